What follows belongs to an exercise in optimizing a design on an open flow for small area; a production flow would make more cautious choices.
RTL that was checked went through simulation tests only; none was proved equivalent to the original.
The runs stand in the order in which they began. Some may have run side by side, so a run need not build on the results above it, and the first need not be the original design.
Not every run is shown, and edits may drop behaviour that the tests do not exercise.
The RTL of runs 1 to 4 was laid out without a check of its function.
No activity file was given, so power comes from the tool's default toggle rates.

[flow/design.v]
`default_nettype none
package flappy_pkg;
	localparam int NUM_PIPES = 8;
	localparam int X_W = 12;               
	localparam int COL_W = 10;             
	localparam int ROW_W = 9;              
	localparam int SCREEN_W = 640;         
	localparam int PIPE_SPACING = 90;
	localparam int PIPE_W = 44;
	localparam int PIPE_EXIT_X = -52;      
	localparam int BIRD_W = 41;
	localparam int BIRD_H = 36;
	localparam int BIRD_TOP_MARGIN = 12;
	localparam int FLOOR_Y = 479;
	localparam int GAP_TOP_BASE = 150;
	localparam int GAP_HEIGHT = 150;
	localparam int GAP_RAND_W = 5;         
	localparam int SPEED_MIN = 4;
	localparam int SPEED_MAX = 8;
	localparam int SPEED_W = 4;
	localparam int STEP_CYCLES = 64;
	localparam int STEP_CNT_W = $clog2(STEP_CYCLES);
	localparam int RAMP_STEPS = 32;
	localparam int RAMP_CNT_W = $clog2(RAMP_STEPS);
	localparam int LED_FLASH_CYCLES = 256;
	localparam int LED_CNT_W = $clog2(LED_FLASH_CYCLES);
	localparam int SCORE_W = 20;              
	localparam int SCORE_DIGITS = SCORE_W / 4;
	localparam logic [15:0] KEY_ENTER = 16'h800D;
	localparam logic [15:0] KEY_SPACE = 16'h8020;
	localparam logic [4:0] PAD_START = 5'd8;
	localparam logic [4:0] PAD_FLY = 5'd9;
	localparam logic [4:0] PAD_RESTART = 5'd10;
	localparam logic [15:0] LFSR_SEED = 16'hACE1;
	localparam logic [2:0] ST_WELCOME = 3'b001;    
	localparam logic [2:0] ST_PLAYING = 3'b010;
	localparam logic [2:0] ST_OVER = 3'b100;
endpackage
`default_nettype wire
`timescale 1ns/1ns
`default_nettype none
module key_decode (
	input  wire logic        DIV,
	input  wire logic        arst_n,
	input  wire logic [15:0] key_word,
	input  wire logic [2:0]  btn,
	input  wire logic [4:0]  keypad,
	output logic             start,
	output logic             fly,
	output logic             restart
);
	logic key_valid;
	logic key_enter, key_space;
	logic pad_start, pad_fly, pad_restart;
	assign key_valid = key_word[15];    
	assign key_enter = key_valid && (key_word == flappy_pkg::KEY_ENTER);
	assign key_space = key_valid && (key_word == flappy_pkg::KEY_SPACE);
	assign pad_start = btn[0] && (keypad == flappy_pkg::PAD_START);
	assign pad_fly = btn[1] && (keypad == flappy_pkg::PAD_FLY);
	assign pad_restart = btn[2] && (keypad == flappy_pkg::PAD_RESTART);
	always_ff @(posedge DIV or negedge arst_n) begin
		if (!arst_n) begin
			start <= 1'b0;
			fly <= 1'b0;
			restart <= 1'b0;
		end else begin
			start <= key_enter || pad_start;
			fly <= key_space || pad_fly;
			restart <= key_enter || pad_restart;    
		end
	end
endmodule
`default_nettype wire
`timescale 1ns/1ns
`default_nettype none
module step_timer (
	input  wire logic                        DIV,
	input  wire logic                        arst_n,
	input  wire logic                        playing,
	output logic                             step,
	output logic [flappy_pkg::SPEED_W-1:0]   speed
);
	logic [flappy_pkg::STEP_CNT_W-1:0] cyc_cnt;
	logic [flappy_pkg::RAMP_CNT_W-1:0] ramp_cnt;    
	logic cyc_last;
	assign cyc_last = (cyc_cnt == flappy_pkg::STEP_CNT_W'(flappy_pkg::STEP_CYCLES - 1));
	always_ff @(posedge DIV or negedge arst_n) begin
		if (!arst_n) begin
			cyc_cnt <= '0;
			step <= 1'b0;
		end else begin
			cyc_cnt <= cyc_last ? '0 : cyc_cnt + 1'b1;
			step <= cyc_last;
		end
	end
	always_ff @(posedge DIV or negedge arst_n) begin
		if (!arst_n) begin
			ramp_cnt <= '0;
			speed <= flappy_pkg::SPEED_W'(flappy_pkg::SPEED_MIN);
		end else if (!playing) begin
			ramp_cnt <= '0;
			speed <= flappy_pkg::SPEED_W'(flappy_pkg::SPEED_MIN);
		end else if (step) begin
			if (ramp_cnt == flappy_pkg::RAMP_CNT_W'(flappy_pkg::RAMP_STEPS - 1)) begin
				ramp_cnt <= '0;
				if (speed != flappy_pkg::SPEED_W'(flappy_pkg::SPEED_MAX))
					speed <= speed + 1'b1;
			end else begin
				ramp_cnt <= ramp_cnt + 1'b1;
			end
		end
	end
endmodule
`default_nettype wire
`timescale 1ns/1ns
`default_nettype none
module pipe_field (
	input  wire logic                                                  DIV,
	input  wire logic                                                  arst_n,
	input  wire logic                                                  step,
	input  wire logic                                                  playing,
	input  wire logic [flappy_pkg::SPEED_W-1:0]                        speed,
	output logic [flappy_pkg::NUM_PIPES-1:0][flappy_pkg::X_W-1:0]      pipe_x,
	output logic [flappy_pkg::NUM_PIPES-1:0][flappy_pkg::ROW_W-1:0]    pipe_top_y,
	output logic [flappy_pkg::NUM_PIPES-1:0][flappy_pkg::ROW_W-1:0]    pipe_low_y
);
	localparam int NP = flappy_pkg::NUM_PIPES;
	localparam int XW = flappy_pkg::X_W;
	localparam int RW = flappy_pkg::ROW_W;
	logic [15:0] lfsr;
	logic lfsr_fb;
	logic [RW-1:0] gap_top, gap_low;    
	assign lfsr_fb = lfsr[15] ^ lfsr[13] ^ lfsr[12] ^ lfsr[10];
	always_ff @(posedge DIV or negedge arst_n) begin
		if (!arst_n)
			lfsr <= flappy_pkg::LFSR_SEED;
		else if (step)
			lfsr <= {lfsr[14:0], lfsr_fb};
	end
	assign gap_top = RW'(flappy_pkg::GAP_TOP_BASE) + RW'(lfsr[flappy_pkg::GAP_RAND_W-1:0]);
	assign gap_low = gap_top + RW'(flappy_pkg::GAP_HEIGHT);
	always_ff @(posedge DIV or negedge arst_n) begin
		if (!arst_n) begin
			for (int i = 0; i < NP; i++) begin
				pipe_x[i] <= XW'(flappy_pkg::SCREEN_W + i * flappy_pkg::PIPE_SPACING);
				pipe_top_y[i] <= RW'(flappy_pkg::GAP_TOP_BASE);
				pipe_low_y[i] <= RW'(flappy_pkg::GAP_TOP_BASE + flappy_pkg::GAP_HEIGHT);
			end
		end else if (step) begin
			for (int i = 0; i < NP; i++) begin
				if (!playing) begin
					pipe_x[i] <= XW'(flappy_pkg::SCREEN_W + i * flappy_pkg::PIPE_SPACING);    
				end else if ($signed(pipe_x[i]) >= $signed(XW'(flappy_pkg::PIPE_EXIT_X))) begin
					pipe_x[i] <= pipe_x[i] - XW'(speed);
				end else begin
					pipe_x[i] <= pipe_x[(i + NP - 1) % NP] + XW'(flappy_pkg::PIPE_SPACING);
					pipe_top_y[i] <= gap_top;
					pipe_low_y[i] <= gap_low;
				end
			end
		end
	end
endmodule
`default_nettype wire
`timescale 1ns/1ns
`default_nettype none
module collision_check (
	input  wire logic                                                  DIV,
	input  wire logic                                                  arst_n,
	input  wire logic [flappy_pkg::COL_W-1:0]                          bird_x,
	input  wire logic [flappy_pkg::ROW_W-1:0]                          bird_y,
	input  wire logic [flappy_pkg::NUM_PIPES-1:0][flappy_pkg::X_W-1:0]   pipe_x,
	input  wire logic [flappy_pkg::NUM_PIPES-1:0][flappy_pkg::ROW_W-1:0] pipe_top_y,
	input  wire logic [flappy_pkg::NUM_PIPES-1:0][flappy_pkg::ROW_W-1:0] pipe_low_y,
	output logic                                                       hit,
	output logic                                                       between
);
	localparam int NP = flappy_pkg::NUM_PIPES;
	localparam logic signed [15:0] BW = 16'(flappy_pkg::BIRD_W);
	localparam logic signed [15:0] PW = 16'(flappy_pkg::PIPE_W);
	localparam logic signed [15:0] BTM = 16'(flappy_pkg::BIRD_TOP_MARGIN);
	localparam logic signed [15:0] BH = 16'(flappy_pkg::BIRD_H);
	localparam logic signed [15:0] FLY = 16'(flappy_pkg::FLOOR_Y);
	logic [NP-1:0] overlap;    
	logic [NP-1:0] blocked;    
	logic bound_hit;
	logic hit_c;
	logic signed [15:0] bx, by, px, ty, ly;
	always_comb begin
		bx = $signed({6'd0, bird_x});
		by = $signed({7'd0, bird_y});
		for (int i = 0; i < NP; i++) begin
			px = $signed({{(16 - flappy_pkg::X_W){pipe_x[i][flappy_pkg::X_W-1]}}, pipe_x[i]});
			ty = $signed({7'd0, pipe_top_y[i]});
			ly = $signed({7'd0, pipe_low_y[i]});
			overlap[i] = (bx + BW >= px) && (bx <= px + PW);
			blocked[i] = (by + BTM <= ty) || (by + BH >= ly);
		end
	end
	assign bound_hit = (bird_y == '0) || (by + BH >= FLY);    
	assign hit_c = bound_hit || |(overlap & blocked);
	always_ff @(posedge DIV or negedge arst_n) begin
		if (!arst_n) begin
			hit <= 1'b0;
			between <= 1'b0;
		end else begin
			hit <= hit_c;
			between <= |overlap;
		end
	end
endmodule
`default_nettype wire
`timescale 1ns/1ns
`default_nettype none
module game_fsm (
	input  wire logic  DIV,
	input  wire logic  arst_n,
	input  wire logic  start,
	input  wire logic  restart,
	input  wire logic  hit,
	output logic       welcome,
	output logic       playing,
	output logic       over,
	output logic       game_over,
	output logic [15:0] led
);
	logic [2:0] state;
	logic [flappy_pkg::LED_CNT_W-1:0] flash_cnt;
	logic to_over;
	assign welcome = (state == flappy_pkg::ST_WELCOME);
	assign playing = (state == flappy_pkg::ST_PLAYING);
	assign over = (state == flappy_pkg::ST_OVER);
	assign to_over = playing && hit;
	always_ff @(posedge DIV or negedge arst_n) begin
		if (!arst_n) begin
			state <= flappy_pkg::ST_WELCOME;
			game_over <= 1'b0;
		end else begin
			game_over <= 1'b0;
			if (welcome && start)
				state <= flappy_pkg::ST_PLAYING;
			else if (over && restart)
				state <= flappy_pkg::ST_WELCOME;
			else if (to_over) begin
				state <= flappy_pkg::ST_OVER;
				game_over <= 1'b1;    
			end
		end
	end
	always_ff @(posedge DIV or negedge arst_n) begin
		if (!arst_n) begin
			led <= 16'hFFFF;
			flash_cnt <= '0;
		end else if (to_over) begin
			led <= 16'h0000;
			flash_cnt <= flappy_pkg::LED_CNT_W'(flappy_pkg::LED_FLASH_CYCLES - 1);
		end else if (led != 16'hFFFF) begin
			if (flash_cnt == '0)
				led <= 16'hFFFF;    
			else
				flash_cnt <= flash_cnt - 1'b1;
		end
	end
endmodule
`default_nettype wire
`timescale 1ns/1ns
`default_nettype none
module score_keeper (
	input  wire logic                             DIV,
	input  wire logic                             arst_n,
	input  wire logic                             playing,
	input  wire logic                             game_over,
	input  wire logic                             between,
	output logic [flappy_pkg::SCORE_W-1:0]        score,
	output logic [flappy_pkg::SCORE_W-1:0]        maxscore
);
	logic between_d;
	logic passed;    
	function automatic logic [flappy_pkg::SCORE_W-1:0] bcd_inc(input logic [flappy_pkg::SCORE_W-1:0] val);
		logic [flappy_pkg::SCORE_W-1:0] res;
		logic carry;
		res = val;
		carry = 1'b1;
		for (int d = 0; d < flappy_pkg::SCORE_DIGITS; d++) begin
			if (carry) begin
				if (res[4*d +: 4] == 4'd9) begin
					res[4*d +: 4] = 4'd0;
				end else begin
					res[4*d +: 4] = res[4*d +: 4] + 4'd1;
					carry = 1'b0;
				end
			end
		end
		bcd_inc = res;
	endfunction
	assign passed = playing && between_d && !between;
	always_ff @(posedge DIV or negedge arst_n) begin
		if (!arst_n) begin
			between_d <= 1'b0;
			score <= '0;
			maxscore <= '0;
		end else begin
			between_d <= between;
			if (game_over) begin
				if (score > maxscore)    
					maxscore <= score;
				score <= '0;
			end else if (passed) begin
				score <= bcd_inc(score);
			end
		end
	end
endmodule
`default_nettype wire
`timescale 1ns/1ns
`default_nettype none
module game_top (
	input  wire logic                                                  DIV,
	input  wire logic                                                  arst_n,
	input  wire logic [15:0]                                           key_word,
	input  wire logic [2:0]                                            btn,
	input  wire logic [4:0]                                            keypad,
	input  wire logic [flappy_pkg::COL_W-1:0]                          bird_x,
	input  wire logic [flappy_pkg::ROW_W-1:0]                          bird_y,
	output logic                                                       fly,
	output logic                                                       welcome,
	output logic                                                       playing,
	output logic                                                       over,
	output logic [flappy_pkg::SPEED_W-1:0]                             speed,
	output logic [flappy_pkg::NUM_PIPES*flappy_pkg::X_W-1:0]           pipe_x,
	output logic [flappy_pkg::NUM_PIPES*flappy_pkg::ROW_W-1:0]         pipe_top_y,
	output logic [flappy_pkg::NUM_PIPES*flappy_pkg::ROW_W-1:0]         pipe_low_y,
	output logic [flappy_pkg::SCORE_W-1:0]                             score,
	output logic [flappy_pkg::SCORE_W-1:0]                             maxscore,
	output logic [15:0]                                                led
);
	logic start, restart;      
	logic step;                
	logic hit, between;        
	logic game_over;
	key_decode i_key_decode (
		.DIV(DIV), .arst_n(arst_n),
		.key_word(key_word), .btn(btn), .keypad(keypad),
		.start(start), .fly(fly), .restart(restart)
	);
	step_timer i_step_timer (
		.DIV(DIV), .arst_n(arst_n),
		.playing(playing),
		.step(step), .speed(speed)
	);
	pipe_field i_pipe_field (
		.DIV(DIV), .arst_n(arst_n),
		.step(step), .playing(playing), .speed(speed),
		.pipe_x(pipe_x), .pipe_top_y(pipe_top_y), .pipe_low_y(pipe_low_y)
	);
	collision_check i_collision_check (
		.DIV(DIV), .arst_n(arst_n),
		.bird_x(bird_x), .bird_y(bird_y),
		.pipe_x(pipe_x), .pipe_top_y(pipe_top_y), .pipe_low_y(pipe_low_y),
		.hit(hit), .between(between)
	);
	game_fsm i_game_fsm (
		.DIV(DIV), .arst_n(arst_n),
		.start(start), .restart(restart), .hit(hit),
		.welcome(welcome), .playing(playing), .over(over),
		.game_over(game_over), .led(led)
	);
	score_keeper i_score_keeper (
		.DIV(DIV), .arst_n(arst_n),
		.playing(playing), .game_over(game_over), .between(between),
		.score(score), .maxscore(maxscore)
	);
endmodule
`default_nettype wire
[flow/constraint.sdc]
create_clock -name core_clock -period 6.0 [get_ports {DIV}]
set_input_delay 1.2000 -clock core_clock [delete_from_list [all_inputs] [get_ports {DIV}]]
set_output_delay 1.2000 -clock core_clock [all_outputs]
set_load 0.01 [all_outputs]
[flow/config.mk]
export PLATFORM = sky130hd
export DESIGN_NAME = game_top
export DESIGN_NICKNAME = game_top
export VERILOG_FILES = /design/flow/design.v
export SDC_FILE = /design/flow/constraint.sdc
export NUM_CORES = 4
export LEC_CHECK = 0
export CAP_MARGIN = 20
export CORE_MARGIN = 2
export CORE_UTILIZATION = 40
export SLEW_MARGIN = 20
[flow/run.sh]
#!/bin/bash
# synth_recipe.tcl (not shown) runs the flow's synth.tcl, then flattens the netlist and writes it again
# the make line also repeats each setting of config.mk as NAME=value (left out here)
make -C /OpenROAD-flow-scripts/flow DESIGN_CONFIG=/design/flow/config.mk WORK_HOME=/design/flow/orfs CLKGATE_MAP_FILE= SYNTH_SCRIPT=/design/flow/synth_recipe.tcl finish
==> results.sh, run 1 <==
export IMPL_status="finished clean"
export IMPL_nNetsFinal=3547
export IMPL_htree_levels=2
export IMPL_clk_path_buf_depth=3
export IMPL_vias=22400
export IMPL_cts_sinks=283
export IMPL_layout_commonest_cell="ha_1"
export IMPL_synth_cell_types=91
export IMPL_io_pins=349
export IMPL_period_needed_ns=4.69
export IMPL_end_kind="flop"
export IMPL_cts_resized=0
export IMPL_r2r_start="i_pipe_field.pipe_x[15]"
export IMPL_fin_setup_tns_ns=0
export IMPL_ys_ff_latch=283
export IMPL_peakVddDrop_mv=0.153
export IMPL_switching_share_pct=27.0
export IMPL_clockPowerShare_pct=47.7
export IMPL_final_cell_mix="ha_1, clkdlybuf4s50_1, nand2_1, o21ai_0, inv_1"
export IMPL_yosysWarningCount=6
export IMPL_wirelength_mm=86.5
export IMPL_hold_buffers=0
export IMPL_vias_per_cell=5.70
export IMPL_grt_usage_pct=27.0
export IMPL_rows=90
export IMPL_critPathMaxFanout=5
export IMPL_worst_r2r_path_depth=15
export IMPL_instances_no_fill=3933
export IMPL_syn_avg_cell_area_um2=8.50
export IMPL_synth_edf_count=0
export IMPL_max_cap_violations=0
export IMPL_hold_depth=1
export IMPL_finalSetupViolCount=0
export IMPL_layout_drive_gt1_share_pct=9.14
export IMPL_place_inst=3865
export IMPL_wire_per_inst_um=22.0
export IMPL_drtIter0Drc=1620
export IMPL_slew_headroom_pct=21.0
export IMPL_holdPathEnd="i_step_timer.cyc_cnt[4]"
export IMPL_hpwl_mm=65.0
export IMPL_nFillCells=5660
export IMPL_core_area_mm2=0.0604
export IMPL_cts_tree="built"
export IMPL_drc=0
export IMPL_clk_pin_slew_ns=0.06
export IMPL_grt_max_degree=100
export IMPL_antenna_found_initial=1
export IMPL_crit_arrival_ns=5.21
export IMPL_pwr_share_seq_pct=40.1
export IMPL_p_leak_uw=0.0124
export IMPL_switching_power_uw=1290
export IMPL_io_buffers=308
export IMPL_insertion_delay_ns=0.58
export IMPL_finalHoldViolCount=0
export IMPL_place_congestion=0.984
export IMPL_intPower_uw=3490
export IMPL_die_height_um=251
export IMPL_firstDrtPassIters=5
export IMPL_hp_class="reg -> reg"
export IMPL_grt_pass1_vias=22200
export IMPL_ant_nets=0
export IMPL_startpoint_type="input port"
export IMPL_synthesis_area_mm2=0.0244
export IMPL_synth_flop_cell="dfrtp_1"
export IMPL_cts_root_buf="clkbuf_16"
export IMPL_synthArstFlopShare_pct=100
export IMPL_clock_fmax_mhz=213
export IMPL_grt_ovfl_total=0
export IMPL_numCtsBuffers=37
export IMPL_p_per_area_mw_per_mm2=163
export IMPL_maxSlewViolCount=0
export IMPL_totalPowerFinal_uw=4790
export IMPL_syn_to_final_growth_pct=20.1
export IMPL_worst_pin_slew_ns=1.18
export IMPL_diodes=0
export IMPL_start_util_pct=40.5
export IMPL_post_cts_buffers=0
export IMPL_die_w_um=251
export IMPL_synth_cells=2876
export IMPL_hp_start="i_step_timer.cyc_cnt[4]"
export IMPL_reg2reg_to="i_collision_check.hit"
export IMPL_crit_type="in -> reg"
export IMPL_power_frac_comb_pct=12.1
export IMPL_grt_pass1_wl_mm=133
export IMPL_clock_skew_ns=0.0326
export IMPL_rrSetupSlack_ns=1.95
export IMPL_dieArea_mm2=0.0631
export IMPL_rsz0062_at_grt="no"
export IMPL_yosysSeqAreaShare_pct=29.5
export IMPL_crit_required_ns=6.52
export IMPL_finalCritPeriodShare_pct=78.2
==> power by group through the flow <==
stage          Clock [µW]  Sequential (µW)  Combinational, µW
6_report             2290             1920                580
5_1_grt              2410             1920                651
4_1_cts              2340             1920                576
3_5_place_dp            0             1950                573
3_3_place_gp            0             1950                554
2_1_floorplan           0             1950                352
==> layer usage <==
metal	up-vias	global-route usage [%]	wire length [µm]
li1	10600	-	-
met1	10800	35.0	37400
met2	811	45.2	40700
met3	148	4.84	5660
met4	2	9.63	2750
met5	-	0	9
==> cell families (layout without fill, tap and decap cells) <==
logic type / after synthesis / count (layout) / share of synthesized area, %
compound gates: 819 / 819 / 20.3
xor+xnor: 156 / 156 / 5.62
fa+ha+maj: 380 / 380 / 19.7
buf+inv: 438 / 675 / 7.87
flops: 283 / 283 / 29.5
mux: 51 / 51 / 2.29
other cells: 2 / 40 / 0.0307
simple gates: 747 / 747 / 14.7
==> how the worst max path moves through the flow <==
stage	startpoint	end	slack [ns]
2_1_floorplan	bird_x[0]	i_collision_check.hit	1.93
3_3_place_gp	bird_x[4]	i_collision_check.hit	0.83
3_5_place_dp	bird_x[4]	i_collision_check.hit	0.69
4_1_cts	bird_x[4]	i_collision_check.hit	1.31
5_1_grt	bird_x[0]	i_collision_check.hit	1.15
6_report	bird_x[0]	i_collision_check.hit	1.31
==> cell usage after synthesis (all sizes together), types with 32 or more instances <==
master    n  share of area [%]
nor2b    41                1.0
clkbuf  102                1.6
o21a     32                1.0
nand2   281                4.3
dfrtp   184                 19
o21ai   266                5.5
buf      88                2.5
nor2    134                2.1
inv     241                3.7
nor3     51                1.1
o22ai    49                1.3
a21o     48                1.5
nand4    42                1.1
nand3    61                1.2
ha      372                 19
xor2     32                1.1
dfstp    99                 11
xnor2   124                4.5
a21oi   230                4.7
mux2     39                1.8
==> per-stage QoR <==
stage | area (µm²) | hold slack (ns) | setup WS (ns) | utilization (%)
after floorplan | 24600 | 0.354 | 1.93 | -
after global placement | 28100 | 0.467 | 0.834 | 46.5
after detailed placement | 28100 | 0.470 | 0.694 | 46.5
after CTS | 29300 | 0.483 | 1.31 | 48.6
after global routing | 29300 | 0.500 | 1.15 | 48.6
final | 29300 | 0.479 | 1.31 | 48.6
==> state kept, by name, summed over array words and instances, names as in the netlist <==
| signal | flops |
|---|---|
| i_pipe_field.pipe_x | 96 |
| i_pipe_field.pipe_low_y | 56 |
| i_pipe_field.pipe_top_y | 40 |
| i_score_keeper.maxscore | 20 |
| i_score_keeper.score | 20 |
| i_pipe_field.lfsr | 16 |
| i_game_fsm.flash_cnt | 8 |
| i_step_timer.cyc_cnt | 6 |
| i_step_timer.ramp_cnt | 5 |
| i_step_timer.speed | 4 |
| i_game_fsm.state | 3 |
| i_collision_check.between | 1 |
| i_collision_check.hit | 1 |
| i_game_fsm.game_over | 1 |
| i_game_fsm.led | 1 |
| i_key_decode.fly | 1 |
| i_key_decode.restart | 1 |
| i_key_decode.start | 1 |
| i_score_keeper.between_d | 1 |
| i_step_timer.step | 1 |
==> critical path: stages <==
cell and delay (ns):
clkdlybuf4s50_1 0.43, ha_1 0.23, a21oi_1 0.24, inv_1 0.07, a21oi_1 0.34, nor2_1 0.11, xor2_1 0.52, buf_4 0.26
ha_1 0.15, a21o_1 0.11, a211oi_1 0.07, o211a_1 0.16, nor4_1 0.96, o31a_1 0.26, or4_1 0.10
==> area by class of cell <==
type	instances	area (µm²)	area share, %
inverters	248	931	3.17
flip-flops and latches	283	7210	24.6
well taps	782	978	3.34
clock buffers	50	1070	3.63
multi-input cells	2193	15500	52.8
clock inverters	18	179	0.610
repair buffers	359	3480	11.9
==> run 2: changes to the inputs <==
--- a/flow/design.v
+++ b/flow/design.v
@@ -49,24 +49,18 @@
 	output logic             fly,
 	output logic             restart
 );
-	logic key_valid;
 	logic key_enter, key_space;
-	logic pad_start, pad_fly, pad_restart;
-	assign key_valid = key_word[15];    
-	assign key_enter = key_valid && (key_word == flappy_pkg::KEY_ENTER);
-	assign key_space = key_valid && (key_word == flappy_pkg::KEY_SPACE);
-	assign pad_start = btn[0] && (keypad == flappy_pkg::PAD_START);
-	assign pad_fly = btn[1] && (keypad == flappy_pkg::PAD_FLY);
-	assign pad_restart = btn[2] && (keypad == flappy_pkg::PAD_RESTART);
+	assign key_enter = (key_word == flappy_pkg::KEY_ENTER);
+	assign key_space = (key_word == flappy_pkg::KEY_SPACE);
 	always_ff @(posedge DIV or negedge arst_n) begin
 		if (!arst_n) begin
 			start <= 1'b0;
 			fly <= 1'b0;
 			restart <= 1'b0;
 		end else begin
-			start <= key_enter || pad_start;
-			fly <= key_space || pad_fly;
-			restart <= key_enter || pad_restart;    
+			start <= key_enter || (btn[0] && keypad == flappy_pkg::PAD_START);
+			fly <= key_space || (btn[1] && keypad == flappy_pkg::PAD_FLY);
+			restart <= key_enter || (btn[2] && keypad == flappy_pkg::PAD_RESTART);
 		end
 	end
 endmodule
@@ -80,34 +74,46 @@
 	output logic                             step,
 	output logic [flappy_pkg::SPEED_W-1:0]   speed
 );
-	logic [flappy_pkg::STEP_CNT_W-1:0] cyc_cnt;
-	logic [flappy_pkg::RAMP_CNT_W-1:0] ramp_cnt;    
-	logic cyc_last;
-	assign cyc_last = (cyc_cnt == flappy_pkg::STEP_CNT_W'(flappy_pkg::STEP_CYCLES - 1));
+	logic [5:0] cyc_cnt;
+	logic [4:0] ramp_cnt;
+	logic [2:0] k;
+	function automatic logic [5:0] inc6(input logic [5:0] v);
+		logic c;
+		c = 1'b1;
+		for (int b = 0; b < 6; b++) begin
+			inc6[b] = v[b] ^ c;
+			c = c & v[b];
+		end
+	endfunction
+	function automatic logic [4:0] inc5(input logic [4:0] v);
+		logic c;
+		c = 1'b1;
+		for (int b = 0; b < 5; b++) begin
+			inc5[b] = v[b] ^ c;
+			c = c & v[b];
+		end
+	endfunction
+	assign speed = {k[2], ~k[2], k[1:0]};
 	always_ff @(posedge DIV or negedge arst_n) begin
 		if (!arst_n) begin
 			cyc_cnt <= '0;
 			step <= 1'b0;
 		end else begin
-			cyc_cnt <= cyc_last ? '0 : cyc_cnt + 1'b1;
-			step <= cyc_last;
+			cyc_cnt <= inc6(cyc_cnt);
+			step <= &cyc_cnt;
 		end
 	end
 	always_ff @(posedge DIV or negedge arst_n) begin
 		if (!arst_n) begin
 			ramp_cnt <= '0;
-			speed <= flappy_pkg::SPEED_W'(flappy_pkg::SPEED_MIN);
+			k <= '0;
 		end else if (!playing) begin
 			ramp_cnt <= '0;
-			speed <= flappy_pkg::SPEED_W'(flappy_pkg::SPEED_MIN);
+			k <= '0;
 		end else if (step) begin
-			if (ramp_cnt == flappy_pkg::RAMP_CNT_W'(flappy_pkg::RAMP_STEPS - 1)) begin
-				ramp_cnt <= '0;
-				if (speed != flappy_pkg::SPEED_W'(flappy_pkg::SPEED_MAX))
-					speed <= speed + 1'b1;
-			end else begin
-				ramp_cnt <= ramp_cnt + 1'b1;
-			end
+			ramp_cnt <= inc5(ramp_cnt);
+			if (&ramp_cnt && !k[2])
+				k <= {k[1] & k[0], k[1] ^ k[0], ~k[0]};
 		end
 	end
 endmodule
@@ -122,44 +128,76 @@
 	input  wire logic [flappy_pkg::SPEED_W-1:0]                        speed,
 	output logic [flappy_pkg::NUM_PIPES-1:0][flappy_pkg::X_W-1:0]      pipe_x,
 	output logic [flappy_pkg::NUM_PIPES-1:0][flappy_pkg::ROW_W-1:0]    pipe_top_y,
-	output logic [flappy_pkg::NUM_PIPES-1:0][flappy_pkg::ROW_W-1:0]    pipe_low_y
+	output logic [flappy_pkg::NUM_PIPES-1:0][flappy_pkg::ROW_W-1:0]    pipe_low_y,
+	output logic [flappy_pkg::NUM_PIPES-1:0][4:0]                      gap_r
 );
 	localparam int NP = flappy_pkg::NUM_PIPES;
-	localparam int XW = flappy_pkg::X_W;
-	localparam int RW = flappy_pkg::ROW_W;
 	logic [15:0] lfsr;
-	logic lfsr_fb;
-	logic [RW-1:0] gap_top, gap_low;    
-	assign lfsr_fb = lfsr[15] ^ lfsr[13] ^ lfsr[12] ^ lfsr[10];
+	logic [NP-1:0][10:0] xs;
+	logic [NP-1:0] neg, wrap;
+	logic [NP-1:0][6:0] top7, low7;
+	function automatic logic [10:0] add11(input logic [10:0] a, input logic [10:0] b, input logic ci);
+		logic c;
+		c = ci;
+		for (int k = 0; k < 11; k++) begin
+			add11[k] = a[k] ^ b[k] ^ c;
+			c = (a[k] & b[k]) | (c & (a[k] ^ b[k]));
+		end
+	endfunction
+	function automatic logic [6:0] add7(input logic [6:0] a, input logic [6:0] b);
+		logic c;
+		c = 1'b0;
+		for (int k = 0; k < 7; k++) begin
+			add7[k] = a[k] ^ b[k] ^ c;
+			c = (a[k] & b[k]) | (c & (a[k] ^ b[k]));
+		end
+	endfunction
 	always_ff @(posedge DIV or negedge arst_n) begin
 		if (!arst_n)
 			lfsr <= flappy_pkg::LFSR_SEED;
 		else if (step)
-			lfsr <= {lfsr[14:0], lfsr_fb};
+			lfsr <= {lfsr[14:0], lfsr[15] ^ lfsr[13] ^ lfsr[12] ^ lfsr[10]};
 	end
-	assign gap_top = RW'(flappy_pkg::GAP_TOP_BASE) + RW'(lfsr[flappy_pkg::GAP_RAND_W-1:0]);
-	assign gap_low = gap_top + RW'(flappy_pkg::GAP_HEIGHT);
+	always_comb begin
+		for (int i = 0; i < NP; i++) begin
+			neg[i] = &xs[i][10:6];
+			wrap[i] = neg[i] & ~xs[i][5] & ~xs[i][4] & ~(xs[i][3] & xs[i][2]);
+			pipe_x[i] = {neg[i], xs[i]};
+			top7[i] = add7({2'b00, gap_r[i]}, 7'd22);
+			low7[i] = add7({2'b00, gap_r[i]}, 7'd44);
+			pipe_top_y[i] = {3'b010, top7[i][5:0]};
+			pipe_low_y[i] = {2'b10, low7[i]};
+		end
+	end
+	logic [3:0] ds;
+	logic park;
+	assign ds = speed & {4{step}};
+	assign park = step & ~playing;
 	always_ff @(posedge DIV or negedge arst_n) begin
 		if (!arst_n) begin
+			for (int i = 0; i < NP; i++)
+				xs[i] <= 11'(flappy_pkg::SCREEN_W + i * flappy_pkg::PIPE_SPACING);
+		end else begin
 			for (int i = 0; i < NP; i++) begin
-				pipe_x[i] <= XW'(flappy_pkg::SCREEN_W + i * flappy_pkg::PIPE_SPACING);
-				pipe_top_y[i] <= RW'(flappy_pkg::GAP_TOP_BASE);
-				pipe_low_y[i] <= RW'(flappy_pkg::GAP_TOP_BASE + flappy_pkg::GAP_HEIGHT);
-			end
-		end else if (step) begin
-			for (int i = 0; i < NP; i++) begin
-				if (!playing) begin
-					pipe_x[i] <= XW'(flappy_pkg::SCREEN_W + i * flappy_pkg::PIPE_SPACING);    
-				end else if ($signed(pipe_x[i]) >= $signed(XW'(flappy_pkg::PIPE_EXIT_X))) begin
-					pipe_x[i] <= pipe_x[i] - XW'(speed);
-				end else begin
-					pipe_x[i] <= pipe_x[(i + NP - 1) % NP] + XW'(flappy_pkg::PIPE_SPACING);
-					pipe_top_y[i] <= gap_top;
-					pipe_low_y[i] <= gap_low;
-				end
+				if (park)
+					xs[i] <= 11'(flappy_pkg::SCREEN_W + i * flappy_pkg::PIPE_SPACING);    
+				else if (step && wrap[i])
+					xs[i] <= add11(xs[(i + NP - 1) % NP], 11'd90, 1'b0);    
+				else
+					xs[i] <= add11(xs[i], ~{7'd0, ds}, 1'b1);
 			end
 		end
 	end
+	always_ff @(posedge DIV or negedge arst_n) begin
+		if (!arst_n) begin
+			for (int i = 0; i < NP; i++)
+				gap_r[i] <= '0;
+		end else begin
+			for (int i = 0; i < NP; i++)
+				if (step && playing && wrap[i])
+					gap_r[i] <= lfsr[4:0];
+		end
+	end
 endmodule
 `default_nettype wire
 `timescale 1ns/1ns
@@ -170,41 +208,65 @@
 	input  wire logic [flappy_pkg::COL_W-1:0]                          bird_x,
 	input  wire logic [flappy_pkg::ROW_W-1:0]                          bird_y,
 	input  wire logic [flappy_pkg::NUM_PIPES-1:0][flappy_pkg::X_W-1:0]   pipe_x,
-	input  wire logic [flappy_pkg::NUM_PIPES-1:0][flappy_pkg::ROW_W-1:0] pipe_top_y,
-	input  wire logic [flappy_pkg::NUM_PIPES-1:0][flappy_pkg::ROW_W-1:0] pipe_low_y,
+	input  wire logic [flappy_pkg::NUM_PIPES-1:0][4:0]                 gap_r,
 	output logic                                                       hit,
 	output logic                                                       between
 );
 	localparam int NP = flappy_pkg::NUM_PIPES;
-	localparam logic signed [15:0] BW = 16'(flappy_pkg::BIRD_W);
-	localparam logic signed [15:0] PW = 16'(flappy_pkg::PIPE_W);
-	localparam logic signed [15:0] BTM = 16'(flappy_pkg::BIRD_TOP_MARGIN);
-	localparam logic signed [15:0] BH = 16'(flappy_pkg::BIRD_H);
-	localparam logic signed [15:0] FLY = 16'(flappy_pkg::FLOOR_Y);
-	logic [NP-1:0] overlap;    
-	logic [NP-1:0] blocked;    
-	logic bound_hit;
-	logic hit_c;
-	logic signed [15:0] bx, by, px, ty, ly;
+	function automatic logic ge12(input logic [11:0] a, input logic [11:0] b);
+		logic g;
+		g = 1'b1;
+		for (int k = 0; k < 12; k++)
+			g = (a[k] & ~b[k]) | (a[k] & g) | (~b[k] & g);
+		ge12 = g;
+	endfunction
+	function automatic logic ge9(input logic [8:0] a, input logic [8:0] b);
+		logic g;
+		g = 1'b1;
+		for (int k = 0; k < 9; k++)
+			g = (a[k] & ~b[k]) | (a[k] & g) | (~b[k] & g);
+		ge9 = g;
+	endfunction
+	function automatic logic [11:0] add12(input logic [11:0] a, input logic [11:0] b);
+		logic c;
+		c = 1'b0;
+		for (int k = 0; k < 12; k++) begin
+			add12[k] = a[k] ^ b[k] ^ c;
+			c = (a[k] & b[k]) | (c & (a[k] ^ b[k]));
+		end
+	endfunction
+	function automatic logic [5:0] add6(input logic [5:0] a, input logic [5:0] b);
+		logic c;
+		c = 1'b0;
+		for (int k = 0; k < 6; k++) begin
+			add6[k] = a[k] ^ b[k] ^ c;
+			c = (a[k] & b[k]) | (c & (a[k] ^ b[k]));
+		end
+	endfunction
+	logic [11:0] lo, hi;         
+	logic [NP-1:0] overlap;
+	logic [4:0] r;               
+	logic [8:0] t1, t2;
+	logic blocked, bound_hit;
 	always_comb begin
-		bx = $signed({6'd0, bird_x});
-		by = $signed({7'd0, bird_y});
+		lo = add12({2'b00, bird_x}, 12'(-44)) ^ 12'h800;
+		hi = add12({2'b00, bird_x}, 12'd41) ^ 12'h800;
+		r = '0;
 		for (int i = 0; i < NP; i++) begin
-			px = $signed({{(16 - flappy_pkg::X_W){pipe_x[i][flappy_pkg::X_W-1]}}, pipe_x[i]});
-			ty = $signed({7'd0, pipe_top_y[i]});
-			ly = $signed({7'd0, pipe_low_y[i]});
-			overlap[i] = (bx + BW >= px) && (bx <= px + PW);
-			blocked[i] = (by + BTM <= ty) || (by + BH >= ly);
+			overlap[i] = ge12(pipe_x[i] ^ 12'h800, lo) && ge12(hi, pipe_x[i] ^ 12'h800);
+			r = r | (gap_r[i] & {5{overlap[i]}});
 		end
+		t1 = {3'b010, add6({1'b0, r}, 6'd10)};     
+		t2 = {3'b100, add6({1'b0, r}, 6'd8)};      
+		blocked = ge9(t1, bird_y) || ge9(bird_y, t2);
+		bound_hit = (bird_y == '0) || ge9(bird_y, 9'd443);
 	end
-	assign bound_hit = (bird_y == '0) || (by + BH >= FLY);    
-	assign hit_c = bound_hit || |(overlap & blocked);
 	always_ff @(posedge DIV or negedge arst_n) begin
 		if (!arst_n) begin
 			hit <= 1'b0;
 			between <= 1'b0;
 		end else begin
-			hit <= hit_c;
+			hit <= bound_hit || (|overlap && blocked);
 			between <= |overlap;
 		end
 	end
@@ -224,41 +286,49 @@
 	output logic       game_over,
 	output logic [15:0] led
 );
-	logic [2:0] state;
-	logic [flappy_pkg::LED_CNT_W-1:0] flash_cnt;
+	logic led_on;
+	logic [7:0] flash_cnt;
 	logic to_over;
-	assign welcome = (state == flappy_pkg::ST_WELCOME);
-	assign playing = (state == flappy_pkg::ST_PLAYING);
-	assign over = (state == flappy_pkg::ST_OVER);
+	assign welcome = ~playing & ~over;
 	assign to_over = playing && hit;
+	assign led = {16{led_on}};
+	function automatic logic [7:0] dec8(input logic [7:0] v);
+		logic b;
+		b = 1'b1;
+		for (int k = 0; k < 8; k++) begin
+			dec8[k] = v[k] ^ b;
+			b = b & ~v[k];
+		end
+	endfunction
 	always_ff @(posedge DIV or negedge arst_n) begin
 		if (!arst_n) begin
-			state <= flappy_pkg::ST_WELCOME;
+			playing <= 1'b0;
+			over <= 1'b0;
 			game_over <= 1'b0;
 		end else begin
-			game_over <= 1'b0;
+			game_over <= to_over;
 			if (welcome && start)
-				state <= flappy_pkg::ST_PLAYING;
+				playing <= 1'b1;
 			else if (over && restart)
-				state <= flappy_pkg::ST_WELCOME;
+				over <= 1'b0;
 			else if (to_over) begin
-				state <= flappy_pkg::ST_OVER;
-				game_over <= 1'b1;    
+				playing <= 1'b0;
+				over <= 1'b1;
 			end
 		end
 	end
 	always_ff @(posedge DIV or negedge arst_n) begin
 		if (!arst_n) begin
-			led <= 16'hFFFF;
+			led_on <= 1'b1;
 			flash_cnt <= '0;
 		end else if (to_over) begin
-			led <= 16'h0000;
-			flash_cnt <= flappy_pkg::LED_CNT_W'(flappy_pkg::LED_FLASH_CYCLES - 1);
-		end else if (led != 16'hFFFF) begin
+			led_on <= 1'b0;
+			flash_cnt <= 8'hFF;
+		end else if (!led_on) begin
 			if (flash_cnt == '0)
-				led <= 16'hFFFF;    
+				led_on <= 1'b1;
 			else
-				flash_cnt <= flash_cnt - 1'b1;
+				flash_cnt <= dec8(flash_cnt);
 		end
 	end
 endmodule
@@ -274,24 +344,28 @@
 	output logic [flappy_pkg::SCORE_W-1:0]        score,
 	output logic [flappy_pkg::SCORE_W-1:0]        maxscore
 );
+	localparam int SW = flappy_pkg::SCORE_W;
 	logic between_d;
-	logic passed;    
-	function automatic logic [flappy_pkg::SCORE_W-1:0] bcd_inc(input logic [flappy_pkg::SCORE_W-1:0] val);
-		logic [flappy_pkg::SCORE_W-1:0] res;
-		logic carry;
-		res = val;
-		carry = 1'b1;
-		for (int d = 0; d < flappy_pkg::SCORE_DIGITS; d++) begin
-			if (carry) begin
-				if (res[4*d +: 4] == 4'd9) begin
-					res[4*d +: 4] = 4'd0;
-				end else begin
-					res[4*d +: 4] = res[4*d +: 4] + 4'd1;
-					carry = 1'b0;
-				end
-			end
+	logic passed;
+	function automatic logic [SW-1:0] bcd_inc(input logic [SW-1:0] v);
+		logic c;
+		logic [3:0] d;
+		c = 1'b1;
+		for (int i = 0; i < SW / 4; i++) begin
+			d = v[4*i +: 4];
+			bcd_inc[4*i]     = d[0] ^ c;
+			bcd_inc[4*i + 1] = d[1] ^ (c & d[0] & ~d[3]);
+			bcd_inc[4*i + 2] = d[2] ^ (c & d[0] & d[1]);
+			bcd_inc[4*i + 3] = d[3] ^ (c & d[0] & (d[3] | (d[2] & d[1])));
+			c = c & d[3] & d[0];
 		end
-		bcd_inc = res;
+	endfunction
+	function automatic logic gt(input logic [SW-1:0] a, input logic [SW-1:0] b);
+		logic g;
+		g = 1'b0;
+		for (int k = 0; k < SW; k++)
+			g = (a[k] & ~b[k]) | (a[k] & g) | (~b[k] & g);
+		gt = g;
 	endfunction
 	assign passed = playing && between_d && !between;
 	always_ff @(posedge DIV or negedge arst_n) begin
@@ -302,7 +376,7 @@
 		end else begin
 			between_d <= between;
 			if (game_over) begin
-				if (score > maxscore)    
+				if (gt(score, maxscore))
 					maxscore <= score;
 				score <= '0;
 			end else if (passed) begin
@@ -338,6 +412,7 @@
 	logic step;                
 	logic hit, between;        
 	logic game_over;
+	logic [flappy_pkg::NUM_PIPES-1:0][4:0] gap_r;
 	key_decode i_key_decode (
 		.DIV(DIV), .arst_n(arst_n),
 		.key_word(key_word), .btn(btn), .keypad(keypad),
@@ -351,12 +426,13 @@
 	pipe_field i_pipe_field (
 		.DIV(DIV), .arst_n(arst_n),
 		.step(step), .playing(playing), .speed(speed),
-		.pipe_x(pipe_x), .pipe_top_y(pipe_top_y), .pipe_low_y(pipe_low_y)
+		.pipe_x(pipe_x), .pipe_top_y(pipe_top_y), .pipe_low_y(pipe_low_y),
+		.gap_r(gap_r)
 	);
 	collision_check i_collision_check (
 		.DIV(DIV), .arst_n(arst_n),
 		.bird_x(bird_x), .bird_y(bird_y),
-		.pipe_x(pipe_x), .pipe_top_y(pipe_top_y), .pipe_low_y(pipe_low_y),
+		.pipe_x(pipe_x), .gap_r(gap_r),
 		.hit(hit), .between(between)
 	);
 	game_fsm i_game_fsm (
==> run 2 against run 1 <==
Against the previous run: combinational power up 19%; die area fell by 30%; clock-buffer cell count fell by 7; critical path type unchanged; core utilization rose by 4.6 points; non-clock buffer count increased by 78; routed wire length is 32% lower; sequential power decreased by 19%; largest cell class unchanged; cell area decreased by 24%; critical path depth up 20; sequential share of layout area is essentially flat; clock skew fell by 0.0055 ns.
==> results.sh, run 2 <==
export IMPL_status="finished clean"
export IMPL_hp_class="reg -> reg"
export IMPL_synth_simple_area_share_pct=14.4
export IMPL_clk_path_buf_depth=3
export IMPL_pwr_share_seq_pct=39.5
export IMPL_start_util_pct=40.6
export IMPL_vias=15200
export IMPL_crit_type="in -> reg"
export IMPL_synth_area_top_cells="dfrtp_1, ha_1, dfstp_2, inv_1, mux2_2"
export IMPL_synthXorXnorAreaFrac_pct=1.60
export IMPL_io_buffers=308
export IMPL_vias_per_cell=5.41
export IMPL_cts_sinks=217
export IMPL_switching_share_pct=26.9
export IMPL_end_kind="flop"
export IMPL_wl_met3_mm=3.52
export IMPL_clock_skew_ns=0.0271
export IMPL_maxSlewViolCount=0
export IMPL_finalHoldViolCount=0
export IMPL_p_per_area_mw_per_mm2=177
export IMPL_wl_met2_mm=27.8
export IMPL_clock_fmax_mhz=171
export IMPL_grt_pass1_vias=14900
export IMPL_synthMuxAreaShare_pct=6.94
export IMPL_ant_nets=0
export IMPL_top_regs="i_pipe_field.xs x88, i_pipe_field.gap_r x40"
export IMPL_startpoint_type="input port"
export IMPL_crit_slowest_cell="or3b_4"
export IMPL_synth_compound_area_share_pct=13.2
export IMPL_nNetsFinal=2522
export IMPL_instances_no_fill=2816
export IMPL_critPathMaxFanout=7
export IMPL_post_route_worst_setup_slack_ns=0.157
export IMPL_syn_avg_cell_area_um2=8.93
export IMPL_drc=0
export IMPL_p_leak_uw=0.0105
export IMPL_slew_headroom_pct=33.5
export IMPL_die_w_um=210
export IMPL_post_place_ws_ns=-1.11
export IMPL_grt_pass1_wl_mm=88.7
export IMPL_dieArea_mm2=0.0442
export IMPL_whs_ns=0.383
export IMPL_hpwl_mm=45.5
export IMPL_grt_ovfl_total=0
export IMPL_synth_cell_types=76
export IMPL_yosysMostFrequentCell="inv_1"
export IMPL_routed_top_layer="met4"
export IMPL_layout_drive_gt1_share_pct=16.8
export IMPL_firstDrtPassIters=6
export IMPL_synthArstFlopShare_pct=100
export IMPL_rows=75
export IMPL_synth_cells=1905
export IMPL_yosysTopAreaCell="dfrtp_1"
export IMPL_cp_common_cell="ha_4"
export IMPL_cts_root_buf="clkbuf_16"
export IMPL_htree_levels=1
export IMPL_layout_commonest_cell="clkdlybuf4s50_1"
export IMPL_crit_required_ns=6.44
export IMPL_synth_fa_ha_area_share_pct=19.7
export IMPL_syn_to_final_growth_pct=31.1
export IMPL_antenna_found_initial=1
export IMPL_finalCritPeriodShare_pct=97.4
export IMPL_r2r_start="i_pipe_field.xs[42]"
export IMPL_power_frac_comb_pct=17.5
export IMPL_synth_flop_cell="dfrtp_1"
export IMPL_final_cell_mix="clkdlybuf4s50_1, inv_1, ha_1, dfrtp_1, nand2_1"
export IMPL_cts_tree="built"
export IMPL_top_register="i_pipe_field.xs"
export IMPL_grt_usage_pct=26.0
export IMPL_yosysSeqAreaShare_pct=32.3
export IMPL_synthesis_area_mm2=0.0170
export IMPL_wire_per_inst_um=20.8
export IMPL_clk_pin_slew_ns=0.06
export IMPL_synth_comb_area_leader="adder cells"
export IMPL_crit_arrival_ns=6.28
export IMPL_numCtsBuffers=27
export IMPL_yosys_top_cells_count="inv_1, ha_1, dfrtp_1"
export IMPL_finalSetupViolCount=0
export IMPL_switching_power_uw=1060
export IMPL_largest_register_ffs=88
export IMPL_ys_ff_latch=217
export IMPL_grt_max_degree=117
export IMPL_critPathLaunch="bird_x[0]"
export IMPL_hp_start="i_collision_check.between"
export IMPL_core_area_mm2=0.0419
export IMPL_max_cap_violations=0
export IMPL_cpPeakStageDelay_ns=0.44
export IMPL_clockPowerShare_pct=43.0
export IMPL_m1WireLength_mm=25.4
export IMPL_worst_pin_slew_ns=0.995
export IMPL_intPower_uw=2880
export IMPL_yosysWarningCount=6
export IMPL_synth_top_area_share_pct=24.7
export IMPL_die_height_um=210
export IMPL_place_congestion=0.920
export IMPL_wirelength_mm=58.5
export IMPL_place_inst=2761
export IMPL_peakVddDrop_mv=0.206
export IMPL_hold_buffers=0
export IMPL_insertion_delay_ns=0.58
export IMPL_io_pins=349
export IMPL_drtIter0Drc=1144
export IMPL_fin_setup_tns_ns=0
export IMPL_period_needed_ns=5.84
export IMPL_synth_edf_count=0
run 2: layer usage:
metal,GRT usage [%],up-vias
met5,0,-
met4,8.34,0
met3,3.90,111
met2,43.8,509
met1,34.3,7491
li1,-,7117
run 2: final cells by class:
class,instances,area [µm²]
Sequential cell,217,5490
Inverter,294,1120
Clock buffer,43,826
Multi-Input combinational cell,1278,10000
Clock inverter,7,108
Timing Repair Buffer,437,4090
Antenna cell,1,2.50
Tap cell,539,674
Fill cell,3889,19600
run 2: cell families after synthesis:
kind of cell | after synthesis
other cells | 2
flops | 217
compound gates | 325
xor+xnor | 31
buf+inv | 448
fa+ha+maj | 261
simple gates | 517
mux | 104
run 2: path summary, 6_finish.rpt:
kind,depth (start not counted),endpoint,slack [ns]
max,35,i_collision_check.hit,0.16
min,0,i_score_keeper.between_d,0.38
max reg2reg,20,i_collision_check.hit,1.56
min reg2reg,0,i_score_keeper.between_d,0.38
max in group asynchronous,2,i_score_keeper.score[8],4.07
min in group asynchronous,1,i_pipe_field.xs[37],0.63
run 2: stage by stage:
| stage | cell area, µm² | total power [µW] | utilization, % |
|---|---|---|---|
| finish | 22300 | 3940 | 53.2 |
| global route | 22300 | 4120 | 53.2 |
| CTS | 22100 | 3970 | 52.6 |
| detailed placement | 21100 | 2250 | 50.3 |
| global placement | 21100 | 2230 | 50.3 |
| floorplan | 17300 | 1980 | - |
run 2: what timing repair did:
action | in CTS | in global routing
gates resized for setup | 18 | 57
endpoints found under the setup margin | 1 | 1
setup buffers | 0 | 4
pin swaps | 14 | 34
run 2: critical path, delay by kind of cell:
| kind | cells | cell delay, ns |
|---|---|---|
| AO/OA/AOI/OAI | 6 | 1.11 |
| AND/OR/NAND/NOR | 8 | 1.47 |
| buffers and inverters | 9 | 0.59 |
| adder cells (fa/ha/maj) | 12 | 1.90 |
run 2: power by group through the flow:
stage	sequential (µW)	combinational, µW	clock, µW
2_1_floorplan	1570	406	0
3_3_place_gp	1580	653	0
3_5_place_dp	1580	663	0
4_1_cts	1560	670	1750
5_1_grt	1570	752	1800
6_report	1560	689	1700
==> run 3: changes to the inputs <==
--- a/flow/config.mk
+++ b/flow/config.mk
@@ -8,4 +8,5 @@
 export CAP_MARGIN = 20
 export CORE_MARGIN = 2
 export CORE_UTILIZATION = 40
+export CTS_BUF_LIST = sky130_fd_sc_hd__clkbuf_4 sky130_fd_sc_hd__clkbuf_8
 export SLEW_MARGIN = 20
==> run 3 against run 2 <==
Against the previous run: die area unchanged; clock power is essentially flat; non-clock buffer count unchanged; sequential power hardly changed; clock skew down 0.0036 ns; highest routed layer unchanged.
==> results.sh, run 3 <==
export IMPL_clk_pin_slew_ns=0.06
export IMPL_hp_class="reg -> reg"
export IMPL_crit_cells=35
export IMPL_crit_required_ns=6.48
export IMPL_switching_share_pct=27.6
export IMPL_fin_setup_tns_ns=0
export IMPL_hold_depth=0
export IMPL_startpoint_type="input port"
export IMPL_stdcell_area_mm2=0.0223
export IMPL_hpwl_mm=45.5
export IMPL_die_w_um=210
export IMPL_critPathTopFamily="adder cells"
export IMPL_finalCritPeriodShare_pct=97.0
export IMPL_htree_levels=2
export IMPL_yosysTopAreaCell="dfrtp_1"
export IMPL_wire_per_inst_um=20.6
export IMPL_dieArea_mm2=0.0442
export IMPL_worst_r2r_path_depth=20
export IMPL_cts_sinks=217
export IMPL_clock_fmax_mhz=172
export IMPL_core_area_mm2=0.0419
export IMPL_holdPathEnd="i_score_keeper.between_d"
export IMPL_synth_top_area_share_pct=24.7
export IMPL_wirelength_mm=58.5
export IMPL_clockPowerShare_pct=42.8
export IMPL_firstDrtPassIters=6
export IMPL_period_needed_ns=5.82
export IMPL_switching_power_uw=1080
export IMPL_p_leak_uw=0.0106
export IMPL_nFillCells=3889
export IMPL_end_kind="flop"
export IMPL_start_util_pct=40.6
export IMPL_yosysSeqAreaShare_pct=32.3
export IMPL_antenna_found_initial=0
export IMPL_clock_skew_ns=0.0235
export IMPL_intPower_uw=2840
export IMPL_synth_edf_count=0
export IMPL_crit_arrival_ns=6.30
export IMPL_hp_start="i_collision_check.between"
export IMPL_yosysMostFrequentCell="inv_1"
export IMPL_cts_root_buf="clkbuf_8"
export IMPL_synth_area_top_cells="dfrtp_1, ha_1, dfstp_2, inv_1, mux2_2"
export IMPL_place_congestion=0.920
export IMPL_power_frac_comb_pct=17.4
export IMPL_reg2reg_to="i_collision_check.hit"
export IMPL_cpPeakStageDelay_ns=0.44
export IMPL_vias_per_cell=5.37
export IMPL_numCtsBuffers=40
export IMPL_p_per_area_mw_per_mm2=176
export IMPL_nNetsFinal=2535
export IMPL_pwr_share_seq_pct=39.8
export IMPL_final_cell_mix="clkdlybuf4s50_1, inv_1, ha_1, dfrtp_1, nand2_1"
export IMPL_io_pins=349
export IMPL_maxSlewViolCount=0
export IMPL_synthArstFlopShare_pct=100
export IMPL_clk_path_buf_depth=3
export IMPL_die_height_um=210
export IMPL_hold_buffers=0
export IMPL_yosysWarningCount=6
export IMPL_top_regs="i_pipe_field.xs x88, i_pipe_field.gap_r x40"
export IMPL_cp_buffers_inverters=9
export IMPL_r2r_start="i_pipe_field.xs[42]"
export IMPL_syn_avg_cell_area_um2=8.93
export IMPL_synthesis_area_mm2=0.0170
export IMPL_worst_pin_slew_ns=0.967
export IMPL_peakVddDrop_mv=0.156
export IMPL_grt_pass1_vias=15000
export IMPL_placed_area_mm2=0.0211
export IMPL_crit_slowest_cell="or3b_4"
export IMPL_top_register="i_pipe_field.xs"
export IMPL_status="finished clean"
export IMPL_layout_commonest_cell="clkdlybuf4s50_1"
export IMPL_diodes=0
export IMPL_grt_usage_pct=26.1
export IMPL_crit_type="in -> reg"
export IMPL_rows=75
export IMPL_grt_max_degree=117
export IMPL_ant_nets=0
export IMPL_drtIter0Drc=1148
export IMPL_grt_pass1_wl_mm=88.5
export IMPL_cp_common_cell="ha_4"
export IMPL_insertion_delay_ns=0.61
export IMPL_cts_tree="built"
export IMPL_max_cap_violations=0
export IMPL_synth_cell_types=76
export IMPL_synth_flop_cell="dfrtp_1"
export IMPL_finalSetupViolCount=0
export IMPL_yosys_top_cells_count="inv_1, ha_1, dfrtp_1"
export IMPL_grt_ovfl_total=0
export IMPL_syn_to_final_growth_pct=31.1
export IMPL_layout_drive_gt1_share_pct=17.9
export IMPL_critPathMaxFanout=7
export IMPL_io_buffers=308
export IMPL_finalHoldViolCount=0
export IMPL_vias=15200
export IMPL_largest_register_ffs=88
export IMPL_drc=0
export IMPL_rrSetupSlack_ns=1.60
export IMPL_synth_cells=1905
export IMPL_ys_ff_latch=217
export IMPL_slew_headroom_pct=35.3
## run 3: cell counts after synthesis
Identical to the previous run, type by type.
## run 3: how the worst max path moves through the flow
| stage | startpoint | end | slack, ns |
|---|---|---|---|
| after floorplan | bird_x[0] | i_collision_check.hit | 0.002 |
| after global placement | bird_x[0] | i_collision_check.hit | -1.06 |
| after detailed placement | bird_x[0] | i_collision_check.hit | -1.11 |
| after CTS | bird_x[1] | i_collision_check.hit | 0.008 |
| after global routing | bird_x[0] | i_collision_check.hit | -0.06 |
| final | bird_x[0] | i_collision_check.hit | 0.18 |
## run 3: final cells by class
class | count | area (µm²) | area share (%)
tap | 539 | 674 | 3.02
clock inverter | 8 | 105 | 0.471
clock buffer | 66 | 852 | 3.82
timing repair buffer | 437 | 4080 | 18.3
inverter | 294 | 1110 | 4.98
sequential | 217 | 5490 | 24.6
multi-input combinational | 1278 | 9980 | 44.8
## run 3: per-stage QoR
step | instances | hold WS (ns) | util, % | power (µW) | setup slack, ns
global placement | 2761 | 0.361 | 50.3 | 2230 | -1.06
detailed placement | 2761 | 0.368 | 50.3 | 2250 | -1.11
global route | 2839 | 0.388 | 53.2 | 4090 | -0.0611
finish | 2839 | 0.383 | 53.2 | 3920 | 0.179
floorplan | 1943 | 0.354 | - | 1980 | 0.00221
CTS | 2835 | 0.383 | 52.6 | 3940 | 0.00756
## run 3: cells by family (layout without fill, tap and decap cells)
logic type               after synthesis  in the layout  synth area share (%)
AND/OR/NAND/NOR                      517            517                  14.4
AO/OA/AOI/OAI                        325            325                  13.2
buffers and inverters                448            805                  11.8
multiplexers                         104            104                  6.94
adder cells (fa/ha/maj)              261            261                  19.7
XOR/XNOR                              31             31                  1.60
flip-flops                           217            217                  32.3
other                                  2             40                0.0441
## run 3: repair_timing
| item | CTS | global route |
|---|---|---|
| pin swaps | 14 | 34 |
| gates resized for setup | 17 | 49 |
| setup endpoints to repair | 1 | 1 |
| cloned | 0 | 0 |
| setup buffers | 0 | 4 |
## run 3: power groups by stage
stage / clock [µW] / sequential (µW) / combinational [µW]
floorplan: 0 / 1570 / 406
global placement: 0 / 1580 / 653
detailed placement: 0 / 1580 / 663
CTS: 1720 / 1560 / 667
global route: 1780 / 1570 / 743
finish: 1680 / 1560 / 681
## run 3: routing by layer
layer | GRT usage [%] | share of wire [%] | wire, µm | vias up
li1 | - | - | - | 7144
met1 | 34.3 | 44 | 25500 | 7471
met5 | 0 | 0 | 0 | -
met2 | 43.8 | 48 | 27900 | 524
met4 | 8.39 | 2.7 | 1580 | 0
met3 | 4.31 | 6.0 | 3530 | 103
==> run 4: changes to the inputs <==
==> flow/flow/run.sh (new file) <==
#!/bin/bash
# Standard ORFS layout with two changes: the port buffers are the smallest
# buffer (sky130_fd_sc_hd__buf_1) instead of the resizer's pick, and after global
# routing the resizer downsizes gates that have slack (RECOVER_POWER).
set -euo pipefail
export BUFFER_PORTS_ARGS="-buffer_cell sky130_fd_sc_hd__buf_1"
export RECOVER_POWER=100
bash standard.sh > make_finish.log 2>&1
==> flow/standard.sh (new file) <==
#!/bin/bash
# synth_recipe.tcl (not shown) runs the flow's synth.tcl, then flattens the netlist and writes it again
# the make line also repeats each setting of config.mk as NAME=value (left out here)
make -C /OpenROAD-flow-scripts/flow DESIGN_CONFIG=/design/flow/config.mk WORK_HOME=/design/flow/orfs CLKGATE_MAP_FILE= SYNTH_SCRIPT=/design/flow/synth_recipe.tcl "${@:-finish}"
--- a/flow/config.mk
+++ b/flow/config.mk
@@ -8,5 +8,4 @@
 export CAP_MARGIN = 20
 export CORE_MARGIN = 2
 export CORE_UTILIZATION = 40
-export CTS_BUF_LIST = sky130_fd_sc_hd__clkbuf_4 sky130_fd_sc_hd__clkbuf_8
 export SLEW_MARGIN = 20
removed: flow/run.sh
==> run 4 against run 3 <==
Against the previous run: the layout now fails its checks (max-capacitance violations, max-slew violations); clock power is 8% higher; area after synthesis unchanged; via count decreased by 0.96%; non-clock buffer count down 15; cell count is 1.4% lower; core utilization shrank 5.0 points; largest cell class unchanged.
==> results.sh, run 4 <==
export IMPL_clockPowerShare_pct=46.2
export IMPL_status="failed layout checks"
export IMPL_power_frac_comb_pct=14.4
export IMPL_layout_drive_gt1_share_pct=13.4
export IMPL_synth_flop_cell="dfrtp_1"
export IMPL_hp_class="reg -> reg"
export IMPL_post_route_worst_setup_slack_ns=0.143
export IMPL_io_buffers=308
export IMPL_rsz0062_at_grt="yes"
export IMPL_ys_ff_latch=217
export IMPL_syn_avg_cell_area_um2=8.93
export IMPL_hpwl_mm=44.3
export IMPL_post_place_ws_ns=-0.905
export IMPL_core_area_mm2=0.0419
export IMPL_crit_arrival_ns=6.29
export IMPL_slew_headroom_pct=-82.7
export IMPL_die_height_um=210
export IMPL_critPathMaxFanout=4
export IMPL_totalPowerFinal_uw=3940
export IMPL_drc=0
export IMPL_wirelength_mm=56.5
export IMPL_synth_edf_count=0
export IMPL_intPower_uw=2880
export IMPL_synth_top_area_share_pct=24.7
export IMPL_maxSlewViolCount=240
export IMPL_hold_depth=0
export IMPL_clk_pin_slew_ns=0.06
export IMPL_end_kind="flop"
export IMPL_antenna_found_initial=1
export IMPL_start_util_pct=40.6
export IMPL_synth_cell_types=76
export IMPL_yosysSeqAreaShare_pct=32.3
export IMPL_ant_nets=0
export IMPL_nNetsFinal=2507
export IMPL_switching_power_uw=1060
export IMPL_synthArstFlopShare_pct=100
export IMPL_final_cell_mix="buf_1, inv_1, ha_1, dfrtp_1, nand2_1"
export IMPL_grt_ovfl_total=0
export IMPL_worst_pin_slew_ns=2.74
export IMPL_insertion_delay_ns=0.55
export IMPL_grt_usage_pct=25.3
export IMPL_peakVddDrop_mv=0.174
export IMPL_die_w_um=210
export IMPL_synthesis_area_mm2=0.0170
export IMPL_finalCritPeriodShare_pct=97.6
export IMPL_grt_max_degree=109
export IMPL_regArea_mm2=0.00549
export IMPL_check_faults="max-capacitance violations, max-slew violations"
export IMPL_layout_commonest_cell="buf_1"
export IMPL_yosysTopAreaCell="dfrtp_1"
export IMPL_crit_slowest_cell="a2111o_1"
export IMPL_place_congestion=0.938
export IMPL_p_per_area_mw_per_mm2=195
export IMPL_crit_type="in -> reg"
export IMPL_stdcell_area_mm2=0.0202
export IMPL_finalHoldViolCount=0
export IMPL_htree_levels=1
export IMPL_switching_share_pct=27.0
export IMPL_finalSetupViolCount=0
export IMPL_p_leak_uw=0.00968
export IMPL_cpPeakStageDelay_ns=0.37
export IMPL_placed_area_mm2=0.0190
export IMPL_cp_common_cell="ha_4"
export IMPL_cts_sinks=217
export IMPL_final_util_pct=48.1
export IMPL_fin_setup_tns_ns=0
export IMPL_crit_required_ns=6.43
export IMPL_syn_to_final_growth_pct=18.7
export IMPL_yosys_top_cells_count="inv_1, ha_1, dfrtp_1"
export IMPL_numCtsBuffers=27
export IMPL_wire_per_inst_um=20.2
export IMPL_worst_r2r_path_depth=21
export IMPL_pwr_share_seq_pct=39.4
export IMPL_yosysWarningCount=6
export IMPL_vias_per_cell=5.39
export IMPL_startpoint_type="input port"
export IMPL_clk_path_buf_depth=3
export IMPL_rows=75
export IMPL_cts_tree="built"
export IMPL_clock_skew_ns=0.00964
export IMPL_multi_input_area_mm2=0.00991
export IMPL_synth_area_top_cells="dfrtp_1, ha_1, dfstp_2, inv_1, mux2_2"
export IMPL_diodes=0
export IMPL_nFillCells=4040
export IMPL_largest_register_ffs=88
export IMPL_grt_pass1_wl_mm=86.7
export IMPL_drtIter0Drc=1216
export IMPL_synth_cells=1905
export IMPL_top_register="i_pipe_field.xs"
export IMPL_period_needed_ns=5.86
export IMPL_io_pins=349
export IMPL_clock_fmax_mhz=171
export IMPL_dieArea_mm2=0.0442
export IMPL_top_regs="i_pipe_field.xs x88, i_pipe_field.gap_r x40"
export IMPL_max_cap_violations=4
export IMPL_firstDrtPassIters=6
export IMPL_cts_root_buf="clkbuf_16"
export IMPL_yosysMostFrequentCell="inv_1"
export IMPL_grt_pass1_vias=14700
export IMPL_vias=15100
[run 4: cell types whose count changed in the layout (fill, tap and decap cells not counted), sizes merged, moves of 3 or more]
| cell | change |
|---|---|
| buf | +277 |
| clkbuf | -22 |
| bufinv | +4 |
| clkdlybuf4s50 | -302 |
| clkinv | +3 |
[run 4: path summary, 6_finish.rpt]
check / from / endpoint / slack, ns
setup / recovery: bird_x[0] / i_collision_check.hit / 0.14
hold / removal: i_collision_check.between / i_score_keeper.between_d / 0.40
setup reg to reg: i_pipe_field.xs[27] / i_collision_check.hit / 1.37
hold reg to reg: i_collision_check.between / i_score_keeper.between_d / 0.40
max in group asynchronous: arst_n / i_pipe_field.xs[23] / 0.90
min in group asynchronous: arst_n / i_pipe_field.xs[64] / 1.52
[run 4: repair_timing]
| item | in CTS | in global routing |
|---|---|---|
| setup buffers | 7 | 1 |
| endpoints found under the setup margin | 1 | 1 |
| endpoints found under the hold margin | 0 | 0 |
| hold buffers | 0 | 0 |
| resized for setup | 8 | 45 |
| pin swaps | 12 | 24 |
[run 4: cells by family after synthesis]
family / Yosys count / share of synthesized area [%]
AOI/OAI and AO/OA: 325 / 13.2
and+or+nand+nor: 517 / 14.4
buffers and inverters: 448 / 11.8
DFF: 217 / 32.3
other: 2 / 0.0441
muxes: 104 / 6.94
xor gates and xnor gates: 31 / 1.60
adders and majority gates: 261 / 19.7
[run 4: per-stage QoR]
step	instances	hold WS [ns]
final	2800	0.395
after global routing	2800	0.401
after CTS	2799	0.393
after detailed placement	2742	0.378
after global placement	2742	0.366
after floorplan	1943	0.354
[run 4: layer usage]
layer | GRT usage [%] | vias up | wire, µm | part of all wire, %
met5 | 0 | - | 0 | 0
met4 | 8.61 | 0 | 2100 | 3.7
met3 | 3.95 | 112 | 3530 | 6.2
met2 | 41.2 | 501 | 26200 | 46
met1 | 34.2 | 7384 | 24600 | 44
li1 | - | 7099 | - | -
[run 4: power groups by stage]
stage | combinational [µW] | sequential [µW] | clock, µW
after floorplan | 406 | 1570 | 0
after global placement | 545 | 1580 | 0
after detailed placement | 554 | 1580 | 0
after CTS | 558 | 1560 | 1860
after global routing | 623 | 1560 | 1920
final | 568 | 1550 | 1820
[run 4: layout make-up]
cell class              instances  area share (%)
clock buffers                  33            3.71
clock inverters                17            1.21
inverters                     294            5.54
multi-input cells            1278            49.1
flip-flops and latches        217            27.2
well taps                     539            3.34
repair buffers                422            9.94
[run 4: critical path, delay by kind of cell]
| family | cells | cell delay (ns) |
|---|---|---|
| and+or+nand+nor | 6 | 0.98 |
| buffers and inverters | 10 | 0.69 |
| AOI/OAI and AO/OA | 8 | 1.51 |
| adders and majority gates | 12 | 1.88 |
==> run 5: changes to the inputs <==
--- a/flow/design.v
+++ b/flow/design.v
@@ -171,6 +171,13 @@
 	end
 	logic [3:0] ds;
 	logic park;
+	logic [10:0] prev_x, rejoin_x;
+	always_comb begin
+		prev_x = '0;
+		for (int i = 0; i < NP; i++)
+			prev_x = prev_x | (xs[(i + NP - 1) % NP] & {11{wrap[i]}});
+		rejoin_x = add11(prev_x, 11'd90, 1'b0);
+	end
 	assign ds = speed & {4{step}};
 	assign park = step & ~playing;
 	always_ff @(posedge DIV or negedge arst_n) begin
@@ -182,7 +189,7 @@
 				if (park)
 					xs[i] <= 11'(flappy_pkg::SCREEN_W + i * flappy_pkg::PIPE_SPACING);    
 				else if (step && wrap[i])
-					xs[i] <= add11(xs[(i + NP - 1) % NP], 11'd90, 1'b0);    
+					xs[i] <= rejoin_x;    
 				else
 					xs[i] <= add11(xs[i], ~{7'd0, ds}, 1'b1);
 			end
@@ -220,12 +227,12 @@
 			g = (a[k] & ~b[k]) | (a[k] & g) | (~b[k] & g);
 		ge12 = g;
 	endfunction
-	function automatic logic ge9(input logic [8:0] a, input logic [8:0] b);
+	function automatic logic ge5(input logic [4:0] a, input logic [4:0] b);
 		logic g;
 		g = 1'b1;
-		for (int k = 0; k < 9; k++)
+		for (int k = 0; k < 5; k++)
 			g = (a[k] & ~b[k]) | (a[k] & g) | (~b[k] & g);
-		ge9 = g;
+		ge5 = g;
 	endfunction
 	function automatic logic [11:0] add12(input logic [11:0] a, input logic [11:0] b);
 		logic c;
@@ -235,31 +242,43 @@
 			c = (a[k] & b[k]) | (c & (a[k] ^ b[k]));
 		end
 	endfunction
-	function automatic logic [5:0] add6(input logic [5:0] a, input logic [5:0] b);
+	function automatic logic [4:0] add5(input logic [4:0] a, input logic [4:0] b);
 		logic c;
 		c = 1'b0;
-		for (int k = 0; k < 6; k++) begin
-			add6[k] = a[k] ^ b[k] ^ c;
+		for (int k = 0; k < 5; k++) begin
+			add5[k] = a[k] ^ b[k] ^ c;
 			c = (a[k] & b[k]) | (c & (a[k] ^ b[k]));
 		end
 	endfunction
+	function automatic logic ge9(input logic [8:0] a, input logic [8:0] b);
+		logic g;
+		g = 1'b1;
+		for (int k = 0; k < 9; k++)
+			g = (a[k] & ~b[k]) | (a[k] & g) | (~b[k] & g);
+		ge9 = g;
+	endfunction
 	logic [11:0] lo, hi;         
 	logic [NP-1:0] overlap;
 	logic [4:0] r;               
-	logic [8:0] t1, t2;
+	logic [4:0] a5, b5;
+	logic a_neg, a_small, b_big, b_small;
 	logic blocked, bound_hit;
+	assign a_neg = ~ge9(bird_y, 9'd138);
+	assign a_small = ~a_neg && ~ge9(bird_y, 9'd170);
+	assign a5 = add5(bird_y[4:0], 5'd22);           
+	assign b_big = ge9(bird_y, 9'd296);
+	assign b_small = ~b_big && ge9(bird_y, 9'd264);
+	assign b5 = add5(bird_y[4:0], 5'd24);           
+	assign bound_hit = (bird_y == '0) || ge9(bird_y, 9'd443);
+	assign lo = add12({2'b00, bird_x}, 12'(-44)) ^ 12'h800;
+	assign hi = add12({2'b00, bird_x}, 12'd41) ^ 12'h800;
 	always_comb begin
-		lo = add12({2'b00, bird_x}, 12'(-44)) ^ 12'h800;
-		hi = add12({2'b00, bird_x}, 12'd41) ^ 12'h800;
 		r = '0;
 		for (int i = 0; i < NP; i++) begin
 			overlap[i] = ge12(pipe_x[i] ^ 12'h800, lo) && ge12(hi, pipe_x[i] ^ 12'h800);
 			r = r | (gap_r[i] & {5{overlap[i]}});
 		end
-		t1 = {3'b010, add6({1'b0, r}, 6'd10)};     
-		t2 = {3'b100, add6({1'b0, r}, 6'd8)};      
-		blocked = ge9(t1, bird_y) || ge9(bird_y, t2);
-		bound_hit = (bird_y == '0) || ge9(bird_y, 9'd443);
+		blocked = a_neg || b_big || (a_small && ge5(r, a5)) || (b_small && ge5(b5, r));
 	end
 	always_ff @(posedge DIV or negedge arst_n) begin
 		if (!arst_n) begin
==> flow/run.sh (new file) <==
#!/bin/bash
# synth_recipe.tcl (not shown) runs the flow's synth.tcl, then flattens the netlist and writes it again
# the make line also repeats each setting of config.mk as NAME=value (left out here)
make -C /OpenROAD-flow-scripts/flow DESIGN_CONFIG=/design/flow/config.mk WORK_HOME=/design/flow/orfs CLKGATE_MAP_FILE= SYNTH_SCRIPT=/design/flow/synth_recipe.tcl finish
removed: flow/flow/run.sh
removed: flow/standard.sh
==> run 5 against run 4 <==
Against the previous run: the run now finishes clean; cell area up 5.7%; sequential power about the same; die area down 1.3%; sequential share of layout area down 1.5 points; non-clock buffer count down 16; critical endpoint unchanged; first-iteration DRC count up 7.2%; largest power group unchanged.
==> results.sh, run 5 <==
export IMPL_yosysTopAreaCell="dfrtp_1"
export IMPL_largest_register_ffs=88
export IMPL_yosys_top_cells_count="inv_1, nand2_1, dfrtp_1"
export IMPL_p_leak_uw=0.00963
export IMPL_die_w_um=209
export IMPL_yosysMostFrequentCell="inv_1"
export IMPL_yosysWarningCount=6
export IMPL_startpoint_type="input port"
export IMPL_hpwl_mm=48.2
export IMPL_vias_per_cell=5.68
export IMPL_critPathTopFamily="compound AO/OA/AOI/OAI gates"
export IMPL_io_buffers=308
export IMPL_synth_top_area_share_pct=25.1
export IMPL_top_regs="i_pipe_field.xs x88, i_pipe_field.gap_r x40"
export IMPL_max_cap_violations=0
export IMPL_switching_power_uw=1100
export IMPL_synth_flop_cell="dfrtp_1"
export IMPL_grt_max_degree=131
export IMPL_placed_area_mm2=0.0204
export IMPL_place_inst=2727
export IMPL_r2r_start="i_pipe_field.xs[83]"
export IMPL_end_kind="flop"
export IMPL_rows=75
export IMPL_antenna_found_initial=0
export IMPL_top_register="i_pipe_field.xs"
export IMPL_grt_usage_pct=28.3
export IMPL_instances_no_fill=2778
export IMPL_status="finished clean"
export IMPL_stdcell_area_mm2=0.0213
export IMPL_final_cell_mix="clkdlybuf4s50_1, inv_1, nand2_1, dfrtp_1, ha_1"
export IMPL_syn_avg_cell_area_um2=8.70
export IMPL_clock_skew_ns=0.0137
export IMPL_hp_class="reg -> reg"
export IMPL_use_met1_pct=39.5
export IMPL_cts_tree="built"
export IMPL_critPathMaxFanout=7
export IMPL_reg2reg_to="i_pipe_field.xs[64]"
export IMPL_switching_share_pct=28.1
export IMPL_syn_to_final_growth_pct=27.2
export IMPL_synthesis_area_mm2=0.0168
export IMPL_synth_area_top_cells="dfrtp_1, ha_1, dfstp_2, inv_1, nand2_1"
export IMPL_worst_pin_slew_ns=0.863
export IMPL_die_height_um=209
export IMPL_layout_commonest_cell="clkdlybuf4s50_1"
export IMPL_cp_common_cell="ha_1"
export IMPL_hold_depth=0
export IMPL_firstDrtPassIters=6
export IMPL_hp_start="i_collision_check.between"
export IMPL_hold_buffers=0
export IMPL_busiest_layer="met2"
export IMPL_synth_cell_types=93
export IMPL_multi_input_area_mm2=0.00946
export IMPL_ant_nets=0
export IMPL_holdPathEnd="i_score_keeper.between_d"
export IMPL_p_per_area_mw_per_mm2=183
export IMPL_crit_slowest_cell="clkdlybuf4s50_1"
export IMPL_synthArstFlopShare_pct=100
export IMPL_crit_required_ns=6.43
export IMPL_drtIter0Drc=1304
export IMPL_intPower_uw=2820
export IMPL_grt_use_met3_pct=4.25
export IMPL_clk_path_buf_depth=3
export IMPL_slew_headroom_pct=42.4
export IMPL_diodes=0
export IMPL_htree_levels=1
export IMPL_crit_type="in -> reg"
export IMPL_fin_setup_tns_ns=0
export IMPL_numCtsBuffers=27
export IMPL_rsz0062_at_grt="no"
export IMPL_grt_pass1_wl_mm=95.3
export IMPL_wire_per_inst_um=22.5
export IMPL_clockPowerShare_pct=42.3
export IMPL_crit_arrival_ns=6.14
export IMPL_insertion_delay_ns=0.58
export IMPL_finalHoldViolCount=0
export IMPL_pwr_share_seq_pct=39.8
export IMPL_post_route_worst_setup_slack_ns=0.300
export IMPL_period_needed_ns=5.70
export IMPL_cpPeakStageDelay_ns=0.45
export IMPL_maxSlewViolCount=0
export IMPL_cts_root_buf="clkbuf_16"
export IMPL_yosysSeqAreaShare_pct=32.7
export IMPL_finalCritPeriodShare_pct=95.0
export IMPL_nFillCells=3973
export IMPL_worst_r2r_path_depth=21
export IMPL_power_frac_comb_pct=18.0
export IMPL_core_area_mm2=0.0417
export IMPL_clk_pin_slew_ns=0.06
export IMPL_clock_fmax_mhz=175
export IMPL_cts_sinks=217
export IMPL_vias=15800
export IMPL_use_met2_pct=45.3
export IMPL_grt_ovfl_total=0
export IMPL_regArea_mm2=0.00549
export IMPL_layout_drive_gt1_share_pct=12.5
export IMPL_drc=0
export IMPL_start_util_pct=40.3
export IMPL_post_place_ws_ns=-0.256
export IMPL_peakVddDrop_mv=0.176
export IMPL_synth_cells=1928
export IMPL_place_congestion=0.971
export IMPL_wirelength_mm=62.6
export IMPL_grt_pass1_vias=15300
export IMPL_ys_ff_latch=217
export IMPL_dieArea_mm2=0.0436
export IMPL_cp_buffers_inverters=6
export IMPL_io_pins=349
export IMPL_rrSetupSlack_ns=0.96
export IMPL_final_util_pct=51.2
export IMPL_synth_edf_count=0
export IMPL_finalSetupViolCount=0
export IMPL_nNetsFinal=2429
==> run 5: changes by cell type after synthesis, sizes merged, moves of 28 or more <==
cell and delta:
a22oi +45, ha -56, maj3 -28, nand2 +46
nor2 -40, mux2 -30, inv -35
==> run 5: logic make-up (layout without fill, tap and decap cells) <==
logic type / count (synthesis) / after routing / synth area share, %
and+or+nand+nor: 531 / 531 / 15.4
AOI/OAI and AO/OA: 467 / 467 / 19.9
buffers and inverters: 442 / 715 / 12.1
DFF: 217 / 217 / 32.7
adders and majority gates: 177 / 177 / 14.1
muxes: 67 / 67 / 4.42
xor gates and xnor gates: 25 / 25 / 1.30
other: 2 / 40 / 0.0448
==> run 5: cell type report <==
cell class	count	area share, %
Multi-Input combinational cell	1307	44.3
Sequential cell	217	25.7
Inverter	259	4.55
Clock buffer	44	3.65
Tap cell	539	3.16
Timing Repair Buffer	406	18.1
Clock inverter	6	0.457
==> run 5: how the worst max path moves through the flow <==
stage | start | to | depth (start not counted)
floorplan | bird_x[0] | i_collision_check.hit | 25
global placement | bird_x[0] | i_collision_check.hit | 26
detailed placement | bird_x[0] | i_collision_check.hit | 25
CTS | bird_x[0] | i_collision_check.hit | 25
global route | bird_x[0] | i_collision_check.hit | 25
finish | bird_x[0] | i_collision_check.hit | 25
==> run 5: per-stage QoR <==
step | hold WS (ns) | total power, µW
after global routing | 0.392 | 4080
after CTS | 0.385 | 3960
final | 0.387 | 3920
after floorplan | 0.354 | 2020
after global placement | 0.368 | 2270
after detailed placement | 0.371 | 2280
==> run 5: power groups by stage <==
stage	combinational, µW	sequential, µW	clock [µW]
finish	703	1560	1660
global route	768	1570	1750
CTS	701	1560	1700
detailed placement	696	1580	0
global placement	693	1580	0
floorplan	447	1580	0
==> run 5: repair_timing <==
action	in CTS	in global routing
setup buffers	0	1
setup endpoints to repair	0	1
resized for setup	0	4
==> run 5: metal layers <==
layer  share of wire [%]  wire length (µm)  up-vias
li1                    -                 -     7246
met1                  43             27200     7763
met2                  46             28800      666
met3                 7.2              4540      113
met4                 3.3              2090        0
met5                   0                 0        -
==> run 6: changes to the inputs <==
==> flow/flow/run.sh (new file) <==
#!/bin/bash
# Standard ORFS layout (standard.sh, unchanged synthesis) with one change:
# the port buffers are the smallest buffer, sky130_fd_sc_hd__buf_1, instead of the
# resizer's default pick. The full make output goes to make_finish.log here.
set -euo pipefail
export BUFFER_PORTS_ARGS="-buffer_cell sky130_fd_sc_hd__buf_1"
bash standard.sh > make_finish.log 2>&1
==> flow/standard.sh (new file) <==
#!/bin/bash
# synth_recipe.tcl (not shown) runs the flow's synth.tcl, then flattens the netlist and writes it again
# the make line also repeats each setting of config.mk as NAME=value (left out here)
make -C /OpenROAD-flow-scripts/flow DESIGN_CONFIG=/design/flow/config.mk WORK_HOME=/design/flow/orfs CLKGATE_MAP_FILE= SYNTH_SCRIPT=/design/flow/synth_recipe.tcl "${@:-finish}"
removed: flow/run.sh
==> run 6 against run 5 <==
Against the previous run: cell area decreased by 10%; largest cell class unchanged; critical endpoint unchanged; cell count decreased by 1.3%; clock power increased by 3%; highest routed layer unchanged; still clean.
==> results.sh, run 6 <==
export IMPL_hpwl_mm=47.5
export IMPL_nFillCells=4147
export IMPL_core_area_mm2=0.0417
export IMPL_yosysTopAreaCell="dfrtp_1"
export IMPL_htree_levels=1
export IMPL_synth_top_area_share_pct=25.1
export IMPL_place_congestion=0.964
export IMPL_clock_fmax_mhz=184
export IMPL_end_kind="flop"
export IMPL_placed_area_mm2=0.0182
export IMPL_final_cell_mix="buf_1, inv_1, nand2_1, dfrtp_1, ha_1"
export IMPL_start_util_pct=40.3
export IMPL_maxSlewViolCount=0
export IMPL_totalPowerFinal_uw=3840
export IMPL_rsz0062_at_grt="no"
export IMPL_stdcell_area_mm2=0.0191
export IMPL_top_regs="i_pipe_field.xs x88, i_pipe_field.gap_r x40"
export IMPL_synth_cells=1928
export IMPL_grt_max_degree=71
export IMPL_peakVddDrop_mv=0.189
export IMPL_period_needed_ns=5.43
export IMPL_antenna_found_initial=0
export IMPL_cts_sinks=217
export IMPL_status="finished clean"
export IMPL_cts_root_buf="clkbuf_16"
export IMPL_finalHoldViolCount=0
export IMPL_die_w_um=209
export IMPL_vias_per_cell=5.74
export IMPL_post_place_ws_ns=0.0916
export IMPL_diodes=0
export IMPL_slew_headroom_pct=40.5
export IMPL_largest_register_ffs=88
export IMPL_post_cts_buffers=0
export IMPL_cts_resized=0
export IMPL_io_buffers=308
export IMPL_yosysSeqAreaShare_pct=32.7
export IMPL_yosys_top_cells_count="inv_1, nand2_1, dfrtp_1"
export IMPL_yosysWarningCount=6
export IMPL_p_per_area_mw_per_mm2=201
export IMPL_critPathMaxFanout=10
export IMPL_rows=75
export IMPL_post_route_worst_setup_slack_ns=0.573
export IMPL_yosysMostFrequentCell="inv_1"
export IMPL_clk_path_buf_depth=3
export IMPL_clk_pin_slew_ns=0.06
export IMPL_syn_avg_cell_area_um2=8.70
export IMPL_drc=0
export IMPL_cts_tree="built"
export IMPL_hp_class="reg -> reg"
export IMPL_drtIter0Drc=1323
export IMPL_layout_drive_gt1_share_pct=11.5
export IMPL_grt_pass1_vias=15300
export IMPL_worst_pin_slew_ns=0.881
export IMPL_grt_usage_pct=27.6
export IMPL_grt_pass1_wl_mm=93.0
export IMPL_startpoint_type="input port"
export IMPL_synth_edf_count=0
export IMPL_nNetsFinal=2392
export IMPL_firstDrtPassIters=6
export IMPL_fin_setup_tns_ns=0
export IMPL_numCtsBuffers=27
export IMPL_die_height_um=209
export IMPL_crit_arrival_ns=5.86
export IMPL_final_util_pct=46.0
export IMPL_wire_per_inst_um=22.5
export IMPL_p_leak_uw=0.00870
export IMPL_finalCritPeriodShare_pct=90.5
export IMPL_grt_ovfl_total=0
export IMPL_synth_cell_types=93
export IMPL_dieArea_mm2=0.0436
export IMPL_io_pins=349
export IMPL_finalSetupViolCount=0
export IMPL_insertion_delay_ns=0.57
export IMPL_clock_skew_ns=0.0233
export IMPL_ys_ff_latch=217
export IMPL_vias=15700
export IMPL_syn_to_final_growth_pct=14.1
export IMPL_crit_required_ns=6.43
export IMPL_top_register="i_pipe_field.xs"
export IMPL_wirelength_mm=61.8
export IMPL_synthArstFlopShare_pct=100
export IMPL_synthesis_area_mm2=0.0168
export IMPL_max_cap_violations=0
export IMPL_synth_area_top_cells="dfrtp_1, ha_1, dfstp_2, inv_1, nand2_1"
export IMPL_hold_buffers=0
export IMPL_layout_commonest_cell="buf_1"
export IMPL_ant_nets=0
export IMPL_synth_flop_cell="dfrtp_1"
export IMPL_crit_type="in -> reg"
## run 6: cell count changes in the layout (fill, tap and decap cells not counted), moves of 2 or more
cell / delta
clkinv_4: +2
buf_12: -3
clkdlybuf4s50_1: -307
clkinv_2: +5
clkbuf_1: -12
buf_4: -34
a2111oi_0: +2
clkinvlp_4: +3
buf_1: +307
## run 6: area by class of cell
cell class              instances  area [µm²]  area share, %
clock buffers                  32         734           3.84
clock inverters                18         201           1.05
inverters                     259         972           5.08
multi-input cells            1307        9450           49.3
flip-flops and latches        217        5490           28.7
well taps                     539         674           3.52
repair buffers                369        1630           8.51
## run 6: power breakdown
| group | switching (µW) | total [µW] | internal [µW] |
|---|---|---|---|
| clock | 697 | 1710 | 1010 |
| combinational | 362 | 574 | 212 |
| sequential | 48.4 | 1560 | 1510 |
| total | 1110 | 3840 | 2730 |
## run 6: kinds of logic after synthesis
kind of cell	Yosys count	share of synthesized area, %
other	2	0.0448
adders and majority gates	177	14.1
DFF	217	32.7
xor gates and xnor gates	25	1.30
AOI/OAI and AO/OA	467	19.9
and+or+nand+nor	531	15.4
buffers and inverters	442	12.1
muxes	67	4.42
## run 6: worst max-delay path, stage by stage
cell and delay (ns):
buf_1 0.10, ha_1 0.21, ha_1 0.18, inv_1 0.05
ha_1 0.16, inv_1 0.05, ha_1 0.17, inv_1 0.05
ha_1 0.13, inv_1 0.04, ha_1 0.17, ha_1 0.18
ha_1 0.19, ha_1 0.31, buf_4 0.20, nor2b_1 0.15
a221oi_1 0.32, o2111ai_1 0.18, a21oi_1 0.29, a21oi_1 0.15
a32oi_1 0.35, nand4_1 0.18, or3_1 0.34, a32oi_1 0.27
or4b_1 0.16, nand4_1 0.08
## run 6: path summary, 6_finish.rpt
check                                      endpoint                       from  slack (ns)  cells after the start
setup / recovery              i_collision_check.hit                  bird_x[0]        0.57                     26
hold / removal             i_score_keeper.between_d  i_collision_check.between        0.38                      0
setup reg to reg                i_pipe_field.xs[75]        i_pipe_field.xs[83]        1.04                     21
hold reg to reg            i_score_keeper.between_d  i_collision_check.between        0.38                      0
max in group asynchronous     i_pipe_field.gap_r[8]                     arst_n        3.92                      2
min in group asynchronous       i_pipe_field.xs[25]                     arst_n        0.71                      1
## run 6: per-layer routing
layer	wire (µm)	share of wire, %	track usage, %
met5	0	0	0
met4	2210	3.6	10.2
met3	4520	7.3	3.74
met2	28700	47	44.6
met1	26300	43	37.9
## run 6: through the flow
step / hold slack, ns / std cells
final: 0.384 / 2741
after global routing: 0.389 / 2741
after CTS: 0.382 / 2741
after detailed placement: 0.366 / 2691
after global placement: 0.367 / 2691
after floorplan: 0.354 / 1966
==> run 7: changes to the inputs <==
--- a/flow/design.v
+++ b/flow/design.v
@@ -85,9 +85,9 @@
 			c = c & v[b];
 		end
 	endfunction
-	function automatic logic [4:0] inc5(input logic [4:0] v);
+	function automatic logic [4:0] inc5(input logic [4:0] v, input logic ci);
 		logic c;
-		c = 1'b1;
+		c = ci;
 		for (int b = 0; b < 5; b++) begin
 			inc5[b] = v[b] ^ c;
 			c = c & v[b];
@@ -110,9 +110,9 @@
 		end else if (!playing) begin
 			ramp_cnt <= '0;
 			k <= '0;
-		end else if (step) begin
-			ramp_cnt <= inc5(ramp_cnt);
-			if (&ramp_cnt && !k[2])
+		end else begin
+			ramp_cnt <= inc5(ramp_cnt, step);
+			if (step && &ramp_cnt && !k[2])
 				k <= {k[1] & k[0], k[1] ^ k[0], ~k[0]};
 		end
 	end
@@ -366,10 +366,10 @@
 	localparam int SW = flappy_pkg::SCORE_W;
 	logic between_d;
 	logic passed;
-	function automatic logic [SW-1:0] bcd_inc(input logic [SW-1:0] v);
+	function automatic logic [SW-1:0] bcd_inc(input logic [SW-1:0] v, input logic ci);
 		logic c;
 		logic [3:0] d;
-		c = 1'b1;
+		c = ci;
 		for (int i = 0; i < SW / 4; i++) begin
 			d = v[4*i +: 4];
 			bcd_inc[4*i]     = d[0] ^ c;
@@ -398,8 +398,8 @@
 				if (gt(score, maxscore))
 					maxscore <= score;
 				score <= '0;
-			end else if (passed) begin
-				score <= bcd_inc(score);
+			end else begin
+				score <= bcd_inc(score, passed);
 			end
 		end
 	end
==> flow/flow/run.sh (replaced) <==
#!/bin/bash
# Standard ORFS layout (standard.sh, unchanged synthesis) with two changes:
# - the port buffers are the smallest buffer, sky130_fd_sc_hd__buf_1;
# - clock tree synthesis uses clkbuf_4/clkbuf_8 and inserts no dummy loads.
# The full make output goes to make_finish.log here.
set -euo pipefail
export BUFFER_PORTS_ARGS="-buffer_cell sky130_fd_sc_hd__buf_1"
export CTS_ARGS="-sink_clustering_enable -repair_clock_nets -dont_use_dummy_load -buf_list {sky130_fd_sc_hd__clkbuf_4 sky130_fd_sc_hd__clkbuf_8}"
bash standard.sh > make_finish.log 2>&1
--- a/flow/config.mk
+++ b/flow/config.mk
@@ -8,4 +8,5 @@
 export CAP_MARGIN = 20
 export CORE_MARGIN = 2
 export CORE_UTILIZATION = 40
+export GPL_TIMING_DRIVEN = 0
 export SLEW_MARGIN = 20
==> run 7 against run 6 <==
Against the previous run: cell count is 0.29% higher; first-iteration DRC count increased by 11%; via count down 3.0%; clock power down 29%; maximum frequency is 6.6% lower; area after synthesis fell by 2.6%; highest routed layer unchanged; still clean.
==> results.sh, run 7 <==
export IMPL_rows=74
export IMPL_synth_area_top_cells="dfrtp_1, ha_1, dfstp_2, inv_1, mux2_2"
export IMPL_io_buffers=308
export IMPL_synth_top_area_share_pct=25.7
export IMPL_place_inst=2705
export IMPL_wirelength_mm=59.8
export IMPL_finalCritPeriodShare_pct=96.8
export IMPL_ys_ff_latch=217
export IMPL_yosysSeqAreaShare_pct=33.6
export IMPL_hpwl_mm=47.2
export IMPL_cts_sinks=217
export IMPL_diodes=0
export IMPL_clock_skew_ns=0.0404
export IMPL_finalSetupViolCount=0
export IMPL_hold_buffers=0
export IMPL_insertion_delay_ns=0.59
export IMPL_peakVddDrop_mv=0.183
export IMPL_cts_root_buf="clkbuf_8"
export IMPL_nNetsFinal=2432
export IMPL_top_register="i_pipe_field.xs"
export IMPL_wl_met2_mm=27.2
export IMPL_m1WireLength_mm=25.2
export IMPL_routed_top_layer="met4"
export IMPL_yosysTopAreaCell="dfrtp_1"
export IMPL_post_route_worst_setup_slack_ns=0.190
export IMPL_rsz0062_at_grt="no"
export IMPL_firstDrtPassIters=6
export IMPL_numCtsBuffers=41
export IMPL_place_congestion=0.986
export IMPL_synthesis_area_mm2=0.0163
export IMPL_syn_to_final_growth_pct=17.7
export IMPL_post_place_ws_ns=-1.33
export IMPL_clk_path_buf_depth=3
export IMPL_vias_per_cell=5.56
export IMPL_start_util_pct=40.3
export IMPL_top_regs="i_pipe_field.xs x88, i_pipe_field.gap_r x40"
export IMPL_yosysWarningCount=6
export IMPL_clk_pin_slew_ns=0.06
export IMPL_clock_fmax_mhz=172
export IMPL_yosysMostFrequentCell="inv_1"
export IMPL_grt_ovfl_total=0
export IMPL_p_leak_uw=0.00877
export IMPL_drc=0
export IMPL_synth_flop_cell="dfrtp_1"
export IMPL_slew_headroom_pct=32.3
export IMPL_crit_type="in -> reg"
export IMPL_layout_drive_gt1_share_pct=14.8
export IMPL_max_cap_violations=0
export IMPL_htree_levels=2
export IMPL_largest_register_ffs=88
export IMPL_synth_edf_count=0
export IMPL_critPathMaxFanout=10
export IMPL_wl_met3_mm=5.43
export IMPL_grt_pass1_wl_mm=88.3
export IMPL_maxSlewViolCount=0
export IMPL_dieArea_mm2=0.0425
export IMPL_synth_cells=1814
export IMPL_end_kind="flop"
export IMPL_totalPowerFinal_uw=3380
export IMPL_finalHoldViolCount=0
export IMPL_vias=15300
export IMPL_syn_avg_cell_area_um2=9.01
export IMPL_cts_tree="built"
export IMPL_ant_nets=0
export IMPL_startpoint_type="input port"
export IMPL_instances_no_fill=2749
export IMPL_antenna_found_initial=0
export IMPL_die_w_um=206
export IMPL_synth_cell_types=83
export IMPL_grt_pass1_vias=14300
export IMPL_io_pins=349
export IMPL_grt_max_degree=34
export IMPL_hp_class="reg -> reg"
export IMPL_layout_commonest_cell="buf_1"
export IMPL_yosys_top_cells_count="inv_1, nand2_1, dfrtp_1"
export IMPL_status="finished clean"
export IMPL_crit_required_ns=6.46
export IMPL_synthArstFlopShare_pct=100
export IMPL_crit_arrival_ns=6.27
export IMPL_p_per_area_mw_per_mm2=176
export IMPL_core_area_mm2=0.0406
export IMPL_nFillCells=4033
export IMPL_period_needed_ns=5.81
export IMPL_drtIter0Drc=1468
export IMPL_grt_usage_pct=27.6
export IMPL_final_cell_mix="buf_1, inv_1, nand2_1, dfrtp_1, ha_1"
export IMPL_die_height_um=206
export IMPL_worst_pin_slew_ns=1.02
export IMPL_wire_per_inst_um=21.8
==> run 7: cell types whose count changed after synthesis, sizes merged, moves of 11 or more <==
| cell | change |
|---|---|
| o22ai | -13 |
| nand2 | -33 |
| mux2 | +18 |
| a21oi | -25 |
| a222oi | +14 |
| nor2 | -19 |
| maj3 | +19 |
| nor3 | +15 |
| nand4 | -11 |
| o21ai | -24 |
==> run 7: what timing repair did <==
action	4_1_cts	5_1_grt
setup endpoints to repair	1	1
hold endpoints to repair	0	0
setup buffers	1	2
pin swaps	1	4
resized for setup	8	15
==> run 7: cell type report <==
type                            count  area, µm²  area share [%]
Buffer                            173       1000            5.20
Clock buffer                       41        564            2.94
Inverter                          266        998            5.19
Multi-Input combinational cell   1196       9120            47.5
Sequential cell                   217       5490            28.6
Tap cell                          532        666            3.46
Timing Repair Buffer              324       1380            7.19
==> run 7: kinds of logic after synthesis <==
logic type,share of synthesized area (%)
fa+ha+maj,15.9
other cells,0.0460
buf+inv,12.2
compound gates,17.5
mux,5.42
simple gates,13.8
flops,33.6
xor+xnor,1.45
==> run 7: path summary, 6_finish.rpt <==
path | end | slack [ns] | cells after the start | start
max in group asynchronous | i_pipe_field.xs[24] | 4.28 | 5 | arst_n
min in group asynchronous | i_score_keeper.maxscore[6] | 0.54 | 1 | arst_n
worst max-delay path | i_collision_check.hit | 0.19 | 25 | bird_x[0]
worst min register to register | i_score_keeper.between_d | 0.39 | 0 | i_collision_check.between
worst min-delay path | i_score_keeper.between_d | 0.39 | 0 | i_collision_check.between
worst max register to register | i_pipe_field.xs[65] | 0.31 | 19 | i_step_timer.step
==> run 7: power breakdown <==
part | total, µW | leakage (µW) | switching, µW | internal, µW
clock | 1210 | 0.000295 | 606 | 601
combinational | 619 | 0.00565 | 351 | 269
sequential | 1560 | 0.00282 | 47.5 | 1510
total | 3380 | 0.00877 | 1000 | 2380
==> run 7: routing by layer <==
layer  vias to the layer above  GRT usage [%]
li1                       7017              -
met1                      7380           37.6
met2                       753           42.8
met3                       124           5.93
met4                         0           10.2
met5                         -              0
==> run 7: metrics by stage <==
step	util, %	hold WS (ns)	TNS [ns]	area [µm²]
after floorplan	-	0.354	0	16500
after global placement	45.1	0.364	-1417.42	18300
after CTS	47.3	0.393	0	19200
after detailed placement	45.7	0.376	-1.33	18500
final	47.4	0.393	0	19200
after global routing	47.4	0.413	0	19200
==> run 7: worst max-delay path, stage by stage <==
cell      delay, ns
clkbuf_2       0.17
ha_1           0.24
ha_1           0.17
inv_1          0.05
ha_1           0.13
inv_1          0.05
ha_1           0.17
inv_1          0.05
ha_1           0.13
inv_1          0.04
ha_1           0.18
ha_1           0.20
ha_1           0.27
buf_2          0.21
buf_2          0.31
o21ai_0        0.11
a222oi_1       0.27
nor3_1         0.13
nor4_4         0.57
a222oi_1       0.23
and3_4         0.24
maj3_2         0.29
maj3_2         0.31
maj3_2         0.30
o211a_1        0.25
==> run 8: changes to the inputs <==
==> flow/flow/run.sh (replaced) <==
#!/bin/bash
# Standard ORFS layout (standard.sh, unchanged synthesis) with two changes:
# - the port buffers are the smallest buffer, sky130_fd_sc_hd__buf_1, instead of
#   the resizer's default pick;
# - clock tree synthesis builds the tree from clkbuf_4 and inserts no dummy loads.
# The full make output goes to make_finish.log here; ORFS's own per-step logs are
# under orfs/logs/.
set -euo pipefail
export BUFFER_PORTS_ARGS="-buffer_cell sky130_fd_sc_hd__buf_1"
export CTS_ARGS="-sink_clustering_enable -repair_clock_nets -dont_use_dummy_load -buf_list {sky130_fd_sc_hd__clkbuf_4}"
bash standard.sh > make_finish.log 2>&1
--- a/flow/config.mk
+++ b/flow/config.mk
@@ -7,6 +7,5 @@
 export LEC_CHECK = 0
 export CAP_MARGIN = 20
 export CORE_MARGIN = 2
-export CORE_UTILIZATION = 40
-export GPL_TIMING_DRIVEN = 0
+export CORE_UTILIZATION = 60
 export SLEW_MARGIN = 20
==> run 8 against run 7 <==
Against the previous run: area after synthesis is the same; clock power fell by 19%; largest cell class unchanged; still clean; worst hold slack worse by 0.021 ns; critical path depth up 1; routed wire length decreased by 11%; worst setup slack improved by 0.22 ns; largest power group unchanged; via count is 1.3% lower; sequential cell count unchanged; die area shrank 33%.
==> results.sh, run 8 <==
export IMPL_status="finished clean"
export IMPL_yosysMostFrequentCell="inv_1"
export IMPL_dieArea_mm2=0.0286
export IMPL_firstDrtPassIters=7
export IMPL_end_kind="flop"
export IMPL_crit_arrival_ns=6.15
export IMPL_worst_r2r_path_depth=23
export IMPL_wirelength_mm=53.4
export IMPL_post_place_ws_ns=-0.210
export IMPL_yosysWarningCount=6
export IMPL_startpoint_type="input port"
export IMPL_die_height_um=169
export IMPL_grt_ovfl_total=0
export IMPL_ant_nets=0
export IMPL_clock_skew_ns=0.0576
export IMPL_grt_pass1_vias=14300
export IMPL_synth_edf_count=0
export IMPL_vias=15100
export IMPL_critPathTopFamily="adder cells"
export IMPL_synth_flop_cell="dfrtp_1"
export IMPL_cp_endpoint="i_collision_check.hit"
export IMPL_peakVddDrop_mv=0.284
export IMPL_synth_area_top_cells="dfrtp_1, ha_1, dfstp_2, inv_1, mux2_2"
export IMPL_final_cell_mix="buf_1, inv_1, nand2_1, dfrtp_1, ha_1"
export IMPL_cts_sinks=217
export IMPL_clk_pin_slew_ns=0.06
export IMPL_top_register="i_pipe_field.xs"
export IMPL_core_area_mm2=0.0269
export IMPL_yosysSeqAreaShare_pct=33.6
export IMPL_clk_path_buf_depth=3
export IMPL_hold_buffers=0
export IMPL_finalCritPeriodShare_pct=93.2
export IMPL_numCtsBuffers=57
export IMPL_synthArstFlopShare_pct=100
export IMPL_die_w_um=169
export IMPL_rrSetupSlack_ns=1.10
export IMPL_placed_area_mm2=0.0175
export IMPL_period_needed_ns=5.59
export IMPL_syn_avg_cell_area_um2=9.01
export IMPL_largest_register_ffs=88
export IMPL_cts_root_buf="clkbuf_4"
export IMPL_clock_fmax_mhz=179
export IMPL_finalSetupViolCount=0
export IMPL_place_congestion=0.984
export IMPL_io_pins=349
export IMPL_critPathMaxFanout=6
export IMPL_yosys_top_cells_count="inv_1, nand2_1, dfrtp_1"
export IMPL_synth_top_area_share_pct=25.7
export IMPL_instances_no_fill=2438
export IMPL_cts_tree="built"
export IMPL_post_cts_buffers=0
export IMPL_maxSlewViolCount=0
export IMPL_synth_cells=1814
export IMPL_crit_slowest_cell="ha_1"
export IMPL_hpwl_mm=40.6
export IMPL_cpPeakStageDelay_ns=0.38
export IMPL_io_buffers=308
export IMPL_grt_max_degree=83
export IMPL_top_regs="i_pipe_field.xs x88, i_pipe_field.gap_r x40"
export IMPL_syn_to_final_growth_pct=9.92
export IMPL_vias_per_cell=6.18
export IMPL_wire_per_inst_um=21.9
export IMPL_ys_ff_latch=217
export IMPL_cp_common_cell="ha_1"
export IMPL_layout_commonest_cell="buf_1"
export IMPL_place_inst=2380
export IMPL_whs_ns=0.372
export IMPL_insertion_delay_ns=0.70
export IMPL_rows=60
export IMPL_yosysTopAreaCell="dfrtp_1"
export IMPL_p_leak_uw=0.00829
export IMPL_synth_cell_types=83
export IMPL_grt_pass1_wl_mm=82.3
export IMPL_layout_drive_gt1_share_pct=12.8
export IMPL_p_per_area_mw_per_mm2=169
export IMPL_nNetsFinal=2311
export IMPL_rsz0062_at_grt="no"
export IMPL_finalHoldViolCount=0
export IMPL_grt_usage_pct=37.1
export IMPL_cts_resized=0
export IMPL_crit_type="in -> reg"
export IMPL_drc=0
export IMPL_cp_buffers_inverters=6
export IMPL_drtIter0Drc=1946
export IMPL_max_cap_violations=0
export IMPL_reg2reg_to="i_pipe_field.xs[65]"
export IMPL_crit_required_ns=6.56
export IMPL_post_route_worst_setup_slack_ns=0.409
export IMPL_final_util_pct=66.8
export IMPL_worst_pin_slew_ns=0.978
export IMPL_antenna_found_initial=1
export IMPL_r2r_start="i_pipe_field.xs[30]"
export IMPL_slew_headroom_pct=34.8
export IMPL_crit_cells=26
export IMPL_htree_levels=2
export IMPL_synthesis_area_mm2=0.0163
export IMPL_critPathLaunch="bird_x[0]"
export IMPL_stdcell_area_mm2=0.0180
export IMPL_hp_class="reg -> reg"
export IMPL_start_util_pct=60.8
## run 8: cell counts after synthesis
Identical to the previous run, type by type.
## run 8: how the worst min path moves through the flow
stage	end	cells after the start	startpoint	slack, ns
6_report	i_score_keeper.between_d	0	i_collision_check.between	0.37
5_1_grt	i_score_keeper.between_d	0	i_collision_check.between	0.40
4_1_cts	i_score_keeper.between_d	0	i_collision_check.between	0.37
3_5_place_dp	i_score_keeper.between_d	0	i_collision_check.between	0.36
3_3_place_gp	i_score_keeper.between_d	0	i_collision_check.between	0.36
2_1_floorplan	i_score_keeper.between_d	0	i_collision_check.between	0.35
## run 8: logic make-up (layout without fill, tap and decap cells)
kind of cell / count (synthesis) / in the layout / synth area share (%)
AOI/OAI and AO/OA: 387 / 387 / 17.5
xor gates and xnor gates: 27 / 27 / 1.45
muxes: 79 / 79 / 5.42
adders and majority gates: 198 / 198 / 15.9
buffers and inverters: 439 / 683 / 12.2
and+or+nand+nor: 465 / 465 / 13.8
DFF: 217 / 217 / 33.6
other: 2 / 41 / 0.0460
## run 8: through the flow
| stage | total power [µW] | TNS (ns) |
|---|---|---|
| after global placement | 2060 | -0.166 |
| final | 3030 | 0 |
| after CTS | 3060 | 0 |
| after detailed placement | 2070 | -0.210 |
| after floorplan | 1980 | 0 |
| after global routing | 3190 | 0 |
## run 8: cell type report
cell class              instances  area (µm²)
multi-input cells            1196        9050
fillers                      2315        8920
flip-flops and latches        217        5490
repair buffers                360        1560
inverters                     266         998
clock buffers                  57         428
well taps                     341         427
diodes                          1        2.50
## run 8: where the power goes
part	leakage, µW	switching (µW)	internal, µW
clock	0.000262	551	427
sequential	0.00282	40.7	1510
combinational	0.00521	317	187
## run 8: routing by layer
layer / GRT usage, % / share of wire (%)
met5: 0 / 0
met1: 53.1 / 42
met3: 7.69 / 11
met4: 12.5 / 3.2
met2: 56.1 / 44
==> run 9: changes to the inputs <==
--- a/flow/design.v
+++ b/flow/design.v
@@ -129,7 +129,8 @@
 	output logic [flappy_pkg::NUM_PIPES-1:0][flappy_pkg::X_W-1:0]      pipe_x,
 	output logic [flappy_pkg::NUM_PIPES-1:0][flappy_pkg::ROW_W-1:0]    pipe_top_y,
 	output logic [flappy_pkg::NUM_PIPES-1:0][flappy_pkg::ROW_W-1:0]    pipe_low_y,
-	output logic [flappy_pkg::NUM_PIPES-1:0][4:0]                      gap_r
+	output logic [flappy_pkg::NUM_PIPES-1:0][4:0]                      gap_r,
+	output logic [flappy_pkg::NUM_PIPES-1:0]                           front    
 );
 	localparam int NP = flappy_pkg::NUM_PIPES;
 	logic [15:0] lfsr;
@@ -195,6 +196,18 @@
 			end
 		end
 	end
+	logic [2:0] front_idx;
+	always_ff @(posedge DIV or negedge arst_n) begin
+		if (!arst_n)
+			front_idx <= '0;
+		else if (park)
+			front_idx <= '0;
+		else if (step && |wrap)
+			front_idx <= front_idx + 3'd1;
+	end
+	always_comb
+		for (int i = 0; i < NP; i++)
+			front[i] = (front_idx == 3'(i));
 	always_ff @(posedge DIV or negedge arst_n) begin
 		if (!arst_n) begin
 			for (int i = 0; i < NP; i++)
@@ -216,6 +229,7 @@
 	input  wire logic [flappy_pkg::ROW_W-1:0]                          bird_y,
 	input  wire logic [flappy_pkg::NUM_PIPES-1:0][flappy_pkg::X_W-1:0]   pipe_x,
 	input  wire logic [flappy_pkg::NUM_PIPES-1:0][4:0]                 gap_r,
+	input  wire logic [flappy_pkg::NUM_PIPES-1:0]                      front,    
 	output logic                                                       hit,
 	output logic                                                       between
 );
@@ -258,7 +272,9 @@
 		ge9 = g;
 	endfunction
 	logic [11:0] lo, hi;         
-	logic [NP-1:0] overlap;
+	logic [NP-1:0] right_of_lo, cand;
+	logic [11:0] cand_x;
+	logic overlap;
 	logic [4:0] r;               
 	logic [4:0] a5, b5;
 	logic a_neg, a_small, b_big, b_small;
@@ -273,11 +289,16 @@
 	assign lo = add12({2'b00, bird_x}, 12'(-44)) ^ 12'h800;
 	assign hi = add12({2'b00, bird_x}, 12'd41) ^ 12'h800;
 	always_comb begin
+		for (int i = 0; i < NP; i++)
+			right_of_lo[i] = ge12(pipe_x[i] ^ 12'h800, lo);
 		r = '0;
+		cand_x = '0;
 		for (int i = 0; i < NP; i++) begin
-			overlap[i] = ge12(pipe_x[i] ^ 12'h800, lo) && ge12(hi, pipe_x[i] ^ 12'h800);
-			r = r | (gap_r[i] & {5{overlap[i]}});
+			cand[i] = right_of_lo[i] & (front[i] | ~right_of_lo[(i + NP - 1) % NP]);
+			r = r | (gap_r[i] & {5{cand[i]}});
+			cand_x = cand_x | (pipe_x[i] & {12{cand[i]}});
 		end
+		overlap = |cand && ge12(hi, cand_x ^ 12'h800);
 		blocked = a_neg || b_big || (a_small && ge5(r, a5)) || (b_small && ge5(b5, r));
 	end
 	always_ff @(posedge DIV or negedge arst_n) begin
@@ -285,8 +306,8 @@
 			hit <= 1'b0;
 			between <= 1'b0;
 		end else begin
-			hit <= bound_hit || (|overlap && blocked);
-			between <= |overlap;
+			hit <= bound_hit || (overlap && blocked);
+			between <= overlap;
 		end
 	end
 endmodule
@@ -432,6 +453,7 @@
 	logic hit, between;        
 	logic game_over;
 	logic [flappy_pkg::NUM_PIPES-1:0][4:0] gap_r;
+	logic [flappy_pkg::NUM_PIPES-1:0] front;
 	key_decode i_key_decode (
 		.DIV(DIV), .arst_n(arst_n),
 		.key_word(key_word), .btn(btn), .keypad(keypad),
@@ -446,12 +468,12 @@
 		.DIV(DIV), .arst_n(arst_n),
 		.step(step), .playing(playing), .speed(speed),
 		.pipe_x(pipe_x), .pipe_top_y(pipe_top_y), .pipe_low_y(pipe_low_y),
-		.gap_r(gap_r)
+		.gap_r(gap_r), .front(front)
 	);
 	collision_check i_collision_check (
 		.DIV(DIV), .arst_n(arst_n),
 		.bird_x(bird_x), .bird_y(bird_y),
-		.pipe_x(pipe_x), .gap_r(gap_r),
+		.pipe_x(pipe_x), .gap_r(gap_r), .front(front),
 		.hit(hit), .between(between)
 	);
 	game_fsm i_game_fsm (
--- a/flow/config.mk
+++ b/flow/config.mk
@@ -5,6 +5,7 @@
 export SDC_FILE = /design/flow/constraint.sdc
 export NUM_CORES = 4
 export LEC_CHECK = 0
+export ABC_AREA = 1
 export CAP_MARGIN = 20
 export CORE_MARGIN = 2
 export CORE_UTILIZATION = 60
==> run 9 against run 8 <==
Against the previous run: power decreased by 1.9%; via count rose by 3.7%; largest cell class unchanged; area after synthesis shrank 3.4%; non-clock buffer count down 19; largest power group unchanged; register-to-register slack gained 0.17 ns; clock power about the same; clock skew is 0.0013 ns higher; worst hold slack better by 0.018 ns.
==> results.sh, run 9 <==
export IMPL_switching_share_pct=29.2
export IMPL_yosysMostFrequentCell="nand2_1"
export IMPL_hpwl_mm=42.5
export IMPL_dieArea_mm2=0.0276
export IMPL_synth_edf_count=0
export IMPL_wire_per_inst_um=20.7
export IMPL_crit_type="in -> reg"
export IMPL_yosysTopAreaCell="dfrtp_1"
export IMPL_vias=15600
export IMPL_fin_setup_tns_ns=0
export IMPL_period_needed_ns=4.99
export IMPL_r2r_start="i_pipe_field.xs[76]"
export IMPL_finalCritPeriodShare_pct=83.2
export IMPL_hold_buffers=0
export IMPL_largest_register_ffs=88
export IMPL_yosysSeqAreaShare_pct=35.3
export IMPL_placed_area_mm2=0.0169
export IMPL_cts_resized=0
export IMPL_yosysWarningCount=6
export IMPL_yosys_top_cells_count="nand2_1, inv_1, dfrtp_1"
export IMPL_die_w_um=166
export IMPL_clock_fmax_mhz=200
export IMPL_peakVddDrop_mv=0.204
export IMPL_grt_usage_pct=38.7
export IMPL_final_cell_mix="nand2_1, inv_1, buf_1, dfrtp_1, o21ai_0"
export IMPL_place_inst=2585
export IMPL_wirelength_mm=54.8
export IMPL_worst_r2r_path_depth=24
export IMPL_end_kind="flop"
export IMPL_grt_max_degree=125
export IMPL_holdPathEnd="i_score_keeper.between_d"
export IMPL_finalSetupViolCount=0
export IMPL_final_util_pct=67.1
export IMPL_numCtsBuffers=59
export IMPL_drc=0
export IMPL_rows=59
export IMPL_p_leak_uw=0.00830
export IMPL_synth_cells=1998
export IMPL_cp_common_cell="nand2_1"
export IMPL_synth_top_area_share_pct=27.1
export IMPL_io_buffers=308
export IMPL_synthArstFlopShare_pct=100
export IMPL_synth_cell_types=53
export IMPL_rrSetupSlack_ns=1.27
export IMPL_cts_tree="built"
export IMPL_antenna_found_initial=2
export IMPL_ant_nets=0
export IMPL_start_util_pct=60.9
export IMPL_finalHoldViolCount=0
export IMPL_totalPowerFinal_uw=2970
export IMPL_max_cap_violations=0
export IMPL_clk_path_buf_depth=3
export IMPL_htree_levels=2
export IMPL_post_cts_buffers=0
export IMPL_drtIter0Drc=1805
export IMPL_intPower_uw=2100
export IMPL_cts_root_buf="clkbuf_4"
export IMPL_syn_avg_cell_area_um2=7.90
export IMPL_crit_arrival_ns=5.58
export IMPL_rsz0062_at_grt="no"
export IMPL_crit_required_ns=6.58
export IMPL_worst_pin_slew_ns=1.05
export IMPL_maxSlewViolCount=0
export IMPL_synth_area_top_cells="dfrtp_1, ha_1, nand2_1, inv_1, dfstp_2"
export IMPL_pwr_share_seq_pct=52.6
export IMPL_stdcell_area_mm2=0.0174
export IMPL_ys_ff_latch=220
export IMPL_clk_pin_slew_ns=0.06
export IMPL_grt_pass1_wl_mm=83.3
export IMPL_clock_skew_ns=0.0590
export IMPL_hp_start="i_collision_check.between"
export IMPL_cts_sinks=220
export IMPL_grt_ovfl_total=0
export IMPL_vias_per_cell=5.90
export IMPL_crit_slowest_cell="ha_1"
export IMPL_insertion_delay_ns=0.69
export IMPL_reg2reg_to="i_pipe_field.xs[43]"
export IMPL_instances_no_fill=2649
export IMPL_synthesis_area_mm2=0.0158
export IMPL_die_height_um=166
export IMPL_place_congestion=1.03
export IMPL_top_regs="i_pipe_field.xs x88, i_pipe_field.gap_r x40"
export IMPL_hold_depth=0
export IMPL_power_frac_comb_pct=13.7
export IMPL_clockPowerShare_pct=33.7
export IMPL_startpoint_type="input port"
export IMPL_firstDrtPassIters=6
export IMPL_syn_to_final_growth_pct=10.2
export IMPL_grt_pass1_vias=14700
export IMPL_synth_flop_cell="dfrtp_1"
export IMPL_layout_drive_gt1_share_pct=8.96
export IMPL_critPathMaxFanout=11
export IMPL_cpPeakStageDelay_ns=0.47
export IMPL_core_area_mm2=0.0259
export IMPL_hp_class="reg -> reg"
export IMPL_top_register="i_pipe_field.xs"
export IMPL_slew_headroom_pct=29.4
export IMPL_layout_commonest_cell="nand2_1"
export IMPL_io_pins=349
export IMPL_nNetsFinal=2530
export IMPL_status="finished clean"
export IMPL_switching_power_uw=869
export IMPL_p_per_area_mw_per_mm2=171
## run 9: changes by cell type after synthesis, sizes merged, moves of 43 or more
cell | before | now
a211oi | 44 | 1
mux2 | 75 | 0
inv | 265 | 381
o21ai | 49 | 175
nand2 | 173 | 396
a21oi | 48 | 119
o22ai | 23 | 75
## run 9: final cells by class
type | instances | area [µm²]
Antenna cell | 5 | 12.5
Clock buffer | 59 | 443
Fill cell | 2233 | 8520
Inverter | 385 | 1450
Multi-Input combinational cell | 1304 | 8080
Sequential cell | 220 | 5570
Tap cell | 335 | 419
Timing Repair Buffer | 341 | 1420
## run 9: logic make-up after synthesis
kind of cell	synth area share [%]
AND/OR/NAND/NOR	16.7
AO/OA/AOI/OAI	17.8
XOR/XNOR	0.777
other	0.0476
flip-flops	35.3
buffers and inverters	14.5
adder cells (fa/ha/maj)	14.9
## run 9: worst max-delay path: cells and delay by family
| kind | cells | cell delay (ns) |
|---|---|---|
| fa+ha+maj | 7 | 1.53 |
| simple gates | 24 | 1.85 |
| buf+inv | 6 | 0.60 |
| compound gates | 2 | 0.41 |
## run 9: layer usage
metal	part of all wire, %	wire, µm	global-route usage [%]
met3	12	6410	10.2
met5	0	0	0
met2	44	24100	58.6
met4	3.2	1760	13.0
met1	41	22500	54.3
## run 9: through the flow
stage               worst slack, ns  hold WS [ns]
floorplan                      1.46         0.354
global placement              0.549         0.403
detailed placement            0.434         0.410
CTS                            1.08         0.394
global route                  0.710         0.393
finish                         1.01         0.390
## run 9: power groups by stage
stage	clock network (µW)	logic [µW]	registers (µW)
finish	1000	407	1560
global route	1100	457	1570
CTS	1030	405	1560
detailed placement	0	401	1590
global placement	0	391	1590
floorplan	0	331	1590
## run 9: worst max path at each step
stage | startpoint | to | slack (ns) | cells past startpoint
5_1_grt | bird_x[3] | i_collision_check.hit | 0.71 | 39
6_report | bird_x[3] | i_collision_check.hit | 1.01 | 39
3_5_place_dp | bird_x[3] | i_collision_check.hit | 0.43 | 39
2_1_floorplan | bird_x[2] | i_collision_check.hit | 1.46 | 31
4_1_cts | bird_x[3] | i_collision_check.hit | 1.08 | 39
3_3_place_gp | bird_x[2] | i_collision_check.hit | 0.55 | 39
==> run 10: changes to the inputs <==
--- a/flow/design.v
+++ b/flow/design.v
@@ -129,14 +129,16 @@
 	output logic [flappy_pkg::NUM_PIPES-1:0][flappy_pkg::X_W-1:0]      pipe_x,
 	output logic [flappy_pkg::NUM_PIPES-1:0][flappy_pkg::ROW_W-1:0]    pipe_top_y,
 	output logic [flappy_pkg::NUM_PIPES-1:0][flappy_pkg::ROW_W-1:0]    pipe_low_y,
-	output logic [flappy_pkg::NUM_PIPES-1:0][4:0]                      gap_r,
+	output logic [flappy_pkg::NUM_PIPES-1:0][4:0]                      gap_g,    
 	output logic [flappy_pkg::NUM_PIPES-1:0]                           front    
 );
 	localparam int NP = flappy_pkg::NUM_PIPES;
 	logic [15:0] lfsr;
 	logic [NP-1:0][10:0] xs;
 	logic [NP-1:0] neg, wrap;
-	logic [NP-1:0][6:0] top7, low7;
+	logic [NP-1:0] gc, g22;
+	logic [NP-1:0][4:0] g10;
+	logic [4:0] lfsr_g;
 	function automatic logic [10:0] add11(input logic [10:0] a, input logic [10:0] b, input logic ci);
 		logic c;
 		c = ci;
@@ -145,6 +147,14 @@
 			c = (a[k] & b[k]) | (c & (a[k] ^ b[k]));
 		end
 	endfunction
+	function automatic logic [4:0] add5(input logic [4:0] a, input logic [4:0] b);
+		logic c;
+		c = 1'b0;
+		for (int k = 0; k < 5; k++) begin
+			add5[k] = a[k] ^ b[k] ^ c;
+			c = (a[k] & b[k]) | (c & (a[k] ^ b[k]));
+		end
+	endfunction
 	function automatic logic [6:0] add7(input logic [6:0] a, input logic [6:0] b);
 		logic c;
 		c = 1'b0;
@@ -159,20 +169,25 @@
 		else if (step)
 			lfsr <= {lfsr[14:0], lfsr[15] ^ lfsr[13] ^ lfsr[12] ^ lfsr[10]};
 	end
+	assign lfsr_g = add5(lfsr[4:0], 5'd12);
 	always_comb begin
 		for (int i = 0; i < NP; i++) begin
 			neg[i] = &xs[i][10:6];
 			wrap[i] = neg[i] & ~xs[i][5] & ~xs[i][4] & ~(xs[i][3] & xs[i][2]);
 			pipe_x[i] = {neg[i], xs[i]};
-			top7[i] = add7({2'b00, gap_r[i]}, 7'd22);
-			low7[i] = add7({2'b00, gap_r[i]}, 7'd44);
-			pipe_top_y[i] = {3'b010, top7[i][5:0]};
-			pipe_low_y[i] = {2'b10, low7[i]};
+			gc[i] = ~gap_g[i][4] & ~(gap_g[i][3] & gap_g[i][2]);                  
+			g22[i] = gap_g[i][4] & (gap_g[i][3] | (gap_g[i][2] & gap_g[i][1]));    
+			g10[i] = add5(gap_g[i], 5'd10);
+			pipe_top_y[i] = {3'b010, gc[i] | g22[i], g10[i]};
+			pipe_low_y[i] = {2'b10, gc[i], ~gc[i], gap_g[i]};
 		end
 	end
 	logic [3:0] ds;
 	logic park;
 	logic [10:0] prev_x, rejoin_x;
+	logic [10:0] set_0, set_1;    
+	logic [NP-1:0] load;
+	logic [NP-1:0][10:0] park_x, load_x;
 	always_comb begin
 		prev_x = '0;
 		for (int i = 0; i < NP; i++)
@@ -181,16 +196,23 @@
 	end
 	assign ds = speed & {4{step}};
 	assign park = step & ~playing;
+	assign set_0 = rejoin_x & {11{~park}};
+	assign set_1 = rejoin_x | {11{park}};
+	always_comb
+		for (int i = 0; i < NP; i++) begin
+			load[i] = park | (step & wrap[i]);
+			park_x[i] = 11'(flappy_pkg::SCREEN_W + i * flappy_pkg::PIPE_SPACING);
+			for (int k = 0; k < 11; k++)
+				load_x[i][k] = park_x[i][k] ? set_1[k] : set_0[k];
+		end
 	always_ff @(posedge DIV or negedge arst_n) begin
 		if (!arst_n) begin
 			for (int i = 0; i < NP; i++)
 				xs[i] <= 11'(flappy_pkg::SCREEN_W + i * flappy_pkg::PIPE_SPACING);
 		end else begin
 			for (int i = 0; i < NP; i++) begin
-				if (park)
-					xs[i] <= 11'(flappy_pkg::SCREEN_W + i * flappy_pkg::PIPE_SPACING);    
-				else if (step && wrap[i])
-					xs[i] <= rejoin_x;    
+				if (load[i])
+					xs[i] <= load_x[i];    
 				else
 					xs[i] <= add11(xs[i], ~{7'd0, ds}, 1'b1);
 			end
@@ -211,11 +233,11 @@
 	always_ff @(posedge DIV or negedge arst_n) begin
 		if (!arst_n) begin
 			for (int i = 0; i < NP; i++)
-				gap_r[i] <= '0;
+				gap_g[i] <= 5'd12;
 		end else begin
 			for (int i = 0; i < NP; i++)
 				if (step && playing && wrap[i])
-					gap_r[i] <= lfsr[4:0];
+					gap_g[i] <= lfsr_g;
 		end
 	end
 endmodule
@@ -228,7 +250,7 @@
 	input  wire logic [flappy_pkg::COL_W-1:0]                          bird_x,
 	input  wire logic [flappy_pkg::ROW_W-1:0]                          bird_y,
 	input  wire logic [flappy_pkg::NUM_PIPES-1:0][flappy_pkg::X_W-1:0]   pipe_x,
-	input  wire logic [flappy_pkg::NUM_PIPES-1:0][4:0]                 gap_r,
+	input  wire logic [flappy_pkg::NUM_PIPES-1:0][4:0]                 gap_g,    
 	input  wire logic [flappy_pkg::NUM_PIPES-1:0]                      front,    
 	output logic                                                       hit,
 	output logic                                                       between
@@ -275,8 +297,18 @@
 	logic [NP-1:0] right_of_lo, cand;
 	logic [11:0] cand_x;
 	logic overlap;
+	logic [4:0] g;               
 	logic [4:0] r;               
 	logic [4:0] a5, b5;
+	logic [8:0] t1, t2;
+	function automatic logic [5:0] add6(input logic [5:0] a, input logic [5:0] b);
+		logic c;
+		c = 1'b0;
+		for (int k = 0; k < 6; k++) begin
+			add6[k] = a[k] ^ b[k] ^ c;
+			c = (a[k] & b[k]) | (c & (a[k] ^ b[k]));
+		end
+	endfunction
 	logic a_neg, a_small, b_big, b_small;
 	logic blocked, bound_hit;
 	assign a_neg = ~ge9(bird_y, 9'd138);
@@ -291,15 +323,18 @@
 	always_comb begin
 		for (int i = 0; i < NP; i++)
 			right_of_lo[i] = ge12(pipe_x[i] ^ 12'h800, lo);
-		r = '0;
+		g = '0;
 		cand_x = '0;
 		for (int i = 0; i < NP; i++) begin
 			cand[i] = right_of_lo[i] & (front[i] | ~right_of_lo[(i + NP - 1) % NP]);
-			r = r | (gap_r[i] & {5{cand[i]}});
+			g = g | (gap_g[i] & {5{cand[i]}});
 			cand_x = cand_x | (pipe_x[i] & {12{cand[i]}});
 		end
+		r = add5(g, 5'd20);
 		overlap = |cand && ge12(hi, cand_x ^ 12'h800);
-		blocked = a_neg || b_big || (a_small && ge5(r, a5)) || (b_small && ge5(b5, r));
+		t1 = {3'b010, add6({1'b0, r}, 6'd10)};     
+		t2 = {3'b100, add6({1'b0, r}, 6'd8)};      
+		blocked = ge9(t1, bird_y) || ge9(bird_y, t2);
 	end
 	always_ff @(posedge DIV or negedge arst_n) begin
 		if (!arst_n) begin
@@ -452,7 +487,7 @@
 	logic step;                
 	logic hit, between;        
 	logic game_over;
-	logic [flappy_pkg::NUM_PIPES-1:0][4:0] gap_r;
+	logic [flappy_pkg::NUM_PIPES-1:0][4:0] gap_g;
 	logic [flappy_pkg::NUM_PIPES-1:0] front;
 	key_decode i_key_decode (
 		.DIV(DIV), .arst_n(arst_n),
@@ -468,12 +503,12 @@
 		.DIV(DIV), .arst_n(arst_n),
 		.step(step), .playing(playing), .speed(speed),
 		.pipe_x(pipe_x), .pipe_top_y(pipe_top_y), .pipe_low_y(pipe_low_y),
-		.gap_r(gap_r), .front(front)
+		.gap_g(gap_g), .front(front)
 	);
 	collision_check i_collision_check (
 		.DIV(DIV), .arst_n(arst_n),
 		.bird_x(bird_x), .bird_y(bird_y),
-		.pipe_x(pipe_x), .gap_r(gap_r), .front(front),
+		.pipe_x(pipe_x), .gap_g(gap_g), .front(front),
 		.hit(hit), .between(between)
 	);
 	game_fsm i_game_fsm (
==> flow/flow/run.sh (replaced) <==
#!/bin/bash
# Standard ORFS layout (standard.sh, unchanged synthesis) with two changes:
# - the port buffers are the smallest buffer, sky130_fd_sc_hd__buf_1, instead of
#   the resizer's default pick;
# - clock tree synthesis builds a balanced tree from clkbuf_8, with clusters of at
#   most 12 flip-flops within 60 um, and inserts no dummy loads.
# The full make output goes to make_finish.log here; ORFS's own per-step logs are
# under orfs/logs/.
set -euo pipefail
export BUFFER_PORTS_ARGS="-buffer_cell sky130_fd_sc_hd__buf_1"
export CTS_ARGS="-sink_clustering_enable -repair_clock_nets -dont_use_dummy_load -buf_list {sky130_fd_sc_hd__clkbuf_8} -sink_clustering_size 12 -sink_clustering_max_diameter 60"
bash standard.sh > make_finish.log 2>&1
==> run 10 against run 9 <==
Against the previous run: register-to-register slack better by 0.17 ns; clock skew is 0.017 ns higher; synthesized cell count is 5.5% lower; maximum frequency is 7.8% lower; worst hold slack better by 0.00071 ns; combinational power is 2% higher; still clean; critical path type unchanged; clock-buffer cell count is 34 lower; routed wire length is 4.9% higher; largest cell class unchanged.
==> results.sh, run 10 <==
export IMPL_status="finished clean"
export IMPL_rrSetupSlack_ns=1.44
export IMPL_syn_to_final_growth_pct=11.2
export IMPL_critPathMaxFanout=8
export IMPL_switching_power_uw=840
export IMPL_yosysSeqAreaShare_pct=36.7
export IMPL_period_needed_ns=5.42
export IMPL_pwr_share_seq_pct=54.6
export IMPL_htree_levels=1
export IMPL_synth_cells=1889
export IMPL_synthesis_area_mm2=0.0152
export IMPL_crit_arrival_ns=5.84
export IMPL_startpoint_type="input port"
export IMPL_drtIter0Drc=2060
export IMPL_clk_path_buf_depth=3
export IMPL_io_pins=349
export IMPL_crit_cells=37
export IMPL_wirelength_mm=57.5
export IMPL_final_util_pct=67.6
export IMPL_largest_register_ffs=88
export IMPL_synth_top_area_share_pct=25.5
export IMPL_intPower_uw=2030
export IMPL_post_cts_buffers=0
export IMPL_top_regs="i_pipe_field.xs x88, i_pipe_field.gap_g x40"
export IMPL_yosys_top_cells_count="nand2_1, inv_1, dfrtp_1"
export IMPL_antenna_found_initial=0
export IMPL_max_cap_violations=0
export IMPL_cts_root_buf="clkbuf_8"
export IMPL_crit_slowest_cell="ha_1"
export IMPL_rows=58
export IMPL_clock_fmax_mhz=185
export IMPL_clockPowerShare_pct=31.0
export IMPL_drc=0
export IMPL_cts_resized=0
export IMPL_maxSlewViolCount=0
export IMPL_hold_buffers=0
export IMPL_slew_headroom_pct=30.3
export IMPL_nFillCells=2047
export IMPL_top_register="i_pipe_field.xs"
export IMPL_wire_per_inst_um=22.7
export IMPL_cpPeakStageDelay_ns=0.36
export IMPL_end_kind="flop"
export IMPL_ant_nets=0
export IMPL_worst_r2r_path_depth=24
export IMPL_diodes=0
export IMPL_ys_ff_latch=220
export IMPL_cp_buffers_inverters=10
export IMPL_worst_pin_slew_ns=1.04
export IMPL_totalPowerFinal_uw=2870
export IMPL_place_congestion=1.08
export IMPL_fin_setup_tns_ns=0
export IMPL_hp_class="reg -> reg"
export IMPL_start_util_pct=60.8
export IMPL_firstDrtPassIters=8
export IMPL_io_buffers=308
export IMPL_hpwl_mm=45.7
export IMPL_finalSetupViolCount=0
export IMPL_yosysWarningCount=6
export IMPL_multi_input_area_mm2=0.00779
export IMPL_r2r_start="i_pipe_field.xs[84]"
export IMPL_regArea_mm2=0.00559
export IMPL_yosysMostFrequentCell="nand2_1"
export IMPL_crit_required_ns=6.42
export IMPL_finalCritPeriodShare_pct=90.3
export IMPL_synth_cell_types=52
export IMPL_cts_sinks=220
export IMPL_grt_max_degree=131
export IMPL_synth_edf_count=0
export IMPL_grt_ovfl_total=0
export IMPL_numCtsBuffers=25
export IMPL_syn_avg_cell_area_um2=8.05
export IMPL_p_per_area_mw_per_mm2=170
export IMPL_layout_drive_gt1_share_pct=8.32
export IMPL_grt_pass1_wl_mm=85.0
export IMPL_grt_usage_pct=42.4
export IMPL_cp_common_cell="ha_1"
export IMPL_p_leak_uw=0.00799
export IMPL_crit_type="in -> reg"
export IMPL_clock_skew_ns=0.0756
export IMPL_critPathLaunch="bird_x[3]"
export IMPL_synth_flop_cell="dfrtp_1"
export IMPL_reg2reg_to="i_pipe_field.xs[76]"
export IMPL_cts_tree="built"
export IMPL_synth_area_top_cells="dfrtp_1, dfstp_2, ha_1, nand2_1, inv_1"
export IMPL_vias_per_cell=6.10
export IMPL_layout_commonest_cell="nand2_1"
export IMPL_core_area_mm2=0.0250
export IMPL_die_height_um=163
export IMPL_dieArea_mm2=0.0266
export IMPL_finalHoldViolCount=0
export IMPL_yosysTopAreaCell="dfrtp_1"
export IMPL_peakVddDrop_mv=0.182
export IMPL_switching_share_pct=29.2
export IMPL_clk_pin_slew_ns=0.08
export IMPL_synthArstFlopShare_pct=100
export IMPL_grt_pass1_vias=14500
export IMPL_die_w_um=163
export IMPL_insertion_delay_ns=0.57
export IMPL_rsz0062_at_grt="no"
export IMPL_critPathTopFamily="adder cells"
export IMPL_vias=15400
export IMPL_final_cell_mix="nand2_1, inv_1, buf_1, dfrtp_1, o21ai_0"
export IMPL_cp_endpoint="i_collision_check.hit"
export IMPL_nNetsFinal=2406
export IMPL_power_frac_comb_pct=14.4
-- run 10: changes by cell type in the layout (fill, tap and decap cells not counted), sizes merged, moves of 28 or more --
cell / before / now
a21oi: 119 / 59
inv: 381 / 338
clkbuf: 60 / 26
a22oi: 42 / 74
o21ai: 175 / 147
o22ai: 75 / 103
-- run 10: how the worst min path moves through the flow --
stage                                    from                       end  slack [ns]  cells after the start
floorplan           i_collision_check.between  i_score_keeper.between_d        0.35                      0
global placement    i_collision_check.between  i_score_keeper.between_d        0.36                      0
detailed placement  i_collision_check.between  i_score_keeper.between_d        0.38                      0
CTS                 i_collision_check.between  i_score_keeper.between_d        0.40                      0
global route        i_collision_check.between  i_score_keeper.between_d        0.41                      0
finish              i_collision_check.between  i_score_keeper.between_d        0.39                      0
-- run 10: layout make-up --
class                   instances  share of cell area (%)
clock buffers                  25                    2.03
multi-input cells            1259                    46.1
repair buffers                350                    8.79
flip-flops and latches        220                    33.0
well taps                     330                    2.44
inverters                     345                    7.65
-- run 10: kinds of logic after synthesis --
group	Yosys count	share of synthesized area, %
other	2	0.0494
DFF	220	36.7
AOI/OAI and AO/OA	437	17.6
and+or+nand+nor	601	17.1
buffers and inverters	448	13.0
xor gates and xnor gates	21	1.21
adders and majority gates	160	14.3
-- run 10: worst reg2reg max path, stage by stage (launching register included) --
cell and delay, ns:
dfstp_2 0.54, inv_1 0.13, nor4_2 0.58, nand4_1 0.17
buf_4 0.23, inv_1 0.29, a221oi_1 0.16, nand2_1 0.11
ha_1 0.15, inv_1 0.04, ha_1 0.17, ha_1 0.18
inv_1 0.05, ha_1 0.14, inv_1 0.04, ha_1 0.16
inv_1 0.05, ha_1 0.16, ha_1 0.16, ha_1 0.16
nand2_1 0.05, nand2_1 0.39, inv_1 0.14, o22ai_1 0.14
inv_1 0.06
-- run 10: through the flow --
| step | hold slack (ns) | cell area, µm² | instances | setup WS (ns) |
|---|---|---|---|---|
| 6_report | 0.391 | 16900 | 2529 | 0.585 |
| 3_3_place_gp | 0.363 | 16600 | 2504 | 0.243 |
| 3_5_place_dp | 0.378 | 16600 | 2504 | 0.108 |
| 2_1_floorplan | 0.354 | 15400 | 1927 | 0.673 |
| 5_1_grt | 0.407 | 16900 | 2529 | 0.242 |
| 4_1_cts | 0.402 | 16900 | 2529 | 0.670 |
-- run 10: power by group through the flow --
stage | clock (µW) | sequential, µW | combinational [µW]
global route | 946 | 1570 | 465
CTS | 891 | 1570 | 409
detailed placement | 0 | 1590 | 407
global placement | 0 | 1590 | 387
floorplan | 0 | 1590 | 320
finish | 889 | 1570 | 415
-- run 10: metal layers --
layer / track usage (%) / share of wire, % / vias to the layer above
met5: 0 / 0 / -
met4: 15.1 / 4.0 / 0
met3: 9.32 / 12 / 169
met2: 64.9 / 44 / 1049
met1: 59.6 / 40 / 7411
li1: - / - / 6800
==> run 11: changes to the inputs <==
==> flow/flow/run.sh (replaced) <==
#!/bin/bash
# Standard ORFS layout (standard.sh, unchanged synthesis) with three changes:
# - the port buffers are the smallest buffer, sky130_fd_sc_hd__buf_1, instead of
#   the resizer's default pick;
# - clock tree synthesis builds a balanced tree from clkbuf_8, with clusters of at
#   most 12 flip-flops within 60 um, and inserts no dummy loads;
# - the constant outputs share synthesis's single tie-high and tie-low cells
#   instead of getting one tie cell each (SKIP_REPAIR_TIE_FANOUT).
# The full make output goes to make_finish.log here; ORFS's own per-step logs are
# under orfs/logs/.
set -euo pipefail
export BUFFER_PORTS_ARGS="-buffer_cell sky130_fd_sc_hd__buf_1"
export CTS_ARGS="-sink_clustering_enable -repair_clock_nets -dont_use_dummy_load -buf_list {sky130_fd_sc_hd__clkbuf_8} -sink_clustering_size 12 -sink_clustering_max_diameter 60"
export SKIP_REPAIR_TIE_FANOUT=1
bash standard.sh > make_finish.log 2>&1
==> run 11 against run 10 <==
Against the previous run: largest cell class unchanged; via count grew 0.57%; first-iteration DRC count shrank 1.3%; maximum frequency is essentially flat; sequential power is essentially flat; sequential cell count is the same; synthesized cell count is the same; area after synthesis is the same; still clean; cell count shrank 1.7%; combinational power shrank 3%; worst setup slack lost 0.0040 ns; clock skew shrank 0.018 ns.
==> results.sh, run 11 <==
export IMPL_status="finished clean"
export IMPL_r2r_start="i_pipe_field.xs[27]"
export IMPL_wire_per_inst_um=23.4
export IMPL_hold_buffers=0
export IMPL_cts_root_buf="clkbuf_8"
export IMPL_worst_r2r_path_depth=23
export IMPL_cpPeakStageDelay_ns=0.35
export IMPL_hpwl_mm=45.7
export IMPL_io_buffers=308
export IMPL_holdPathEnd="i_score_keeper.between_d"
export IMPL_crit_slowest_cell="ha_1"
export IMPL_grt_max_degree=129
export IMPL_ys_ff_latch=220
export IMPL_finalHoldViolCount=0
export IMPL_max_cap_violations=0
export IMPL_switching_share_pct=29.3
export IMPL_grt_usage_pct=43.1
export IMPL_synthMuxAreaShare_pct=0
export IMPL_synth_compound_area_share_pct=17.6
export IMPL_pwr_share_seq_pct=55.5
export IMPL_synth_simple_area_share_pct=17.1
export IMPL_clock_skew_ns=0.0580
export IMPL_synth_fa_ha_area_share_pct=14.3
export IMPL_yosysSeqAreaShare_pct=36.7
export IMPL_stdcell_area_mm2=0.0167
export IMPL_rows=58
export IMPL_hold_depth=0
export IMPL_synth_edf_count=0
export IMPL_slew_headroom_pct=27.3
export IMPL_antenna_found_initial=0
export IMPL_nNetsFinal=2363
export IMPL_synthXorXnorAreaFrac_pct=1.21
export IMPL_crit_arrival_ns=5.90
export IMPL_insertion_delay_ns=0.57
export IMPL_cts_sinks=220
export IMPL_grt_ovfl_total=0
export IMPL_start_util_pct=60.8
export IMPL_cp_common_cell="ha_1"
export IMPL_synthesis_area_mm2=0.0152
export IMPL_wirelength_mm=58.3
export IMPL_clk_pin_slew_ns=0.09
export IMPL_nFillCells=2116
export IMPL_yosys_top_cells_count="nand2_1, inv_1, dfrtp_1"
export IMPL_worst_pin_slew_ns=1.08
export IMPL_drtIter0Drc=2034
export IMPL_crit_required_ns=6.48
export IMPL_top_regs="i_pipe_field.xs x88, i_pipe_field.gap_g x40"
export IMPL_vias_per_cell=6.24
export IMPL_dieArea_mm2=0.0266
export IMPL_p_per_area_mw_per_mm2=169
export IMPL_drc=0
export IMPL_hp_class="reg -> reg"
export IMPL_placed_area_mm2=0.0164
export IMPL_synth_cell_types=52
export IMPL_grt_pass1_vias=14600
export IMPL_fin_setup_tns_ns=0
export IMPL_syn_to_final_growth_pct=9.96
export IMPL_core_area_mm2=0.0250
export IMPL_clockPowerShare_pct=30.3
export IMPL_firstDrtPassIters=7
export IMPL_layout_commonest_cell="nand2_1"
export IMPL_synthArstFlopShare_pct=100
export IMPL_syn_avg_cell_area_um2=8.05
export IMPL_finalSetupViolCount=0
export IMPL_maxSlewViolCount=0
export IMPL_ant_nets=0
export IMPL_cts_tree="built"
export IMPL_crit_type="in -> reg"
export IMPL_p_leak_uw=0.00784
export IMPL_end_kind="flop"
export IMPL_peakVddDrop_mv=0.193
export IMPL_numCtsBuffers=23
export IMPL_period_needed_ns=5.42
export IMPL_largest_register_ffs=88
export IMPL_diodes=0
export IMPL_cts_resized=0
export IMPL_grt_pass1_wl_mm=85.8
export IMPL_multi_input_area_mm2=0.00765
export IMPL_vias=15500
export IMPL_final_cell_mix="nand2_1, inv_1, buf_1, dfrtp_1, o21ai_0"
export IMPL_critPathMaxFanout=8
export IMPL_synth_top_area_share_pct=25.5
export IMPL_synth_cells=1889
export IMPL_rrSetupSlack_ns=1.24
export IMPL_post_cts_buffers=0
export IMPL_hp_start="i_collision_check.between"
export IMPL_top_register="i_pipe_field.xs"
export IMPL_finalCritPeriodShare_pct=90.3
export IMPL_clock_fmax_mhz=185
export IMPL_yosysMostFrequentCell="nand2_1"
export IMPL_clk_path_buf_depth=3
export IMPL_intPower_uw=2000
export IMPL_reg2reg_to="i_pipe_field.xs[87]"
export IMPL_yosysWarningCount=6
export IMPL_switching_power_uw=828
export IMPL_htree_levels=1
export IMPL_yosysTopAreaCell="dfrtp_1"
export IMPL_synth_area_top_cells="dfrtp_1, dfstp_2, ha_1, nand2_1, inv_1"
export IMPL_startpoint_type="input port"
export IMPL_synth_flop_cell="dfrtp_1"
export IMPL_power_frac_comb_pct=14.3
export IMPL_synth_comb_area_leader="compound AO/OA/AOI/OAI gates"
export IMPL_die_w_um=163
export IMPL_io_pins=349
export IMPL_layout_drive_gt1_share_pct=8.26
export IMPL_rsz0062_at_grt="no"
export IMPL_regArea_mm2=0.00559
export IMPL_die_height_um=163
export IMPL_place_congestion=1.06
==> run 11: cell counts after synthesis <==
Identical to the previous run, type by type.
==> run 11: power by group through the flow <==
stage	clock network (µW)	logic (µW)	registers [µW]
floorplan	0	320	1590
global placement	0	384	1590
detailed placement	0	399	1590
CTS	854	401	1570
global route	909	454	1570
finish	856	404	1570
==> run 11: worst max-delay path: cells and delay by family <==
family                   cells  cell delay [ns]
buffers and inverters       10             0.74
AND/OR/NAND/NOR             13             1.26
AO/OA/AOI/OAI                4             0.62
adder cells (fa/ha/maj)     10             2.06
==> run 11: final cells by class <==
cell class                      instances  share of cell area [%]
Timing Repair Buffer                  347                    8.76
Multi-Input combinational cell       1221                    45.7
Inverter                              345                    7.74
Tap cell                              330                    2.47
Clock buffer                           23                    1.89
Sequential cell                       220                    33.4
==> run 11: logic make-up (layout without fill, tap and decap cells) <==
family / after synthesis / in the layout
AO/OA/AOI/OAI: 437 / 437
XOR/XNOR: 21 / 21
adder cells (fa/ha/maj): 160 / 160
buffers and inverters: 448 / 715
flip-flops: 220 / 220
other: 2 / 2
AND/OR/NAND/NOR: 601 / 601
==> run 11: per-stage QoR <==
| step | worst slack (ns) | utilization [%] | instances | power, µW | hold WS (ns) |
|---|---|---|---|---|---|
| detailed placement | 0.0956 | 65.6 | 2463 | 1990 | 0.365 |
| global route | 0.234 | 66.8 | 2486 | 2940 | 0.394 |
| global placement | 0.184 | 65.6 | 2463 | 1980 | 0.358 |
| floorplan | 0.673 | - | 1889 | 1910 | 0.354 |
| CTS | 0.644 | 66.8 | 2486 | 2820 | 0.386 |
| finish | 0.581 | 66.8 | 2486 | 2830 | 0.385 |
==> run 11: how the worst max path moves through the flow <==
stage | from | end | slack (ns) | cells after the start
after floorplan | bird_x[2] | i_collision_check.hit | 0.67 | 38
after global placement | bird_x[2] | i_collision_check.hit | 0.18 | 37
after detailed placement | bird_x[2] | i_collision_check.hit | 0.1 | 37
after CTS | bird_x[2] | i_collision_check.hit | 0.64 | 37
after global routing | bird_x[2] | i_collision_check.hit | 0.23 | 37
final | bird_x[2] | i_collision_check.hit | 0.58 | 37
==> run 11: routing by layer <==
| layer | part of all wire [%] | global-route usage, % | wire length (µm) | vias to the layer above |
|---|---|---|---|---|
| met5 | 0 | 0 | 0 | - |
| met4 | 5.4 | 20.8 | 3130 | 0 |
| met3 | 13 | 11.9 | 7430 | 229 |
| met2 | 44 | 65.2 | 25500 | 1124 |
| met1 | 38 | 57.3 | 22200 | 7410 |
| li1 | - | - | - | 6754 |
==> run 12: changes to the inputs <==
--- a/flow/design.v
+++ b/flow/design.v
@@ -155,14 +155,6 @@
 			c = (a[k] & b[k]) | (c & (a[k] ^ b[k]));
 		end
 	endfunction
-	function automatic logic [6:0] add7(input logic [6:0] a, input logic [6:0] b);
-		logic c;
-		c = 1'b0;
-		for (int k = 0; k < 7; k++) begin
-			add7[k] = a[k] ^ b[k] ^ c;
-			c = (a[k] & b[k]) | (c & (a[k] ^ b[k]));
-		end
-	endfunction
 	always_ff @(posedge DIV or negedge arst_n) begin
 		if (!arst_n)
 			lfsr <= flappy_pkg::LFSR_SEED;
@@ -263,13 +255,6 @@
 			g = (a[k] & ~b[k]) | (a[k] & g) | (~b[k] & g);
 		ge12 = g;
 	endfunction
-	function automatic logic ge5(input logic [4:0] a, input logic [4:0] b);
-		logic g;
-		g = 1'b1;
-		for (int k = 0; k < 5; k++)
-			g = (a[k] & ~b[k]) | (a[k] & g) | (~b[k] & g);
-		ge5 = g;
-	endfunction
 	function automatic logic [11:0] add12(input logic [11:0] a, input logic [11:0] b);
 		logic c;
 		c = 1'b0;
@@ -286,6 +271,14 @@
 			c = (a[k] & b[k]) | (c & (a[k] ^ b[k]));
 		end
 	endfunction
+	function automatic logic [5:0] add6(input logic [5:0] a, input logic [5:0] b);
+		logic c;
+		c = 1'b0;
+		for (int k = 0; k < 6; k++) begin
+			add6[k] = a[k] ^ b[k] ^ c;
+			c = (a[k] & b[k]) | (c & (a[k] ^ b[k]));
+		end
+	endfunction
 	function automatic logic ge9(input logic [8:0] a, input logic [8:0] b);
 		logic g;
 		g = 1'b1;
@@ -299,24 +292,8 @@
 	logic overlap;
 	logic [4:0] g;               
 	logic [4:0] r;               
-	logic [4:0] a5, b5;
 	logic [8:0] t1, t2;
-	function automatic logic [5:0] add6(input logic [5:0] a, input logic [5:0] b);
-		logic c;
-		c = 1'b0;
-		for (int k = 0; k < 6; k++) begin
-			add6[k] = a[k] ^ b[k] ^ c;
-			c = (a[k] & b[k]) | (c & (a[k] ^ b[k]));
-		end
-	endfunction
-	logic a_neg, a_small, b_big, b_small;
 	logic blocked, bound_hit;
-	assign a_neg = ~ge9(bird_y, 9'd138);
-	assign a_small = ~a_neg && ~ge9(bird_y, 9'd170);
-	assign a5 = add5(bird_y[4:0], 5'd22);           
-	assign b_big = ge9(bird_y, 9'd296);
-	assign b_small = ~b_big && ge9(bird_y, 9'd264);
-	assign b5 = add5(bird_y[4:0], 5'd24);           
 	assign bound_hit = (bird_y == '0) || ge9(bird_y, 9'd443);
 	assign lo = add12({2'b00, bird_x}, 12'(-44)) ^ 12'h800;
 	assign hi = add12({2'b00, bird_x}, 12'd41) ^ 12'h800;
==> flow/flow/run.sh (replaced) <==
#!/bin/bash
# Standard ORFS layout (standard.sh, unchanged synthesis) with three changes:
# - the port buffers are the smallest buffer, sky130_fd_sc_hd__buf_1, instead of
#   the resizer's default pick;
# - clock tree synthesis builds a balanced tree from clkbuf_4, with clusters of at
#   most 7 flip-flops within 50 um, and inserts no dummy loads;
# - the constant outputs share synthesis's single tie-high and tie-low cells
#   instead of getting one tie cell each (SKIP_REPAIR_TIE_FANOUT).
# The full make output goes to make_finish.log here; ORFS's own per-step logs are
# under orfs/logs/.
set -euo pipefail
export BUFFER_PORTS_ARGS="-buffer_cell sky130_fd_sc_hd__buf_1"
export CTS_ARGS="-sink_clustering_enable -repair_clock_nets -dont_use_dummy_load -buf_list {sky130_fd_sc_hd__clkbuf_4} -sink_clustering_size 7 -sink_clustering_max_diameter 50"
export SKIP_REPAIR_TIE_FANOUT=1
bash standard.sh > make_finish.log 2>&1
==> run 12 against run 11 <==
Against the previous run: register-to-register slack worse by 0.42 ns; cell count is 1.5% higher; sequential share of layout area decreased by 0.34 points; worst hold slack gained 0.063 ns; critical path depth increased by 2; largest cell class unchanged.
==> results.sh, run 12 <==
export IMPL_status="finished clean"
export IMPL_insertion_delay_ns=0.66
export IMPL_finalCritPeriodShare_pct=87.9
export IMPL_post_cts_buffers=0
export IMPL_final_cell_mix="nand2_1, inv_1, buf_1, dfrtp_1, ha_1"
export IMPL_pwr_share_seq_pct=54.9
export IMPL_fin_setup_tns_ns=0
export IMPL_ant_nets=0
export IMPL_grt_max_degree=143
export IMPL_critPathMaxFanout=13
export IMPL_multi_input_area_mm2=0.00771
export IMPL_grt_pass1_wl_mm=88.1
export IMPL_finalHoldViolCount=0
export IMPL_intPower_uw=1960
export IMPL_finalSetupViolCount=0
export IMPL_end_kind="flop"
export IMPL_peakVddDrop_mv=0.355
export IMPL_top_regs="i_pipe_field.xs x88, i_pipe_field.gap_g x40"
export IMPL_start_util_pct=60.8
export IMPL_slew_headroom_pct=23.5
export IMPL_grt_pass1_vias=15000
export IMPL_die_height_um=163
export IMPL_synth_top_area_share_pct=25.4
export IMPL_period_needed_ns=5.27
export IMPL_layout_drive_gt1_share_pct=9.71
export IMPL_place_congestion=1.09
export IMPL_numCtsBuffers=39
export IMPL_clock_skew_ns=0.0585
export IMPL_io_pins=349
export IMPL_antenna_found_initial=2
export IMPL_wire_per_inst_um=23.6
export IMPL_p_leak_uw=0.00798
export IMPL_yosysTopAreaCell="dfrtp_1"
export IMPL_worst_pin_slew_ns=1.15
export IMPL_synthArstFlopShare_pct=100
export IMPL_cts_resized=0
export IMPL_yosysSeqAreaShare_pct=36.6
export IMPL_ys_ff_latch=220
export IMPL_hold_buffers=0
export IMPL_hp_class="in -> async"
export IMPL_post_place_ws_ns=0.0928
export IMPL_cts_sinks=220
export IMPL_startpoint_type="input port"
export IMPL_drc=0
export IMPL_yosys_top_cells_count="nand2_1, inv_1, dfrtp_1"
export IMPL_whs_ns=0.448
export IMPL_synth_cells=1893
export IMPL_synth_cell_types=49
export IMPL_hpwl_mm=45.8
export IMPL_cpPeakStageDelay_ns=0.36
export IMPL_clockPowerShare_pct=29.6
export IMPL_maxSlewViolCount=0
export IMPL_switching_share_pct=31.3
export IMPL_max_cap_violations=0
export IMPL_clock_fmax_mhz=190
export IMPL_top_register="i_pipe_field.xs"
export IMPL_post_route_worst_setup_slack_ns=0.728
export IMPL_synth_edf_count=0
export IMPL_place_inst=2483
export IMPL_crit_arrival_ns=5.87
export IMPL_syn_avg_cell_area_um2=8.06
export IMPL_vias=15700
export IMPL_vias_per_cell=6.21
export IMPL_wirelength_mm=59.6
export IMPL_layout_commonest_cell="nand2_1"
export IMPL_io_buffers=308
export IMPL_regArea_mm2=0.00559
export IMPL_cts_root_buf="clkbuf_4"
export IMPL_crit_slowest_cell="inv_1"
export IMPL_cts_tree="built"
export IMPL_p_per_area_mw_per_mm2=169
export IMPL_dieArea_mm2=0.0267
export IMPL_yosysWarningCount=6
export IMPL_power_frac_comb_pct=15.4
export IMPL_clk_path_buf_depth=3
export IMPL_cp_buffers_inverters=12
export IMPL_largest_register_ffs=88
export IMPL_rsz0062_at_grt="no"
export IMPL_instances_no_fill=2524
export IMPL_firstDrtPassIters=8
export IMPL_synth_flop_cell="dfrtp_1"
export IMPL_drtIter0Drc=2167
export IMPL_switching_power_uw=894
export IMPL_crit_required_ns=6.60
export IMPL_yosysMostFrequentCell="nand2_1"
export IMPL_clk_pin_slew_ns=0.09
export IMPL_grt_usage_pct=44.2
export IMPL_nNetsFinal=2400
export IMPL_core_area_mm2=0.0251
export IMPL_grt_ovfl_total=0
export IMPL_critPathTopFamily="adder cells"
export IMPL_nFillCells=2124
export IMPL_htree_levels=2
export IMPL_rows=58
export IMPL_synth_area_top_cells="dfrtp_1, dfstp_2, ha_1, nand2_1, inv_1"
export IMPL_die_w_um=163
export IMPL_syn_to_final_growth_pct=10.8
export IMPL_synthesis_area_mm2=0.0153
export IMPL_crit_type="in -> reg"
[run 12: through the flow]
| stage | total power [µW] | cell area [µm²] | utilization, % |
|---|---|---|---|
| detailed placement | 2020 | 16600 | 66.1 |
| CTS | 2850 | 16900 | 67.3 |
| floorplan | 1930 | 15300 | - |
| global placement | 2000 | 16600 | 66.1 |
| finish | 2860 | 16900 | 67.3 |
| global route | 2980 | 16900 | 67.3 |
[run 12: kinds of logic after synthesis]
family / count (synthesis) / synth area share (%)
and+or+nand+nor: 626 / 17.7
buffers and inverters: 444 / 12.9
AOI/OAI and AO/OA: 417 / 17.0
DFF: 220 / 36.6
adders and majority gates: 160 / 14.3
xor gates and xnor gates: 24 / 1.38
other: 2 / 0.0492
[run 12: cell type report]
class	count	area share, %
inverter	337	7.48
timing repair buffer	368	9.66
clock buffer	39	1.73
multi-input combinational	1229	45.6
antenna	1	0.0148
sequential	220	33.1
tap	330	2.44
[run 12: final timing paths]
kind / end / start / slack [ns] / cells after the start
worst max-delay path: i_collision_check.hit / bird_x[2] / 0.73 / 39
worst min-delay path: i_pipe_field.xs[19] / arst_n / 0.45 / 1
worst max register to register: i_pipe_field.xs[87] / i_pipe_field.xs[32] / 0.82 / 22
worst min register to register: i_step_timer.cyc_cnt[0] / i_step_timer.cyc_cnt[0] / 0.45 / 1
max in group asynchronous: i_step_timer.step / arst_n / 4.38 / 2
min in group core_clock: i_step_timer.cyc_cnt[0] / i_step_timer.cyc_cnt[0] / 0.45 / 1
[run 12: layer usage]
layer | share of wire (%) | global-route usage (%)
met3 | 12 | 13.0
met1 | 37 | 55.5
met2 | 44 | 68.4
met5 | 0 | 0
met4 | 6.7 | 24.4
[run 12: power groups by stage]
stage | Combinational, µW | Clock (µW) | Sequential (µW)
detailed placement | 427 | 0 | 1590
CTS | 434 | 845 | 1570
finish | 441 | 847 | 1570
global placement | 409 | 0 | 1590
floorplan | 340 | 0 | 1590
global route | 497 | 907 | 1570

==> static timing again, ports no longer ideal <==
No port has a modelled driver above. Below, the same layouts with a new extraction and two added sets of constraints. Step 1 assumes that a clkbuf_16 drives the clock port and a buf_2 every other input. Step 2 also shifts input and output timing later by t, the mid clock arrival at the registers, as if the neighbouring blocks saw the same clock. Three values: ideal ports, drivers, drivers and shift; two values: the first two.
run	t (ns)	setup slack, ns	latest minus earliest clock arrival (ns)
run 1	0.624	1.307 / 1.310 / 0.686	0.033 / 0.034
run 2	0.622	0.157 / 0.175 / -0.447	0.028 / 0.028
run 3	0.645	0.179 / 0.189 / -0.457	0.027 / 0.027
run 4	0.599	0.143 / 0.154 / -0.446	0.010 / 0.011
run 5	0.627	0.300 / 0.334 / -0.293	0.015 / 0.015
run 6	0.618	0.573 / 0.601 / -0.017	0.023 / 0.024
run 7	0.629	0.190 / 0.198 / -0.431	0.043 / 0.043
run 8	0.713	0.409 / 0.434 / -0.279	0.058 / 0.058
run 9	0.714	1.005 / 1.029 / 0.315	0.059 / 0.059
run 10	0.583	0.585 / 0.610 / 0.027	0.076 / 0.076
run 11	0.588	0.581 / 0.607 / 0.019	0.058 / 0.058
run 12	0.680	0.728 / 0.742 / 0.062	0.064 / 0.064
For run 9, which loses most, drivers alone change the setup slack by +0.024 ns; drivers and shift together by -0.690 ns.
